What follows belongs to an exercise in optimizing a design on an open flow for small area; a production flow would make more cautious choices. RTL that was checked went through simulation tests only; none was proved equivalent to the original. The runs stand in the order in which they began. Some may have run side by side, so a run need not build on the results above it, and the first need not be the original design. The series may have gaps, and a smaller design here may also do less where the tests do not look. Only the layout flow was run in run 3; the RTL was not checked for function there. Power and IR drop assume default switching activity.

File: design/flow/run.sh
#!/bin/bash
# synth_recipe.tcl (not shown) runs the flow's synth.tcl, then flattens the netlist and writes it again
# the make line also repeats each setting of config.mk as NAME=value (left out here)
make -C /OpenROAD-flow-scripts/flow DESIGN_CONFIG=/design/flow/config.mk WORK_HOME=/design/flow/orfs CLKGATE_MAP_FILE= SYNTH_SCRIPT=/design/flow/synth_recipe.tcl finish
File: design/flow/config.mk
export PLATFORM = sky130hd
export DESIGN_NAME = mixer_top
export DESIGN_NICKNAME = mixer_top
export VERILOG_FILES = /design/flow/design.v
export SDC_FILE = /design/flow/constraint.sdc
export NUM_CORES = 4
export LEC_CHECK = 0
export CAP_MARGIN = 20
export CORE_MARGIN = 2
export CORE_UTILIZATION = 45
export SLEW_MARGIN = 20
File: design/flow/constraint.sdc
create_clock -name core_clock -period 15.0 [get_ports {clk}]
set_input_delay 3.0000 -clock core_clock [delete_from_list [all_inputs] [get_ports {clk}]]
set_output_delay 3.0000 -clock core_clock [all_outputs]
set_load 0.01 [all_outputs]
File: design/flow/design.v
`timescale 1ns/1ps
module gain_scale
(
	input logic [16-1:0] sample,
	input logic [8-1:0] gain,
	output logic [16-1:0] scaled
);
	localparam int BOT_SHIFT = 4 + 8 - 1;
	logic [16-1:0] terms [8];	 
	logic [16-1:0] sum;
	genvar k;
	generate
		for (k = 0; k < 8; k++)
		begin : g_term
			assign terms[k] = gain[k] ? (sample >> (BOT_SHIFT - k)) : '0;
		end
	endgenerate
	always_comb
	begin
		sum = '0;
		for (int i = 0; i < 8; i++)
		begin
			sum = sum + terms[i];
		end
	end
	assign scaled = sum;
endmodule
`timescale 1ns/1ps
module mix_bus
(
	input logic [8*16-1:0] samples,	 
	input logic [8*8-1:0] gains,		 
	output logic [16-1:0] mix
);
	logic [16-1:0] scaled [8];
	logic [16-1:0] acc;
	genvar s;
	generate
		for (s = 0; s < 8; s++)
		begin : g_xpt
			gain_scale u_scale
			(
				.sample(samples[s*16 +: 16]),
				.gain(gains[s*8 +: 8]),
				.scaled(scaled[s])
			);
		end
	endgenerate
	always_comb
	begin
		acc = '0;
		for (int i = 0; i < 8; i++)
		begin
			acc = acc + scaled[i];
		end
	end
	assign mix = acc;
endmodule
`timescale 1ns/1ps
module gain_regs
(
	input logic clk,
	input logic nRst,
	input logic wr_en,						 
	input logic cmd_data_sw,				 
	input logic [7:0] data,
	output logic [8*8*8-1:0] gains
);
	logic [7:0] cmd_r;
	logic cmd_wr;
	logic data_wr;
	logic gain_cmd;
	logic gain_wr;
	assign cmd_wr = wr_en & cmd_data_sw;
	assign data_wr = wr_en & ~cmd_data_sw;
	assign gain_cmd = (cmd_r[7:6] == 2'b11);
	assign gain_wr = data_wr & gain_cmd;
	always_ff @(posedge clk or negedge nRst)
	begin
		if (!nRst)
		begin
			cmd_r <= '0;					 
		end
		else if (cmd_wr)
		begin
			cmd_r <= data;
		end
	end
	always_ff @(posedge clk or negedge nRst)
	begin
		if (!nRst)
		begin
			for (int i = 0; i < 8*8; i++)
			begin
				gains[i*8 +: 8] <= 8'h80;
			end
		end
		else if (gain_wr)
		begin
			gains[cmd_r[5:0]*8 +: 8] <= data;
		end
	end
endmodule
`timescale 1ns/1ps
module frame_latch
(
	input logic clk,
	input logic nRst,
	input logic ws,							 
	input logic [4*16-1:0] left,	 
	input logic [4*16-1:0] right,	 
	output logic [4*16-1:0] codec_out
);
	logic ws_d;								 
	logic ws_edge;
	logic load_left;
	logic load_right;
	assign ws_edge = ws ^ ws_d;
	assign load_left = ws_edge & ~ws;		 
	assign load_right = ws_edge & ws;		 
	always_ff @(posedge clk or negedge nRst)
	begin
		if (!nRst)
		begin
			ws_d <= 1'b0;
		end
		else
		begin
			ws_d <= ws;
		end
	end
	always_ff @(posedge clk or negedge nRst)
	begin
		if (!nRst)
		begin
			codec_out <= '0;
		end
		else if (load_left)
		begin
			codec_out <= left;				 
		end
		else if (load_right)
		begin
			codec_out <= right;				 
		end
	end
endmodule
`timescale 1ns/1ps
module mixer_top
(
	input logic clk,
	input logic nRst,
	input logic wr_en,
	input logic cmd_data_sw,
	input logic [7:0] data,
	input logic ws,
	input logic [8*16-1:0] codec_in,	 
	output logic [4*16-1:0] codec_out	 
);
	localparam int ROW_W = 8*8;
	logic [8*ROW_W-1:0] gains;
	logic [8*16-1:0] bus_mix;	 
	logic [4*16-1:0] left_mix;
	logic [4*16-1:0] right_mix;
	genvar b;
	genvar p;
	gain_regs u_gain_regs
	(
		.clk(clk),
		.nRst(nRst),
		.wr_en(wr_en),
		.cmd_data_sw(cmd_data_sw),
		.data(data),
		.gains(gains)
	);
	generate
		for (b = 0; b < 8; b++)
		begin : g_bus
			mix_bus u_mix_bus
			(
				.samples(codec_in),
				.gains(gains[b*ROW_W +: ROW_W]),
				.mix(bus_mix[b*16 +: 16])
			);
		end
	endgenerate
	generate
		for (p = 0; p < 4; p++)
		begin : g_pair
			assign left_mix[p*16 +: 16] = bus_mix[(2*p)*16 +: 16];
			assign right_mix[p*16 +: 16] = bus_mix[(2*p+1)*16 +: 16];
		end
	endgenerate
	frame_latch u_frame_latch
	(
		.clk(clk),
		.nRst(nRst),
		.ws(ws),
		.left(left_mix),
		.right(right_mix),
		.codec_out(codec_out)
	);
endmodule
==> results of run 1 <==
## area by class of cell
type / count / share of cell area
flip-flops and latches: 585 / 0.0884
inverters: 4419 / 0.0997
well taps: 4599 / 0.0346
clock inverters: 45 / 0.00341
diodes: 91 / 0.00137
multi-input cells: 10400 / 0.742
clock buffers: 116 / 0.0150
repair buffers: 339 / 0.0158
## cells in the final DEF (no fill, tap or decap), types with 24 or more instances in the layout
| master | synthesis | final |
|---|---|---|
| inv_1 | 4419 | 4417 |
| fa_1 | 4256 | 4256 |
| nand2_1 | 2530 | 2529 |
| and2_1 | 1941 | 1941 |
| dfrtp_1 | 521 | 521 |
| mux2_2 | 512 | 512 |
| ha_1 | 507 | 506 |
| buf_4 | 1 | 219 |
| o21ai_0 | 93 | 93 |
| diode_2 | 0 | 91 |
| clkbuf_16 | 0 | 91 |
| a21oi_1 | 78 | 78 |
| nor2_1 | 76 | 74 |
| clkdlybuf4s50_1 | 0 | 67 |
| dfstp_2 | 64 | 64 |
| xnor2_1 | 56 | 56 |
| buf_2 | 6 | 49 |
| xor2_1 | 35 | 35 |
| a21o_1 | 33 | 33 |
| a211oi_1 | 29 | 29 |
| mux2i_1 | 24 | 24 |
## power by group through the flow
stage	clock (mW)	combinational (mW)	sequential [mW]
after floorplan	0	6.38	1.92
after global placement	0	10.1	2.15
after detailed placement	0	10.2	2.15
after CTS	2.36	10.3	2.12
after global routing	2.40	11.4	2.16
final	2.31	10.3	2.14
## kinds of logic after synthesis
kind of cell    share of synthesized area
compound gates                     0.0132
flops                              0.0932
xor+xnor                          0.00504
buf+inv                             0.125
simple gates                        0.145
fa+ha+maj                           0.579
mux                                0.0391
## worst min-delay path, cell delays in order (launching register included)
cell and delay (ns):
dfrtp_1 0.34, nand2_1 0.05, o21ai_0 0.05
## registers in the layout, summed over array words and instances (netlist names)
signal / cells
u_gain_regs.gains: 512
u_frame_latch.codec_out: 64
u_gain_regs.cmd_r: 8
u_frame_latch.ws_d: 1
## final timing paths
check,end,slack [ns]
max reg2reg,u_frame_latch.codec_out[30]$_DFFE_PN0P_,6.34
min reg2reg,u_frame_latch.codec_out[0]$_DFFE_PN0P_,0.48
max,u_frame_latch.codec_out[62]$_DFFE_PN0P_,3.85
min in group asynchronous,u_gain_regs.gains[456]$_DFFE_PN0P_,2.11
max in group asynchronous,u_frame_latch.codec_out[30]$_DFFE_PN0P_,10.11
min,u_frame_latch.codec_out[0]$_DFFE_PN0P_,0.48
## metal layers
layer,part of all wire,track usage,vias to the layer above
met2,0.45,0.480,5281
met1,0.39,0.428,58600
met3,0.10,0.0801,984
met5,0.00026,0,-
li1,-,-,44700
met4,0.057,0.163,22
==> impl_metrics.env, run 1 <==
export IMPL_switching_power_mw=7.80
export IMPL_setup_viol_count_final=0
export IMPL_synthToLayoutAreaGrowth_pct=5.37
export IMPL_syn_nets=21200
export IMPL_synth_main_ff_cell="dfrtp_1"
export IMPL_start_util=0.452
export IMPL_r2r_cells=23
export IMPL_synth_most_common_cell="inv_1"
export IMPL_h_tree_depth=3
export IMPL_dp_cells=20400
export IMPL_crit_fanout=15
export IMPL_holdWs_ns=0.482
export IMPL_path_delay_family="adder cells"
export IMPL_synthArstFlopShare=1.00
export IMPL_cp_start_kind="primary input"
export IMPL_ys_seq_elements=585
export IMPL_crit_top_cell="fa_1"
export IMPL_p_leak_nw=87.5
export IMPL_pwr_share_clk=0.157
export IMPL_drc=0
export IMPL_status="timing/DRC/antenna clean"
export IMPL_cts_sinks=585
export IMPL_layout_min_cycle_time_ns=11.15
export IMPL_max_stage_delay_ns=0.86
export IMPL_chipWidth_um=597
export IMPL_first_pass_iters=6
export IMPL_rsz0062_at_grt="no"
export IMPL_dp_hpwl_um=432000
export IMPL_p_total_mw=14.8
export IMPL_clk_path_buf_depth=4
export IMPL_fin_skew_ns=0.0340
export IMPL_synth_commonest_cells="4419 x inv_1, 4256 x fa_1, 2530 x nand2_1"
export IMPL_max_cap_violations=0
export IMPL_holdCritPathClass="reg2reg"
export IMPL_final_max_slew_violation_count=0
export IMPL_fillers=33000
export IMPL_end_kind="register"
export IMPL_gr_usage_all_layers=0.319
export IMPL_switching_share=0.527
export IMPL_yosysSeqAreaShare=0.0932
export IMPL_final_area_sq_um=166000
export IMPL_setup_tns_ns=0
export IMPL_multi_input_area_sq_um=123000
export IMPL_peakVddDrop_mv=0.144
export IMPL_grt_pass1_vias=118000
export IMPL_pwr_share_seq=0.144
export IMPL_dieArea_sq_um=356000
export IMPL_nets=20800
export IMPL_drt_iter0_drc=9352
export IMPL_num_vias=110000
export IMPL_critical_path_class="in2reg"
export IMPL_relSlewSlack=0.177
export IMPL_regArea_sq_um=14700
export IMPL_holdPathStages=2
export IMPL_portBuffers=172
export IMPL_r2r_start="u_gain_regs.gains[199]$_DFFE_PN1P_"
export IMPL_ys_types=72
export IMPL_place_ws_ns=3.12
export IMPL_synth_area_per_cell_sq_um=9.71
export IMPL_numCtsBuffers=90
export IMPL_grt_first_pass_wirelength_um=812000
export IMPL_startpoint="codec_in[24]"
export IMPL_p_comb_frac=0.699
export IMPL_timing_critical_path_slowest_stage_cell="buf_2"
export IMPL_gp_congestion=0.987
export IMPL_core_area_sq_um=349000
export IMPL_arrival_ns=11.85
export IMPL_syn_cell_area_sq_um=158000
export IMPL_synth_edf_count=0
export IMPL_p_int_mw=6.99
export IMPL_place_area_sq_um=163000
export IMPL_fp_row_count=217
export IMPL_synth_cells=16300
export IMPL_setup_ws_ns=3.85
export IMPL_clkTransAtPathRegs_ns=0.06
export IMPL_crit_buf_inv=7
export IMPL_fmaxAchievable_mhz=89.7
export IMPL_postCtsHoldBufs=0
export IMPL_layout_drive_gt1_share=0.0660
export IMPL_ant_nets=0
export IMPL_crit_required_ns=15.70
export IMPL_yosysTopAreaCellShare=0.539
export IMPL_die_h_um=597
export IMPL_yosys_area_top_type="fa_1"
export IMPL_cts_resized_gates=0
export IMPL_grt_overflow=0
export IMPL_grt_max_degree=68
export IMPL_cts_root_buf="clkbuf_16"
export IMPL_p_per_area_nw_per_um2=88.8
export IMPL_viasPerCell=5.32
export IMPL_clk_latency_ns=0.87
export IMPL_timing_final_hold_violations=0
export IMPL_antenna_found_initial=68
export IMPL_min_period_over_period=0.743
export IMPL_final_cells=20600
export IMPL_synth_area_leaders="fa_1 54%, inv_1 10%, dfrtp_1 8.3%"
export IMPL_avgRoutedWirePerCell_um=26.5
export IMPL_cts_setup_buffers=0
export IMPL_utilization=0.476
export IMPL_pin_count=205
export IMPL_hold_start="u_frame_latch.codec_out[0]$_DFFE_PN0P_"
export IMPL_drt_total_wl_um=546000
export IMPL_cts_tree="done"
export IMPL_cp_depth=25
export IMPL_ys_warn_count=6
export IMPL_worst_pin_slew_ns=1.23
==> inputs of run 2 (changes only) <==
==> design/flow/design.v (replaced) <==
`timescale 1ns/1ps
module gain_scale
(
	input logic [16-1:0] sample,
	input logic [8-1:0] gain,
	output logic [(8*(16-4-8+1) + 8*(8-1)/2)-1:0] ppn
);
	localparam int BOT_SHIFT = 4 + 8 - 1;
	genvar k;
	genvar j;
	generate
		for (k = 0; k < 8; k++)
		begin : g_row
			localparam int BASE = k*(16 - BOT_SHIFT) + k*(k-1)/2;
			for (j = BOT_SHIFT - k; j < 16; j++)
			begin : g_bit
				assign ppn[BASE + j - (BOT_SHIFT - k)] = ~(gain[k] & sample[j]);
			end
		end
	endgenerate
endmodule
`timescale 1ns/1ps
module mix_bus
(
	input logic [8*16-1:0] samples,	 
	input logic [8*8-1:0] gains,		 
	output logic [16-1:0] mix
);
	localparam int NPP = (8*(16-4-8+1) + 8*(8-1)/2);	 
	logic [8*NPP-1:0] ppn;	 
	genvar s;
	generate
		for (s = 0; s < 8; s++)
		begin : g_xpt
			gain_scale u_scale
			(
				.sample(samples[s*16 +: 16]),
				.gain(gains[s*8 +: 8]),
				.ppn(ppn[s*NPP +: NPP])
			);
		end
	endgenerate
	logic s0;
	logic c0;
	logic s1;
	logic c1;
	logic s2;
	logic c2;
	logic s3;
	logic c3;
	logic s4;
	logic c4;
	logic s5;
	logic c5;
	logic s6;
	logic c6;
	logic s7;
	logic c7;
	logic s8;
	logic c8;
	logic s9;
	logic c9;
	logic s10;
	logic c10;
	logic s11;
	logic c11;
	logic s12;
	logic c12;
	logic s13;
	logic c13;
	logic s14;
	logic c14;
	logic s15;
	logic c15;
	logic s16;
	logic c16;
	logic s17;
	logic c17;
	logic s18;
	logic c18;
	logic s19;
	logic c19;
	logic s20;
	logic c20;
	logic s21;
	logic c21;
	logic s22;
	logic c22;
	logic s23;
	logic c23;
	logic s24;
	logic c24;
	logic s25;
	logic c25;
	logic s26;
	logic c26;
	logic s27;
	logic c27;
	logic s28;
	logic c28;
	logic s29;
	logic c29;
	logic s30;
	logic c30;
	logic s31;
	logic c31;
	logic s32;
	logic c32;
	logic s33;
	logic c33;
	logic s34;
	logic c34;
	logic s35;
	logic c35;
	logic s36;
	logic c36;
	logic s37;
	logic c37;
	logic s38;
	logic c38;
	logic s39;
	logic c39;
	logic s40;
	logic c40;
	logic s41;
	logic c41;
	logic s42;
	logic c42;
	logic s43;
	logic c43;
	logic s44;
	logic c44;
	logic s45;
	logic c45;
	logic s46;
	logic c46;
	logic s47;
	logic c47;
	logic s48;
	logic c48;
	logic s49;
	logic c49;
	logic s50;
	logic c50;
	logic s51;
	logic c51;
	logic s52;
	logic c52;
	logic s53;
	logic c53;
	logic s54;
	logic c54;
	logic s55;
	logic c55;
	logic s56;
	logic c56;
	logic s57;
	logic c57;
	logic s58;
	logic c58;
	logic s59;
	logic c59;
	logic s60;
	logic c60;
	logic s61;
	logic c61;
	logic s62;
	logic c62;
	logic s63;
	logic c63;
	logic s64;
	logic c64;
	logic s65;
	logic c65;
	logic s66;
	logic c66;
	logic s67;
	logic c67;
	logic s68;
	logic c68;
	logic s69;
	logic c69;
	logic s70;
	logic c70;
	logic s71;
	logic c71;
	logic s72;
	logic c72;
	logic s73;
	logic c73;
	logic s74;
	logic c74;
	logic s75;
	logic c75;
	logic s76;
	logic c76;
	logic s77;
	logic c77;
	logic s78;
	logic c78;
	logic s79;
	logic c79;
	logic s80;
	logic c80;
	logic s81;
	logic c81;
	logic s82;
	logic c82;
	logic s83;
	logic c83;
	logic s84;
	logic c84;
	logic s85;
	logic c85;
	logic s86;
	logic c86;
	logic s87;
	logic c87;
	logic s88;
	logic c88;
	logic s89;
	logic c89;
	logic s90;
	logic c90;
	logic s91;
	logic c91;
	logic s92;
	logic c92;
	logic s93;
	logic c93;
	logic s94;
	logic c94;
	logic s95;
	logic c95;
	logic s96;
	logic c96;
	logic s97;
	logic c97;
	logic s98;
	logic c98;
	logic s99;
	logic c99;
	logic s100;
	logic c100;
	logic s101;
	logic c101;
	logic s102;
	logic c102;
	logic s103;
	logic c103;
	logic s104;
	logic c104;
	logic s105;
	logic c105;
	logic s106;
	logic c106;
	logic s107;
	logic c107;
	logic s108;
	logic c108;
	logic s109;
	logic c109;
	logic s110;
	logic c110;
	logic s111;
	logic c111;
	logic s112;
	logic c112;
	logic s113;
	logic c113;
	logic s114;
	logic c114;
	logic s115;
	logic c115;
	logic s116;
	logic c116;
	logic s117;
	logic c117;
	logic s118;
	logic c118;
	logic s119;
	logic c119;
	logic s120;
	logic c120;
	logic s121;
	logic c121;
	logic s122;
	logic c122;
	logic s123;
	logic c123;
	logic s124;
	logic c124;
	logic s125;
	logic c125;
	logic s126;
	logic c126;
	logic s127;
	logic c127;
	logic s128;
	logic c128;
	logic s129;
	logic c129;
	logic s130;
	logic c130;
	logic s131;
	logic c131;
	logic s132;
	logic c132;
	logic s133;
	logic c133;
	logic s134;
	logic c134;
	logic s135;
	logic c135;
	logic s136;
	logic c136;
	logic s137;
	logic c137;
	logic s138;
	logic c138;
	logic s139;
	logic c139;
	logic s140;
	logic c140;
	logic s141;
	logic c141;
	logic s142;
	logic c142;
	logic s143;
	logic c143;
	logic s144;
	logic c144;
	logic s145;
	logic c145;
	logic s146;
	logic c146;
	logic s147;
	logic c147;
	logic s148;
	logic c148;
	logic s149;
	logic c149;
	logic s150;
	logic c150;
	logic s151;
	logic c151;
	logic s152;
	logic c152;
	logic s153;
	logic c153;
	logic s154;
	logic c154;
	logic s155;
	logic c155;
	logic s156;
	logic c156;
	logic s157;
	logic c157;
	logic s158;
	logic c158;
	logic s159;
	logic c159;
	logic s160;
	logic c160;
	logic s161;
	logic c161;
	logic s162;
	logic c162;
	logic s163;
	logic c163;
	logic s164;
	logic c164;
	logic s165;
	logic c165;
	logic s166;
	logic c166;
	logic s167;
	logic c167;
	logic s168;
	logic c168;
	logic s169;
	logic c169;
	logic s170;
	logic c170;
	logic s171;
	logic c171;
	logic s172;
	logic c172;
	logic s173;
	logic c173;
	logic s174;
	logic c174;
	logic s175;
	logic c175;
	logic s176;
	logic c176;
	logic s177;
	logic c177;
	logic s178;
	logic c178;
	logic s179;
	logic c179;
	logic s180;
	logic c180;
	logic s181;
	logic c181;
	logic s182;
	logic c182;
	logic s183;
	logic c183;
	logic s184;
	logic c184;
	logic s185;
	logic c185;
	logic s186;
	logic c186;
	logic s187;
	logic c187;
	logic s188;
	logic c188;
	logic s189;
	logic c189;
	logic s190;
	logic c190;
	logic s191;
	logic c191;
	logic s192;
	logic c192;
	logic s193;
	logic c193;
	logic s194;
	logic c194;
	logic s195;
	logic c195;
	logic s196;
	logic c196;
	logic s197;
	logic c197;
	logic s198;
	logic c198;
	logic s199;
	logic c199;
	logic s200;
	logic c200;
	logic s201;
	logic c201;
	logic s202;
	logic c202;
	logic s203;
	logic c203;
	logic s204;
	logic c204;
	logic s205;
	logic c205;
	logic s206;
	logic c206;
	logic s207;
	logic c207;
	logic s208;
	logic c208;
	logic s209;
	logic c209;
	logic s210;
	logic c210;
	logic s211;
	logic c211;
	logic s212;
	logic c212;
	logic s213;
	logic c213;
	logic s214;
	logic c214;
	logic s215;
	logic c215;
	logic s216;
	logic c216;
	logic s217;
	logic c217;
	logic s218;
	logic c218;
	logic s219;
	logic c219;
	logic s220;
	logic c220;
	logic s221;
	logic c221;
	logic s222;
	logic c222;
	logic s223;
	logic c223;
	logic s224;
	logic c224;
	logic s225;
	logic c225;
	logic s226;
	logic c226;
	logic s227;
	logic c227;
	logic s228;
	logic c228;
	logic s229;
	logic c229;
	logic s230;
	logic c230;
	logic s231;
	logic c231;
	logic s232;
	logic c232;
	logic s233;
	logic c233;
	logic s234;
	logic c234;
	logic s235;
	logic c235;
	logic s236;
	logic c236;
	logic s237;
	logic c237;
	logic s238;
	logic c238;
	logic s239;
	logic c239;
	logic s240;
	logic c240;
	logic s241;
	logic c241;
	logic s242;
	logic c242;
	logic s243;
	logic c243;
	logic s244;
	logic c244;
	logic s245;
	logic c245;
	logic s246;
	logic c246;
	logic s247;
	logic c247;
	logic s248;
	logic c248;
	logic s249;
	logic c249;
	logic s250;
	logic c250;
	logic s251;
	logic c251;
	logic s252;
	logic c252;
	logic s253;
	logic c253;
	logic s254;
	logic c254;
	logic s255;
	logic c255;
	logic s256;
	logic c256;
	logic s257;
	logic c257;
	logic s258;
	logic c258;
	logic s259;
	logic c259;
	logic s260;
	logic c260;
	logic s261;
	logic c261;
	logic s262;
	logic c262;
	logic s263;
	logic c263;
	logic s264;
	logic c264;
	logic s265;
	logic c265;
	logic s266;
	logic c266;
	logic s267;
	logic c267;
	logic s268;
	logic c268;
	logic s269;
	logic c269;
	logic s270;
	logic c270;
	logic s271;
	logic c271;
	logic s272;
	logic c272;
	logic s273;
	logic c273;
	logic s274;
	logic c274;
	logic s275;
	logic c275;
	logic s276;
	logic c276;
	logic s277;
	logic c277;
	logic s278;
	logic c278;
	logic s279;
	logic c279;
	logic s280;
	logic c280;
	logic s281;
	logic c281;
	logic s282;
	logic c282;
	logic s283;
	logic c283;
	logic s284;
	logic c284;
	logic s285;
	logic c285;
	logic s286;
	logic c286;
	logic s287;
	logic c287;
	logic s288;
	logic c288;
	logic s289;
	logic c289;
	logic s290;
	logic c290;
	logic s291;
	logic c291;
	logic s292;
	logic c292;
	logic s293;
	logic c293;
	logic s294;
	logic c294;
	logic s295;
	logic c295;
	logic s296;
	logic c296;
	logic s297;
	logic c297;
	logic s298;
	logic c298;
	logic s299;
	logic c299;
	logic s300;
	logic c300;
	logic s301;
	logic c301;
	logic s302;
	logic c302;
	logic s303;
	logic c303;
	logic s304;
	logic c304;
	logic s305;
	logic c305;
	logic s306;
	logic c306;
	logic s307;
	logic c307;
	logic s308;
	logic c308;
	logic s309;
	logic c309;
	logic s310;
	logic c310;
	logic s311;
	logic c311;
	logic s312;
	logic c312;
	logic s313;
	logic c313;
	logic s314;
	logic c314;
	logic s315;
	logic c315;
	logic s316;
	logic c316;
	logic s317;
	logic c317;
	logic s318;
	logic c318;
	logic s319;
	logic c319;
	logic s320;
	logic c320;
	logic s321;
	logic c321;
	logic s322;
	logic c322;
	logic s323;
	logic c323;
	logic s324;
	logic c324;
	logic s325;
	logic c325;
	logic s326;
	logic c326;
	logic s327;
	logic c327;
	logic s328;
	logic c328;
	logic s329;
	logic c329;
	logic s330;
	logic c330;
	logic s331;
	logic c331;
	logic s332;
	logic c332;
	logic s333;
	logic c333;
	logic s334;
	logic c334;
	logic s335;
	logic c335;
	logic s336;
	logic c336;
	logic s337;
	logic c337;
	logic s338;
	logic c338;
	logic s339;
	logic c339;
	logic s340;
	logic c340;
	logic s341;
	logic c341;
	logic s342;
	logic c342;
	logic s343;
	logic c343;
	logic s344;
	logic c344;
	logic s345;
	logic c345;
	logic s346;
	logic c346;
	logic s347;
	logic c347;
	logic s348;
	logic c348;
	logic s349;
	logic c349;
	logic s350;
	logic c350;
	logic s351;
	logic c351;
	logic s352;
	logic c352;
	logic s353;
	logic c353;
	logic s354;
	logic c354;
	logic s355;
	logic c355;
	logic s356;
	logic c356;
	logic s357;
	logic c357;
	logic s358;
	logic c358;
	logic s359;
	logic c359;
	logic s360;
	logic c360;
	logic s361;
	logic c361;
	logic s362;
	logic c362;
	logic s363;
	logic c363;
	logic s364;
	logic c364;
	logic s365;
	logic c365;
	logic s366;
	logic c366;
	logic s367;
	logic c367;
	logic s368;
	logic c368;
	logic s369;
	logic c369;
	logic s370;
	logic c370;
	logic s371;
	logic c371;
	logic s372;
	logic c372;
	logic s373;
	logic c373;
	logic s374;
	logic c374;
	logic s375;
	logic c375;
	logic s376;
	logic c376;
	logic s377;
	logic c377;
	logic s378;
	logic c378;
	logic s379;
	logic c379;
	logic s380;
	logic c380;
	logic s381;
	logic c381;
	logic s382;
	logic c382;
	logic s383;
	logic c383;
	logic s384;
	logic c384;
	logic s385;
	logic c385;
	logic s386;
	logic c386;
	logic s387;
	logic c387;
	logic s388;
	logic c388;
	logic s389;
	logic c389;
	logic s390;
	logic c390;
	logic s391;
	logic c391;
	logic s392;
	logic c392;
	logic s393;
	logic c393;
	logic s394;
	logic c394;
	logic s395;
	logic c395;
	logic s396;
	logic c396;
	logic s397;
	logic c397;
	logic s398;
	logic c398;
	logic s399;
	logic c399;
	logic s400;
	logic c400;
	logic s401;
	logic c401;
	logic s402;
	logic c402;
	logic s403;
	logic c403;
	logic s404;
	logic c404;
	logic s405;
	logic c405;
	logic s406;
	logic c406;
	logic s407;
	logic c407;
	logic s408;
	logic c408;
	logic s409;
	logic c409;
	logic s410;
	logic c410;
	logic s411;
	logic c411;
	logic s412;
	logic c412;
	logic s413;
	logic c413;
	logic s414;
	logic c414;
	logic s415;
	logic c415;
	logic s416;
	logic c416;
	logic s417;
	logic c417;
	logic s418;
	logic c418;
	logic s419;
	logic c419;
	logic s420;
	logic c420;
	logic s421;
	logic c421;
	logic s422;
	logic c422;
	logic s423;
	logic c423;
	logic s424;
	logic c424;
	logic s425;
	logic c425;
	logic s426;
	logic c426;
	logic s427;
	logic c427;
	logic s428;
	logic c428;
	logic s429;
	logic c429;
	logic s430;
	logic c430;
	logic s431;
	logic c431;
	logic s432;
	logic c432;
	logic s433;
	logic c433;
	logic s434;
	logic c434;
	logic s435;
	logic c435;
	logic s436;
	logic c436;
	logic s437;
	logic c437;
	logic s438;
	logic c438;
	logic s439;
	logic c439;
	logic s440;
	logic c440;
	logic s441;
	logic c441;
	logic s442;
	logic c442;
	logic s443;
	logic c443;
	logic s444;
	logic c444;
	logic s445;
	logic c445;
	logic s446;
	logic c446;
	logic s447;
	logic c447;
	logic s448;
	logic c448;
	logic s449;
	logic c449;
	logic s450;
	logic c450;
	logic s451;
	logic c451;
	logic s452;
	logic c452;
	logic s453;
	logic c453;
	logic s454;
	logic c454;
	logic s455;
	logic c455;
	logic s456;
	logic c456;
	logic s457;
	logic c457;
	logic s458;
	logic c458;
	logic s459;
	logic c459;
	logic s460;
	logic c460;
	logic s461;
	logic c461;
	logic s462;
	logic c462;
	logic s463;
	logic c463;
	logic s464;
	logic c464;
	logic s465;
	logic c465;
	logic s466;
	logic c466;
	logic s467;
	logic c467;
	logic s468;
	logic c468;
	logic s469;
	logic c469;
	logic s470;
	logic c470;
	logic s471;
	logic c471;
	logic s472;
	logic c472;
	logic s473;
	logic c473;
	logic s474;
	logic c474;
	logic s475;
	logic c475;
	logic s476;
	logic c476;
	logic s477;
	logic c477;
	logic s478;
	logic c478;
	logic s479;
	logic c479;
	logic s480;
	logic c480;
	logic s481;
	logic c481;
	logic s482;
	logic c482;
	logic s483;
	logic c483;
	logic s484;
	logic c484;
	logic s485;
	logic c485;
	logic s486;
	logic c486;
	logic s487;
	logic c487;
	logic s488;
	logic c488;
	logic s489;
	logic c489;
	logic s490;
	logic c490;
	logic s491;
	logic c491;
	logic s492;
	logic c492;
	logic s493;
	logic c493;
	logic s494;
	logic c494;
	logic s495;
	logic c495;
	logic s496;
	logic c496;
	logic s497;
	logic c497;
	logic s498;
	logic c498;
	logic s499;
	logic c499;
	logic s500;
	logic c500;
	logic s501;
	logic c501;
	logic s502;
	logic c502;
	logic s503;
	logic c503;
	logic s504;
	logic c504;
	logic s505;
	logic c505;
	logic s506;
	logic c506;
	logic s507;
	logic c507;
	logic s508;
	logic c508;
	logic s509;
	logic c509;
	logic s510;
	logic c510;
	logic s511;
	logic c511;
	logic s512;
	logic c512;
	logic s513;
	logic c513;
	logic s514;
	logic c514;
	logic s515;
	logic c515;
	logic s516;
	logic c516;
	logic s517;
	logic c517;
	logic s518;
	logic c518;
	logic s519;
	logic c519;
	logic s520;
	logic c520;
	logic s521;
	logic c521;
	logic s522;
	logic c522;
	logic s523;
	logic c523;
	logic s524;
	logic c524;
	logic s525;
	logic c525;
	logic s526;
	logic c526;
	logic s527;
	logic c527;
	logic s528;
	logic c528;
	logic s529;
	logic c529;
	logic s530;
	logic c530;
	logic s531;
	logic c531;
	logic s532;
	logic c532;
	logic s533;
	logic c533;
	logic s534;
	logic c534;
	full_add u_fa0 (.a(ppn[0]), .b(ppn[5]), .c(ppn[11]), .s(s0), .co(c0));
	full_add u_fa1 (.a(ppn[18]), .b(ppn[26]), .c(ppn[35]), .s(s1), .co(c1));
	full_add u_fa2 (.a(ppn[45]), .b(ppn[56]), .c(ppn[68]), .s(s2), .co(c2));
	full_add u_fa3 (.a(ppn[73]), .b(ppn[79]), .c(ppn[86]), .s(s3), .co(c3));
	full_add u_fa4 (.a(ppn[94]), .b(ppn[103]), .c(ppn[113]), .s(s4), .co(c4));
	full_add u_fa5 (.a(ppn[124]), .b(ppn[136]), .c(ppn[141]), .s(s5), .co(c5));
	full_add u_fa6 (.a(ppn[147]), .b(ppn[154]), .c(ppn[162]), .s(s6), .co(c6));
	full_add u_fa7 (.a(ppn[171]), .b(ppn[181]), .c(ppn[192]), .s(s7), .co(c7));
	full_add u_fa8 (.a(ppn[204]), .b(ppn[209]), .c(ppn[215]), .s(s8), .co(c8));
	full_add u_fa9 (.a(ppn[222]), .b(ppn[230]), .c(ppn[239]), .s(s9), .co(c9));
	full_add u_fa10 (.a(ppn[249]), .b(ppn[260]), .c(ppn[272]), .s(s10), .co(c10));
	full_add u_fa11 (.a(ppn[277]), .b(ppn[283]), .c(ppn[290]), .s(s11), .co(c11));
	full_add u_fa12 (.a(ppn[298]), .b(ppn[307]), .c(ppn[317]), .s(s12), .co(c12));
	full_add u_fa13 (.a(ppn[328]), .b(ppn[340]), .c(ppn[345]), .s(s13), .co(c13));
	full_add u_fa14 (.a(ppn[351]), .b(ppn[358]), .c(ppn[366]), .s(s14), .co(c14));
	full_add u_fa15 (.a(ppn[375]), .b(ppn[385]), .c(ppn[396]), .s(s15), .co(c15));
	full_add u_fa16 (.a(ppn[408]), .b(ppn[413]), .c(ppn[419]), .s(s16), .co(c16));
	full_add u_fa17 (.a(ppn[426]), .b(ppn[434]), .c(ppn[443]), .s(s17), .co(c17));
	full_add u_fa18 (.a(ppn[453]), .b(ppn[464]), .c(ppn[476]), .s(s18), .co(c18));
	full_add u_fa19 (.a(ppn[481]), .b(ppn[487]), .c(ppn[494]), .s(s19), .co(c19));
	full_add u_fa20 (.a(ppn[502]), .b(ppn[511]), .c(ppn[521]), .s(s20), .co(c20));
	full_add u_fa21 (.a(ppn[532]), .b(s0), .c(s1), .s(s21), .co(c21));
	full_add u_fa22 (.a(s2), .b(s3), .c(s4), .s(s22), .co(c22));
	full_add u_fa23 (.a(s5), .b(s6), .c(s7), .s(s23), .co(c23));
	full_add u_fa24 (.a(s8), .b(s9), .c(s10), .s(s24), .co(c24));
	full_add u_fa25 (.a(s11), .b(s12), .c(s13), .s(s25), .co(c25));
	full_add u_fa26 (.a(s14), .b(s15), .c(s16), .s(s26), .co(c26));
	full_add u_fa27 (.a(s17), .b(s18), .c(s19), .s(s27), .co(c27));
	full_add u_fa28 (.a(s20), .b(s21), .c(s22), .s(s28), .co(c28));
	full_add u_fa29 (.a(s23), .b(s24), .c(s25), .s(s29), .co(c29));
	full_add u_fa30 (.a(s26), .b(s27), .c(s28), .s(s30), .co(c30));
	assign s31 = ~(s29 ^ s30);
	assign c31 = s29 | s30;
	full_add u_fa32 (.a(ppn[1]), .b(ppn[6]), .c(ppn[12]), .s(s32), .co(c32));
	full_add u_fa33 (.a(ppn[19]), .b(ppn[27]), .c(ppn[36]), .s(s33), .co(c33));
	full_add u_fa34 (.a(ppn[46]), .b(ppn[57]), .c(ppn[69]), .s(s34), .co(c34));
	full_add u_fa35 (.a(ppn[74]), .b(ppn[80]), .c(ppn[87]), .s(s35), .co(c35));
	full_add u_fa36 (.a(ppn[95]), .b(ppn[104]), .c(ppn[114]), .s(s36), .co(c36));
	full_add u_fa37 (.a(ppn[125]), .b(ppn[137]), .c(ppn[142]), .s(s37), .co(c37));
	full_add u_fa38 (.a(ppn[148]), .b(ppn[155]), .c(ppn[163]), .s(s38), .co(c38));
	full_add u_fa39 (.a(ppn[172]), .b(ppn[182]), .c(ppn[193]), .s(s39), .co(c39));
	full_add u_fa40 (.a(ppn[205]), .b(ppn[210]), .c(ppn[216]), .s(s40), .co(c40));
	full_add u_fa41 (.a(ppn[223]), .b(ppn[231]), .c(ppn[240]), .s(s41), .co(c41));
	full_add u_fa42 (.a(ppn[250]), .b(ppn[261]), .c(ppn[273]), .s(s42), .co(c42));
	full_add u_fa43 (.a(ppn[278]), .b(ppn[284]), .c(ppn[291]), .s(s43), .co(c43));
	full_add u_fa44 (.a(ppn[299]), .b(ppn[308]), .c(ppn[318]), .s(s44), .co(c44));
	full_add u_fa45 (.a(ppn[329]), .b(ppn[341]), .c(ppn[346]), .s(s45), .co(c45));
	full_add u_fa46 (.a(ppn[352]), .b(ppn[359]), .c(ppn[367]), .s(s46), .co(c46));
	full_add u_fa47 (.a(ppn[376]), .b(ppn[386]), .c(ppn[397]), .s(s47), .co(c47));
	full_add u_fa48 (.a(ppn[409]), .b(ppn[414]), .c(ppn[420]), .s(s48), .co(c48));
	full_add u_fa49 (.a(ppn[427]), .b(ppn[435]), .c(ppn[444]), .s(s49), .co(c49));
	full_add u_fa50 (.a(ppn[454]), .b(ppn[465]), .c(ppn[477]), .s(s50), .co(c50));
	full_add u_fa51 (.a(ppn[482]), .b(ppn[488]), .c(ppn[495]), .s(s51), .co(c51));
	full_add u_fa52 (.a(ppn[503]), .b(ppn[512]), .c(ppn[522]), .s(s52), .co(c52));
	full_add u_fa53 (.a(ppn[533]), .b(c0), .c(c1), .s(s53), .co(c53));
	full_add u_fa54 (.a(c2), .b(c3), .c(c4), .s(s54), .co(c54));
	full_add u_fa55 (.a(c5), .b(c6), .c(c7), .s(s55), .co(c55));
	full_add u_fa56 (.a(c8), .b(c9), .c(c10), .s(s56), .co(c56));
	full_add u_fa57 (.a(c11), .b(c12), .c(c13), .s(s57), .co(c57));
	full_add u_fa58 (.a(c14), .b(c15), .c(c16), .s(s58), .co(c58));
	full_add u_fa59 (.a(c17), .b(c18), .c(c19), .s(s59), .co(c59));
	full_add u_fa60 (.a(c20), .b(s32), .c(s33), .s(s60), .co(c60));
	full_add u_fa61 (.a(s34), .b(s35), .c(s36), .s(s61), .co(c61));
	full_add u_fa62 (.a(s37), .b(s38), .c(s39), .s(s62), .co(c62));
	full_add u_fa63 (.a(s40), .b(s41), .c(s42), .s(s63), .co(c63));
	full_add u_fa64 (.a(s43), .b(s44), .c(s45), .s(s64), .co(c64));
	full_add u_fa65 (.a(s46), .b(s47), .c(s48), .s(s65), .co(c65));
	full_add u_fa66 (.a(s49), .b(s50), .c(s51), .s(s66), .co(c66));
	full_add u_fa67 (.a(s52), .b(c21), .c(c22), .s(s67), .co(c67));
	full_add u_fa68 (.a(c23), .b(c24), .c(c25), .s(s68), .co(c68));
	full_add u_fa69 (.a(c26), .b(c27), .c(s53), .s(s69), .co(c69));
	full_add u_fa70 (.a(s54), .b(s55), .c(s56), .s(s70), .co(c70));
	full_add u_fa71 (.a(s57), .b(s58), .c(s59), .s(s71), .co(c71));
	full_add u_fa72 (.a(s60), .b(s61), .c(s62), .s(s72), .co(c72));
	full_add u_fa73 (.a(s63), .b(s64), .c(s65), .s(s73), .co(c73));
	full_add u_fa74 (.a(s66), .b(c28), .c(c29), .s(s74), .co(c74));
	full_add u_fa75 (.a(s67), .b(s68), .c(s69), .s(s75), .co(c75));
	full_add u_fa76 (.a(s70), .b(s71), .c(s72), .s(s76), .co(c76));
	full_add u_fa77 (.a(s73), .b(c30), .c(s74), .s(s77), .co(c77));
	full_add u_fa78 (.a(s75), .b(s76), .c(c31), .s(s78), .co(c78));
	assign s79 = ~(s77 ^ s78);
	assign c79 = s77 | s78;
	full_add u_fa80 (.a(ppn[2]), .b(ppn[7]), .c(ppn[13]), .s(s80), .co(c80));
	full_add u_fa81 (.a(ppn[20]), .b(ppn[28]), .c(ppn[37]), .s(s81), .co(c81));
	full_add u_fa82 (.a(ppn[47]), .b(ppn[58]), .c(ppn[70]), .s(s82), .co(c82));
	full_add u_fa83 (.a(ppn[75]), .b(ppn[81]), .c(ppn[88]), .s(s83), .co(c83));
	full_add u_fa84 (.a(ppn[96]), .b(ppn[105]), .c(ppn[115]), .s(s84), .co(c84));
	full_add u_fa85 (.a(ppn[126]), .b(ppn[138]), .c(ppn[143]), .s(s85), .co(c85));
	full_add u_fa86 (.a(ppn[149]), .b(ppn[156]), .c(ppn[164]), .s(s86), .co(c86));
	full_add u_fa87 (.a(ppn[173]), .b(ppn[183]), .c(ppn[194]), .s(s87), .co(c87));
	full_add u_fa88 (.a(ppn[206]), .b(ppn[211]), .c(ppn[217]), .s(s88), .co(c88));
	full_add u_fa89 (.a(ppn[224]), .b(ppn[232]), .c(ppn[241]), .s(s89), .co(c89));
	full_add u_fa90 (.a(ppn[251]), .b(ppn[262]), .c(ppn[274]), .s(s90), .co(c90));
	full_add u_fa91 (.a(ppn[279]), .b(ppn[285]), .c(ppn[292]), .s(s91), .co(c91));
	full_add u_fa92 (.a(ppn[300]), .b(ppn[309]), .c(ppn[319]), .s(s92), .co(c92));
	full_add u_fa93 (.a(ppn[330]), .b(ppn[342]), .c(ppn[347]), .s(s93), .co(c93));
	full_add u_fa94 (.a(ppn[353]), .b(ppn[360]), .c(ppn[368]), .s(s94), .co(c94));
	full_add u_fa95 (.a(ppn[377]), .b(ppn[387]), .c(ppn[398]), .s(s95), .co(c95));
	full_add u_fa96 (.a(ppn[410]), .b(ppn[415]), .c(ppn[421]), .s(s96), .co(c96));
	full_add u_fa97 (.a(ppn[428]), .b(ppn[436]), .c(ppn[445]), .s(s97), .co(c97));
	full_add u_fa98 (.a(ppn[455]), .b(ppn[466]), .c(ppn[478]), .s(s98), .co(c98));
	full_add u_fa99 (.a(ppn[483]), .b(ppn[489]), .c(ppn[496]), .s(s99), .co(c99));
	full_add u_fa100 (.a(ppn[504]), .b(ppn[513]), .c(ppn[523]), .s(s100), .co(c100));
	full_add u_fa101 (.a(ppn[534]), .b(c32), .c(c33), .s(s101), .co(c101));
	full_add u_fa102 (.a(c34), .b(c35), .c(c36), .s(s102), .co(c102));
	full_add u_fa103 (.a(c37), .b(c38), .c(c39), .s(s103), .co(c103));
	full_add u_fa104 (.a(c40), .b(c41), .c(c42), .s(s104), .co(c104));
	full_add u_fa105 (.a(c43), .b(c44), .c(c45), .s(s105), .co(c105));
	full_add u_fa106 (.a(c46), .b(c47), .c(c48), .s(s106), .co(c106));
	full_add u_fa107 (.a(c49), .b(c50), .c(c51), .s(s107), .co(c107));
	full_add u_fa108 (.a(c52), .b(s80), .c(s81), .s(s108), .co(c108));
	full_add u_fa109 (.a(s82), .b(s83), .c(s84), .s(s109), .co(c109));
	full_add u_fa110 (.a(s85), .b(s86), .c(s87), .s(s110), .co(c110));
	full_add u_fa111 (.a(s88), .b(s89), .c(s90), .s(s111), .co(c111));
	full_add u_fa112 (.a(s91), .b(s92), .c(s93), .s(s112), .co(c112));
	full_add u_fa113 (.a(s94), .b(s95), .c(s96), .s(s113), .co(c113));
	full_add u_fa114 (.a(s97), .b(s98), .c(s99), .s(s114), .co(c114));
	full_add u_fa115 (.a(s100), .b(c53), .c(c54), .s(s115), .co(c115));
	full_add u_fa116 (.a(c55), .b(c56), .c(c57), .s(s116), .co(c116));
	full_add u_fa117 (.a(c58), .b(c59), .c(c60), .s(s117), .co(c117));
	full_add u_fa118 (.a(c61), .b(c62), .c(c63), .s(s118), .co(c118));
	full_add u_fa119 (.a(c64), .b(c65), .c(c66), .s(s119), .co(c119));
	full_add u_fa120 (.a(s101), .b(s102), .c(s103), .s(s120), .co(c120));
	full_add u_fa121 (.a(s104), .b(s105), .c(s106), .s(s121), .co(c121));
	full_add u_fa122 (.a(s107), .b(s108), .c(s109), .s(s122), .co(c122));
	full_add u_fa123 (.a(s110), .b(s111), .c(s112), .s(s123), .co(c123));
	full_add u_fa124 (.a(s113), .b(s114), .c(c67), .s(s124), .co(c124));
	full_add u_fa125 (.a(c68), .b(c69), .c(c70), .s(s125), .co(c125));
	full_add u_fa126 (.a(c71), .b(s115), .c(s116), .s(s126), .co(c126));
	full_add u_fa127 (.a(c72), .b(c73), .c(s117), .s(s127), .co(c127));
	full_add u_fa128 (.a(s118), .b(s119), .c(s120), .s(s128), .co(c128));
	full_add u_fa129 (.a(s121), .b(s122), .c(s123), .s(s129), .co(c129));
	full_add u_fa130 (.a(c74), .b(c75), .c(s124), .s(s130), .co(c130));
	full_add u_fa131 (.a(s125), .b(s126), .c(c76), .s(s131), .co(c131));
	full_add u_fa132 (.a(s127), .b(s128), .c(s129), .s(s132), .co(c132));
	full_add u_fa133 (.a(c77), .b(s130), .c(s131), .s(s133), .co(c133));
	full_add u_fa134 (.a(s132), .b(c78), .c(s133), .s(s134), .co(c134));
	assign s135 = ~(c79 ^ s134);
	assign c135 = c79 | s134;
	full_add u_fa136 (.a(ppn[3]), .b(ppn[8]), .c(ppn[14]), .s(s136), .co(c136));
	full_add u_fa137 (.a(ppn[21]), .b(ppn[29]), .c(ppn[38]), .s(s137), .co(c137));
	full_add u_fa138 (.a(ppn[48]), .b(ppn[59]), .c(ppn[71]), .s(s138), .co(c138));
	full_add u_fa139 (.a(ppn[76]), .b(ppn[82]), .c(ppn[89]), .s(s139), .co(c139));
	full_add u_fa140 (.a(ppn[97]), .b(ppn[106]), .c(ppn[116]), .s(s140), .co(c140));
	full_add u_fa141 (.a(ppn[127]), .b(ppn[139]), .c(ppn[144]), .s(s141), .co(c141));
	full_add u_fa142 (.a(ppn[150]), .b(ppn[157]), .c(ppn[165]), .s(s142), .co(c142));
	full_add u_fa143 (.a(ppn[174]), .b(ppn[184]), .c(ppn[195]), .s(s143), .co(c143));
	full_add u_fa144 (.a(ppn[207]), .b(ppn[212]), .c(ppn[218]), .s(s144), .co(c144));
	full_add u_fa145 (.a(ppn[225]), .b(ppn[233]), .c(ppn[242]), .s(s145), .co(c145));
	full_add u_fa146 (.a(ppn[252]), .b(ppn[263]), .c(ppn[275]), .s(s146), .co(c146));
	full_add u_fa147 (.a(ppn[280]), .b(ppn[286]), .c(ppn[293]), .s(s147), .co(c147));
	full_add u_fa148 (.a(ppn[301]), .b(ppn[310]), .c(ppn[320]), .s(s148), .co(c148));
	full_add u_fa149 (.a(ppn[331]), .b(ppn[343]), .c(ppn[348]), .s(s149), .co(c149));
	full_add u_fa150 (.a(ppn[354]), .b(ppn[361]), .c(ppn[369]), .s(s150), .co(c150));
	full_add u_fa151 (.a(ppn[378]), .b(ppn[388]), .c(ppn[399]), .s(s151), .co(c151));
	full_add u_fa152 (.a(ppn[411]), .b(ppn[416]), .c(ppn[422]), .s(s152), .co(c152));
	full_add u_fa153 (.a(ppn[429]), .b(ppn[437]), .c(ppn[446]), .s(s153), .co(c153));
	full_add u_fa154 (.a(ppn[456]), .b(ppn[467]), .c(ppn[479]), .s(s154), .co(c154));
	full_add u_fa155 (.a(ppn[484]), .b(ppn[490]), .c(ppn[497]), .s(s155), .co(c155));
	full_add u_fa156 (.a(ppn[505]), .b(ppn[514]), .c(ppn[524]), .s(s156), .co(c156));
	full_add u_fa157 (.a(ppn[535]), .b(c80), .c(c81), .s(s157), .co(c157));
	full_add u_fa158 (.a(c82), .b(c83), .c(c84), .s(s158), .co(c158));
	full_add u_fa159 (.a(c85), .b(c86), .c(c87), .s(s159), .co(c159));
	full_add u_fa160 (.a(c88), .b(c89), .c(c90), .s(s160), .co(c160));
	full_add u_fa161 (.a(c91), .b(c92), .c(c93), .s(s161), .co(c161));
	full_add u_fa162 (.a(c94), .b(c95), .c(c96), .s(s162), .co(c162));
	full_add u_fa163 (.a(c97), .b(c98), .c(c99), .s(s163), .co(c163));
	full_add u_fa164 (.a(c100), .b(s136), .c(s137), .s(s164), .co(c164));
	full_add u_fa165 (.a(s138), .b(s139), .c(s140), .s(s165), .co(c165));
	full_add u_fa166 (.a(s141), .b(s142), .c(s143), .s(s166), .co(c166));
	full_add u_fa167 (.a(s144), .b(s145), .c(s146), .s(s167), .co(c167));
	full_add u_fa168 (.a(s147), .b(s148), .c(s149), .s(s168), .co(c168));
	full_add u_fa169 (.a(s150), .b(s151), .c(s152), .s(s169), .co(c169));
	full_add u_fa170 (.a(s153), .b(s154), .c(s155), .s(s170), .co(c170));
	full_add u_fa171 (.a(s156), .b(c101), .c(c102), .s(s171), .co(c171));
	full_add u_fa172 (.a(c103), .b(c104), .c(c105), .s(s172), .co(c172));
	full_add u_fa173 (.a(c106), .b(c107), .c(c108), .s(s173), .co(c173));
	full_add u_fa174 (.a(c109), .b(c110), .c(c111), .s(s174), .co(c174));
	full_add u_fa175 (.a(c112), .b(c113), .c(c114), .s(s175), .co(c175));
	full_add u_fa176 (.a(s157), .b(s158), .c(s159), .s(s176), .co(c176));
	full_add u_fa177 (.a(s160), .b(s161), .c(s162), .s(s177), .co(c177));
	full_add u_fa178 (.a(s163), .b(s164), .c(s165), .s(s178), .co(c178));
	full_add u_fa179 (.a(s166), .b(s167), .c(s168), .s(s179), .co(c179));
	full_add u_fa180 (.a(s169), .b(s170), .c(c115), .s(s180), .co(c180));
	full_add u_fa181 (.a(c116), .b(c117), .c(c118), .s(s181), .co(c181));
	full_add u_fa182 (.a(c119), .b(c120), .c(c121), .s(s182), .co(c182));
	full_add u_fa183 (.a(s171), .b(s172), .c(c122), .s(s183), .co(c183));
	full_add u_fa184 (.a(c123), .b(s173), .c(s174), .s(s184), .co(c184));
	full_add u_fa185 (.a(s175), .b(s176), .c(s177), .s(s185), .co(c185));
	full_add u_fa186 (.a(s178), .b(s179), .c(c124), .s(s186), .co(c186));
	full_add u_fa187 (.a(c125), .b(c126), .c(s180), .s(s187), .co(c187));
	full_add u_fa188 (.a(c127), .b(c128), .c(s181), .s(s188), .co(c188));
	full_add u_fa189 (.a(s182), .b(c129), .c(s183), .s(s189), .co(c189));
	full_add u_fa190 (.a(s184), .b(s185), .c(s186), .s(s190), .co(c190));
	full_add u_fa191 (.a(c130), .b(s187), .c(c131), .s(s191), .co(c191));
	full_add u_fa192 (.a(s188), .b(c132), .c(s189), .s(s192), .co(c192));
	full_add u_fa193 (.a(s190), .b(s191), .c(c133), .s(s193), .co(c193));
	full_add u_fa194 (.a(s192), .b(c134), .c(s193), .s(s194), .co(c194));
	assign s195 = ~(c135 ^ s194);
	assign c195 = c135 | s194;
	full_add u_fa196 (.a(ppn[4]), .b(ppn[9]), .c(ppn[15]), .s(s196), .co(c196));
	full_add u_fa197 (.a(ppn[22]), .b(ppn[30]), .c(ppn[39]), .s(s197), .co(c197));
	full_add u_fa198 (.a(ppn[49]), .b(ppn[60]), .c(ppn[72]), .s(s198), .co(c198));
	full_add u_fa199 (.a(ppn[77]), .b(ppn[83]), .c(ppn[90]), .s(s199), .co(c199));
	full_add u_fa200 (.a(ppn[98]), .b(ppn[107]), .c(ppn[117]), .s(s200), .co(c200));
	full_add u_fa201 (.a(ppn[128]), .b(ppn[140]), .c(ppn[145]), .s(s201), .co(c201));
	full_add u_fa202 (.a(ppn[151]), .b(ppn[158]), .c(ppn[166]), .s(s202), .co(c202));
	full_add u_fa203 (.a(ppn[175]), .b(ppn[185]), .c(ppn[196]), .s(s203), .co(c203));
	full_add u_fa204 (.a(ppn[208]), .b(ppn[213]), .c(ppn[219]), .s(s204), .co(c204));
	full_add u_fa205 (.a(ppn[226]), .b(ppn[234]), .c(ppn[243]), .s(s205), .co(c205));
	full_add u_fa206 (.a(ppn[253]), .b(ppn[264]), .c(ppn[276]), .s(s206), .co(c206));
	full_add u_fa207 (.a(ppn[281]), .b(ppn[287]), .c(ppn[294]), .s(s207), .co(c207));
	full_add u_fa208 (.a(ppn[302]), .b(ppn[311]), .c(ppn[321]), .s(s208), .co(c208));
	full_add u_fa209 (.a(ppn[332]), .b(ppn[344]), .c(ppn[349]), .s(s209), .co(c209));
	full_add u_fa210 (.a(ppn[355]), .b(ppn[362]), .c(ppn[370]), .s(s210), .co(c210));
	full_add u_fa211 (.a(ppn[379]), .b(ppn[389]), .c(ppn[400]), .s(s211), .co(c211));
	full_add u_fa212 (.a(ppn[412]), .b(ppn[417]), .c(ppn[423]), .s(s212), .co(c212));
	full_add u_fa213 (.a(ppn[430]), .b(ppn[438]), .c(ppn[447]), .s(s213), .co(c213));
	full_add u_fa214 (.a(ppn[457]), .b(ppn[468]), .c(ppn[480]), .s(s214), .co(c214));
	full_add u_fa215 (.a(ppn[485]), .b(ppn[491]), .c(ppn[498]), .s(s215), .co(c215));
	full_add u_fa216 (.a(ppn[506]), .b(ppn[515]), .c(ppn[525]), .s(s216), .co(c216));
	full_add u_fa217 (.a(ppn[536]), .b(c136), .c(c137), .s(s217), .co(c217));
	full_add u_fa218 (.a(c138), .b(c139), .c(c140), .s(s218), .co(c218));
	full_add u_fa219 (.a(c141), .b(c142), .c(c143), .s(s219), .co(c219));
	full_add u_fa220 (.a(c144), .b(c145), .c(c146), .s(s220), .co(c220));
	full_add u_fa221 (.a(c147), .b(c148), .c(c149), .s(s221), .co(c221));
	full_add u_fa222 (.a(c150), .b(c151), .c(c152), .s(s222), .co(c222));
	full_add u_fa223 (.a(c153), .b(c154), .c(c155), .s(s223), .co(c223));
	full_add u_fa224 (.a(c156), .b(s196), .c(s197), .s(s224), .co(c224));
	full_add u_fa225 (.a(s198), .b(s199), .c(s200), .s(s225), .co(c225));
	full_add u_fa226 (.a(s201), .b(s202), .c(s203), .s(s226), .co(c226));
	full_add u_fa227 (.a(s204), .b(s205), .c(s206), .s(s227), .co(c227));
	full_add u_fa228 (.a(s207), .b(s208), .c(s209), .s(s228), .co(c228));
	full_add u_fa229 (.a(s210), .b(s211), .c(s212), .s(s229), .co(c229));
	full_add u_fa230 (.a(s213), .b(s214), .c(s215), .s(s230), .co(c230));
	full_add u_fa231 (.a(s216), .b(c157), .c(c158), .s(s231), .co(c231));
	full_add u_fa232 (.a(c159), .b(c160), .c(c161), .s(s232), .co(c232));
	full_add u_fa233 (.a(c162), .b(c163), .c(c164), .s(s233), .co(c233));
	full_add u_fa234 (.a(c165), .b(c166), .c(c167), .s(s234), .co(c234));
	full_add u_fa235 (.a(c168), .b(c169), .c(c170), .s(s235), .co(c235));
	full_add u_fa236 (.a(s217), .b(s218), .c(s219), .s(s236), .co(c236));
	full_add u_fa237 (.a(s220), .b(s221), .c(s222), .s(s237), .co(c237));
	full_add u_fa238 (.a(s223), .b(s224), .c(s225), .s(s238), .co(c238));
	full_add u_fa239 (.a(s226), .b(s227), .c(s228), .s(s239), .co(c239));
	full_add u_fa240 (.a(s229), .b(s230), .c(c171), .s(s240), .co(c240));
	full_add u_fa241 (.a(c172), .b(c173), .c(c174), .s(s241), .co(c241));
	full_add u_fa242 (.a(c175), .b(c176), .c(c177), .s(s242), .co(c242));
	full_add u_fa243 (.a(s231), .b(s232), .c(c178), .s(s243), .co(c243));
	full_add u_fa244 (.a(c179), .b(s233), .c(s234), .s(s244), .co(c244));
	full_add u_fa245 (.a(s235), .b(s236), .c(s237), .s(s245), .co(c245));
	full_add u_fa246 (.a(s238), .b(s239), .c(c180), .s(s246), .co(c246));
	full_add u_fa247 (.a(c181), .b(c182), .c(s240), .s(s247), .co(c247));
	full_add u_fa248 (.a(c183), .b(c184), .c(c185), .s(s248), .co(c248));
	full_add u_fa249 (.a(s241), .b(s242), .c(s243), .s(s249), .co(c249));
	full_add u_fa250 (.a(s244), .b(s245), .c(c186), .s(s250), .co(c250));
	full_add u_fa251 (.a(s246), .b(c187), .c(c188), .s(s251), .co(c251));
	full_add u_fa252 (.a(s247), .b(c189), .c(s248), .s(s252), .co(c252));
	full_add u_fa253 (.a(s249), .b(c190), .c(s250), .s(s253), .co(c253));
	full_add u_fa254 (.a(c191), .b(s251), .c(s252), .s(s254), .co(c254));
	full_add u_fa255 (.a(c192), .b(s253), .c(c193), .s(s255), .co(c255));
	full_add u_fa256 (.a(s254), .b(c194), .c(s255), .s(s256), .co(c256));
	assign s257 = ~(c195 ^ s256);
	assign c257 = c195 | s256;
	full_add u_fa258 (.a(ppn[10]), .b(ppn[16]), .c(ppn[23]), .s(s258), .co(c258));
	full_add u_fa259 (.a(ppn[31]), .b(ppn[40]), .c(ppn[50]), .s(s259), .co(c259));
	full_add u_fa260 (.a(ppn[61]), .b(ppn[78]), .c(ppn[84]), .s(s260), .co(c260));
	full_add u_fa261 (.a(ppn[91]), .b(ppn[99]), .c(ppn[108]), .s(s261), .co(c261));
	full_add u_fa262 (.a(ppn[118]), .b(ppn[129]), .c(ppn[146]), .s(s262), .co(c262));
	full_add u_fa263 (.a(ppn[152]), .b(ppn[159]), .c(ppn[167]), .s(s263), .co(c263));
	full_add u_fa264 (.a(ppn[176]), .b(ppn[186]), .c(ppn[197]), .s(s264), .co(c264));
	full_add u_fa265 (.a(ppn[214]), .b(ppn[220]), .c(ppn[227]), .s(s265), .co(c265));
	full_add u_fa266 (.a(ppn[235]), .b(ppn[244]), .c(ppn[254]), .s(s266), .co(c266));
	full_add u_fa267 (.a(ppn[265]), .b(ppn[282]), .c(ppn[288]), .s(s267), .co(c267));
	full_add u_fa268 (.a(ppn[295]), .b(ppn[303]), .c(ppn[312]), .s(s268), .co(c268));
	full_add u_fa269 (.a(ppn[322]), .b(ppn[333]), .c(ppn[350]), .s(s269), .co(c269));
	full_add u_fa270 (.a(ppn[356]), .b(ppn[363]), .c(ppn[371]), .s(s270), .co(c270));
	full_add u_fa271 (.a(ppn[380]), .b(ppn[390]), .c(ppn[401]), .s(s271), .co(c271));
	full_add u_fa272 (.a(ppn[418]), .b(ppn[424]), .c(ppn[431]), .s(s272), .co(c272));
	full_add u_fa273 (.a(ppn[439]), .b(ppn[448]), .c(ppn[458]), .s(s273), .co(c273));
	full_add u_fa274 (.a(ppn[469]), .b(ppn[486]), .c(ppn[492]), .s(s274), .co(c274));
	full_add u_fa275 (.a(ppn[499]), .b(ppn[507]), .c(ppn[516]), .s(s275), .co(c275));
	full_add u_fa276 (.a(ppn[526]), .b(ppn[537]), .c(c196), .s(s276), .co(c276));
	full_add u_fa277 (.a(c197), .b(c198), .c(c199), .s(s277), .co(c277));
	full_add u_fa278 (.a(c200), .b(c201), .c(c202), .s(s278), .co(c278));
	full_add u_fa279 (.a(c203), .b(c204), .c(c205), .s(s279), .co(c279));
	full_add u_fa280 (.a(c206), .b(c207), .c(c208), .s(s280), .co(c280));
	full_add u_fa281 (.a(c209), .b(c210), .c(c211), .s(s281), .co(c281));
	full_add u_fa282 (.a(c212), .b(c213), .c(c214), .s(s282), .co(c282));
	full_add u_fa283 (.a(c215), .b(c216), .c(s258), .s(s283), .co(c283));
	full_add u_fa284 (.a(s259), .b(s260), .c(s261), .s(s284), .co(c284));
	full_add u_fa285 (.a(s262), .b(s263), .c(s264), .s(s285), .co(c285));
	full_add u_fa286 (.a(s265), .b(s266), .c(s267), .s(s286), .co(c286));
	full_add u_fa287 (.a(s268), .b(s269), .c(s270), .s(s287), .co(c287));
	full_add u_fa288 (.a(s271), .b(s272), .c(s273), .s(s288), .co(c288));
	full_add u_fa289 (.a(s274), .b(s275), .c(c217), .s(s289), .co(c289));
	full_add u_fa290 (.a(c218), .b(c219), .c(c220), .s(s290), .co(c290));
	full_add u_fa291 (.a(c221), .b(c222), .c(c223), .s(s291), .co(c291));
	full_add u_fa292 (.a(c224), .b(c225), .c(c226), .s(s292), .co(c292));
	full_add u_fa293 (.a(c227), .b(c228), .c(c229), .s(s293), .co(c293));
	full_add u_fa294 (.a(c230), .b(s276), .c(s277), .s(s294), .co(c294));
	full_add u_fa295 (.a(s278), .b(s279), .c(s280), .s(s295), .co(c295));
	full_add u_fa296 (.a(s281), .b(s282), .c(s283), .s(s296), .co(c296));
	full_add u_fa297 (.a(s284), .b(s285), .c(s286), .s(s297), .co(c297));
	full_add u_fa298 (.a(s287), .b(s288), .c(c231), .s(s298), .co(c298));
	full_add u_fa299 (.a(c232), .b(c233), .c(c234), .s(s299), .co(c299));
	full_add u_fa300 (.a(c235), .b(c236), .c(c237), .s(s300), .co(c300));
	full_add u_fa301 (.a(s289), .b(s290), .c(s291), .s(s301), .co(c301));
	full_add u_fa302 (.a(c238), .b(c239), .c(s292), .s(s302), .co(c302));
	full_add u_fa303 (.a(s293), .b(s294), .c(s295), .s(s303), .co(c303));
	full_add u_fa304 (.a(s296), .b(s297), .c(c240), .s(s304), .co(c304));
	full_add u_fa305 (.a(c241), .b(c242), .c(s298), .s(s305), .co(c305));
	full_add u_fa306 (.a(c243), .b(c244), .c(c245), .s(s306), .co(c306));
	full_add u_fa307 (.a(s299), .b(s300), .c(s301), .s(s307), .co(c307));
	full_add u_fa308 (.a(s302), .b(s303), .c(c246), .s(s308), .co(c308));
	full_add u_fa309 (.a(s304), .b(c247), .c(c248), .s(s309), .co(c309));
	full_add u_fa310 (.a(s305), .b(c249), .c(s306), .s(s310), .co(c310));
	full_add u_fa311 (.a(s307), .b(c250), .c(s308), .s(s311), .co(c311));
	full_add u_fa312 (.a(c251), .b(c252), .c(s309), .s(s312), .co(c312));
	full_add u_fa313 (.a(s310), .b(c253), .c(s311), .s(s313), .co(c313));
	full_add u_fa314 (.a(c254), .b(s312), .c(s313), .s(s314), .co(c314));
	full_add u_fa315 (.a(c255), .b(s314), .c(c256), .s(s315), .co(c315));
	assign s316 = ~(c257 ^ s315);
	assign c316 = c257 | s315;
	full_add u_fa317 (.a(ppn[17]), .b(ppn[24]), .c(ppn[32]), .s(s317), .co(c317));
	full_add u_fa318 (.a(ppn[41]), .b(ppn[51]), .c(ppn[62]), .s(s318), .co(c318));
	full_add u_fa319 (.a(ppn[85]), .b(ppn[92]), .c(ppn[100]), .s(s319), .co(c319));
	full_add u_fa320 (.a(ppn[109]), .b(ppn[119]), .c(ppn[130]), .s(s320), .co(c320));
	full_add u_fa321 (.a(ppn[153]), .b(ppn[160]), .c(ppn[168]), .s(s321), .co(c321));
	full_add u_fa322 (.a(ppn[177]), .b(ppn[187]), .c(ppn[198]), .s(s322), .co(c322));
	full_add u_fa323 (.a(ppn[221]), .b(ppn[228]), .c(ppn[236]), .s(s323), .co(c323));
	full_add u_fa324 (.a(ppn[245]), .b(ppn[255]), .c(ppn[266]), .s(s324), .co(c324));
	full_add u_fa325 (.a(ppn[289]), .b(ppn[296]), .c(ppn[304]), .s(s325), .co(c325));
	full_add u_fa326 (.a(ppn[313]), .b(ppn[323]), .c(ppn[334]), .s(s326), .co(c326));
	full_add u_fa327 (.a(ppn[357]), .b(ppn[364]), .c(ppn[372]), .s(s327), .co(c327));
	full_add u_fa328 (.a(ppn[381]), .b(ppn[391]), .c(ppn[402]), .s(s328), .co(c328));
	full_add u_fa329 (.a(ppn[425]), .b(ppn[432]), .c(ppn[440]), .s(s329), .co(c329));
	full_add u_fa330 (.a(ppn[449]), .b(ppn[459]), .c(ppn[470]), .s(s330), .co(c330));
	full_add u_fa331 (.a(ppn[493]), .b(ppn[500]), .c(ppn[508]), .s(s331), .co(c331));
	full_add u_fa332 (.a(ppn[517]), .b(ppn[527]), .c(ppn[538]), .s(s332), .co(c332));
	full_add u_fa333 (.a(c258), .b(c259), .c(c260), .s(s333), .co(c333));
	full_add u_fa334 (.a(c261), .b(c262), .c(c263), .s(s334), .co(c334));
	full_add u_fa335 (.a(c264), .b(c265), .c(c266), .s(s335), .co(c335));
	full_add u_fa336 (.a(c267), .b(c268), .c(c269), .s(s336), .co(c336));
	full_add u_fa337 (.a(c270), .b(c271), .c(c272), .s(s337), .co(c337));
	full_add u_fa338 (.a(c273), .b(c274), .c(c275), .s(s338), .co(c338));
	full_add u_fa339 (.a(s317), .b(s318), .c(s319), .s(s339), .co(c339));
	full_add u_fa340 (.a(s320), .b(s321), .c(s322), .s(s340), .co(c340));
	full_add u_fa341 (.a(s323), .b(s324), .c(s325), .s(s341), .co(c341));
	full_add u_fa342 (.a(s326), .b(s327), .c(s328), .s(s342), .co(c342));
	full_add u_fa343 (.a(s329), .b(s330), .c(s331), .s(s343), .co(c343));
	full_add u_fa344 (.a(s332), .b(c276), .c(c277), .s(s344), .co(c344));
	full_add u_fa345 (.a(c278), .b(c279), .c(c280), .s(s345), .co(c345));
	full_add u_fa346 (.a(c281), .b(c282), .c(c283), .s(s346), .co(c346));
	full_add u_fa347 (.a(c284), .b(c285), .c(c286), .s(s347), .co(c347));
	full_add u_fa348 (.a(c287), .b(c288), .c(s333), .s(s348), .co(c348));
	full_add u_fa349 (.a(s334), .b(s335), .c(s336), .s(s349), .co(c349));
	full_add u_fa350 (.a(s337), .b(s338), .c(s339), .s(s350), .co(c350));
	full_add u_fa351 (.a(s340), .b(s341), .c(s342), .s(s351), .co(c351));
	full_add u_fa352 (.a(s343), .b(c289), .c(c290), .s(s352), .co(c352));
	full_add u_fa353 (.a(c291), .b(c292), .c(c293), .s(s353), .co(c353));
	full_add u_fa354 (.a(c294), .b(c295), .c(s344), .s(s354), .co(c354));
	full_add u_fa355 (.a(s345), .b(c296), .c(c297), .s(s355), .co(c355));
	full_add u_fa356 (.a(s346), .b(s347), .c(s348), .s(s356), .co(c356));
	full_add u_fa357 (.a(s349), .b(s350), .c(s351), .s(s357), .co(c357));
	full_add u_fa358 (.a(c298), .b(c299), .c(c300), .s(s358), .co(c358));
	full_add u_fa359 (.a(c301), .b(s352), .c(c302), .s(s359), .co(c359));
	full_add u_fa360 (.a(c303), .b(s353), .c(s354), .s(s360), .co(c360));
	full_add u_fa361 (.a(s355), .b(s356), .c(s357), .s(s361), .co(c361));
	full_add u_fa362 (.a(c304), .b(c305), .c(s358), .s(s362), .co(c362));
	full_add u_fa363 (.a(c306), .b(c307), .c(s359), .s(s363), .co(c363));
	full_add u_fa364 (.a(s360), .b(s361), .c(c308), .s(s364), .co(c364));
	full_add u_fa365 (.a(c309), .b(s362), .c(c310), .s(s365), .co(c365));
	full_add u_fa366 (.a(s363), .b(c311), .c(s364), .s(s366), .co(c366));
	full_add u_fa367 (.a(c312), .b(s365), .c(c313), .s(s367), .co(c367));
	full_add u_fa368 (.a(s366), .b(c314), .c(s367), .s(s368), .co(c368));
	full_add u_fa369 (.a(s368), .b(c315), .c(c316), .s(s369), .co(c369));
	full_add u_fa370 (.a(ppn[25]), .b(ppn[33]), .c(ppn[42]), .s(s370), .co(c370));
	full_add u_fa371 (.a(ppn[52]), .b(ppn[63]), .c(ppn[93]), .s(s371), .co(c371));
	full_add u_fa372 (.a(ppn[101]), .b(ppn[110]), .c(ppn[120]), .s(s372), .co(c372));
	full_add u_fa373 (.a(ppn[131]), .b(ppn[161]), .c(ppn[169]), .s(s373), .co(c373));
	full_add u_fa374 (.a(ppn[178]), .b(ppn[188]), .c(ppn[199]), .s(s374), .co(c374));
	full_add u_fa375 (.a(ppn[229]), .b(ppn[237]), .c(ppn[246]), .s(s375), .co(c375));
	full_add u_fa376 (.a(ppn[256]), .b(ppn[267]), .c(ppn[297]), .s(s376), .co(c376));
	full_add u_fa377 (.a(ppn[305]), .b(ppn[314]), .c(ppn[324]), .s(s377), .co(c377));
	full_add u_fa378 (.a(ppn[335]), .b(ppn[365]), .c(ppn[373]), .s(s378), .co(c378));
	full_add u_fa379 (.a(ppn[382]), .b(ppn[392]), .c(ppn[403]), .s(s379), .co(c379));
	full_add u_fa380 (.a(ppn[433]), .b(ppn[441]), .c(ppn[450]), .s(s380), .co(c380));
	full_add u_fa381 (.a(ppn[460]), .b(ppn[471]), .c(ppn[501]), .s(s381), .co(c381));
	full_add u_fa382 (.a(ppn[509]), .b(ppn[518]), .c(ppn[528]), .s(s382), .co(c382));
	full_add u_fa383 (.a(ppn[539]), .b(c317), .c(c318), .s(s383), .co(c383));
	full_add u_fa384 (.a(c319), .b(c320), .c(c321), .s(s384), .co(c384));
	full_add u_fa385 (.a(c322), .b(c323), .c(c324), .s(s385), .co(c385));
	full_add u_fa386 (.a(c325), .b(c326), .c(c327), .s(s386), .co(c386));
	full_add u_fa387 (.a(c328), .b(c329), .c(c330), .s(s387), .co(c387));
	full_add u_fa388 (.a(c331), .b(c332), .c(s370), .s(s388), .co(c388));
	full_add u_fa389 (.a(s371), .b(s372), .c(s373), .s(s389), .co(c389));
	full_add u_fa390 (.a(s374), .b(s375), .c(s376), .s(s390), .co(c390));
	full_add u_fa391 (.a(s377), .b(s378), .c(s379), .s(s391), .co(c391));
	full_add u_fa392 (.a(s380), .b(s381), .c(s382), .s(s392), .co(c392));
	full_add u_fa393 (.a(c333), .b(c334), .c(c335), .s(s393), .co(c393));
	full_add u_fa394 (.a(c336), .b(c337), .c(c338), .s(s394), .co(c394));
	full_add u_fa395 (.a(c339), .b(c340), .c(c341), .s(s395), .co(c395));
	full_add u_fa396 (.a(c342), .b(c343), .c(s383), .s(s396), .co(c396));
	full_add u_fa397 (.a(s384), .b(s385), .c(s386), .s(s397), .co(c397));
	full_add u_fa398 (.a(s387), .b(s388), .c(s389), .s(s398), .co(c398));
	full_add u_fa399 (.a(s390), .b(s391), .c(s392), .s(s399), .co(c399));
	full_add u_fa400 (.a(c344), .b(c345), .c(c346), .s(s400), .co(c400));
	full_add u_fa401 (.a(c347), .b(c348), .c(c349), .s(s401), .co(c401));
	full_add u_fa402 (.a(s393), .b(s394), .c(c350), .s(s402), .co(c402));
	full_add u_fa403 (.a(c351), .b(s395), .c(s396), .s(s403), .co(c403));
	full_add u_fa404 (.a(s397), .b(s398), .c(s399), .s(s404), .co(c404));
	full_add u_fa405 (.a(c352), .b(c353), .c(c354), .s(s405), .co(c405));
	full_add u_fa406 (.a(c355), .b(c356), .c(s400), .s(s406), .co(c406));
	full_add u_fa407 (.a(s401), .b(c357), .c(s402), .s(s407), .co(c407));
	full_add u_fa408 (.a(s403), .b(s404), .c(c358), .s(s408), .co(c408));
	full_add u_fa409 (.a(s405), .b(c359), .c(c360), .s(s409), .co(c409));
	full_add u_fa410 (.a(s406), .b(c361), .c(s407), .s(s410), .co(c410));
	full_add u_fa411 (.a(c362), .b(s408), .c(c363), .s(s411), .co(c411));
	full_add u_fa412 (.a(s409), .b(s410), .c(c364), .s(s412), .co(c412));
	full_add u_fa413 (.a(c365), .b(s411), .c(c366), .s(s413), .co(c413));
	full_add u_fa414 (.a(s412), .b(c367), .c(s413), .s(s414), .co(c414));
	full_add u_fa415 (.a(c368), .b(s414), .c(c369), .s(s415), .co(c415));
	full_add u_fa416 (.a(ppn[34]), .b(ppn[43]), .c(ppn[53]), .s(s416), .co(c416));
	full_add u_fa417 (.a(ppn[64]), .b(ppn[102]), .c(ppn[111]), .s(s417), .co(c417));
	full_add u_fa418 (.a(ppn[121]), .b(ppn[132]), .c(ppn[170]), .s(s418), .co(c418));
	full_add u_fa419 (.a(ppn[179]), .b(ppn[189]), .c(ppn[200]), .s(s419), .co(c419));
	full_add u_fa420 (.a(ppn[238]), .b(ppn[247]), .c(ppn[257]), .s(s420), .co(c420));
	full_add u_fa421 (.a(ppn[268]), .b(ppn[306]), .c(ppn[315]), .s(s421), .co(c421));
	full_add u_fa422 (.a(ppn[325]), .b(ppn[336]), .c(ppn[374]), .s(s422), .co(c422));
	full_add u_fa423 (.a(ppn[383]), .b(ppn[393]), .c(ppn[404]), .s(s423), .co(c423));
	full_add u_fa424 (.a(ppn[442]), .b(ppn[451]), .c(ppn[461]), .s(s424), .co(c424));
	full_add u_fa425 (.a(ppn[472]), .b(ppn[510]), .c(ppn[519]), .s(s425), .co(c425));
	full_add u_fa426 (.a(ppn[529]), .b(ppn[540]), .c(c370), .s(s426), .co(c426));
	full_add u_fa427 (.a(c371), .b(c372), .c(c373), .s(s427), .co(c427));
	full_add u_fa428 (.a(c374), .b(c375), .c(c376), .s(s428), .co(c428));
	full_add u_fa429 (.a(c377), .b(c378), .c(c379), .s(s429), .co(c429));
	full_add u_fa430 (.a(c380), .b(c381), .c(c382), .s(s430), .co(c430));
	full_add u_fa431 (.a(s416), .b(s417), .c(s418), .s(s431), .co(c431));
	full_add u_fa432 (.a(s419), .b(s420), .c(s421), .s(s432), .co(c432));
	full_add u_fa433 (.a(s422), .b(s423), .c(s424), .s(s433), .co(c433));
	full_add u_fa434 (.a(s425), .b(c383), .c(c384), .s(s434), .co(c434));
	full_add u_fa435 (.a(c385), .b(c386), .c(c387), .s(s435), .co(c435));
	full_add u_fa436 (.a(c388), .b(c389), .c(c390), .s(s436), .co(c436));
	full_add u_fa437 (.a(c391), .b(c392), .c(s426), .s(s437), .co(c437));
	full_add u_fa438 (.a(s427), .b(s428), .c(s429), .s(s438), .co(c438));
	full_add u_fa439 (.a(s430), .b(s431), .c(s432), .s(s439), .co(c439));
	full_add u_fa440 (.a(s433), .b(c393), .c(c394), .s(s440), .co(c440));
	full_add u_fa441 (.a(c395), .b(c396), .c(c397), .s(s441), .co(c441));
	full_add u_fa442 (.a(s434), .b(s435), .c(c398), .s(s442), .co(c442));
	full_add u_fa443 (.a(c399), .b(s436), .c(s437), .s(s443), .co(c443));
	full_add u_fa444 (.a(s438), .b(s439), .c(c400), .s(s444), .co(c444));
	full_add u_fa445 (.a(c401), .b(s440), .c(c402), .s(s445), .co(c445));
	full_add u_fa446 (.a(c403), .b(s441), .c(c404), .s(s446), .co(c446));
	full_add u_fa447 (.a(s442), .b(s443), .c(c405), .s(s447), .co(c447));
	full_add u_fa448 (.a(s444), .b(c406), .c(c407), .s(s448), .co(c448));
	full_add u_fa449 (.a(s445), .b(s446), .c(c408), .s(s449), .co(c449));
	full_add u_fa450 (.a(s447), .b(c409), .c(s448), .s(s450), .co(c450));
	full_add u_fa451 (.a(c410), .b(s449), .c(c411), .s(s451), .co(c451));
	full_add u_fa452 (.a(s450), .b(c412), .c(s451), .s(s452), .co(c452));
	full_add u_fa453 (.a(c413), .b(s452), .c(c414), .s(s453), .co(c453));
	assign s454 = ~(s453 ^ c415);
	assign c454 = s453 | c415;
	full_add u_fa455 (.a(ppn[44]), .b(ppn[54]), .c(ppn[65]), .s(s455), .co(c455));
	full_add u_fa456 (.a(ppn[112]), .b(ppn[122]), .c(ppn[133]), .s(s456), .co(c456));
	full_add u_fa457 (.a(ppn[180]), .b(ppn[190]), .c(ppn[201]), .s(s457), .co(c457));
	full_add u_fa458 (.a(ppn[248]), .b(ppn[258]), .c(ppn[269]), .s(s458), .co(c458));
	full_add u_fa459 (.a(ppn[316]), .b(ppn[326]), .c(ppn[337]), .s(s459), .co(c459));
	full_add u_fa460 (.a(ppn[384]), .b(ppn[394]), .c(ppn[405]), .s(s460), .co(c460));
	full_add u_fa461 (.a(ppn[452]), .b(ppn[462]), .c(ppn[473]), .s(s461), .co(c461));
	full_add u_fa462 (.a(ppn[520]), .b(ppn[530]), .c(ppn[541]), .s(s462), .co(c462));
	full_add u_fa463 (.a(c416), .b(c417), .c(c418), .s(s463), .co(c463));
	full_add u_fa464 (.a(c419), .b(c420), .c(c421), .s(s464), .co(c464));
	full_add u_fa465 (.a(c422), .b(c423), .c(c424), .s(s465), .co(c465));
	full_add u_fa466 (.a(c425), .b(s455), .c(s456), .s(s466), .co(c466));
	full_add u_fa467 (.a(s457), .b(s458), .c(s459), .s(s467), .co(c467));
	full_add u_fa468 (.a(s460), .b(s461), .c(s462), .s(s468), .co(c468));
	full_add u_fa469 (.a(c426), .b(c427), .c(c428), .s(s469), .co(c469));
	full_add u_fa470 (.a(c429), .b(c430), .c(c431), .s(s470), .co(c470));
	full_add u_fa471 (.a(c432), .b(c433), .c(s463), .s(s471), .co(c471));
	full_add u_fa472 (.a(s464), .b(s465), .c(s466), .s(s472), .co(c472));
	full_add u_fa473 (.a(s467), .b(s468), .c(c434), .s(s473), .co(c473));
	full_add u_fa474 (.a(c435), .b(c436), .c(c437), .s(s474), .co(c474));
	full_add u_fa475 (.a(c438), .b(s469), .c(c439), .s(s475), .co(c475));
	full_add u_fa476 (.a(s470), .b(s471), .c(s472), .s(s476), .co(c476));
	full_add u_fa477 (.a(c440), .b(c441), .c(s473), .s(s477), .co(c477));
	full_add u_fa478 (.a(c442), .b(c443), .c(s474), .s(s478), .co(c478));
	full_add u_fa479 (.a(s475), .b(s476), .c(c444), .s(s479), .co(c479));
	full_add u_fa480 (.a(c445), .b(s477), .c(c446), .s(s480), .co(c480));
	full_add u_fa481 (.a(s478), .b(c447), .c(s479), .s(s481), .co(c481));
	full_add u_fa482 (.a(c448), .b(s480), .c(c449), .s(s482), .co(c482));
	full_add u_fa483 (.a(s481), .b(c450), .c(s482), .s(s483), .co(c483));
	full_add u_fa484 (.a(c451), .b(s483), .c(c452), .s(s484), .co(c484));
	full_add u_fa485 (.a(s484), .b(c453), .c(c454), .s(s485), .co(c485));
	full_add u_fa486 (.a(ppn[55]), .b(ppn[66]), .c(ppn[123]), .s(s486), .co(c486));
	full_add u_fa487 (.a(ppn[134]), .b(ppn[191]), .c(ppn[202]), .s(s487), .co(c487));
	full_add u_fa488 (.a(ppn[259]), .b(ppn[270]), .c(ppn[327]), .s(s488), .co(c488));
	full_add u_fa489 (.a(ppn[338]), .b(ppn[395]), .c(ppn[406]), .s(s489), .co(c489));
	full_add u_fa490 (.a(ppn[463]), .b(ppn[474]), .c(ppn[531]), .s(s490), .co(c490));
	full_add u_fa491 (.a(ppn[542]), .b(c455), .c(c456), .s(s491), .co(c491));
	full_add u_fa492 (.a(c457), .b(c458), .c(c459), .s(s492), .co(c492));
	full_add u_fa493 (.a(c460), .b(c461), .c(c462), .s(s493), .co(c493));
	full_add u_fa494 (.a(s486), .b(s487), .c(s488), .s(s494), .co(c494));
	full_add u_fa495 (.a(s489), .b(s490), .c(c463), .s(s495), .co(c495));
	full_add u_fa496 (.a(c464), .b(c465), .c(c466), .s(s496), .co(c496));
	full_add u_fa497 (.a(c467), .b(c468), .c(s491), .s(s497), .co(c497));
	full_add u_fa498 (.a(s492), .b(s493), .c(s494), .s(s498), .co(c498));
	full_add u_fa499 (.a(c469), .b(c470), .c(c471), .s(s499), .co(c499));
	full_add u_fa500 (.a(s495), .b(c472), .c(s496), .s(s500), .co(c500));
	full_add u_fa501 (.a(s497), .b(s498), .c(c473), .s(s501), .co(c501));
	full_add u_fa502 (.a(c474), .b(c475), .c(s499), .s(s502), .co(c502));
	full_add u_fa503 (.a(c476), .b(s500), .c(s501), .s(s503), .co(c503));
	full_add u_fa504 (.a(c477), .b(c478), .c(s502), .s(s504), .co(c504));
	full_add u_fa505 (.a(c479), .b(s503), .c(c480), .s(s505), .co(c505));
	full_add u_fa506 (.a(s504), .b(c481), .c(s505), .s(s506), .co(c506));
	full_add u_fa507 (.a(c482), .b(s506), .c(c483), .s(s507), .co(c507));
	full_add u_fa508 (.a(s507), .b(c484), .c(c485), .s(s508), .co(c508));
	full_add u_fa509 (.a(ppn[67]), .b(ppn[135]), .c(ppn[203]), .s(s509), .co(c509));
	full_add u_fa510 (.a(ppn[271]), .b(ppn[339]), .c(ppn[407]), .s(s510), .co(c510));
	full_add u_fa511 (.a(ppn[475]), .b(ppn[543]), .c(c486), .s(s511), .co(c511));
	full_add u_fa512 (.a(c487), .b(c488), .c(c489), .s(s512), .co(c512));
	full_add u_fa513 (.a(c490), .b(s509), .c(s510), .s(s513), .co(c513));
	full_add u_fa514 (.a(c491), .b(c492), .c(c493), .s(s514), .co(c514));
	full_add u_fa515 (.a(c494), .b(s511), .c(s512), .s(s515), .co(c515));
	full_add u_fa516 (.a(s513), .b(c495), .c(c496), .s(s516), .co(c516));
	full_add u_fa517 (.a(c497), .b(s514), .c(c498), .s(s517), .co(c517));
	full_add u_fa518 (.a(s515), .b(c499), .c(c500), .s(s518), .co(c518));
	full_add u_fa519 (.a(s516), .b(s517), .c(c501), .s(s519), .co(c519));
	full_add u_fa520 (.a(c502), .b(s518), .c(c503), .s(s520), .co(c520));
	full_add u_fa521 (.a(s519), .b(c504), .c(s520), .s(s521), .co(c521));
	full_add u_fa522 (.a(c505), .b(s521), .c(c506), .s(s522), .co(c522));
	full_add u_fa523 (.a(s522), .b(c507), .c(c508), .s(s523), .co(c523));
	full_add u_fa524 (.a(c509), .b(c510), .c(c511), .s(s524), .co(c524));
	full_add u_fa525 (.a(c512), .b(c513), .c(c514), .s(s525), .co(c525));
	full_add u_fa526 (.a(c515), .b(s524), .c(c516), .s(s526), .co(c526));
	full_add u_fa527 (.a(s525), .b(c517), .c(s526), .s(s527), .co(c527));
	full_add u_fa528 (.a(c518), .b(c519), .c(s527), .s(s528), .co(c528));
	full_add u_fa529 (.a(c520), .b(s528), .c(c521), .s(s529), .co(c529));
	full_add u_fa530 (.a(s529), .b(c522), .c(c523), .s(s530), .co(c530));
	full_add u_fa531 (.a(c524), .b(c525), .c(c526), .s(s531), .co(c531));
	full_add u_fa532 (.a(c527), .b(s531), .c(c528), .s(s532), .co(c532));
	full_add u_fa533 (.a(s532), .b(c529), .c(c530), .s(s533), .co(c533));
	full_add u_fa534 (.a(c531), .b(c532), .c(c533), .s(s534), .co(c534));
	assign mix = ~{c534, s534, s533, s530, s523, s508, s485, s454, s415, s369, s316, s257, s195, s135, s79, s31};
endmodule
module full_add
(
	input logic a,
	input logic b,
	input logic c,
	output logic s,
	output logic co
);
	assign s = a ^ b ^ c;
	assign co = (a & b) | (a & c) | (b & c);
endmodule
`timescale 1ns/1ps
module gain_regs
(
	input logic clk,
	input logic nRst,
	input logic wr_en,						 
	input logic cmd_data_sw,				 
	input logic [7:0] data,
	output logic [8*8*8-1:0] gains
);
	logic [7:0] cmd_r;
	logic cmd_wr;
	logic data_wr;
	logic gain_cmd;
	logic gain_wr;
	assign cmd_wr = wr_en & cmd_data_sw;
	assign data_wr = wr_en & ~cmd_data_sw;
	assign gain_cmd = (cmd_r[7:6] == 2'b11);
	assign gain_wr = data_wr & gain_cmd;
	always_ff @(posedge clk or negedge nRst)
	begin
		if (!nRst)
		begin
			cmd_r <= '0;					 
		end
		else if (cmd_wr)
		begin
			cmd_r <= data;
		end
	end
	always_ff @(posedge clk or negedge nRst)
	begin
		if (!nRst)
		begin
			for (int i = 0; i < 8*8; i++)
			begin
				gains[i*8 +: 8] <= 8'h80;
			end
		end
		else if (gain_wr)
		begin
			gains[cmd_r[5:0]*8 +: 8] <= data;
		end
	end
endmodule
`timescale 1ns/1ps
module frame_latch
(
	input logic clk,
	input logic nRst,
	input logic ws,							 
	input logic [4*16-1:0] mix,	 
	output logic [4*16-1:0] codec_out
);
	logic ws_d;								 
	logic ws_edge;
	assign ws_edge = ws ^ ws_d;
	always_ff @(posedge clk or negedge nRst)
	begin
		if (!nRst)
		begin
			ws_d <= 1'b0;
		end
		else
		begin
			ws_d <= ws;
		end
	end
	always_ff @(posedge clk or negedge nRst)
	begin
		if (!nRst)
		begin
			codec_out <= '0;
		end
		else if (ws_edge)
		begin
			codec_out <= mix;
		end
	end
endmodule
`timescale 1ns/1ps
module mixer_top
(
	input logic clk,
	input logic nRst,
	input logic wr_en,
	input logic cmd_data_sw,
	input logic [7:0] data,
	input logic ws,
	input logic [8*16-1:0] codec_in,	 
	output logic [4*16-1:0] codec_out	 
);
	localparam int ROW_W = 8*8;
	logic [8*ROW_W-1:0] gains;
	logic [4*ROW_W-1:0] pair_gains;		 
	logic [4*16-1:0] pair_mix;		 
	genvar p;
	gain_regs u_gain_regs
	(
		.clk(clk),
		.nRst(nRst),
		.wr_en(wr_en),
		.cmd_data_sw(cmd_data_sw),
		.data(data),
		.gains(gains)
	);
	generate
		for (p = 0; p < 4; p++)
		begin : g_pair
			assign pair_gains[p*ROW_W +: ROW_W] = ws ? gains[(2*p+1)*ROW_W +: ROW_W]
				: gains[(2*p)*ROW_W +: ROW_W];
			mix_bus u_mix_bus
			(
				.samples(codec_in),
				.gains(pair_gains[p*ROW_W +: ROW_W]),
				.mix(pair_mix[p*16 +: 16])
			);
		end
	endgenerate
	frame_latch u_frame_latch
	(
		.clk(clk),
		.nRst(nRst),
		.ws(ws),
		.mix(pair_mix),
		.codec_out(codec_out)
	);
endmodule
--- a/design/flow/config.mk
+++ b/design/flow/config.mk
@@ -9,3 +9,4 @@
 export CORE_MARGIN = 2
 export CORE_UTILIZATION = 45
 export SLEW_MARGIN = 20
+export SYNTH_HIERARCHICAL = 1
==> run 2 against run 1 <==
Effect of this change: still clean; sequential power down 13%; total power down 45%; flip-flop and latch count unchanged.
==> impl_metrics.env, run 2 <==
export IMPL_status="timing/DRC/antenna clean"
export IMPL_clk_path_buf_depth=3
export IMPL_synthToLayoutAreaGrowth_pct=6.75
export IMPL_holdPathEnd="u_gain_regs.gains[44]$_DFFE_PN0P_"
export IMPL_numCtsBuffers=69
export IMPL_layout_commonest_cell="nand2_1"
export IMPL_p_leak_nw=21.1
export IMPL_die_h_um=424
export IMPL_viasPerCell=6.08
export IMPL_synth_main_ff_cell="dfrtp_1"
export IMPL_max_stage_delay_ns=1.28
export IMPL_drt_iter0_drc=5975
export IMPL_cts_setup_buffers=0
export IMPL_yosys_area_top_type="fa_1"
export IMPL_hold_start="u_gain_regs.gains[44]$_DFFE_PN0P_"
export IMPL_postCtsHoldBufs=0
export IMPL_final_area_sq_um=84600
export IMPL_yosysTopAreaCellShare=0.534
export IMPL_critical_path_class="in2reg"
export IMPL_grt_first_pass_wirelength_um=433000
export IMPL_synth_cells=6414
export IMPL_synth_most_common_cell="nand2_1"
export IMPL_relSlewSlack=0.171
export IMPL_cts_tree="done"
export IMPL_fin_skew_ns=0.0410
export IMPL_gr_usage_all_layers=0.347
export IMPL_cp_start_kind="primary input"
export IMPL_top_regs="u_gain_regs.gains: 512 flops, u_frame_latch.codec_out: 64 flops, u_gain_regs.cmd_r: 8 flops"
export IMPL_place_area_sq_um=82200
export IMPL_p_comb_frac=0.555
export IMPL_grt_pass1_vias=60100
export IMPL_cts_root_buf="clkbuf_16"
export IMPL_avgRoutedWirePerCell_um=34.4
export IMPL_rr_endpoint="u_frame_latch.codec_out[46]$_DFFE_PN0P_"
export IMPL_largest_register="u_gain_regs.gains"
export IMPL_start_util=0.454
export IMPL_utilization=0.485
export IMPL_crit_buf_inv=7
export IMPL_fp_row_count=153
export IMPL_dieArea_sq_um=179000
export IMPL_ant_nets=0
export IMPL_crit_top_cell="fa_1"
export IMPL_switching_share=0.424
export IMPL_synthArstFlopShare=1.00
export IMPL_setup_viol_count_final=0
export IMPL_holdCritPathClass="reg2reg"
export IMPL_dp_cells=8628
export IMPL_portBuffers=172
export IMPL_crit_fanout=5
export IMPL_setup_ws_ns=2.02
export IMPL_synth_edf_count=0
export IMPL_grt_max_degree=133
export IMPL_yosysSeqAreaShare=0.186
export IMPL_holdPathStages=1
export IMPL_p_total_mw=8.17
export IMPL_min_period_over_period=0.866
export IMPL_timing_critical_path_slowest_stage_cell="clkdlybuf4s50_1"
export IMPL_peakVddDrop_mv=0.0970
export IMPL_timing_final_hold_violations=0
export IMPL_clk_latency_ns=0.72
export IMPL_nets=8659
export IMPL_setup_tns_ns=0
export IMPL_drt_total_wl_um=301000
export IMPL_pwr_share_clk=0.218
export IMPL_ys_types=51
export IMPL_end_kind="register"
export IMPL_ys_seq_elements=585
export IMPL_final_max_slew_violation_count=0
export IMPL_worst_pin_slew_ns=1.24
export IMPL_dp_hpwl_um=234000
export IMPL_max_cap_violations=0
export IMPL_grt_overflow=0
export IMPL_final_cell_mix="2171 x nand2_1, 2112 x fa_1, 749 x mux2_2"
export IMPL_cts_sinks=585
export IMPL_gp_congestion=1.02
export IMPL_core_area_sq_um=174000
export IMPL_final_cells=8769
export IMPL_synth_area_per_cell_sq_um=12.3
export IMPL_r2r_cells=28
export IMPL_rsz0062_at_grt="no"
export IMPL_holdWs_ns=0.483
export IMPL_syn_cell_area_sq_um=79200
export IMPL_antenna_found_initial=22
export IMPL_crit_required_ns=15.57
export IMPL_ys_warn_count=8
export IMPL_cts_resized_gates=0
export IMPL_path_delay_family="adder cells"
export IMPL_r2r_start="u_gain_regs.gains[351]$_DFFE_PN1P_"
export IMPL_place_ws_ns=1.36
export IMPL_pin_count=205
export IMPL_p_int_mw=4.70
export IMPL_syn_nets=8697
export IMPL_r2r_setup_slack_ns=4.85
export IMPL_layout_min_cycle_time_ns=12.98
export IMPL_pwr_share_seq=0.227
export IMPL_largest_reg_flops=512
export IMPL_drc=0
export IMPL_fmaxAchievable_mhz=77.0
export IMPL_switching_power_mw=3.47
export IMPL_clkTransAtPathRegs_ns=0.06
export IMPL_synth_commonest_cells="2171 x nand2_1, 2112 x fa_1, 749 x mux2_2"
export IMPL_h_tree_depth=3
export IMPL_arrival_ns=13.56
export IMPL_first_pass_iters=6
export IMPL_num_vias=53300
export IMPL_chipWidth_um=424
export IMPL_p_per_area_nw_per_um2=96.6
export IMPL_layout_drive_gt1_share=0.190
export IMPL_synth_area_leaders="fa_1 53%, dfrtp_1 16%, mux2_2 11%"
==> run 2: cell count changes after synthesis, moves of 78 or more <==
| cell | change |
|---|---|
| inv_1 | -4325 |
| fa_1 | -2144 |
| and2_1 | -1941 |
| clkbuf_1 | -754 |
| ha_1 | -477 |
| nand2_1 | -359 |
| mux2_2 | +237 |
| buf_2 | +235 |
| o21ai_0 | -91 |
| mux2_1 | +81 |
| a21oi_1 | -78 |
==> run 2: area by class of cell <==
class	instances	area, sq um
repair buffers	327	2740
diodes	12	30.0
clock inverters	25	314
inverters	94	353
well taps	2325	2910
flip-flops and latches	585	14700
multi-input cells	5299	61500
fillers	15600	89800
clock buffers	102	2010
==> run 2: power by group through the flow <==
stage          sequential, mW  clock [mW]  combinational (mW)
4_1_cts                  1.86        1.82                4.54
2_1_floorplan            1.89           0                2.81
3_5_place_dp             1.88           0                4.53
6_report                 1.86        1.78                4.54
5_1_grt                  1.88        1.88                4.94
3_3_place_gp             1.88           0                4.45
==> run 2: kinds of logic (layout without fill, tap and decap cells) <==
kind of cell | count (synthesis) | in the layout | share of synthesized area
AND/OR/NAND/NOR | 2296 | 2296 | 0.114
adder cells (fa/ha/maj) | 2142 | 2142 | 0.539
multiplexers | 842 | 842 | 0.120
flip-flops | 585 | 585 | 0.186
buffers and inverters | 530 | 548 | 0.0383
AO/OA/AOI/OAI | 12 | 12 | 0.00128
XOR/XNOR | 7 | 7 | 0.00158
other | 0 | 12 | 0
==> run 2: worst reg2reg max path: cells and delay by family (launching register included) <==
kind,cells,cell delay [ns]
adders and majority gates,20,8.27
buffers and inverters,5,0.35
DFF,1,0.52
and+or+nand+nor,1,0.12
muxes,2,0.79
==> run 2: worst max-delay path by stage <==
stage                           start                                 endpoint  slack [ns]  cells after the start
after floorplan                    ws  u_frame_latch.codec_out[62]$_DFFE_PN0P_        2.73                     31
after global placement    codec_in[5]  u_frame_latch.codec_out[30]$_DFFE_PN0P_        1.38                     29
after detailed placement  codec_in[5]  u_frame_latch.codec_out[30]$_DFFE_PN0P_        1.36                     29
after CTS                 codec_in[5]  u_frame_latch.codec_out[30]$_DFFE_PN0P_        2.09                     29
after global routing               ws  u_frame_latch.codec_out[30]$_DFFE_PN0P_        1.79                     30
final                     codec_in[5]  u_frame_latch.codec_out[30]$_DFFE_PN0P_        2.02                     29
==> run 2: per-module statistics from Yosys (local to each module, per instance) <==
module       flip-flops and latches  times used  cell area, sq um  cells inside
full_add                          0        2112              20.0             1
mix_bus                           0           4               170            29
gain_regs                       520           1             20400          1270
frame_latch                      65           1              2430           136
mixer_top                         0           1              3190           284
gain_scale                        0          32               319            78
==> run 2: per-layer routing <==
| metal | track usage | share of wire | wire length [um] |
|---|---|---|---|
| met3 | 0.119 | 0.13 | 38200 |
| met2 | 0.512 | 0.44 | 133000 |
| met4 | 0.280 | 0.10 | 30100 |
| met1 | 0.412 | 0.33 | 100000 |
| met5 | 0 | 0.00073 | 219 |
==> inputs of run 3 (changes only) <==
==> design/flow/design.v (replaced) <==
`timescale 1ns/1ps
module sample_triple
(
	input logic [16-1:0] sample,
	output logic [30-1:0] t3
);
	logic tc1_1;
	logic ts1_2;
	logic tc1_2;
	logic ts1_3;
	logic tc1_3;
	logic ts1_4;
	logic tc1_4;
	logic ts1_5;
	logic tc1_5;
	logic ts1_6;
	logic tc1_6;
	logic tc1_7;
	logic tc2_1;
	logic ts2_2;
	logic tc2_2;
	logic ts2_3;
	logic tc2_3;
	logic ts2_4;
	logic tc2_4;
	logic ts2_5;
	logic tc2_5;
	logic ts2_6;
	logic tc2_6;
	logic ts2_7;
	logic tc2_7;
	logic ts2_8;
	logic tc2_8;
	logic tc2_9;
	logic tc3_1;
	logic ts3_2;
	logic tc3_2;
	logic ts3_3;
	logic tc3_3;
	logic ts3_4;
	logic tc3_4;
	logic ts3_5;
	logic tc3_5;
	logic ts3_6;
	logic tc3_6;
	logic ts3_7;
	logic tc3_7;
	logic ts3_8;
	logic tc3_8;
	logic ts3_9;
	logic tc3_9;
	logic ts3_10;
	logic tc3_10;
	logic tc3_11;
	cell_ha u_ha1_1 (.a(sample[10]), .b(sample[9]), .s(t3[0]), .co(tc1_1));
	full_add u_fats1_2 (.a(sample[11]), .b(sample[10]), .c(tc1_1), .s(ts1_2), .co(tc1_2));
	assign t3[1] = ts1_2;
	full_add u_fats1_3 (.a(sample[12]), .b(sample[11]), .c(tc1_2), .s(ts1_3), .co(tc1_3));
	assign t3[2] = ts1_3;
	full_add u_fats1_4 (.a(sample[13]), .b(sample[12]), .c(tc1_3), .s(ts1_4), .co(tc1_4));
	assign t3[3] = ts1_4;
	full_add u_fats1_5 (.a(sample[14]), .b(sample[13]), .c(tc1_4), .s(ts1_5), .co(tc1_5));
	assign t3[4] = ts1_5;
	full_add u_fats1_6 (.a(sample[15]), .b(sample[14]), .c(tc1_5), .s(ts1_6), .co(tc1_6));
	assign t3[5] = ts1_6;
	cell_ha u_ha1_7 (.a(sample[15]), .b(tc1_6), .s(t3[6]), .co(tc1_7));
	assign t3[7] = tc1_7;
	cell_ha u_ha2_1 (.a(sample[8]), .b(sample[7]), .s(t3[8]), .co(tc2_1));
	full_add u_fats2_2 (.a(sample[9]), .b(sample[8]), .c(tc2_1), .s(ts2_2), .co(tc2_2));
	assign t3[9] = ts2_2;
	full_add u_fats2_3 (.a(sample[10]), .b(sample[9]), .c(tc2_2), .s(ts2_3), .co(tc2_3));
	assign t3[10] = ts2_3;
	full_add u_fats2_4 (.a(sample[11]), .b(sample[10]), .c(tc2_3), .s(ts2_4), .co(tc2_4));
	assign t3[11] = ts2_4;
	full_add u_fats2_5 (.a(sample[12]), .b(sample[11]), .c(tc2_4), .s(ts2_5), .co(tc2_5));
	assign t3[12] = ts2_5;
	full_add u_fats2_6 (.a(sample[13]), .b(sample[12]), .c(tc2_5), .s(ts2_6), .co(tc2_6));
	assign t3[13] = ts2_6;
	full_add u_fats2_7 (.a(sample[14]), .b(sample[13]), .c(tc2_6), .s(ts2_7), .co(tc2_7));
	assign t3[14] = ts2_7;
	full_add u_fats2_8 (.a(sample[15]), .b(sample[14]), .c(tc2_7), .s(ts2_8), .co(tc2_8));
	assign t3[15] = ts2_8;
	cell_ha u_ha2_9 (.a(sample[15]), .b(tc2_8), .s(t3[16]), .co(tc2_9));
	assign t3[17] = tc2_9;
	cell_ha u_ha3_1 (.a(sample[6]), .b(sample[5]), .s(t3[18]), .co(tc3_1));
	full_add u_fats3_2 (.a(sample[7]), .b(sample[6]), .c(tc3_1), .s(ts3_2), .co(tc3_2));
	assign t3[19] = ts3_2;
	full_add u_fats3_3 (.a(sample[8]), .b(sample[7]), .c(tc3_2), .s(ts3_3), .co(tc3_3));
	assign t3[20] = ts3_3;
	full_add u_fats3_4 (.a(sample[9]), .b(sample[8]), .c(tc3_3), .s(ts3_4), .co(tc3_4));
	assign t3[21] = ts3_4;
	full_add u_fats3_5 (.a(sample[10]), .b(sample[9]), .c(tc3_4), .s(ts3_5), .co(tc3_5));
	assign t3[22] = ts3_5;
	full_add u_fats3_6 (.a(sample[11]), .b(sample[10]), .c(tc3_5), .s(ts3_6), .co(tc3_6));
	assign t3[23] = ts3_6;
	full_add u_fats3_7 (.a(sample[12]), .b(sample[11]), .c(tc3_6), .s(ts3_7), .co(tc3_7));
	assign t3[24] = ts3_7;
	full_add u_fats3_8 (.a(sample[13]), .b(sample[12]), .c(tc3_7), .s(ts3_8), .co(tc3_8));
	assign t3[25] = ts3_8;
	full_add u_fats3_9 (.a(sample[14]), .b(sample[13]), .c(tc3_8), .s(ts3_9), .co(tc3_9));
	assign t3[26] = ts3_9;
	full_add u_fats3_10 (.a(sample[15]), .b(sample[14]), .c(tc3_9), .s(ts3_10), .co(tc3_10));
	assign t3[27] = ts3_10;
	cell_ha u_ha3_11 (.a(sample[15]), .b(tc3_10), .s(t3[28]), .co(tc3_11));
	assign t3[29] = tc3_11;
endmodule
module gain_scale
(
	input logic [16-1:0] sample,
	input logic [30-1:0] t3,			 
	input logic [8-1:0] gain,
	output logic [47-1:0] ppn
);
	logic an1;
	logic bn1;
	logic one1;
	logic two1;
	logic three1;
	logic an2;
	logic bn2;
	logic one2;
	logic two2;
	logic three2;
	logic an3;
	logic bn3;
	logic one3;
	logic two3;
	logic three3;
	cell_inv u_an1 (.a(gain[3]), .y(an1));
	cell_inv u_bn1 (.a(gain[2]), .y(bn1));
	cell_nor2 u_one1 (.a(gain[3]), .b(bn1), .y(one1));
	cell_nor2 u_two1 (.a(an1), .b(gain[2]), .y(two1));
	cell_nor2 u_three1 (.a(an1), .b(bn1), .y(three1));
	cell_inv u_an2 (.a(gain[5]), .y(an2));
	cell_inv u_bn2 (.a(gain[4]), .y(bn2));
	cell_nor2 u_one2 (.a(gain[5]), .b(bn2), .y(one2));
	cell_nor2 u_two2 (.a(an2), .b(gain[4]), .y(two2));
	cell_nor2 u_three2 (.a(an2), .b(bn2), .y(three2));
	cell_inv u_an3 (.a(gain[7]), .y(an3));
	cell_inv u_bn3 (.a(gain[6]), .y(bn3));
	cell_nor2 u_one3 (.a(gain[7]), .b(bn3), .y(one3));
	cell_nor2 u_two3 (.a(an3), .b(gain[6]), .y(two3));
	cell_nor2 u_three3 (.a(an3), .b(bn3), .y(three3));
	cell_nand2 u_b0 (.a(gain[0]), .b(sample[11]), .y(ppn[0]));	 
	cell_nand2 u_b1 (.a(gain[0]), .b(sample[12]), .y(ppn[1]));	 
	cell_nand2 u_b2 (.a(gain[0]), .b(sample[13]), .y(ppn[2]));	 
	cell_nand2 u_b3 (.a(gain[0]), .b(sample[14]), .y(ppn[3]));	 
	cell_nand2 u_b4 (.a(gain[0]), .b(sample[15]), .y(ppn[4]));	 
	cell_nand2 u_b5 (.a(gain[1]), .b(sample[10]), .y(ppn[5]));	 
	cell_nand2 u_b6 (.a(gain[1]), .b(sample[11]), .y(ppn[6]));	 
	cell_nand2 u_b7 (.a(gain[1]), .b(sample[12]), .y(ppn[7]));	 
	cell_nand2 u_b8 (.a(gain[1]), .b(sample[13]), .y(ppn[8]));	 
	cell_nand2 u_b9 (.a(gain[1]), .b(sample[14]), .y(ppn[9]));	 
	cell_nand2 u_b10 (.a(gain[1]), .b(sample[15]), .y(ppn[10]));	 
	cell_nand2 u_b11 (.a(gain[2]), .b(sample[9]), .y(ppn[11]));	 
	cell_aoi222 u_b12 (.a1(one1), .a2(sample[10]), .b1(two1), .b2(sample[9]), .c1(three1), .c2(t3[0]), .y(ppn[12]));	 
	cell_aoi222 u_b13 (.a1(one1), .a2(sample[11]), .b1(two1), .b2(sample[10]), .c1(three1), .c2(t3[1]), .y(ppn[13]));	 
	cell_aoi222 u_b14 (.a1(one1), .a2(sample[12]), .b1(two1), .b2(sample[11]), .c1(three1), .c2(t3[2]), .y(ppn[14]));	 
	cell_aoi222 u_b15 (.a1(one1), .a2(sample[13]), .b1(two1), .b2(sample[12]), .c1(three1), .c2(t3[3]), .y(ppn[15]));	 
	cell_aoi222 u_b16 (.a1(one1), .a2(sample[14]), .b1(two1), .b2(sample[13]), .c1(three1), .c2(t3[4]), .y(ppn[16]));	 
	cell_aoi222 u_b17 (.a1(one1), .a2(sample[15]), .b1(two1), .b2(sample[14]), .c1(three1), .c2(t3[5]), .y(ppn[17]));	 
	cell_aoi22 u_b18 (.a1(two1), .a2(sample[15]), .b1(three1), .b2(t3[6]), .y(ppn[18]));	 
	cell_nand2 u_b19 (.a(three1), .b(t3[7]), .y(ppn[19]));	 
	cell_nand2 u_b20 (.a(gain[3]), .b(sample[8]), .y(ppn[20]));	 
	cell_nand2 u_b21 (.a(gain[4]), .b(sample[7]), .y(ppn[21]));	 
	cell_aoi222 u_b22 (.a1(one2), .a2(sample[8]), .b1(two2), .b2(sample[7]), .c1(three2), .c2(t3[8]), .y(ppn[22]));	 
	cell_aoi222 u_b23 (.a1(one2), .a2(sample[9]), .b1(two2), .b2(sample[8]), .c1(three2), .c2(t3[9]), .y(ppn[23]));	 
	cell_aoi222 u_b24 (.a1(one2), .a2(sample[10]), .b1(two2), .b2(sample[9]), .c1(three2), .c2(t3[10]), .y(ppn[24]));	 
	cell_aoi222 u_b25 (.a1(one2), .a2(sample[11]), .b1(two2), .b2(sample[10]), .c1(three2), .c2(t3[11]), .y(ppn[25]));	 
	cell_aoi222 u_b26 (.a1(one2), .a2(sample[12]), .b1(two2), .b2(sample[11]), .c1(three2), .c2(t3[12]), .y(ppn[26]));	 
	cell_aoi222 u_b27 (.a1(one2), .a2(sample[13]), .b1(two2), .b2(sample[12]), .c1(three2), .c2(t3[13]), .y(ppn[27]));	 
	cell_aoi222 u_b28 (.a1(one2), .a2(sample[14]), .b1(two2), .b2(sample[13]), .c1(three2), .c2(t3[14]), .y(ppn[28]));	 
	cell_aoi222 u_b29 (.a1(one2), .a2(sample[15]), .b1(two2), .b2(sample[14]), .c1(three2), .c2(t3[15]), .y(ppn[29]));	 
	cell_aoi22 u_b30 (.a1(two2), .a2(sample[15]), .b1(three2), .b2(t3[16]), .y(ppn[30]));	 
	cell_nand2 u_b31 (.a(three2), .b(t3[17]), .y(ppn[31]));	 
	cell_nand2 u_b32 (.a(gain[5]), .b(sample[6]), .y(ppn[32]));	 
	cell_nand2 u_b33 (.a(gain[6]), .b(sample[5]), .y(ppn[33]));	 
	cell_aoi222 u_b34 (.a1(one3), .a2(sample[6]), .b1(two3), .b2(sample[5]), .c1(three3), .c2(t3[18]), .y(ppn[34]));	 
	cell_aoi222 u_b35 (.a1(one3), .a2(sample[7]), .b1(two3), .b2(sample[6]), .c1(three3), .c2(t3[19]), .y(ppn[35]));	 
	cell_aoi222 u_b36 (.a1(one3), .a2(sample[8]), .b1(two3), .b2(sample[7]), .c1(three3), .c2(t3[20]), .y(ppn[36]));	 
	cell_aoi222 u_b37 (.a1(one3), .a2(sample[9]), .b1(two3), .b2(sample[8]), .c1(three3), .c2(t3[21]), .y(ppn[37]));	 
	cell_aoi222 u_b38 (.a1(one3), .a2(sample[10]), .b1(two3), .b2(sample[9]), .c1(three3), .c2(t3[22]), .y(ppn[38]));	 
	cell_aoi222 u_b39 (.a1(one3), .a2(sample[11]), .b1(two3), .b2(sample[10]), .c1(three3), .c2(t3[23]), .y(ppn[39]));	 
	cell_aoi222 u_b40 (.a1(one3), .a2(sample[12]), .b1(two3), .b2(sample[11]), .c1(three3), .c2(t3[24]), .y(ppn[40]));	 
	cell_aoi222 u_b41 (.a1(one3), .a2(sample[13]), .b1(two3), .b2(sample[12]), .c1(three3), .c2(t3[25]), .y(ppn[41]));	 
	cell_aoi222 u_b42 (.a1(one3), .a2(sample[14]), .b1(two3), .b2(sample[13]), .c1(three3), .c2(t3[26]), .y(ppn[42]));	 
	cell_aoi222 u_b43 (.a1(one3), .a2(sample[15]), .b1(two3), .b2(sample[14]), .c1(three3), .c2(t3[27]), .y(ppn[43]));	 
	cell_aoi22 u_b44 (.a1(two3), .a2(sample[15]), .b1(three3), .b2(t3[28]), .y(ppn[44]));	 
	cell_nand2 u_b45 (.a(three3), .b(t3[29]), .y(ppn[45]));	 
	cell_nand2 u_b46 (.a(gain[7]), .b(sample[4]), .y(ppn[46]));	 
endmodule
module cell_inv (input logic a, output logic y);
	assign y = ~a;
endmodule
module cell_nand2 (input logic a, input logic b, output logic y);
	assign y = ~(a & b);
endmodule
module cell_nor2 (input logic a, input logic b, output logic y);
	assign y = ~(a | b);
endmodule
module cell_or2 (input logic a, input logic b, output logic y);
	assign y = a | b;
endmodule
module cell_xnor2 (input logic a, input logic b, output logic y);
	assign y = ~(a ^ b);
endmodule
module cell_aoi22 (input logic a1, input logic a2, input logic b1, input logic b2, output logic y);
	assign y = ~((a1 & a2) | (b1 & b2));
endmodule
module cell_aoi222 (input logic a1, input logic a2, input logic b1, input logic b2,
	input logic c1, input logic c2, output logic y);
	assign y = ~((a1 & a2) | (b1 & b2) | (c1 & c2));
endmodule
module cell_ao22 (input logic a1, input logic a2, input logic b1, input logic b2, output logic y);
	assign y = (a1 & a2) | (b1 & b2);
endmodule
module cell_ha (input logic a, input logic b, output logic s, output logic co);
	assign s = a ^ b;
	assign co = a & b;
endmodule
`timescale 1ns/1ps
module mix_bus
(
	input logic [8*16-1:0] samples,	 
	input logic [8*30-1:0] triples,		 
	input logic [8*8-1:0] gains,		 
	output logic [16-1:0] mix
);
	localparam int NPP = 47;
	logic [8*NPP-1:0] ppn;	 
	genvar s;
	generate
		for (s = 0; s < 8; s++)
		begin : g_xpt
			gain_scale u_scale
			(
				.sample(samples[s*16 +: 16]),
				.t3(triples[s*30 +: 30]),
				.gain(gains[s*8 +: 8]),
				.ppn(ppn[s*NPP +: NPP])
			);
		end
	endgenerate
	logic s0;
	logic c0;
	logic s1;
	logic c1;
	logic s2;
	logic c2;
	logic s3;
	logic c3;
	logic s4;
	logic c4;
	logic s5;
	logic c5;
	logic s6;
	logic c6;
	logic s7;
	logic c7;
	logic s8;
	logic c8;
	logic s9;
	logic c9;
	logic s10;
	logic c10;
	logic s11;
	logic c11;
	logic s12;
	logic c12;
	logic s13;
	logic c13;
	logic s14;
	logic c14;
	logic s15;
	logic c15;
	logic s16;
	logic c16;
	logic s17;
	logic c17;
	logic s18;
	logic c18;
	logic s19;
	logic c19;
	logic s20;
	logic c20;
	logic s21;
	logic c21;
	logic s22;
	logic c22;
	logic s23;
	logic c23;
	logic s24;
	logic c24;
	logic s25;
	logic c25;
	logic s26;
	logic c26;
	logic s27;
	logic c27;
	logic s28;
	logic c28;
	logic s29;
	logic c29;
	logic s30;
	logic c30;
	logic s31;
	logic c31;
	logic s32;
	logic c32;
	logic s33;
	logic c33;
	logic s34;
	logic c34;
	logic s35;
	logic c35;
	logic s36;
	logic c36;
	logic s37;
	logic c37;
	logic s38;
	logic c38;
	logic s39;
	logic c39;
	logic s40;
	logic c40;
	logic s41;
	logic c41;
	logic s42;
	logic c42;
	logic s43;
	logic c43;
	logic s44;
	logic c44;
	logic s45;
	logic c45;
	logic s46;
	logic c46;
	logic s47;
	logic c47;
	logic s48;
	logic c48;
	logic s49;
	logic c49;
	logic s50;
	logic c50;
	logic s51;
	logic c51;
	logic s52;
	logic c52;
	logic s53;
	logic c53;
	logic s54;
	logic c54;
	logic s55;
	logic c55;
	logic s56;
	logic c56;
	logic s57;
	logic c57;
	logic s58;
	logic c58;
	logic s59;
	logic c59;
	logic s60;
	logic c60;
	logic s61;
	logic c61;
	logic s62;
	logic c62;
	logic s63;
	logic c63;
	logic s64;
	logic c64;
	logic s65;
	logic c65;
	logic s66;
	logic c66;
	logic s67;
	logic c67;
	logic s68;
	logic c68;
	logic s69;
	logic c69;
	logic s70;
	logic c70;
	logic s71;
	logic c71;
	logic s72;
	logic c72;
	logic s73;
	logic c73;
	logic s74;
	logic c74;
	logic s75;
	logic c75;
	logic s76;
	logic c76;
	logic s77;
	logic c77;
	logic s78;
	logic c78;
	logic s79;
	logic c79;
	logic s80;
	logic c80;
	logic s81;
	logic c81;
	logic s82;
	logic c82;
	logic s83;
	logic c83;
	logic s84;
	logic c84;
	logic s85;
	logic c85;
	logic s86;
	logic c86;
	logic s87;
	logic c87;
	logic s88;
	logic c88;
	logic s89;
	logic c89;
	logic s90;
	logic c90;
	logic s91;
	logic c91;
	logic s92;
	logic c92;
	logic s93;
	logic c93;
	logic s94;
	logic c94;
	logic s95;
	logic c95;
	logic s96;
	logic c96;
	logic s97;
	logic c97;
	logic s98;
	logic c98;
	logic s99;
	logic c99;
	logic s100;
	logic c100;
	logic s101;
	logic c101;
	logic s102;
	logic c102;
	logic s103;
	logic c103;
	logic s104;
	logic c104;
	logic s105;
	logic c105;
	logic s106;
	logic c106;
	logic s107;
	logic c107;
	logic s108;
	logic c108;
	logic s109;
	logic c109;
	logic s110;
	logic c110;
	logic s111;
	logic c111;
	logic s112;
	logic c112;
	logic s113;
	logic c113;
	logic s114;
	logic c114;
	logic s115;
	logic c115;
	logic s116;
	logic c116;
	logic s117;
	logic c117;
	logic s118;
	logic c118;
	logic s119;
	logic c119;
	logic s120;
	logic c120;
	logic s121;
	logic c121;
	logic s122;
	logic c122;
	logic s123;
	logic c123;
	logic s124;
	logic c124;
	logic s125;
	logic c125;
	logic s126;
	logic c126;
	logic s127;
	logic c127;
	logic s128;
	logic c128;
	logic s129;
	logic c129;
	logic s130;
	logic c130;
	logic s131;
	logic c131;
	logic s132;
	logic c132;
	logic s133;
	logic c133;
	logic s134;
	logic c134;
	logic s135;
	logic c135;
	logic s136;
	logic c136;
	logic s137;
	logic c137;
	logic s138;
	logic c138;
	logic s139;
	logic c139;
	logic s140;
	logic c140;
	logic s141;
	logic c141;
	logic s142;
	logic c142;
	logic s143;
	logic c143;
	logic s144;
	logic c144;
	logic s145;
	logic c145;
	logic s146;
	logic c146;
	logic s147;
	logic c147;
	logic s148;
	logic c148;
	logic s149;
	logic c149;
	logic s150;
	logic c150;
	logic s151;
	logic c151;
	logic s152;
	logic c152;
	logic s153;
	logic c153;
	logic s154;
	logic c154;
	logic s155;
	logic c155;
	logic s156;
	logic c156;
	logic s157;
	logic c157;
	logic s158;
	logic c158;
	logic s159;
	logic c159;
	logic s160;
	logic c160;
	logic s161;
	logic c161;
	logic s162;
	logic c162;
	logic s163;
	logic c163;
	logic s164;
	logic c164;
	logic s165;
	logic c165;
	logic s166;
	logic c166;
	logic s167;
	logic c167;
	logic s168;
	logic c168;
	logic s169;
	logic c169;
	logic s170;
	logic c170;
	logic s171;
	logic c171;
	logic s172;
	logic c172;
	logic s173;
	logic c173;
	logic s174;
	logic c174;
	logic s175;
	logic c175;
	logic s176;
	logic c176;
	logic s177;
	logic c177;
	logic s178;
	logic c178;
	logic s179;
	logic c179;
	logic s180;
	logic c180;
	logic s181;
	logic c181;
	logic s182;
	logic c182;
	logic s183;
	logic c183;
	logic s184;
	logic c184;
	logic s185;
	logic c185;
	logic s186;
	logic c186;
	logic s187;
	logic c187;
	logic s188;
	logic c188;
	logic s189;
	logic c189;
	logic s190;
	logic c190;
	logic s191;
	logic c191;
	logic s192;
	logic c192;
	logic s193;
	logic c193;
	logic s194;
	logic c194;
	logic s195;
	logic c195;
	logic s196;
	logic c196;
	logic s197;
	logic c197;
	logic s198;
	logic c198;
	logic s199;
	logic c199;
	logic s200;
	logic c200;
	logic s201;
	logic c201;
	logic s202;
	logic c202;
	logic s203;
	logic c203;
	logic s204;
	logic c204;
	logic s205;
	logic c205;
	logic s206;
	logic c206;
	logic s207;
	logic c207;
	logic s208;
	logic c208;
	logic s209;
	logic c209;
	logic s210;
	logic c210;
	logic s211;
	logic c211;
	logic s212;
	logic c212;
	logic s213;
	logic c213;
	logic s214;
	logic c214;
	logic s215;
	logic c215;
	logic s216;
	logic c216;
	logic s217;
	logic c217;
	logic s218;
	logic c218;
	logic s219;
	logic c219;
	logic s220;
	logic c220;
	logic s221;
	logic c221;
	logic s222;
	logic c222;
	logic s223;
	logic c223;
	logic s224;
	logic c224;
	logic s225;
	logic c225;
	logic s226;
	logic c226;
	logic s227;
	logic c227;
	logic s228;
	logic c228;
	logic s229;
	logic c229;
	logic s230;
	logic c230;
	logic s231;
	logic c231;
	logic s232;
	logic c232;
	logic s233;
	logic c233;
	logic s234;
	logic c234;
	logic s235;
	logic c235;
	logic s236;
	logic c236;
	logic s237;
	logic c237;
	logic s238;
	logic c238;
	logic s239;
	logic c239;
	logic s240;
	logic c240;
	logic s241;
	logic c241;
	logic s242;
	logic c242;
	logic s243;
	logic c243;
	logic s244;
	logic c244;
	logic s245;
	logic c245;
	logic s246;
	logic c246;
	logic s247;
	logic c247;
	logic s248;
	logic c248;
	logic s249;
	logic c249;
	logic s250;
	logic c250;
	logic s251;
	logic c251;
	logic s252;
	logic c252;
	logic s253;
	logic c253;
	logic s254;
	logic c254;
	logic s255;
	logic c255;
	logic s256;
	logic c256;
	logic s257;
	logic c257;
	logic s258;
	logic c258;
	logic s259;
	logic c259;
	logic s260;
	logic c260;
	logic s261;
	logic c261;
	logic s262;
	logic c262;
	logic s263;
	logic c263;
	logic s264;
	logic c264;
	logic s265;
	logic c265;
	logic s266;
	logic c266;
	logic s267;
	logic c267;
	logic s268;
	logic c268;
	logic s269;
	logic c269;
	logic s270;
	logic c270;
	logic s271;
	logic c271;
	logic s272;
	logic c272;
	logic s273;
	logic c273;
	logic s274;
	logic c274;
	logic s275;
	logic c275;
	logic s276;
	logic c276;
	logic s277;
	logic c277;
	logic s278;
	logic c278;
	logic s279;
	logic c279;
	logic s280;
	logic c280;
	logic s281;
	logic c281;
	logic s282;
	logic c282;
	logic s283;
	logic c283;
	logic s284;
	logic c284;
	logic s285;
	logic c285;
	logic s286;
	logic c286;
	logic s287;
	logic c287;
	logic s288;
	logic c288;
	logic s289;
	logic c289;
	logic s290;
	logic c290;
	logic s291;
	logic c291;
	logic s292;
	logic c292;
	logic s293;
	logic c293;
	logic s294;
	logic c294;
	logic s295;
	logic c295;
	logic s296;
	logic c296;
	logic s297;
	logic c297;
	logic s298;
	logic c298;
	logic s299;
	logic c299;
	logic s300;
	logic c300;
	logic s301;
	logic c301;
	logic s302;
	logic c302;
	logic s303;
	logic c303;
	logic s304;
	logic c304;
	logic s305;
	logic c305;
	logic s306;
	logic c306;
	logic s307;
	logic c307;
	logic s308;
	logic c308;
	logic s309;
	logic c309;
	logic s310;
	logic c310;
	logic s311;
	logic c311;
	logic s312;
	logic c312;
	logic s313;
	logic c313;
	logic s314;
	logic c314;
	logic s315;
	logic c315;
	logic s316;
	logic c316;
	logic s317;
	logic c317;
	logic s318;
	logic c318;
	logic s319;
	logic c319;
	logic s320;
	logic c320;
	logic s321;
	logic c321;
	logic s322;
	logic c322;
	logic s323;
	logic c323;
	logic s324;
	logic c324;
	logic s325;
	logic c325;
	logic s326;
	logic c326;
	logic s327;
	logic c327;
	logic s328;
	logic c328;
	logic s329;
	logic c329;
	logic s330;
	logic c330;
	logic s331;
	logic c331;
	logic s332;
	logic c332;
	logic s333;
	logic c333;
	logic s334;
	logic c334;
	logic s335;
	logic c335;
	logic s336;
	logic c336;
	logic s337;
	logic c337;
	logic s338;
	logic c338;
	logic s339;
	logic c339;
	logic s340;
	logic c340;
	logic s341;
	logic c341;
	logic s342;
	logic c342;
	logic s343;
	logic c343;
	logic s344;
	logic c344;
	logic s345;
	logic c345;
	logic s346;
	logic c346;
	logic s347;
	logic c347;
	logic s348;
	logic c348;
	logic s349;
	logic c349;
	logic s350;
	logic c350;
	logic s351;
	logic c351;
	logic s352;
	logic c352;
	logic s353;
	logic c353;
	logic s354;
	logic c354;
	logic s355;
	logic c355;
	logic s356;
	logic c356;
	logic s357;
	logic c357;
	logic s358;
	logic c358;
	logic s359;
	logic c359;
	logic s360;
	logic c360;
	logic s361;
	logic c361;
	logic s362;
	logic c362;
	logic s363;
	logic c363;
	logic s364;
	logic c364;
	logic s365;
	logic c365;
	logic s366;
	logic c366;
	logic s367;
	full_add u_fas0 (.a(ppn[0]), .b(ppn[5]), .c(ppn[11]), .s(s0), .co(c0));
	full_add u_fas1 (.a(ppn[20]), .b(ppn[21]), .c(ppn[32]), .s(s1), .co(c1));
	full_add u_fas2 (.a(ppn[33]), .b(ppn[46]), .c(ppn[47]), .s(s2), .co(c2));
	full_add u_fas3 (.a(ppn[52]), .b(ppn[58]), .c(ppn[67]), .s(s3), .co(c3));
	full_add u_fas4 (.a(ppn[68]), .b(ppn[79]), .c(ppn[80]), .s(s4), .co(c4));
	full_add u_fas5 (.a(ppn[93]), .b(ppn[94]), .c(ppn[99]), .s(s5), .co(c5));
	full_add u_fas6 (.a(ppn[105]), .b(ppn[114]), .c(ppn[115]), .s(s6), .co(c6));
	full_add u_fas7 (.a(ppn[126]), .b(ppn[127]), .c(ppn[140]), .s(s7), .co(c7));
	full_add u_fas8 (.a(ppn[141]), .b(ppn[146]), .c(ppn[152]), .s(s8), .co(c8));
	full_add u_fas9 (.a(ppn[161]), .b(ppn[162]), .c(ppn[173]), .s(s9), .co(c9));
	full_add u_fas10 (.a(ppn[174]), .b(ppn[187]), .c(ppn[188]), .s(s10), .co(c10));
	full_add u_fas11 (.a(ppn[193]), .b(ppn[199]), .c(ppn[208]), .s(s11), .co(c11));
	full_add u_fas12 (.a(ppn[209]), .b(ppn[220]), .c(ppn[221]), .s(s12), .co(c12));
	full_add u_fas13 (.a(ppn[234]), .b(ppn[235]), .c(ppn[240]), .s(s13), .co(c13));
	full_add u_fas14 (.a(ppn[246]), .b(ppn[255]), .c(ppn[256]), .s(s14), .co(c14));
	full_add u_fas15 (.a(ppn[267]), .b(ppn[268]), .c(ppn[281]), .s(s15), .co(c15));
	full_add u_fas16 (.a(ppn[282]), .b(ppn[287]), .c(ppn[293]), .s(s16), .co(c16));
	full_add u_fas17 (.a(ppn[302]), .b(ppn[303]), .c(ppn[314]), .s(s17), .co(c17));
	full_add u_fas18 (.a(ppn[315]), .b(ppn[328]), .c(ppn[329]), .s(s18), .co(c18));
	full_add u_fas19 (.a(ppn[334]), .b(ppn[340]), .c(ppn[349]), .s(s19), .co(c19));
	full_add u_fas20 (.a(ppn[350]), .b(ppn[361]), .c(ppn[362]), .s(s20), .co(c20));
	full_add u_fas21 (.a(ppn[375]), .b(s0), .c(s1), .s(s21), .co(c21));
	full_add u_fas22 (.a(s2), .b(s3), .c(s4), .s(s22), .co(c22));
	full_add u_fas23 (.a(s5), .b(s6), .c(s7), .s(s23), .co(c23));
	full_add u_fas24 (.a(s8), .b(s9), .c(s10), .s(s24), .co(c24));
	full_add u_fas25 (.a(s11), .b(s12), .c(s13), .s(s25), .co(c25));
	full_add u_fas26 (.a(s14), .b(s15), .c(s16), .s(s26), .co(c26));
	full_add u_fas27 (.a(s17), .b(s18), .c(s19), .s(s27), .co(c27));
	full_add u_fas28 (.a(s20), .b(s21), .c(s22), .s(s28), .co(c28));
	full_add u_fas29 (.a(s23), .b(s24), .c(s25), .s(s29), .co(c29));
	full_add u_fas30 (.a(s26), .b(s27), .c(s28), .s(s30), .co(c30));
	cell_xnor2 u_hs31 (.a(s29), .b(s30), .y(s31));
	cell_or2 u_hc31 (.a(s29), .b(s30), .y(c31));
	full_add u_fas32 (.a(ppn[1]), .b(ppn[6]), .c(ppn[48]), .s(s32), .co(c32));
	full_add u_fas33 (.a(ppn[53]), .b(ppn[95]), .c(ppn[100]), .s(s33), .co(c33));
	full_add u_fas34 (.a(ppn[142]), .b(ppn[147]), .c(ppn[189]), .s(s34), .co(c34));
	full_add u_fas35 (.a(ppn[194]), .b(ppn[236]), .c(ppn[241]), .s(s35), .co(c35));
	full_add u_fas36 (.a(ppn[283]), .b(ppn[288]), .c(ppn[330]), .s(s36), .co(c36));
	full_add u_fas37 (.a(ppn[335]), .b(ppn[12]), .c(ppn[22]), .s(s37), .co(c37));
	full_add u_fas38 (.a(ppn[34]), .b(ppn[59]), .c(ppn[69]), .s(s38), .co(c38));
	full_add u_fas39 (.a(ppn[81]), .b(ppn[106]), .c(ppn[116]), .s(s39), .co(c39));
	full_add u_fas40 (.a(ppn[128]), .b(ppn[153]), .c(ppn[163]), .s(s40), .co(c40));
	full_add u_fas41 (.a(ppn[175]), .b(ppn[200]), .c(ppn[210]), .s(s41), .co(c41));
	full_add u_fas42 (.a(ppn[222]), .b(ppn[247]), .c(ppn[257]), .s(s42), .co(c42));
	full_add u_fas43 (.a(ppn[269]), .b(ppn[294]), .c(ppn[304]), .s(s43), .co(c43));
	full_add u_fas44 (.a(ppn[316]), .b(ppn[341]), .c(ppn[351]), .s(s44), .co(c44));
	full_add u_fas45 (.a(ppn[363]), .b(c0), .c(c1), .s(s45), .co(c45));
	full_add u_fas46 (.a(c2), .b(c3), .c(c4), .s(s46), .co(c46));
	full_add u_fas47 (.a(c5), .b(c6), .c(c7), .s(s47), .co(c47));
	full_add u_fas48 (.a(c8), .b(c9), .c(c10), .s(s48), .co(c48));
	full_add u_fas49 (.a(c11), .b(c12), .c(c13), .s(s49), .co(c49));
	full_add u_fas50 (.a(c14), .b(c15), .c(c16), .s(s50), .co(c50));
	full_add u_fas51 (.a(c17), .b(c18), .c(c19), .s(s51), .co(c51));
	full_add u_fas52 (.a(c20), .b(s32), .c(s33), .s(s52), .co(c52));
	full_add u_fas53 (.a(s34), .b(s35), .c(s36), .s(s53), .co(c53));
	full_add u_fas54 (.a(c21), .b(c22), .c(c23), .s(s54), .co(c54));
	full_add u_fas55 (.a(c24), .b(c25), .c(c26), .s(s55), .co(c55));
	full_add u_fas56 (.a(c27), .b(s37), .c(s38), .s(s56), .co(c56));
	full_add u_fas57 (.a(s39), .b(s40), .c(s41), .s(s57), .co(c57));
	full_add u_fas58 (.a(s42), .b(s43), .c(s44), .s(s58), .co(c58));
	full_add u_fas59 (.a(s45), .b(s46), .c(s47), .s(s59), .co(c59));
	full_add u_fas60 (.a(s48), .b(s49), .c(s50), .s(s60), .co(c60));
	full_add u_fas61 (.a(s51), .b(s52), .c(s53), .s(s61), .co(c61));
	full_add u_fas62 (.a(c28), .b(c29), .c(s54), .s(s62), .co(c62));
	full_add u_fas63 (.a(s55), .b(s56), .c(s57), .s(s63), .co(c63));
	full_add u_fas64 (.a(s58), .b(s59), .c(s60), .s(s64), .co(c64));
	full_add u_fas65 (.a(s61), .b(c30), .c(s62), .s(s65), .co(c65));
	full_add u_fas66 (.a(s63), .b(s64), .c(c31), .s(s66), .co(c66));
	cell_xnor2 u_hs67 (.a(s65), .b(s66), .y(s67));
	cell_or2 u_hc67 (.a(s65), .b(s66), .y(c67));
	full_add u_fas68 (.a(ppn[2]), .b(ppn[7]), .c(ppn[49]), .s(s68), .co(c68));
	full_add u_fas69 (.a(ppn[54]), .b(ppn[96]), .c(ppn[101]), .s(s69), .co(c69));
	full_add u_fas70 (.a(ppn[143]), .b(ppn[148]), .c(ppn[190]), .s(s70), .co(c70));
	full_add u_fas71 (.a(ppn[195]), .b(ppn[237]), .c(ppn[242]), .s(s71), .co(c71));
	full_add u_fas72 (.a(ppn[284]), .b(ppn[289]), .c(ppn[331]), .s(s72), .co(c72));
	full_add u_fas73 (.a(ppn[336]), .b(c32), .c(c33), .s(s73), .co(c73));
	full_add u_fas74 (.a(c34), .b(c35), .c(c36), .s(s74), .co(c74));
	full_add u_fas75 (.a(s68), .b(s69), .c(s70), .s(s75), .co(c75));
	full_add u_fas76 (.a(s71), .b(s72), .c(c37), .s(s76), .co(c76));
	full_add u_fas77 (.a(c38), .b(c39), .c(c40), .s(s77), .co(c77));
	full_add u_fas78 (.a(c41), .b(c42), .c(c43), .s(s78), .co(c78));
	full_add u_fas79 (.a(c44), .b(c45), .c(c46), .s(s79), .co(c79));
	full_add u_fas80 (.a(c47), .b(c48), .c(c49), .s(s80), .co(c80));
	full_add u_fas81 (.a(c50), .b(c51), .c(ppn[13]), .s(s81), .co(c81));
	full_add u_fas82 (.a(ppn[23]), .b(ppn[35]), .c(ppn[60]), .s(s82), .co(c82));
	full_add u_fas83 (.a(ppn[70]), .b(ppn[82]), .c(ppn[107]), .s(s83), .co(c83));
	full_add u_fas84 (.a(ppn[117]), .b(ppn[129]), .c(ppn[154]), .s(s84), .co(c84));
	full_add u_fas85 (.a(ppn[164]), .b(ppn[176]), .c(ppn[201]), .s(s85), .co(c85));
	full_add u_fas86 (.a(ppn[211]), .b(ppn[223]), .c(ppn[248]), .s(s86), .co(c86));
	full_add u_fas87 (.a(ppn[258]), .b(ppn[270]), .c(ppn[295]), .s(s87), .co(c87));
	full_add u_fas88 (.a(ppn[305]), .b(ppn[317]), .c(ppn[342]), .s(s88), .co(c88));
	full_add u_fas89 (.a(ppn[352]), .b(ppn[364]), .c(c52), .s(s89), .co(c89));
	full_add u_fas90 (.a(c53), .b(s73), .c(s74), .s(s90), .co(c90));
	full_add u_fas91 (.a(s75), .b(c54), .c(c55), .s(s91), .co(c91));
	full_add u_fas92 (.a(c56), .b(c57), .c(c58), .s(s92), .co(c92));
	full_add u_fas93 (.a(c59), .b(c60), .c(s76), .s(s93), .co(c93));
	full_add u_fas94 (.a(s77), .b(s78), .c(s79), .s(s94), .co(c94));
	full_add u_fas95 (.a(s80), .b(c61), .c(s81), .s(s95), .co(c95));
	full_add u_fas96 (.a(s82), .b(s83), .c(s84), .s(s96), .co(c96));
	full_add u_fas97 (.a(s85), .b(s86), .c(s87), .s(s97), .co(c97));
	full_add u_fas98 (.a(s88), .b(s89), .c(s90), .s(s98), .co(c98));
	full_add u_fas99 (.a(c62), .b(c63), .c(c64), .s(s99), .co(c99));
	full_add u_fas100 (.a(s91), .b(s92), .c(s93), .s(s100), .co(c100));
	full_add u_fas101 (.a(s94), .b(s95), .c(s96), .s(s101), .co(c101));
	full_add u_fas102 (.a(s97), .b(s98), .c(s99), .s(s102), .co(c102));
	full_add u_fas103 (.a(s100), .b(c65), .c(s101), .s(s103), .co(c103));
	full_add u_fas104 (.a(s102), .b(c66), .c(s103), .s(s104), .co(c104));
	cell_xnor2 u_hs105 (.a(c67), .b(s104), .y(s105));
	cell_or2 u_hc105 (.a(c67), .b(s104), .y(c105));
	full_add u_fas106 (.a(ppn[3]), .b(ppn[8]), .c(ppn[50]), .s(s106), .co(c106));
	full_add u_fas107 (.a(ppn[55]), .b(ppn[97]), .c(ppn[102]), .s(s107), .co(c107));
	full_add u_fas108 (.a(ppn[144]), .b(ppn[149]), .c(ppn[191]), .s(s108), .co(c108));
	full_add u_fas109 (.a(ppn[196]), .b(ppn[238]), .c(ppn[243]), .s(s109), .co(c109));
	full_add u_fas110 (.a(ppn[285]), .b(ppn[290]), .c(ppn[332]), .s(s110), .co(c110));
	full_add u_fas111 (.a(ppn[337]), .b(c68), .c(c69), .s(s111), .co(c111));
	full_add u_fas112 (.a(c70), .b(c71), .c(c72), .s(s112), .co(c112));
	full_add u_fas113 (.a(s106), .b(s107), .c(s108), .s(s113), .co(c113));
	full_add u_fas114 (.a(s109), .b(s110), .c(c73), .s(s114), .co(c114));
	full_add u_fas115 (.a(c74), .b(c75), .c(s111), .s(s115), .co(c115));
	full_add u_fas116 (.a(s112), .b(s113), .c(c76), .s(s116), .co(c116));
	full_add u_fas117 (.a(c77), .b(c78), .c(c79), .s(s117), .co(c117));
	full_add u_fas118 (.a(c80), .b(c81), .c(c82), .s(s118), .co(c118));
	full_add u_fas119 (.a(c83), .b(c84), .c(c85), .s(s119), .co(c119));
	full_add u_fas120 (.a(c86), .b(c87), .c(c88), .s(s120), .co(c120));
	full_add u_fas121 (.a(c89), .b(c90), .c(s114), .s(s121), .co(c121));
	full_add u_fas122 (.a(ppn[14]), .b(ppn[24]), .c(ppn[36]), .s(s122), .co(c122));
	full_add u_fas123 (.a(ppn[61]), .b(ppn[71]), .c(ppn[83]), .s(s123), .co(c123));
	full_add u_fas124 (.a(ppn[108]), .b(ppn[118]), .c(ppn[130]), .s(s124), .co(c124));
	full_add u_fas125 (.a(ppn[155]), .b(ppn[165]), .c(ppn[177]), .s(s125), .co(c125));
	full_add u_fas126 (.a(ppn[202]), .b(ppn[212]), .c(ppn[224]), .s(s126), .co(c126));
	full_add u_fas127 (.a(ppn[249]), .b(ppn[259]), .c(ppn[271]), .s(s127), .co(c127));
	full_add u_fas128 (.a(ppn[296]), .b(ppn[306]), .c(ppn[318]), .s(s128), .co(c128));
	full_add u_fas129 (.a(ppn[343]), .b(ppn[353]), .c(ppn[365]), .s(s129), .co(c129));
	full_add u_fas130 (.a(s115), .b(s116), .c(s117), .s(s130), .co(c130));
	full_add u_fas131 (.a(c91), .b(c92), .c(c93), .s(s131), .co(c131));
	full_add u_fas132 (.a(c94), .b(c95), .c(c96), .s(s132), .co(c132));
	full_add u_fas133 (.a(c97), .b(c98), .c(s118), .s(s133), .co(c133));
	full_add u_fas134 (.a(s119), .b(s120), .c(s121), .s(s134), .co(c134));
	full_add u_fas135 (.a(s122), .b(s123), .c(s124), .s(s135), .co(c135));
	full_add u_fas136 (.a(s125), .b(s126), .c(s127), .s(s136), .co(c136));
	full_add u_fas137 (.a(s128), .b(s129), .c(s130), .s(s137), .co(c137));
	full_add u_fas138 (.a(c99), .b(c100), .c(s131), .s(s138), .co(c138));
	full_add u_fas139 (.a(s132), .b(s133), .c(s134), .s(s139), .co(c139));
	full_add u_fas140 (.a(c101), .b(s135), .c(s136), .s(s140), .co(c140));
	full_add u_fas141 (.a(s137), .b(c102), .c(s138), .s(s141), .co(c141));
	full_add u_fas142 (.a(s139), .b(c103), .c(s140), .s(s142), .co(c142));
	full_add u_fas143 (.a(s141), .b(c104), .c(s142), .s(s143), .co(c143));
	cell_xnor2 u_hs144 (.a(c105), .b(s143), .y(s144));
	cell_or2 u_hc144 (.a(c105), .b(s143), .y(c144));
	full_add u_fas145 (.a(ppn[4]), .b(ppn[9]), .c(ppn[51]), .s(s145), .co(c145));
	full_add u_fas146 (.a(ppn[56]), .b(ppn[98]), .c(ppn[103]), .s(s146), .co(c146));
	full_add u_fas147 (.a(ppn[145]), .b(ppn[150]), .c(ppn[192]), .s(s147), .co(c147));
	full_add u_fas148 (.a(ppn[197]), .b(ppn[239]), .c(ppn[244]), .s(s148), .co(c148));
	full_add u_fas149 (.a(ppn[286]), .b(ppn[291]), .c(ppn[333]), .s(s149), .co(c149));
	full_add u_fas150 (.a(ppn[338]), .b(c106), .c(c107), .s(s150), .co(c150));
	full_add u_fas151 (.a(c108), .b(c109), .c(c110), .s(s151), .co(c151));
	full_add u_fas152 (.a(s145), .b(s146), .c(s147), .s(s152), .co(c152));
	full_add u_fas153 (.a(s148), .b(s149), .c(c111), .s(s153), .co(c153));
	full_add u_fas154 (.a(c112), .b(c113), .c(s150), .s(s154), .co(c154));
	full_add u_fas155 (.a(s151), .b(s152), .c(c114), .s(s155), .co(c155));
	full_add u_fas156 (.a(c115), .b(s153), .c(s154), .s(s156), .co(c156));
	full_add u_fas157 (.a(c116), .b(c117), .c(s155), .s(s157), .co(c157));
	full_add u_fas158 (.a(ppn[15]), .b(ppn[25]), .c(ppn[37]), .s(s158), .co(c158));
	full_add u_fas159 (.a(ppn[62]), .b(ppn[72]), .c(ppn[84]), .s(s159), .co(c159));
	full_add u_fas160 (.a(ppn[109]), .b(ppn[119]), .c(ppn[131]), .s(s160), .co(c160));
	full_add u_fas161 (.a(ppn[156]), .b(ppn[166]), .c(ppn[178]), .s(s161), .co(c161));
	full_add u_fas162 (.a(ppn[203]), .b(ppn[213]), .c(ppn[225]), .s(s162), .co(c162));
	full_add u_fas163 (.a(ppn[250]), .b(ppn[260]), .c(ppn[272]), .s(s163), .co(c163));
	full_add u_fas164 (.a(ppn[297]), .b(ppn[307]), .c(ppn[319]), .s(s164), .co(c164));
	full_add u_fas165 (.a(ppn[344]), .b(ppn[354]), .c(ppn[366]), .s(s165), .co(c165));
	full_add u_fas166 (.a(c118), .b(c119), .c(c120), .s(s166), .co(c166));
	full_add u_fas167 (.a(c121), .b(c122), .c(c123), .s(s167), .co(c167));
	full_add u_fas168 (.a(c124), .b(c125), .c(c126), .s(s168), .co(c168));
	full_add u_fas169 (.a(c127), .b(c128), .c(c129), .s(s169), .co(c169));
	full_add u_fas170 (.a(s156), .b(c130), .c(c131), .s(s170), .co(c170));
	full_add u_fas171 (.a(s157), .b(c132), .c(c133), .s(s171), .co(c171));
	full_add u_fas172 (.a(c134), .b(s158), .c(s159), .s(s172), .co(c172));
	full_add u_fas173 (.a(s160), .b(s161), .c(s162), .s(s173), .co(c173));
	full_add u_fas174 (.a(s163), .b(s164), .c(s165), .s(s174), .co(c174));
	full_add u_fas175 (.a(s166), .b(s167), .c(s168), .s(s175), .co(c175));
	full_add u_fas176 (.a(s169), .b(c135), .c(c136), .s(s176), .co(c176));
	full_add u_fas177 (.a(c137), .b(c138), .c(s170), .s(s177), .co(c177));
	full_add u_fas178 (.a(c139), .b(s171), .c(s172), .s(s178), .co(c178));
	full_add u_fas179 (.a(s173), .b(s174), .c(s175), .s(s179), .co(c179));
	full_add u_fas180 (.a(c140), .b(s176), .c(c141), .s(s180), .co(c180));
	full_add u_fas181 (.a(s177), .b(s178), .c(s179), .s(s181), .co(c181));
	full_add u_fas182 (.a(c142), .b(s180), .c(s181), .s(s182), .co(c182));
	full_add u_fas183 (.a(c143), .b(s182), .c(c144), .s(s183), .co(c183));
	full_add u_fas184 (.a(ppn[10]), .b(ppn[57]), .c(ppn[104]), .s(s184), .co(c184));
	full_add u_fas185 (.a(ppn[151]), .b(ppn[198]), .c(ppn[245]), .s(s185), .co(c185));
	full_add u_fas186 (.a(ppn[292]), .b(ppn[339]), .c(c145), .s(s186), .co(c186));
	full_add u_fas187 (.a(c146), .b(c147), .c(c148), .s(s187), .co(c187));
	full_add u_fas188 (.a(c149), .b(s184), .c(s185), .s(s188), .co(c188));
	full_add u_fas189 (.a(c150), .b(c151), .c(c152), .s(s189), .co(c189));
	full_add u_fas190 (.a(s186), .b(s187), .c(s188), .s(s190), .co(c190));
	full_add u_fas191 (.a(c153), .b(c154), .c(s189), .s(s191), .co(c191));
	full_add u_fas192 (.a(s190), .b(c155), .c(c156), .s(s192), .co(c192));
	full_add u_fas193 (.a(s191), .b(ppn[16]), .c(ppn[26]), .s(s193), .co(c193));
	full_add u_fas194 (.a(ppn[38]), .b(ppn[63]), .c(ppn[73]), .s(s194), .co(c194));
	full_add u_fas195 (.a(ppn[85]), .b(ppn[110]), .c(ppn[120]), .s(s195), .co(c195));
	full_add u_fas196 (.a(ppn[132]), .b(ppn[157]), .c(ppn[167]), .s(s196), .co(c196));
	full_add u_fas197 (.a(ppn[179]), .b(ppn[204]), .c(ppn[214]), .s(s197), .co(c197));
	full_add u_fas198 (.a(ppn[226]), .b(ppn[251]), .c(ppn[261]), .s(s198), .co(c198));
	full_add u_fas199 (.a(ppn[273]), .b(ppn[298]), .c(ppn[308]), .s(s199), .co(c199));
	full_add u_fas200 (.a(ppn[320]), .b(ppn[345]), .c(ppn[355]), .s(s200), .co(c200));
	full_add u_fas201 (.a(ppn[367]), .b(c157), .c(c158), .s(s201), .co(c201));
	full_add u_fas202 (.a(c159), .b(c160), .c(c161), .s(s202), .co(c202));
	full_add u_fas203 (.a(c162), .b(c163), .c(c164), .s(s203), .co(c203));
	full_add u_fas204 (.a(c165), .b(c166), .c(c167), .s(s204), .co(c204));
	full_add u_fas205 (.a(c168), .b(c169), .c(s192), .s(s205), .co(c205));
	full_add u_fas206 (.a(c170), .b(s193), .c(s194), .s(s206), .co(c206));
	full_add u_fas207 (.a(s195), .b(s196), .c(s197), .s(s207), .co(c207));
	full_add u_fas208 (.a(s198), .b(s199), .c(s200), .s(s208), .co(c208));
	full_add u_fas209 (.a(c171), .b(c172), .c(c173), .s(s209), .co(c209));
	full_add u_fas210 (.a(c174), .b(c175), .c(s201), .s(s210), .co(c210));
	full_add u_fas211 (.a(s202), .b(s203), .c(s204), .s(s211), .co(c211));
	full_add u_fas212 (.a(c176), .b(s205), .c(c177), .s(s212), .co(c212));
	full_add u_fas213 (.a(s206), .b(s207), .c(s208), .s(s213), .co(c213));
	full_add u_fas214 (.a(c178), .b(c179), .c(s209), .s(s214), .co(c214));
	full_add u_fas215 (.a(s210), .b(s211), .c(c180), .s(s215), .co(c215));
	full_add u_fas216 (.a(s212), .b(c181), .c(s213), .s(s216), .co(c216));
	full_add u_fas217 (.a(s214), .b(s215), .c(c182), .s(s217), .co(c217));
	full_add u_fas218 (.a(s216), .b(s217), .c(c183), .s(s218), .co(c218));
	full_add u_fas219 (.a(c184), .b(c185), .c(c186), .s(s219), .co(c219));
	full_add u_fas220 (.a(c187), .b(c188), .c(c189), .s(s220), .co(c220));
	full_add u_fas221 (.a(s219), .b(c190), .c(c191), .s(s221), .co(c221));
	full_add u_fas222 (.a(s220), .b(c192), .c(s221), .s(s222), .co(c222));
	full_add u_fas223 (.a(ppn[17]), .b(ppn[27]), .c(ppn[39]), .s(s223), .co(c223));
	full_add u_fas224 (.a(ppn[64]), .b(ppn[74]), .c(ppn[86]), .s(s224), .co(c224));
	full_add u_fas225 (.a(ppn[111]), .b(ppn[121]), .c(ppn[133]), .s(s225), .co(c225));
	full_add u_fas226 (.a(ppn[158]), .b(ppn[168]), .c(ppn[180]), .s(s226), .co(c226));
	full_add u_fas227 (.a(ppn[205]), .b(ppn[215]), .c(ppn[227]), .s(s227), .co(c227));
	full_add u_fas228 (.a(ppn[252]), .b(ppn[262]), .c(ppn[274]), .s(s228), .co(c228));
	full_add u_fas229 (.a(ppn[299]), .b(ppn[309]), .c(ppn[321]), .s(s229), .co(c229));
	full_add u_fas230 (.a(ppn[346]), .b(ppn[356]), .c(ppn[368]), .s(s230), .co(c230));
	full_add u_fas231 (.a(c193), .b(c194), .c(c195), .s(s231), .co(c231));
	full_add u_fas232 (.a(c196), .b(c197), .c(c198), .s(s232), .co(c232));
	full_add u_fas233 (.a(c199), .b(c200), .c(c201), .s(s233), .co(c233));
	full_add u_fas234 (.a(c202), .b(c203), .c(c204), .s(s234), .co(c234));
	full_add u_fas235 (.a(c205), .b(s222), .c(c206), .s(s235), .co(c235));
	full_add u_fas236 (.a(c207), .b(c208), .c(s223), .s(s236), .co(c236));
	full_add u_fas237 (.a(s224), .b(s225), .c(s226), .s(s237), .co(c237));
	full_add u_fas238 (.a(s227), .b(s228), .c(s229), .s(s238), .co(c238));
	full_add u_fas239 (.a(s230), .b(s231), .c(s232), .s(s239), .co(c239));
	full_add u_fas240 (.a(c209), .b(c210), .c(c211), .s(s240), .co(c240));
	full_add u_fas241 (.a(s233), .b(s234), .c(c212), .s(s241), .co(c241));
	full_add u_fas242 (.a(c213), .b(c214), .c(s235), .s(s242), .co(c242));
	full_add u_fas243 (.a(s236), .b(s237), .c(s238), .s(s243), .co(c243));
	full_add u_fas244 (.a(s239), .b(s240), .c(c215), .s(s244), .co(c244));
	full_add u_fas245 (.a(s241), .b(c216), .c(s242), .s(s245), .co(c245));
	full_add u_fas246 (.a(s243), .b(s244), .c(c217), .s(s246), .co(c246));
	full_add u_fas247 (.a(s245), .b(s246), .c(c218), .s(s247), .co(c247));
	full_add u_fas248 (.a(c219), .b(c220), .c(c221), .s(s248), .co(c248));
	full_add u_fas249 (.a(c222), .b(s248), .c(ppn[18]), .s(s249), .co(c249));
	full_add u_fas250 (.a(ppn[65]), .b(ppn[112]), .c(ppn[159]), .s(s250), .co(c250));
	full_add u_fas251 (.a(ppn[206]), .b(ppn[253]), .c(ppn[300]), .s(s251), .co(c251));
	full_add u_fas252 (.a(ppn[347]), .b(ppn[28]), .c(ppn[40]), .s(s252), .co(c252));
	full_add u_fas253 (.a(ppn[75]), .b(ppn[87]), .c(ppn[122]), .s(s253), .co(c253));
	full_add u_fas254 (.a(ppn[134]), .b(ppn[169]), .c(ppn[181]), .s(s254), .co(c254));
	full_add u_fas255 (.a(ppn[216]), .b(ppn[228]), .c(ppn[263]), .s(s255), .co(c255));
	full_add u_fas256 (.a(ppn[275]), .b(ppn[310]), .c(ppn[322]), .s(s256), .co(c256));
	full_add u_fas257 (.a(ppn[357]), .b(ppn[369]), .c(c223), .s(s257), .co(c257));
	full_add u_fas258 (.a(c224), .b(c225), .c(c226), .s(s258), .co(c258));
	full_add u_fas259 (.a(c227), .b(c228), .c(c229), .s(s259), .co(c259));
	full_add u_fas260 (.a(c230), .b(c231), .c(c232), .s(s260), .co(c260));
	full_add u_fas261 (.a(c233), .b(c234), .c(s249), .s(s261), .co(c261));
	full_add u_fas262 (.a(s250), .b(s251), .c(c235), .s(s262), .co(c262));
	full_add u_fas263 (.a(c236), .b(c237), .c(c238), .s(s263), .co(c263));
	full_add u_fas264 (.a(c239), .b(s252), .c(s253), .s(s264), .co(c264));
	full_add u_fas265 (.a(s254), .b(s255), .c(s256), .s(s265), .co(c265));
	full_add u_fas266 (.a(s257), .b(s258), .c(s259), .s(s266), .co(c266));
	full_add u_fas267 (.a(s260), .b(c240), .c(c241), .s(s267), .co(c267));
	full_add u_fas268 (.a(s261), .b(c242), .c(c243), .s(s268), .co(c268));
	full_add u_fas269 (.a(s262), .b(s263), .c(s264), .s(s269), .co(c269));
	full_add u_fas270 (.a(s265), .b(s266), .c(c244), .s(s270), .co(c270));
	full_add u_fas271 (.a(s267), .b(c245), .c(s268), .s(s271), .co(c271));
	full_add u_fas272 (.a(s269), .b(s270), .c(c246), .s(s272), .co(c272));
	full_add u_fas273 (.a(s271), .b(s272), .c(c247), .s(s273), .co(c273));
	full_add u_fas274 (.a(c248), .b(ppn[19]), .c(ppn[66]), .s(s274), .co(c274));
	full_add u_fas275 (.a(ppn[113]), .b(ppn[160]), .c(ppn[207]), .s(s275), .co(c275));
	full_add u_fas276 (.a(ppn[254]), .b(ppn[301]), .c(ppn[348]), .s(s276), .co(c276));
	full_add u_fas277 (.a(c249), .b(c250), .c(c251), .s(s277), .co(c277));
	full_add u_fas278 (.a(ppn[29]), .b(ppn[41]), .c(ppn[76]), .s(s278), .co(c278));
	full_add u_fas279 (.a(ppn[88]), .b(ppn[123]), .c(ppn[135]), .s(s279), .co(c279));
	full_add u_fas280 (.a(ppn[170]), .b(ppn[182]), .c(ppn[217]), .s(s280), .co(c280));
	full_add u_fas281 (.a(ppn[229]), .b(ppn[264]), .c(ppn[276]), .s(s281), .co(c281));
	full_add u_fas282 (.a(ppn[311]), .b(ppn[323]), .c(ppn[358]), .s(s282), .co(c282));
	full_add u_fas283 (.a(ppn[370]), .b(c252), .c(c253), .s(s283), .co(c283));
	full_add u_fas284 (.a(c254), .b(c255), .c(c256), .s(s284), .co(c284));
	full_add u_fas285 (.a(c257), .b(c258), .c(c259), .s(s285), .co(c285));
	full_add u_fas286 (.a(c260), .b(s274), .c(s275), .s(s286), .co(c286));
	full_add u_fas287 (.a(s276), .b(c261), .c(s277), .s(s287), .co(c287));
	full_add u_fas288 (.a(c262), .b(c263), .c(c264), .s(s288), .co(c288));
	full_add u_fas289 (.a(c265), .b(c266), .c(s278), .s(s289), .co(c289));
	full_add u_fas290 (.a(s279), .b(s280), .c(s281), .s(s290), .co(c290));
	full_add u_fas291 (.a(s282), .b(s283), .c(s284), .s(s291), .co(c291));
	full_add u_fas292 (.a(s285), .b(s286), .c(c267), .s(s292), .co(c292));
	full_add u_fas293 (.a(s287), .b(c268), .c(c269), .s(s293), .co(c293));
	full_add u_fas294 (.a(s288), .b(s289), .c(s290), .s(s294), .co(c294));
	full_add u_fas295 (.a(s291), .b(c270), .c(s292), .s(s295), .co(c295));
	full_add u_fas296 (.a(c271), .b(s293), .c(s294), .s(s296), .co(c296));
	full_add u_fas297 (.a(s295), .b(c272), .c(s296), .s(s297), .co(c297));
	cell_xnor2 u_hs298 (.a(s297), .b(c273), .y(s298));
	cell_or2 u_hc298 (.a(s297), .b(c273), .y(c298));
	full_add u_fas299 (.a(c274), .b(c275), .c(c276), .s(s299), .co(c299));
	full_add u_fas300 (.a(ppn[30]), .b(ppn[77]), .c(ppn[124]), .s(s300), .co(c300));
	full_add u_fas301 (.a(ppn[171]), .b(ppn[218]), .c(ppn[265]), .s(s301), .co(c301));
	full_add u_fas302 (.a(ppn[312]), .b(ppn[359]), .c(c277), .s(s302), .co(c302));
	full_add u_fas303 (.a(ppn[42]), .b(ppn[89]), .c(ppn[136]), .s(s303), .co(c303));
	full_add u_fas304 (.a(ppn[183]), .b(ppn[230]), .c(ppn[277]), .s(s304), .co(c304));
	full_add u_fas305 (.a(ppn[324]), .b(ppn[371]), .c(c278), .s(s305), .co(c305));
	full_add u_fas306 (.a(c279), .b(c280), .c(c281), .s(s306), .co(c306));
	full_add u_fas307 (.a(c282), .b(c283), .c(c284), .s(s307), .co(c307));
	full_add u_fas308 (.a(c285), .b(c286), .c(s299), .s(s308), .co(c308));
	full_add u_fas309 (.a(c287), .b(s300), .c(s301), .s(s309), .co(c309));
	full_add u_fas310 (.a(s302), .b(c288), .c(c289), .s(s310), .co(c310));
	full_add u_fas311 (.a(c290), .b(c291), .c(s303), .s(s311), .co(c311));
	full_add u_fas312 (.a(s304), .b(s305), .c(s306), .s(s312), .co(c312));
	full_add u_fas313 (.a(s307), .b(s308), .c(c292), .s(s313), .co(c313));
	full_add u_fas314 (.a(s309), .b(c293), .c(c294), .s(s314), .co(c314));
	full_add u_fas315 (.a(s310), .b(s311), .c(s312), .s(s315), .co(c315));
	full_add u_fas316 (.a(c295), .b(s313), .c(c296), .s(s316), .co(c316));
	full_add u_fas317 (.a(s314), .b(s315), .c(c297), .s(s317), .co(c317));
	full_add u_fas318 (.a(s316), .b(s317), .c(c298), .s(s318), .co(c318));
	full_add u_fas319 (.a(ppn[31]), .b(ppn[78]), .c(ppn[125]), .s(s319), .co(c319));
	full_add u_fas320 (.a(ppn[172]), .b(ppn[219]), .c(ppn[266]), .s(s320), .co(c320));
	full_add u_fas321 (.a(ppn[313]), .b(ppn[360]), .c(c299), .s(s321), .co(c321));
	full_add u_fas322 (.a(c300), .b(c301), .c(c302), .s(s322), .co(c322));
	full_add u_fas323 (.a(ppn[43]), .b(ppn[90]), .c(ppn[137]), .s(s323), .co(c323));
	full_add u_fas324 (.a(ppn[184]), .b(ppn[231]), .c(ppn[278]), .s(s324), .co(c324));
	full_add u_fas325 (.a(ppn[325]), .b(ppn[372]), .c(c303), .s(s325), .co(c325));
	full_add u_fas326 (.a(c304), .b(c305), .c(c306), .s(s326), .co(c326));
	full_add u_fas327 (.a(c307), .b(c308), .c(s319), .s(s327), .co(c327));
	full_add u_fas328 (.a(s320), .b(s321), .c(c309), .s(s328), .co(c328));
	full_add u_fas329 (.a(s322), .b(c310), .c(c311), .s(s329), .co(c329));
	full_add u_fas330 (.a(c312), .b(s323), .c(s324), .s(s330), .co(c330));
	full_add u_fas331 (.a(s325), .b(s326), .c(s327), .s(s331), .co(c331));
	full_add u_fas332 (.a(c313), .b(s328), .c(c314), .s(s332), .co(c332));
	full_add u_fas333 (.a(c315), .b(s329), .c(s330), .s(s333), .co(c333));
	full_add u_fas334 (.a(s331), .b(c316), .c(s332), .s(s334), .co(c334));
	full_add u_fas335 (.a(s333), .b(c317), .c(s334), .s(s335), .co(c335));
	cell_xnor2 u_hs336 (.a(s335), .b(c318), .y(s336));
	cell_or2 u_hc336 (.a(s335), .b(c318), .y(c336));
	full_add u_fas337 (.a(c319), .b(c320), .c(c321), .s(s337), .co(c337));
	full_add u_fas338 (.a(ppn[44]), .b(ppn[91]), .c(ppn[138]), .s(s338), .co(c338));
	full_add u_fas339 (.a(ppn[185]), .b(ppn[232]), .c(ppn[279]), .s(s339), .co(c339));
	full_add u_fas340 (.a(ppn[326]), .b(ppn[373]), .c(c322), .s(s340), .co(c340));
	full_add u_fas341 (.a(c323), .b(c324), .c(c325), .s(s341), .co(c341));
	full_add u_fas342 (.a(c326), .b(c327), .c(s337), .s(s342), .co(c342));
	full_add u_fas343 (.a(c328), .b(s338), .c(s339), .s(s343), .co(c343));
	full_add u_fas344 (.a(s340), .b(c329), .c(c330), .s(s344), .co(c344));
	full_add u_fas345 (.a(c331), .b(s341), .c(s342), .s(s345), .co(c345));
	full_add u_fas346 (.a(s343), .b(c332), .c(c333), .s(s346), .co(c346));
	full_add u_fas347 (.a(s344), .b(s345), .c(c334), .s(s347), .co(c347));
	full_add u_fas348 (.a(s346), .b(c335), .c(s347), .s(s348), .co(c348));
	cell_xnor2 u_hs349 (.a(s348), .b(c336), .y(s349));
	cell_or2 u_hc349 (.a(s348), .b(c336), .y(c349));
	full_add u_fas350 (.a(ppn[45]), .b(ppn[92]), .c(ppn[139]), .s(s350), .co(c350));
	full_add u_fas351 (.a(ppn[186]), .b(ppn[233]), .c(ppn[280]), .s(s351), .co(c351));
	full_add u_fas352 (.a(ppn[327]), .b(ppn[374]), .c(c337), .s(s352), .co(c352));
	full_add u_fas353 (.a(c338), .b(c339), .c(c340), .s(s353), .co(c353));
	full_add u_fas354 (.a(c341), .b(c342), .c(s350), .s(s354), .co(c354));
	full_add u_fas355 (.a(s351), .b(s352), .c(c343), .s(s355), .co(c355));
	full_add u_fas356 (.a(s353), .b(c344), .c(c345), .s(s356), .co(c356));
	full_add u_fas357 (.a(s354), .b(s355), .c(c346), .s(s357), .co(c357));
	full_add u_fas358 (.a(s356), .b(c347), .c(s357), .s(s358), .co(c358));
	full_add u_fas359 (.a(c348), .b(s358), .c(c349), .s(s359), .co(c359));
	full_add u_fas360 (.a(c350), .b(c351), .c(c352), .s(s360), .co(c360));
	full_add u_fas361 (.a(c353), .b(c354), .c(s360), .s(s361), .co(c361));
	full_add u_fas362 (.a(c355), .b(c356), .c(s361), .s(s362), .co(c362));
	full_add u_fas363 (.a(c357), .b(s362), .c(c358), .s(s363), .co(c363));
	cell_xnor2 u_hs364 (.a(s363), .b(c359), .y(s364));
	cell_or2 u_hc364 (.a(s363), .b(c359), .y(c364));
	full_add u_fas365 (.a(c360), .b(c361), .c(c362), .s(s365), .co(c365));
	full_add u_fas366 (.a(s365), .b(c363), .c(c364), .s(s366), .co(c366));
	cell_xnor2 u_hs367 (.a(c365), .b(c366), .y(s367));
	cell_inv u_out0 (.a(s31), .y(mix[0]));
	cell_inv u_out1 (.a(s67), .y(mix[1]));
	cell_inv u_out2 (.a(s105), .y(mix[2]));
	cell_inv u_out3 (.a(s144), .y(mix[3]));
	cell_inv u_out4 (.a(s183), .y(mix[4]));
	cell_inv u_out5 (.a(s218), .y(mix[5]));
	cell_inv u_out6 (.a(s247), .y(mix[6]));
	cell_inv u_out7 (.a(s273), .y(mix[7]));
	cell_inv u_out8 (.a(s298), .y(mix[8]));
	cell_inv u_out9 (.a(s318), .y(mix[9]));
	cell_inv u_out10 (.a(s336), .y(mix[10]));
	cell_inv u_out11 (.a(s349), .y(mix[11]));
	cell_inv u_out12 (.a(s359), .y(mix[12]));
	cell_inv u_out13 (.a(s364), .y(mix[13]));
	cell_inv u_out14 (.a(s366), .y(mix[14]));
	cell_inv u_out15 (.a(s367), .y(mix[15]));
endmodule
module full_add
(
	input logic a,
	input logic b,
	input logic c,
	output logic s,
	output logic co
);
	assign s = a ^ b ^ c;
	assign co = (a & b) | (a & c) | (b & c);
endmodule
`timescale 1ns/1ps
module gain_regs
(
	input logic clk,
	input logic nRst,
	input logic wr_en,						 
	input logic cmd_data_sw,				 
	input logic [7:0] data,
	output logic [8*8*8-1:0] gains
);
	logic [7:0] cmd_r;
	logic cmd_wr;
	logic data_wr;
	logic gain_cmd;
	logic gain_wr;
	assign cmd_wr = wr_en & cmd_data_sw;
	assign data_wr = wr_en & ~cmd_data_sw;
	assign gain_cmd = (cmd_r[7:6] == 2'b11);
	assign gain_wr = data_wr & gain_cmd;
	always_ff @(posedge clk or negedge nRst)
	begin
		if (!nRst)
		begin
			cmd_r <= '0;					 
		end
		else if (cmd_wr)
		begin
			cmd_r <= data;
		end
	end
	logic [8*8-1:0] gain_we;
	logic [8*8-1:0] gain_we_n;
	logic [8*8*8-1:0] gains_next;
	genvar g;
	genvar k;
	generate
		for (g = 0; g < 8*8; g++)
		begin : g_gain
			assign gain_we[g] = gain_wr & (cmd_r[5:0] == g);
			assign gain_we_n[g] = ~gain_we[g];
			for (k = 0; k < 8; k++)
			begin : g_bit
				cell_ao22 u_hold
				(
					.a1(gain_we[g]),
					.a2(data[k]),
					.b1(gain_we_n[g]),
					.b2(gains[g*8 + k]),
					.y(gains_next[g*8 + k])
				);
			end
		end
	endgenerate
	always_ff @(posedge clk or negedge nRst)
	begin
		if (!nRst)
		begin
			for (int i = 0; i < 8*8; i++)
			begin
				gains[i*8 +: 8] <= 8'h80;
			end
		end
		else
		begin
			gains <= gains_next;
		end
	end
endmodule
`timescale 1ns/1ps
module frame_latch
(
	input logic clk,
	input logic nRst,
	input logic ws,							 
	input logic [4*16-1:0] mix,	 
	output logic ws_d,						 
	output logic [4*16-1:0] codec_out
);
	logic ws_edge;
	assign ws_edge = ws ^ ws_d;
	always_ff @(posedge clk or negedge nRst)
	begin
		if (!nRst)
		begin
			ws_d <= 1'b0;
		end
		else
		begin
			ws_d <= ws;
		end
	end
	logic ws_edge_n;
	logic [4*16-1:0] codec_next;
	genvar b;
	assign ws_edge_n = ~ws_edge;
	generate
		for (b = 0; b < 4*16; b++)
		begin : g_bit
			cell_ao22 u_load
			(
				.a1(ws_edge),
				.a2(mix[b]),
				.b1(ws_edge_n),
				.b2(codec_out[b]),
				.y(codec_next[b])
			);
		end
	endgenerate
	always_ff @(posedge clk or negedge nRst)
	begin
		if (!nRst)
		begin
			codec_out <= '0;
		end
		else
		begin
			codec_out <= codec_next;
		end
	end
endmodule
`timescale 1ns/1ps
module mixer_top
(
	input logic clk,
	input logic nRst,
	input logic wr_en,
	input logic cmd_data_sw,
	input logic [7:0] data,
	input logic ws,
	input logic [8*16-1:0] codec_in,	 
	output logic [4*16-1:0] codec_out	 
);
	localparam int ROW_W = 8*8;
	localparam int T3_W = 30;						 
	logic [8*ROW_W-1:0] gains;
	logic [4*ROW_W-1:0] pair_gains;		 
	logic [4*16-1:0] pair_mix;		 
	logic [8*T3_W-1:0] triples;		 
	logic ws_d;										 
	logic ws_d_n;
	genvar c;
	genvar p;
	genvar k;
	assign ws_d_n = ~ws_d;
	gain_regs u_gain_regs
	(
		.clk(clk),
		.nRst(nRst),
		.wr_en(wr_en),
		.cmd_data_sw(cmd_data_sw),
		.data(data),
		.gains(gains)
	);
	generate
		for (c = 0; c < 8; c++)
		begin : g_chan
			sample_triple u_triple
			(
				.sample(codec_in[c*16 +: 16]),
				.t3(triples[c*T3_W +: T3_W])
			);
		end
	endgenerate
	generate
		for (p = 0; p < 4; p++)
		begin : g_pair
			for (k = 0; k < ROW_W; k++)
			begin : g_sel
				cell_ao22 u_sel
				(
					.a1(ws_d),
					.a2(gains[(2*p)*ROW_W + k]),
					.b1(ws_d_n),
					.b2(gains[(2*p+1)*ROW_W + k]),
					.y(pair_gains[p*ROW_W + k])
				);
			end
			mix_bus u_mix_bus
			(
				.samples(codec_in),
				.triples(triples),
				.gains(pair_gains[p*ROW_W +: ROW_W]),
				.mix(pair_mix[p*16 +: 16])
			);
		end
	endgenerate
	frame_latch u_frame_latch
	(
		.clk(clk),
		.nRst(nRst),
		.ws(ws),
		.mix(pair_mix),
		.ws_d(ws_d),
		.codec_out(codec_out)
	);
endmodule
==> run 3 against run 2 <==
Effect of this change: global-route usage is 19 points higher; cell count shrank 8.1%; worst setup slack lost 0.86 ns; critical path depth shrank 4; first-iteration DRC count grew to 2.5 times the previous value; count of clock-buffer cells in the layout is 4 lower; die area decreased by 9.7%; hold slack better by 0.0081 ns; flip-flop and latch count unchanged; non-clock buffer count grew 147; synthesized area decreased by 9.8%; total power grew 2.2%; largest power group unchanged.
==> impl_metrics.env, run 3 <==
export IMPL_rsz0062_at_grt="no"
export IMPL_drt_total_wl_um=434000
export IMPL_syn_nets=7392
export IMPL_p_leak_nw=21.3
export IMPL_pwr_share_seq=0.219
export IMPL_yosysSeqAreaShare=0.206
export IMPL_timing_final_hold_violations=0
export IMPL_top_regs="u_gain_regs.gains: 512 flops, u_frame_latch.codec_out: 64 flops, u_gain_regs.cmd_r: 8 flops"
export IMPL_critical_path_class="in2reg"
export IMPL_layout_min_cycle_time_ns=13.85
export IMPL_cts_tree="done"
export IMPL_place_ws_ns=0.775
export IMPL_fillers=14000
export IMPL_fmaxAchievable_mhz=72.2
export IMPL_syn_cell_area_sq_um=71400
export IMPL_start_util=0.452
export IMPL_grt_overflow=0
export IMPL_synth_edf_count=0
export IMPL_ys_types=36
export IMPL_ys_warn_count=8
export IMPL_layout_drive_gt1_share=0.118
export IMPL_crit_fanout=9
export IMPL_synth_area_leaders="fa_1 45%, dfrtp_1 18%, a222oi_1 11%"
export IMPL_pin_count=205
export IMPL_cts_resized_gates=0
export IMPL_chipWidth_um=402
export IMPL_r2r_cells=28
export IMPL_final_cell_mix="1604 x fa_1, 832 x a22o_1, 768 x a222oi_1"
export IMPL_yosys_area_top_type="fa_1"
export IMPL_clkTransAtPathRegs_ns=0.05
export IMPL_ant_nets=0
export IMPL_synth_area_per_cell_sq_um=12.8
export IMPL_portBuffers=172
export IMPL_cts_sinks=585
export IMPL_num_vias=63600
export IMPL_status="timing/DRC/antenna clean"
export IMPL_holdPathStages=1
export IMPL_crit_required_ns=15.61
export IMPL_drc=0
export IMPL_viasPerCell=7.89
export IMPL_multi_input_area_sq_um=54200
export IMPL_switching_power_mw=3.85
export IMPL_r2r_setup_slack_ns=1.82
export IMPL_grt_max_degree=185
export IMPL_switching_share=0.461
export IMPL_pwr_share_clk=0.221
export IMPL_final_max_slew_violation_count=0
export IMPL_cts_root_buf="clkbuf_16"
export IMPL_p_per_area_nw_per_um2=106
export IMPL_die_h_um=402
export IMPL_regArea_sq_um=14700
export IMPL_largest_register="u_gain_regs.gains"
export IMPL_h_tree_depth=3
export IMPL_yosysTopAreaCellShare=0.450
export IMPL_synth_most_common_cell="fa_1"
export IMPL_fin_skew_ns=0.0333
export IMPL_drt_iter0_drc=15200
export IMPL_synthArstFlopShare=1.00
export IMPL_clk_latency_ns=0.73
export IMPL_cp_start_kind="primary input"
export IMPL_avgRoutedWirePerCell_um=53.9
export IMPL_synth_commonest_cells="1604 x fa_1, 832 x a22o_1, 768 x a222oi_1"
export IMPL_rr_endpoint="u_frame_latch.codec_out[63]$_DFF_PN0_"
export IMPL_gr_usage_all_layers=0.536
export IMPL_relSlewSlack=0.143
export IMPL_layout_commonest_cell="fa_1"
export IMPL_peakVddDrop_mv=0.119
export IMPL_r2r_start="u_frame_latch.ws_d$_DFF_PN0_"
export IMPL_dieArea_sq_um=162000
export IMPL_startpoint="codec_in[101]"
export IMPL_dp_hpwl_um=357000
export IMPL_grt_first_pass_wirelength_um=573000
export IMPL_core_area_sq_um=158000
export IMPL_holdPathEnd="u_frame_latch.codec_out[53]$_DFF_PN0_"
export IMPL_numCtsBuffers=69
export IMPL_postCtsHoldBufs=0
export IMPL_p_int_mw=4.50
export IMPL_gp_congestion=1.23
export IMPL_grt_pass1_vias=62700
export IMPL_setup_viol_count_final=0
export IMPL_ys_seq_elements=585
export IMPL_clk_path_buf_depth=3
export IMPL_holdCritPathClass="reg2reg"
export IMPL_first_pass_iters=23
export IMPL_fp_row_count=146
export IMPL_cts_setup_buffers=0
export IMPL_synthToLayoutAreaGrowth_pct=10.5
export IMPL_worst_pin_slew_ns=1.28
export IMPL_setup_ws_ns=1.15
export IMPL_setup_tns_ns=0
export IMPL_arrival_ns=14.46
export IMPL_synth_main_ff_cell="dfrtp_1"
export IMPL_max_cap_violations=0
export IMPL_hold_start="u_frame_latch.codec_out[53]$_DFF_PN0_"
export IMPL_p_comb_frac=0.559
export IMPL_nets=7705
export IMPL_largest_reg_flops=512
export IMPL_synth_cells=5599
export IMPL_end_kind="register"
export IMPL_min_period_over_period=0.923
export IMPL_antenna_found_initial=28
-- run 3: cell types whose count changed after synthesis, moves of 124 or more --
cell / before / now
fa_1: 2112 / 1604
buf_2: 241 / 12
a22o_1: 0 / 832
mux2_2: 749 / 8
inv_1: 94 / 257
a222oi_1: 0 / 768
nand2_1: 2171 / 642
nor2_1: 13 / 289
buf_4: 68 / 192
-- run 3: per-stage QoR --
stage	instance area [sq um]	hold slack, ns	power [mW]	instances	utilization
after floorplan	71400	0.464	4.20	5599	-
after global routing	78800	0.502	8.55	8042	0.499
after detailed placement	76300	0.479	6.24	7911	0.483
final	78900	0.491	8.35	8059	0.499
after CTS	78800	0.497	8.11	8039	0.499
after global placement	76300	0.478	6.21	7911	0.483
-- run 3: power by group through the flow --
stage	logic (mW)	registers, mW	clock network (mW)
after global routing	4.77	1.85	1.93
after floorplan	2.34	1.86	0
after detailed placement	4.39	1.85	0
final	4.67	1.83	1.85
after global placement	4.36	1.85	0
after CTS	4.40	1.83	1.87
-- run 3: kinds of logic (layout without fill, tap and decap cells) --
kind of cell | count (synthesis) | after routing | synth area share
xor gates and xnor gates | 38 | 38 | 0.00466
muxes | 8 | 8 | 0.00126
and+or+nand+nor | 1131 | 1131 | 0.0673
AOI/OAI and AO/OA | 1696 | 1696 | 0.226
buffers and inverters | 489 | 859 | 0.0361
DFF | 585 | 585 | 0.206
adders and majority gates | 1652 | 1652 | 0.458
other | 0 | 18 | 0
-- run 3: critical path, stage by stage --
cell and delay (ns):
clkdlybuf4s50_1 0.89, ha_1 0.40, a222oi_1 0.72, fa_1 0.54
fa_1 0.55, fa_1 0.48, fa_1 0.41, fa_1 0.51
fa_1 0.50, fa_1 0.46, fa_1 0.43, fa_1 0.56
fa_1 0.61, fa_1 0.59, fa_1 0.64, fa_1 0.47
fa_1 0.42, fa_1 0.48, or2_1 0.23, fa_1 0.41
or2_1 0.26, fa_1 0.39, xnor2_1 0.19, inv_1 0.06
a22o_1 0.21
-- run 3: worst max path at each step --
stage / endpoint / slack [ns]
3_5_place_dp: u_frame_latch.codec_out[63]$_DFF_PN0_ / 0.77
3_3_place_gp: u_frame_latch.codec_out[63]$_DFF_PN0_ / 0.74
2_1_floorplan: u_frame_latch.codec_out[15]$_DFF_PN0_ / 0.31
4_1_cts: u_frame_latch.codec_out[63]$_DFF_PN0_ / 1.49
5_1_grt: u_frame_latch.codec_out[63]$_DFF_PN0_ / 1.21
6_report: u_frame_latch.codec_out[63]$_DFF_PN0_ / 1.15
-- run 3: modules after synthesis (local to each module, per instance), a selection --
module | area (sq um) | cells
cell_ha | 12.5 | 1
cell_inv | 3.75 | 1
cell_nand2 | 3.75 | 1
cell_xnor2 | 8.76 | 1
full_add | 20.0 | 1
gain_regs | 14500 | 739
sample_triple | 180 | 24
-- run 3: cell type report --
| class | count | share of cell area |
|---|---|---|
| Antenna cell | 18 | 0.000571 |
| Timing Repair Buffer | 474 | 0.0483 |
| Clock buffer | 98 | 0.0254 |
| Sequential cell | 585 | 0.187 |
| Inverter | 257 | 0.0123 |
| Multi-Input combinational cell | 4525 | 0.688 |
| Clock inverter | 30 | 0.00626 |
| Tap cell | 2072 | 0.0329 |
-- run 3: layer usage --
layer  up-vias  wire length (um)  GRT usage
li1      22300                 -          -
met1     33400            146000      0.635
met2      6229            167000      0.709
met3      1602             76500      0.315
met4        26             44200      0.398
met5         -               385    0.00803
==> inputs of run 4 (changes only) <==
--- a/design/flow/design.v
+++ b/design/flow/design.v
@@ -5,104 +5,56 @@
 	output logic [30-1:0] t3
 );
 	logic tc1_1;
-	logic ts1_2;
 	logic tc1_2;
-	logic ts1_3;
 	logic tc1_3;
-	logic ts1_4;
 	logic tc1_4;
-	logic ts1_5;
 	logic tc1_5;
-	logic ts1_6;
 	logic tc1_6;
-	logic tc1_7;
 	logic tc2_1;
-	logic ts2_2;
 	logic tc2_2;
-	logic ts2_3;
 	logic tc2_3;
-	logic ts2_4;
 	logic tc2_4;
-	logic ts2_5;
 	logic tc2_5;
-	logic ts2_6;
 	logic tc2_6;
-	logic ts2_7;
 	logic tc2_7;
-	logic ts2_8;
 	logic tc2_8;
-	logic tc2_9;
 	logic tc3_1;
-	logic ts3_2;
 	logic tc3_2;
-	logic ts3_3;
 	logic tc3_3;
-	logic ts3_4;
 	logic tc3_4;
-	logic ts3_5;
 	logic tc3_5;
-	logic ts3_6;
 	logic tc3_6;
-	logic ts3_7;
 	logic tc3_7;
-	logic ts3_8;
 	logic tc3_8;
-	logic ts3_9;
 	logic tc3_9;
-	logic ts3_10;
 	logic tc3_10;
-	logic tc3_11;
 	cell_ha u_ha1_1 (.a(sample[10]), .b(sample[9]), .s(t3[0]), .co(tc1_1));
-	full_add u_fats1_2 (.a(sample[11]), .b(sample[10]), .c(tc1_1), .s(ts1_2), .co(tc1_2));
-	assign t3[1] = ts1_2;
-	full_add u_fats1_3 (.a(sample[12]), .b(sample[11]), .c(tc1_2), .s(ts1_3), .co(tc1_3));
-	assign t3[2] = ts1_3;
-	full_add u_fats1_4 (.a(sample[13]), .b(sample[12]), .c(tc1_3), .s(ts1_4), .co(tc1_4));
-	assign t3[3] = ts1_4;
-	full_add u_fats1_5 (.a(sample[14]), .b(sample[13]), .c(tc1_4), .s(ts1_5), .co(tc1_5));
-	assign t3[4] = ts1_5;
-	full_add u_fats1_6 (.a(sample[15]), .b(sample[14]), .c(tc1_5), .s(ts1_6), .co(tc1_6));
-	assign t3[5] = ts1_6;
-	cell_ha u_ha1_7 (.a(sample[15]), .b(tc1_6), .s(t3[6]), .co(tc1_7));
-	assign t3[7] = tc1_7;
+	full_add u_fa1_2 (.a(sample[11]), .b(sample[10]), .c(tc1_1), .s(t3[1]), .co(tc1_2));
+	full_add u_fa1_3 (.a(sample[12]), .b(sample[11]), .c(tc1_2), .s(t3[2]), .co(tc1_3));
+	full_add u_fa1_4 (.a(sample[13]), .b(sample[12]), .c(tc1_3), .s(t3[3]), .co(tc1_4));
+	full_add u_fa1_5 (.a(sample[14]), .b(sample[13]), .c(tc1_4), .s(t3[4]), .co(tc1_5));
+	full_add u_fa1_6 (.a(sample[15]), .b(sample[14]), .c(tc1_5), .s(t3[5]), .co(tc1_6));
+	cell_ha u_ha1_7 (.a(sample[15]), .b(tc1_6), .s(t3[6]), .co(t3[7]));
 	cell_ha u_ha2_1 (.a(sample[8]), .b(sample[7]), .s(t3[8]), .co(tc2_1));
-	full_add u_fats2_2 (.a(sample[9]), .b(sample[8]), .c(tc2_1), .s(ts2_2), .co(tc2_2));
-	assign t3[9] = ts2_2;
-	full_add u_fats2_3 (.a(sample[10]), .b(sample[9]), .c(tc2_2), .s(ts2_3), .co(tc2_3));
-	assign t3[10] = ts2_3;
-	full_add u_fats2_4 (.a(sample[11]), .b(sample[10]), .c(tc2_3), .s(ts2_4), .co(tc2_4));
-	assign t3[11] = ts2_4;
-	full_add u_fats2_5 (.a(sample[12]), .b(sample[11]), .c(tc2_4), .s(ts2_5), .co(tc2_5));
-	assign t3[12] = ts2_5;
-	full_add u_fats2_6 (.a(sample[13]), .b(sample[12]), .c(tc2_5), .s(ts2_6), .co(tc2_6));
-	assign t3[13] = ts2_6;
-	full_add u_fats2_7 (.a(sample[14]), .b(sample[13]), .c(tc2_6), .s(ts2_7), .co(tc2_7));
-	assign t3[14] = ts2_7;
-	full_add u_fats2_8 (.a(sample[15]), .b(sample[14]), .c(tc2_7), .s(ts2_8), .co(tc2_8));
-	assign t3[15] = ts2_8;
-	cell_ha u_ha2_9 (.a(sample[15]), .b(tc2_8), .s(t3[16]), .co(tc2_9));
-	assign t3[17] = tc2_9;
+	full_add u_fa2_2 (.a(sample[9]), .b(sample[8]), .c(tc2_1), .s(t3[9]), .co(tc2_2));
+	full_add u_fa2_3 (.a(sample[10]), .b(sample[9]), .c(tc2_2), .s(t3[10]), .co(tc2_3));
+	full_add u_fa2_4 (.a(sample[11]), .b(sample[10]), .c(tc2_3), .s(t3[11]), .co(tc2_4));
+	full_add u_fa2_5 (.a(sample[12]), .b(sample[11]), .c(tc2_4), .s(t3[12]), .co(tc2_5));
+	full_add u_fa2_6 (.a(sample[13]), .b(sample[12]), .c(tc2_5), .s(t3[13]), .co(tc2_6));
+	full_add u_fa2_7 (.a(sample[14]), .b(sample[13]), .c(tc2_6), .s(t3[14]), .co(tc2_7));
+	full_add u_fa2_8 (.a(sample[15]), .b(sample[14]), .c(tc2_7), .s(t3[15]), .co(tc2_8));
+	cell_ha u_ha2_9 (.a(sample[15]), .b(tc2_8), .s(t3[16]), .co(t3[17]));
 	cell_ha u_ha3_1 (.a(sample[6]), .b(sample[5]), .s(t3[18]), .co(tc3_1));
-	full_add u_fats3_2 (.a(sample[7]), .b(sample[6]), .c(tc3_1), .s(ts3_2), .co(tc3_2));
-	assign t3[19] = ts3_2;
-	full_add u_fats3_3 (.a(sample[8]), .b(sample[7]), .c(tc3_2), .s(ts3_3), .co(tc3_3));
-	assign t3[20] = ts3_3;
-	full_add u_fats3_4 (.a(sample[9]), .b(sample[8]), .c(tc3_3), .s(ts3_4), .co(tc3_4));
-	assign t3[21] = ts3_4;
-	full_add u_fats3_5 (.a(sample[10]), .b(sample[9]), .c(tc3_4), .s(ts3_5), .co(tc3_5));
-	assign t3[22] = ts3_5;
-	full_add u_fats3_6 (.a(sample[11]), .b(sample[10]), .c(tc3_5), .s(ts3_6), .co(tc3_6));
-	assign t3[23] = ts3_6;
-	full_add u_fats3_7 (.a(sample[12]), .b(sample[11]), .c(tc3_6), .s(ts3_7), .co(tc3_7));
-	assign t3[24] = ts3_7;
-	full_add u_fats3_8 (.a(sample[13]), .b(sample[12]), .c(tc3_7), .s(ts3_8), .co(tc3_8));
-	assign t3[25] = ts3_8;
-	full_add u_fats3_9 (.a(sample[14]), .b(sample[13]), .c(tc3_8), .s(ts3_9), .co(tc3_9));
-	assign t3[26] = ts3_9;
-	full_add u_fats3_10 (.a(sample[15]), .b(sample[14]), .c(tc3_9), .s(ts3_10), .co(tc3_10));
-	assign t3[27] = ts3_10;
-	cell_ha u_ha3_11 (.a(sample[15]), .b(tc3_10), .s(t3[28]), .co(tc3_11));
-	assign t3[29] = tc3_11;
+	full_add u_fa3_2 (.a(sample[7]), .b(sample[6]), .c(tc3_1), .s(t3[19]), .co(tc3_2));
+	full_add u_fa3_3 (.a(sample[8]), .b(sample[7]), .c(tc3_2), .s(t3[20]), .co(tc3_3));
+	full_add u_fa3_4 (.a(sample[9]), .b(sample[8]), .c(tc3_3), .s(t3[21]), .co(tc3_4));
+	full_add u_fa3_5 (.a(sample[10]), .b(sample[9]), .c(tc3_4), .s(t3[22]), .co(tc3_5));
+	full_add u_fa3_6 (.a(sample[11]), .b(sample[10]), .c(tc3_5), .s(t3[23]), .co(tc3_6));
+	full_add u_fa3_7 (.a(sample[12]), .b(sample[11]), .c(tc3_6), .s(t3[24]), .co(tc3_7));
+	full_add u_fa3_8 (.a(sample[13]), .b(sample[12]), .c(tc3_7), .s(t3[25]), .co(tc3_8));
+	full_add u_fa3_9 (.a(sample[14]), .b(sample[13]), .c(tc3_8), .s(t3[26]), .co(tc3_9));
+	full_add u_fa3_10 (.a(sample[15]), .b(sample[14]), .c(tc3_9), .s(t3[27]), .co(tc3_10));
+	cell_ha u_ha3_11 (.a(sample[15]), .b(tc3_10), .s(t3[28]), .co(t3[29]));
 endmodule
 module gain_scale
 (
==> design/flow/flow/run.sh (new file) <==
#!/bin/bash
# Layout flow: the standard flow (standard.sh) with three changes:
#  - after the standard synthesis, combinational cells that ABC sized up are
#    set back to drive 1 (repair_design and repair_timing size cells up again
#    where slew, load or timing need it);
#  - the port buffers are buf_1 cells (every port still gets its buffer);
#  - clock tree synthesis inserts no dummy loads.
# Each tool's output goes to its own log file in this folder.
set -euo pipefail
bash standard.sh synth > synth.log 2>&1
openroad -no_init -exit flow/downsize.tcl > downsize.log 2>&1
export BUFFER_PORTS_ARGS="-buffer_cell sky130_fd_sc_hd__buf_1"
export CTS_ARGS="-sink_clustering_enable -repair_clock_nets -dont_use_dummy_load"
bash standard.sh > layout.log 2>&1
==> design/flow/flow/downsize.tcl (new file) <==
# Set combinational cells of the synthesized netlist back to drive strength 1.
set platform $::env(FLOW_PLATFORM)
set db orfs/results/$platform/mixer_top/base/1_synth.odb
read_liberty $::env(FLOW_HOME)/platforms/$platform/lib/sky130_fd_sc_hd__tt_025C_1v80.lib
read_db $db
set block [ord::get_db_block]
set n 0
foreach inst [$block getInsts] {
  set master [[$inst getMaster] getName]
  if { ![regexp {^(sky130_fd_sc_hd__)([a-z0-9]+)_([0-9]+)$} $master -> pfx func drive] } {
    continue
  }
  # registers keep their cells; tie cells and buffers are left alone
  if { [regexp {^(df|sdf|edf|sedf|dl|sdl|conb|clk|buf)} $func] } {
    continue
  }
  if { $drive == 1 } {
    continue
  }
  set small "${pfx}${func}_1"
  if { [[ord::get_db] findMaster $small] == "NULL" } {
    continue
  }
  replace_cell [$inst getName] $small
  incr n
}
puts "downsized $n instances"
write_db $db
==> design/flow/standard.sh (new file) <==
#!/bin/bash
# synth_recipe.tcl (not shown) runs the flow's synth.tcl, then flattens the netlist and writes it again
# the make line also repeats each setting of config.mk as NAME=value (left out here)
make -C /OpenROAD-flow-scripts/flow DESIGN_CONFIG=/design/flow/config.mk WORK_HOME=/design/flow/orfs CLKGATE_MAP_FILE= SYNTH_SCRIPT=/design/flow/synth_recipe.tcl "${@:-finish}"
--- a/design/flow/config.mk
+++ b/design/flow/config.mk
@@ -7,6 +7,9 @@
 export LEC_CHECK = 0
 export CAP_MARGIN = 20
 export CORE_MARGIN = 2
-export CORE_UTILIZATION = 45
+export CORE_UTILIZATION = 35
+export CTS_CLUSTER_DIAMETER = 150
+export CTS_CLUSTER_SIZE = 30
+export PLACE_DENSITY = 0.45
 export SLEW_MARGIN = 20
 export SYNTH_HIERARCHICAL = 1
removed: design/flow/run.sh
==> run 4 against run 3 <==
Effect of this change: cell count rose by 6.3%; clock power shrank 17%; clock skew rose by 0.0036 ns; hold slack lost 0.0013 ns; critical path type unchanged; global-route usage fell by 8.8 points.
==> impl_metrics.env, run 4 <==
export IMPL_fillers=19100
export IMPL_grt_max_degree=159
export IMPL_antenna_found_initial=12
export IMPL_yosys_area_top_type="fa_1"
export IMPL_dp_hpwl_um=374000
export IMPL_holdPathEnd="u_frame_latch.codec_out[41]$_DFF_PN0_"
export IMPL_final_cell_mix="1604 x fa_1, 832 x a22o_1, 768 x a222oi_1"
export IMPL_syn_nets=7200
export IMPL_synth_commonest_cells="1604 x fa_1, 832 x a22o_1, 768 x a222oi_1"
export IMPL_chipWidth_um=449
export IMPL_timing_final_hold_violations=0
export IMPL_synth_main_ff_cell="dfrtp_1"
export IMPL_top_regs="u_gain_regs.gains: 512 flops, u_frame_latch.codec_out: 64 flops, u_gain_regs.cmd_r: 8 flops"
export IMPL_ys_warn_count=8
export IMPL_rr_endpoint="u_frame_latch.codec_out[47]$_DFF_PN0_"
export IMPL_setup_tns_ns=0
export IMPL_drc=0
export IMPL_peakVddDrop_mv=0.0970
export IMPL_r2r_start="u_frame_latch.ws_d$_DFF_PN0_"
export IMPL_cp_start_kind="primary input"
export IMPL_gp_congestion=1.12
export IMPL_holdCritPathClass="reg2reg"
export IMPL_grt_overflow=0
export IMPL_yosysSeqAreaShare=0.210
export IMPL_nets=7704
export IMPL_clk_latency_ns=0.70
export IMPL_r2r_cells=28
export IMPL_h_tree_depth=3
export IMPL_drt_iter0_drc=15300
export IMPL_ys_types=35
export IMPL_numCtsBuffers=72
export IMPL_cts_root_buf="clkbuf_16"
export IMPL_setup_viol_count_final=0
export IMPL_end_kind="register"
export IMPL_p_per_area_nw_per_um2=98.6
export IMPL_first_pass_iters=12
export IMPL_timing_critical_path_slowest_stage_cell="clkbuf_2"
export IMPL_synth_xor_area_frac=0.00476
export IMPL_synth_area_per_cell_sq_um=12.8
export IMPL_synthToLayoutAreaGrowth_pct=11.8
export IMPL_final_max_slew_violation_count=0
export IMPL_hold_start="u_frame_latch.codec_out[41]$_DFF_PN0_"
export IMPL_portBuffers=172
export IMPL_yosysTopAreaCellShare=0.459
export IMPL_cts_resized_gates=0
export IMPL_pin_count=205
export IMPL_synthArstFlopShare=1.00
export IMPL_p_leak_nw=20.7
export IMPL_synth_edf_count=0
export IMPL_cts_sinks=585
export IMPL_min_period_over_period=0.892
export IMPL_gr_usage_all_layers=0.447
export IMPL_max_cap_violations=0
export IMPL_arrival_ns=13.97
export IMPL_cts_tree="done"
export IMPL_ys_seq_elements=585
export IMPL_synth_compound_area_frac=0.231
export IMPL_fmaxAchievable_mhz=74.7
export IMPL_clk_path_buf_depth=3
export IMPL_num_vias=61900
export IMPL_syn_cell_area_sq_um=69400
export IMPL_grt_pass1_vias=61400
export IMPL_die_h_um=449
export IMPL_crit_fanout=12
export IMPL_yosys_area_sq_um=70000
export IMPL_largest_reg_flops=512
export IMPL_max_stage_delay_ns=0.67
export IMPL_grt_first_pass_wirelength_um=595000
export IMPL_layout_min_cycle_time_ns=13.38
export IMPL_ant_nets=0
export IMPL_status="timing/DRC/antenna clean"
export IMPL_viasPerCell=7.23
export IMPL_muxShareOfSynthArea=0.00129
export IMPL_synth_fa_ha_area_frac=0.467
export IMPL_cts_setup_buffers=0
export IMPL_crit_top_cell="fa_1"
export IMPL_postCtsHoldBufs=0
export IMPL_worst_pin_slew_ns=1.37
export IMPL_critical_path_class="in2reg"
export IMPL_p_total_mw=7.65
export IMPL_layout_commonest_cell="fa_1"
export IMPL_synth_cells=5407
export IMPL_core_area_sq_um=197000
export IMPL_crit_required_ns=15.59
export IMPL_fp_row_count=163
export IMPL_avgRoutedWirePerCell_um=53.5
export IMPL_synth_area_leaders="fa_1 46%, dfrtp_1 19%, a222oi_1 11%"
export IMPL_synth_most_common_cell="fa_1"
export IMPL_clkTransAtPathRegs_ns=0.05
export IMPL_rsz0062_at_grt="no"
export IMPL_fin_skew_ns=0.0369
export IMPL_layout_drive_gt1_share=0.0921
export IMPL_drt_total_wl_um=458000
export IMPL_dieArea_sq_um=202000
export IMPL_holdPathStages=1
export IMPL_start_util=0.352
export IMPL_r2r_setup_slack_ns=1.89
export IMPL_largest_register="u_gain_regs.gains"
export IMPL_synth_comb_area_leader="adder cells"
export IMPL_relSlewSlack=0.0833
export IMPL_synth_simple_area_share=0.0687
run 4: per-module statistics from Yosys (local to each module, per instance), excerpt:
module       flip-flops and latches  cells  copies in the design
cell_ao22                         0      1                   832
frame_latch                      65     67                     1
gain_regs                       520    739                     1
cell_xnor2                        0      1                    36
cell_or2                          0      1                    32
mixer_top                         0      1                     1
cell_aoi22                        0      1                    96
run 4: worst max path at each step:
stage                                      start                                     to  slack (ns)  cells after the start
CTS                                 codec_in[58]  u_frame_latch.codec_out[31]$_DFF_PN0_        1.83                     25
floorplan           u_frame_latch.ws_d$_DFF_PN0_  u_frame_latch.codec_out[15]$_DFF_PN0_        0.34                     27
finish                              codec_in[75]  u_frame_latch.codec_out[47]$_DFF_PN0_        1.62                     26
detailed placement                  codec_in[58]  u_frame_latch.codec_out[31]$_DFF_PN0_        1.05                     25
global route                        codec_in[58]  u_frame_latch.codec_out[31]$_DFF_PN0_        1.50                     25
global placement                   codec_in[119]  u_frame_latch.codec_out[31]$_DFF_PN0_        1.05                     25
run 4: area by class of cell:
class | instances | area, sq um | area share
Sequential cell | 585 | 14700 | 0.190
Clock buffer | 72 | 1800 | 0.0232
Timing Repair Buffer | 470 | 3080 | 0.0397
Antenna cell | 15 | 37.5 | 0.000484
Multi-Input combinational cell | 4525 | 53700 | 0.692
Tap cell | 2640 | 3300 | 0.0426
Inverter | 257 | 972 | 0.0125
run 4: layer usage:
metal | global-route usage | vias up | routed length [um]
li1 | - | 22300 | -
met1 | 0.576 | 32800 | 170000
met2 | 0.618 | 5470 | 185000
met3 | 0.125 | 1303 | 52800
met4 | 0.381 | 4 | 50500
met5 | 0 | - | 29
run 4: cells by family (layout without fill, tap and decap cells):
logic type	after synthesis	after routing
AO/OA/AOI/OAI	1696	1696
flip-flops	585	585
adder cells (fa/ha/maj)	1652	1652
multiplexers	8	8
AND/OR/NAND/NOR	1131	1131
other	0	15
buffers and inverters	297	799
XOR/XNOR	38	38
run 4: stage by stage:
stage               instance area (sq um)   util  hold slack (ns)  std cells  setup slack (ns)
floorplan                           69400      -            0.464       5407             0.343
global placement                    75600  0.383            0.476       8467              1.05
detailed placement                  75600  0.384            0.478       8468              1.05
CTS                                 77400  0.393            0.494       8540              1.83
global route                        77600  0.393            0.498       8550              1.50
finish                              77600  0.394            0.490       8564              1.62
run 4: report_power, final:
part	switching [mW]	internal [mW]	total, mW	leakage (nW)
registers	0.0986	1.74	1.84	7.82
clock network	0.692	0.837	1.53	0.887
logic	2.74	1.55	4.29	12.0
total	3.53	4.13	7.65	20.7
run 4: worst max-delay path: cells and delay by family:
family	cells	cell delay, ns
adder cells (fa/ha/maj)	18	8.64
AND/OR/NAND/NOR	3	0.65
AO/OA/AOI/OAI	1	0.20
XOR/XNOR	1	0.22
buffers and inverters	3	1.18
==> inputs of run 5 (changes only) <==
==> design/flow/run.sh (new file) <==
#!/bin/bash
# synth_recipe.tcl (not shown) runs the flow's synth.tcl, then flattens the netlist and writes it again
# the make line also repeats each setting of config.mk as NAME=value (left out here)
make -C /OpenROAD-flow-scripts/flow DESIGN_CONFIG=/design/flow/config.mk WORK_HOME=/design/flow/orfs CLKGATE_MAP_FILE= SYNTH_SCRIPT=/design/flow/synth_recipe.tcl finish
--- a/design/flow/config.mk
+++ b/design/flow/config.mk
@@ -7,9 +7,6 @@
 export LEC_CHECK = 0
 export CAP_MARGIN = 20
 export CORE_MARGIN = 2
-export CORE_UTILIZATION = 35
-export CTS_CLUSTER_DIAMETER = 150
-export CTS_CLUSTER_SIZE = 30
-export PLACE_DENSITY = 0.45
+export CORE_UTILIZATION = 45
 export SLEW_MARGIN = 20
 export SYNTH_HIERARCHICAL = 1
removed: design/flow/flow/run.sh
removed: design/flow/flow/downsize.tcl
removed: design/flow/standard.sh
==> run 5 against run 4 <==
Effect of this change: routed wire length down 7.2%; via count up 2.4%; core utilization up 12 points; total power is 6.5% higher; largest cell class unchanged; sequential power about the same; count of clock-buffer cells in the layout increased by 33; critical path depth unchanged; first-iteration DRC count rose by 8.5%; worst setup slack worse by 0.56 ns; final area increased by 1.2%; sequential share of layout area is 0.23 points lower.
==> impl_metrics.env, run 5 <==
export IMPL_status="timing/DRC/antenna clean"
export IMPL_clkTransAtPathRegs_ns=0.06
export IMPL_place_area_sq_um=76100
export IMPL_fp_row_count=144
export IMPL_gr_usage_all_layers=0.536
export IMPL_largest_register="u_gain_regs.gains"
export IMPL_final_max_slew_violation_count=0
export IMPL_die_h_um=398
export IMPL_final_cell_mix="1603 x fa_1, 832 x a22o_1, 768 x a222oi_1"
export IMPL_cts_sinks=585
export IMPL_pin_count=205
export IMPL_yosysTopAreaCellShare=0.459
export IMPL_timing_final_hold_violations=0
export IMPL_syn_nets=7200
export IMPL_min_period_over_period=0.929
export IMPL_layout_commonest_cell="fa_1"
export IMPL_worst_pin_slew_ns=1.32
export IMPL_crit_top_cell="fa_1"
export IMPL_rsz0062_at_grt="no"
export IMPL_numCtsBuffers=68
export IMPL_holdCritPathClass="reg2reg"
export IMPL_cts_resized_gates=0
export IMPL_crit_required_ns=15.58
export IMPL_chipWidth_um=398
export IMPL_viasPerCell=7.90
export IMPL_portBuffers=172
export IMPL_nets=7700
export IMPL_synth_commonest_cells="1604 x fa_1, 832 x a22o_1, 768 x a222oi_1"
export IMPL_arrival_ns=14.52
export IMPL_synth_most_common_cell="fa_1"
export IMPL_ys_types=35
export IMPL_postCtsHoldBufs=0
export IMPL_yosys_area_top_type="fa_1"
export IMPL_gp_congestion=1.20
export IMPL_antenna_found_initial=22
export IMPL_dp_hpwl_um=341000
export IMPL_dieArea_sq_um=159000
export IMPL_clk_latency_ns=0.77
export IMPL_path_delay_family="adder cells"
export IMPL_p_leak_nw=21.1
export IMPL_synth_area_per_cell_sq_um=12.9
export IMPL_cts_tree="done"
export IMPL_end_kind="register"
export IMPL_synthArstFlopShare=1.00
export IMPL_avgRoutedWirePerCell_um=53.0
export IMPL_clk_path_buf_depth=3
export IMPL_synth_main_ff_cell="dfrtp_1"
export IMPL_holdWs_ns=0.494
export IMPL_synth_area_leaders="fa_1 46%, dfrtp_1 19%, a222oi_1 11%"
export IMPL_max_cap_violations=0
export IMPL_max_stage_delay_ns=1.23
export IMPL_drt_total_wl_um=425000
export IMPL_core_area_sq_um=154000
export IMPL_first_pass_iters=17
export IMPL_ys_warn_count=8
export IMPL_ys_seq_elements=585
export IMPL_yosysSeqAreaShare=0.210
export IMPL_layout_drive_gt1_share=0.116
export IMPL_top_regs="u_gain_regs.gains: 512 flops, u_frame_latch.codec_out: 64 flops, u_gain_regs.cmd_r: 8 flops"
export IMPL_grt_overflow=0
export IMPL_timing_critical_path_slowest_stage_cell="fa_1"
export IMPL_relSlewSlack=0.119
export IMPL_grt_pass1_vias=62100
export IMPL_crit_buf_inv=3
export IMPL_largest_reg_flops=512
export IMPL_critical_path_class="in2reg"
export IMPL_p_per_area_nw_per_um2=104
export IMPL_drt_iter0_drc=16600
export IMPL_crit_fanout=11
export IMPL_fin_skew_ns=0.113
export IMPL_setup_tns_ns=0
export IMPL_start_util=0.454
export IMPL_drc=0
export IMPL_cts_root_buf="clkbuf_16"
export IMPL_cts_setup_buffers=0
export IMPL_layout_min_cycle_time_ns=13.94
export IMPL_synth_cells=5407
export IMPL_h_tree_depth=3
export IMPL_setup_viol_count_final=0
export IMPL_cp_start_kind="primary input"
export IMPL_peakVddDrop_mv=0.137
export IMPL_final_area_sq_um=78600
export IMPL_synth_edf_count=0
export IMPL_synthToLayoutAreaGrowth_pct=12.3
export IMPL_syn_cell_area_sq_um=70000
export IMPL_grt_first_pass_wirelength_um=561000
export IMPL_ant_nets=0
export IMPL_fmaxAchievable_mhz=71.7
export IMPL_grt_max_degree=179
export IMPL_num_vias=63400
==> run 5: report_power, final <==
| part | internal [mW] | switching [mW] |
|---|---|---|
| combinational | 1.67 | 2.95 |
| sequential | 1.74 | 0.0839 |
| clock | 0.958 | 0.752 |
==> run 5: final timing paths <==
check                                                     from                               endpoint  slack (ns)  cells past startpoint
worst max register to register    u_frame_latch.ws_d$_DFF_PN0_  u_frame_latch.codec_out[63]$_DFF_PN0_        1.88                     28
worst max-delay path                              codec_in[88]  u_frame_latch.codec_out[15]$_DFF_PN0_        1.06                     26
min in group asynchronous                                 nRst  u_frame_latch.codec_out[50]$_DFF_PN0_        2.21                      1
worst min-delay path            u_gain_regs.gains[9]$_DFF_PN0_         u_gain_regs.gains[9]$_DFF_PN0_        0.49                      1
max in group asynchronous                                 nRst       u_gain_regs.gains[221]$_DFF_PN0_       10.39                      3
worst min register to register  u_gain_regs.gains[9]$_DFF_PN0_         u_gain_regs.gains[9]$_DFF_PN0_        0.49                      1
==> run 5: cell families (layout without fill, tap and decap cells) <==
kind of cell	count (synthesis)	in the layout	share of synthesized area
muxes	8	8	0.00129
DFF	585	585	0.210
xor gates and xnor gates	38	38	0.00476
buffers and inverters	297	848	0.0163
other	0	25	0
adders and majority gates	1652	1652	0.467
AOI/OAI and AO/OA	1696	1696	0.231
and+or+nand+nor	1131	1131	0.0687
==> run 5: per-layer routing <==
metal	track usage	routed length (um)	share of wire
met5	0.0236	190	0.00045
met4	0.528	55400	0.13
met3	0.231	63900	0.15
met2	0.703	164000	0.39
met1	0.644	142000	0.33
==> run 5: metrics by stage <==
step	std cells	total power, mW	utilization	worst slack, ns
floorplan	5407	4.11	-	0.310
detailed placement	7873	6.18	0.494	0.850
finish	8027	8.15	0.509	1.06
global placement	7872	6.14	0.494	0.840
CTS	7994	7.90	0.508	1.54
global route	8004	8.36	0.509	0.947
==> run 5: layout make-up <==
class / instances / area, sq um
Clock buffer: 105 / 1990
Multi-Input combinational cell: 4525 / 54200
Inverter: 257 / 972
Timing Repair Buffer: 470 / 3800
Antenna cell: 25 / 62.6
Tap cell: 2044 / 2560
Sequential cell: 585 / 14700
Fill cell: 13700 / 75700
Clock inverter: 16 / 229
==> run 5: per-module statistics from Yosys (local to each module, per instance), a selection <==
module / area [sq um] / flip-flops and latches
cell_ao22: 8.76 / 0
cell_aoi22: 12.5 / 0
cell_aoi222: 10.0 / 0
cell_ha: 12.5 / 0
cell_inv: 3.75 / 0
cell_nand2: 3.75 / 0
cell_nor2: 3.75 / 0
cell_or2: 6.26 / 0
cell_xnor2: 8.76 / 0
frame_latch: 1640 / 65
full_add: 20.0 / 0
gain_regs: 14500 / 520
mixer_top: 3.75 / 0
==> inputs of run 6 (changes only) <==
--- a/design/flow/design.v
+++ b/design/flow/design.v
@@ -1367,11 +1367,25 @@
 	logic [8*8*8-1:0] gains_next;
 	genvar g;
 	genvar k;
+	logic [8-1:0] bus_sel;
+	logic [8-1:0] bus_sel_n;
+	logic [8-1:0] src_sel;
+	logic [8-1:0] src_sel_n;
+	genvar r;
+	generate
+		for (r = 0; r < 8; r++)
+		begin : g_pre
+			assign bus_sel[r] = gain_wr & (cmd_r[5:3] == r);
+			assign bus_sel_n[r] = ~bus_sel[r];
+			assign src_sel[r] = (cmd_r[2:0] == r);
+			assign src_sel_n[r] = ~src_sel[r];
+		end
+	endgenerate
 	generate
 		for (g = 0; g < 8*8; g++)
 		begin : g_gain
-			assign gain_we[g] = gain_wr & (cmd_r[5:0] == g);
-			assign gain_we_n[g] = ~gain_we[g];
+			cell_nor2 u_we (.a(bus_sel_n[g/8]), .b(src_sel_n[g%8]), .y(gain_we[g]));
+			cell_nand2 u_we_n (.a(bus_sel[g/8]), .b(src_sel[g%8]), .y(gain_we_n[g]));
 			for (k = 0; k < 8; k++)
 			begin : g_bit
 				cell_ao22 u_hold
==> design/flow/flow/run.sh (new file) <==
#!/bin/bash
# Layout flow: the standard flow (standard.sh) with three changes:
#  - after the standard synthesis, combinational cells that ABC sized up are
#    set back to drive 1 (repair_design and repair_timing size cells up again
#    where slew, load or timing need it);
#  - the port buffers are buf_1 cells (every port still gets its buffer);
#  - clock tree synthesis inserts no dummy loads.
# Each tool's output goes to its own log file in this folder.
set -euo pipefail
bash standard.sh synth > synth.log 2>&1
openroad -no_init -exit flow/downsize.tcl > downsize.log 2>&1
export BUFFER_PORTS_ARGS="-buffer_cell sky130_fd_sc_hd__buf_1"
export CTS_ARGS="-sink_clustering_enable -repair_clock_nets -dont_use_dummy_load -sink_clustering_size 20 -sink_clustering_max_diameter 100"
bash standard.sh > layout.log 2>&1
==> design/flow/flow/downsize.tcl (new file) <==
# Set combinational cells of the synthesized netlist back to drive strength 1.
set platform $::env(FLOW_PLATFORM)
set db orfs/results/$platform/mixer_top/base/1_synth.odb
read_liberty $::env(FLOW_HOME)/platforms/$platform/lib/sky130_fd_sc_hd__tt_025C_1v80.lib
read_db $db
set block [ord::get_db_block]
set n 0
foreach inst [$block getInsts] {
  set master [[$inst getMaster] getName]
  if { ![regexp {^(sky130_fd_sc_hd__)([a-z0-9]+)_([0-9]+)$} $master -> pfx func drive] } {
    continue
  }
  # registers keep their cells; tie cells and buffers are left alone
  if { [regexp {^(df|sdf|edf|sedf|dl|sdl|conb|clk|buf)} $func] } {
    continue
  }
  if { $drive == 1 } {
    continue
  }
  set small "${pfx}${func}_1"
  if { [[ord::get_db] findMaster $small] == "NULL" } {
    continue
  }
  replace_cell [$inst getName] $small
  incr n
}
puts "downsized $n instances"
write_db $db
==> design/flow/standard.sh (new file) <==
#!/bin/bash
# synth_recipe.tcl (not shown) runs the flow's synth.tcl, then flattens the netlist and writes it again
# the make line also repeats each setting of config.mk as NAME=value (left out here)
make -C /OpenROAD-flow-scripts/flow DESIGN_CONFIG=/design/flow/config.mk WORK_HOME=/design/flow/orfs CLKGATE_MAP_FILE= SYNTH_SCRIPT=/design/flow/synth_recipe.tcl "${@:-finish}"
removed: design/flow/run.sh
==> run 6 against run 5 <==
Effect of this change: highest routed layer unchanged; largest power group unchanged; largest cell class unchanged; still clean on timing, DRC and antenna; register-to-register slack gained 0.06 ns; critical endpoint is now u_frame_latch.codec_out[63]$_DFF_PN0_; sequential power is essentially flat; die area shrank 1.5%.
==> impl_metrics.env, run 6 <==
export IMPL_r2r_setup_slack_ns=1.94
export IMPL_fin_skew_ns=0.108
export IMPL_cts_resized_gates=0
export IMPL_crit_buf_inv=2
export IMPL_p_int_mw=3.68
export IMPL_end_kind="register"
export IMPL_synth_area_per_cell_sq_um=12.8
export IMPL_r2r_start="u_frame_latch.ws_d$_DFF_PN0_"
export IMPL_layout_drive_gt1_share=0.0737
export IMPL_crit_top_cell="fa_1"
export IMPL_switching_share=0.475
export IMPL_num_vias=61500
export IMPL_rsz0062_at_grt="no"
export IMPL_rr_endpoint="u_frame_latch.codec_out[31]$_DFF_PN0_"
export IMPL_yosysTopAreaCellShare=0.462
export IMPL_cts_setup_buffers=0
export IMPL_pin_count=205
export IMPL_hold_start="u_frame_latch.codec_out[58]$_DFF_PN0_"
export IMPL_grt_pass1_vias=60100
export IMPL_holdCritPathClass="reg2reg"
export IMPL_crit_required_ns=15.50
export IMPL_p_comb_frac=0.591
export IMPL_status="timing/DRC/antenna clean"
export IMPL_crit_fanout=14
export IMPL_critical_path_class="in2reg"
export IMPL_largest_register="u_gain_regs.gains"
export IMPL_peakVddDrop_mv=0.104
export IMPL_yosysSeqAreaShare=0.212
export IMPL_holdPathEnd="u_frame_latch.codec_out[58]$_DFF_PN0_"
export IMPL_ant_nets=0
export IMPL_synthToLayoutAreaGrowth_pct=8.69
export IMPL_min_period_over_period=0.888
export IMPL_numCtsBuffers=40
export IMPL_p_leak_nw=19.6
export IMPL_clk_latency_ns=0.72
export IMPL_synth_main_ff_cell="dfrtp_1"
export IMPL_path_delay_family="adder cells"
export IMPL_dieArea_sq_um=156000
export IMPL_final_area_sq_um=74900
export IMPL_setup_tns_ns=0
export IMPL_final_cell_mix="1604 x fa_1, 832 x a22o_1, 768 x a222oi_1"
export IMPL_first_pass_iters=22
export IMPL_utilization=0.493
export IMPL_timing_critical_path_slowest_stage_cell="a222oi_1"
export IMPL_max_cap_violations=0
export IMPL_start_util=0.453
export IMPL_synth_area_leaders="fa_1 46%, dfrtp_1 19%, a222oi_1 11%"
export IMPL_layout_min_cycle_time_ns=13.32
export IMPL_ys_types=31
export IMPL_r2r_cells=29
export IMPL_cts_sinks=585
export IMPL_synth_commonest_cells="1604 x fa_1, 832 x a22o_1, 768 x a222oi_1"
export IMPL_fmaxAchievable_mhz=75.1
export IMPL_grt_overflow=0
export IMPL_final_max_slew_violation_count=0
export IMPL_synth_most_common_cell="fa_1"
export IMPL_largest_reg_flops=512
export IMPL_die_h_um=395
export IMPL_fp_row_count=143
export IMPL_top_regs="u_gain_regs.gains: 512 flops, u_frame_latch.codec_out: 64 flops, u_gain_regs.cmd_r: 8 flops"
export IMPL_gp_congestion=1.16
export IMPL_worst_pin_slew_ns=1.40
export IMPL_ys_warn_count=8
export IMPL_chipWidth_um=395
export IMPL_switching_power_mw=3.33
export IMPL_p_per_area_nw_per_um2=93.6
export IMPL_cp_start_kind="primary input"
export IMPL_cts_tree="done"
export IMPL_synth_edf_count=0
export IMPL_h_tree_depth=2
export IMPL_yosys_area_top_type="fa_1"
export IMPL_synth_cells=5369
export IMPL_holdPathStages=1
export IMPL_layout_commonest_cell="fa_1"
export IMPL_timing_final_hold_violations=0
export IMPL_grt_first_pass_wirelength_um=536000
export IMPL_nets=7561
export IMPL_p_total_mw=7.01
export IMPL_postCtsHoldBufs=0
export IMPL_relSlewSlack=0.0635
export IMPL_place_area_sq_um=73700
export IMPL_setup_viol_count_final=0
export IMPL_cts_root_buf="clkbuf_16"
export IMPL_clk_path_buf_depth=3
export IMPL_gr_usage_all_layers=0.517
export IMPL_dp_hpwl_um=332000
export IMPL_drt_iter0_drc=16000
export IMPL_viasPerCell=7.88
export IMPL_drt_total_wl_um=408000
export IMPL_clkTransAtPathRegs_ns=0.05
export IMPL_core_area_sq_um=152000
export IMPL_arrival_ns=13.83
export IMPL_syn_cell_area_sq_um=68900
export IMPL_drc=0
export IMPL_pwr_share_seq=0.260
export IMPL_antenna_found_initial=10
export IMPL_max_stage_delay_ns=0.82
export IMPL_ys_seq_elements=585
export IMPL_yosys_area_sq_um=69400
export IMPL_synthArstFlopShare=1.00
export IMPL_avgRoutedWirePerCell_um=52.3
export IMPL_syn_nets=7162
export IMPL_pwr_share_clk=0.150
export IMPL_grt_max_degree=183
export IMPL_portBuffers=172
==> run 6: changes by cell type after synthesis, moves of 6 or more <==
cell	before	now
and4bb_2	6	0
buf_2	12	2
nor3_1	55	2
nand3_1	64	2
nand4bb_1	6	0
inv_1	257	263
nand2_1	642	708
nor3_2	9	0
clkbuf_1	23	3
nor2_1	289	356
==> run 6: cells by family after synthesis <==
kind of cell	Yosys count	share of synthesized area
AO/OA/AOI/OAI	1696	0.233
XOR/XNOR	38	0.00479
adder cells (fa/ha/maj)	1652	0.471
buffers and inverters	268	0.0145
flip-flops	585	0.212
multiplexers	8	0.00130
AND/OR/NAND/NOR	1122	0.0635
==> run 6: Yosys stat by module, one instance, submodules excluded, excerpt <==
module	times used	cells inside
cell_ao22	832	1
cell_ha	48	1
cell_inv	256	1
cell_nand2	704	1
cell_nor2	352	1
cell_or2	32	1
mixer_top	1	1
==> run 6: area by class of cell <==
type,instances,area (sq um)
fillers,13700,77100
multi-input cells,4516,53400
flip-flops and latches,585,14700
well taps,2030,2540
repair buffers,362,2230
clock buffers,40,1000
inverters,263,995
diodes,7,17.5
==> run 6: worst register-to-register path: cells and delay by family (launching register included) <==
family	cells	cell delay (ns)
AO/OA/AOI/OAI	3	0.99
XOR/XNOR	1	0.16
adder cells (fa/ha/maj)	17	8.19
buffers and inverters	5	1.56
flip-flops	1	0.67
AND/OR/NAND/NOR	3	1.40
==> run 6: stage by stage <==
step	cells	hold WS (ns)	setup slack, ns
detailed placement	7748	0.478	1.17
CTS	7788	0.495	1.79
global route	7796	0.499	1.49
finish	7803	0.491	1.68
global placement	7747	0.477	1.16
floorplan	5369	0.464	0.343
==> run 6: how the worst max path moves through the flow <==
stage	startpoint	depth (start not counted)	to	slack, ns
detailed placement	codec_in[38]	25	u_frame_latch.codec_out[63]$_DFF_PN0_	1.17
finish	codec_in[38]	25	u_frame_latch.codec_out[63]$_DFF_PN0_	1.68
global placement	codec_in[38]	25	u_frame_latch.codec_out[63]$_DFF_PN0_	1.16
global route	codec_in[38]	25	u_frame_latch.codec_out[63]$_DFF_PN0_	1.49
CTS	codec_in[38]	25	u_frame_latch.codec_out[63]$_DFF_PN0_	1.79
floorplan	u_frame_latch.ws_d$_DFF_PN0_	27	u_frame_latch.codec_out[15]$_DFF_PN0_	0.34
==> run 6: power by group through the flow <==
| stage | Combinational (mW) | Sequential, mW | Clock (mW) |
|---|---|---|---|
| finish | 4.14 | 1.82 | 1.05 |
| CTS | 3.94 | 1.82 | 1.06 |
| global placement | 3.89 | 1.84 | 0 |
| global route | 4.29 | 1.83 | 1.12 |
| detailed placement | 3.92 | 1.85 | 0 |
| floorplan | 2.07 | 1.85 | 0 |
==> run 6: routing by layer <==
metal | vias to the layer above | global-route usage | wire [um]
met2 | 6275 | 0.683 | 158000
met3 | 1336 | 0.200 | 61300
met4 | 12 | 0.495 | 51700
met1 | 32000 | 0.639 | 136000
met5 | - | 0.00924 | 366
li1 | 21800 | - | -

[separate check: timing with driven ports]
The flow's constraints put no driver on any port. The routed layouts listed below were extracted and timed again, unchanged, in two steps. Step 1 (the two cells are an assumption about what drives the block):
set clk [get_ports {clk}]
set_driving_cell -lib_cell sky130_fd_sc_hd__clkbuf_16 $clk
set_driving_cell -lib_cell sky130_fd_sc_hd__buf_2 [delete_from_list [all_inputs] $clk]
Step 2 also shifts input and output timing later by t, the mid clock arrival at the registers, as if the neighbouring blocks saw the same clock. Three values: ideal ports, drivers, drivers and shift; two values: the first two.
run	shift t [ns]	setup slack, ns	hold WS [ns]
run 1	0.963	3.850 / 3.928 / 2.965	0.482 / 0.482 / 0.482
run 2	0.792	2.017 / 2.084 / 1.291	0.483 / 0.483 / 0.483
run 3	0.812	1.154 / 1.225 / 0.413	0.491 / 0.491 / 0.491
run 4	0.780	1.621 / 1.686 / 0.906	0.490 / 0.490 / 0.490
run 5	0.794	1.061 / 1.085 / 0.291	0.494 / 0.494 / 0.494
run 6	0.752	1.676 / 1.731 / 0.978	0.491 / 0.491 / 0.491
After both steps setup and hold are still met in every run listed. The setup slack of run 1, which loses most, moves by +0.078 ns with the drivers and by -0.885 ns with both steps.
